Source: an optimization exercise on an open RTL-to-GDS flow (aim: small area, a short achievable clock period and few clock cycles per item). Production flows keep margins and buffers that such runs may drop.
RTL that was checked went through simulation tests only; none was proved equivalent to the original.
Order is by start time. A run may have started before the one above it ended, and the first run may already hold edits.
The series may have gaps, and a smaller design here may also do less where the tests do not look.
For runs 2 and 3, only the layout was checked, not whether the RTL still works.
Power is estimated from default activity; no workload was simulated.

$ cat flow/config.mk
export PLATFORM = sky130hd
export DESIGN_NAME = ooo_core
export DESIGN_NICKNAME = ooo_core
export VERILOG_FILES = /design/flow/design.v
export SDC_FILE = /design/flow/constraint.sdc
export NUM_CORES = 4
export LEC_CHECK = 0
export CAP_MARGIN = 20
export CORE_MARGIN = 2
export CORE_UTILIZATION = 25
export GPL_ROUTABILITY_DRIVEN = 1
export PLACE_DENSITY = 0.35
export SLEW_MARGIN = 20
$ cat flow/constraint.sdc
create_clock -name core_clock -period 12.0 [get_ports {clk}]
set_input_delay 2.4000 -clock core_clock [delete_from_list [all_inputs] [get_ports {clk}]]
set_output_delay 2.4000 -clock core_clock [all_outputs]
set_load 0.01 [all_outputs]
$ cat flow/design.v
`timescale 1ns/1ps
module ooo_regfile (
  input  logic        clk,
  input  logic        rst,
  input  logic        i_we,
  input  logic [4:0]  i_waddr,
  input  logic [31:0] i_wdata,
  input  logic [4:0]  i_raddr1,
  input  logic [4:0]  i_raddr2,
  output logic [31:0] o_rdata1,
  output logic [31:0] o_rdata2
);
  logic [31:0] regs [32];
  logic [31:0] wdata;
  assign wdata = i_wdata & {32{~rst}};
  always_ff @(posedge clk) begin
    for (int i = 1; i < 32; i++) begin
      if (rst || (i_we && i_waddr == 5'(i))) regs[i] <= wdata;
    end
  end
  always_comb begin
    o_rdata1 = '0;
    o_rdata2 = '0;
    for (int i = 1; i < 32; i++) begin
      if (i_raddr1 == 5'(i)) o_rdata1 = regs[i];
      if (i_raddr2 == 5'(i)) o_rdata2 = regs[i];
    end
  end
endmodule
`timescale 1ns/1ps
module ooo_alu (
  input  logic [2:0]  i_op,
  input  logic [31:0] i_a,
  input  logic [31:0] i_b,
  output logic [31:0] o_result
);
  logic        sub;
  logic [32:0] sum;
  logic        slt;
  assign sub = (i_op == 3'd1) || (i_op == 3'd7);
  assign sum = {1'b0, i_a} + {1'b0, i_b ^ {32{sub}}} + 33'(sub);
  assign slt = (i_a[31] ^ i_b[31]) ? i_a[31] : sum[31];
  always_comb begin
    case (i_op)
      3'd0, 3'd1: o_result = sum[31:0];
      3'd2:       o_result = i_a & i_b;
      3'd3:       o_result = i_a | i_b;
      3'd4:       o_result = i_a ^ i_b;
      3'd5:       o_result = i_a << i_b[4:0];
      3'd6:       o_result = i_a >> i_b[4:0];
      default:    o_result = {31'd0, slt};
    endcase
  end
endmodule
`timescale 1ns/1ps
module ooo_core (
  input  logic        clk,
  input  logic        rst,
  input  logic        i_valid,
  input  logic [4:0]  i_uop_rd,
  input  logic [4:0]  i_uop_rs1,
  input  logic [4:0]  i_uop_rs2,
  input  logic [2:0]  i_uop_op,
  input  logic        i_uop_use_imm,
  input  logic [31:0] i_uop_imm,
  output logic        o_ready,
  output logic        o_commit_valid,
  output logic [4:0]  o_commit_rd,
  output logic [31:0] o_commit_data
);
  assign o_ready = 1'b1;
  logic        i_v;
  logic [4:0]  i_rd, i_rs1, i_rs2;
  logic [2:0]  i_op;
  logic        i_imm_sel;
  logic [31:0] i_imm;
  logic        e_v;
  logic [4:0]  e_rd;
  logic [2:0]  e_op;
  logic [31:0] e_a, e_b;
  logic        c_v;
  logic [4:0]  c_rd;
  logic [31:0] c_data;
  always_ff @(posedge clk) begin
    i_rd      <= i_uop_rd;
    i_rs1     <= i_uop_rs1;
    i_rs2     <= i_uop_rs2;
    i_op      <= i_uop_op;
    i_imm_sel <= i_uop_use_imm;
    i_imm     <= i_uop_imm;
    if (rst) i_v <= 1'b0;
    else     i_v <= i_valid;
  end
  logic [31:0] rf_a, rf_b, alu_out;
  logic        e_w, c_w;
  logic [31:0] fwd_a, fwd_b;
  assign e_w = e_v && (e_rd != 5'd0);
  assign c_w = c_v && (c_rd != 5'd0);
  ooo_regfile regfile_i (
    .clk      (clk),
    .rst      (rst),
    .i_we     (c_w),
    .i_waddr  (c_rd),
    .i_wdata  (c_data),
    .i_raddr1 (i_rs1),
    .i_raddr2 (i_rs2),
    .o_rdata1 (rf_a),
    .o_rdata2 (rf_b)
  );
  always_comb begin
    if (e_w && e_rd == i_rs1)      fwd_a = alu_out;
    else if (c_w && c_rd == i_rs1) fwd_a = c_data;
    else                           fwd_a = rf_a;
    if (i_imm_sel)                 fwd_b = i_imm;
    else if (e_w && e_rd == i_rs2) fwd_b = alu_out;
    else if (c_w && c_rd == i_rs2) fwd_b = c_data;
    else                           fwd_b = rf_b;
  end
  always_ff @(posedge clk) begin
    e_rd <= i_rd;
    e_op <= i_op;
    e_a  <= fwd_a;
    e_b  <= fwd_b;
    if (rst) e_v <= 1'b0;
    else     e_v <= i_v;
  end
  ooo_alu alu_i (
    .i_op     (e_op),
    .i_a      (e_a),
    .i_b      (e_b),
    .o_result (alu_out)
  );
  always_ff @(posedge clk) begin
    c_rd   <= e_rd;
    c_data <= (e_rd == 5'd0) ? 32'd0 : alu_out;
    if (rst) c_v <= 1'b0;
    else     c_v <= e_v;
  end
  assign o_commit_valid = c_v;
  assign o_commit_rd    = c_rd;
  assign o_commit_data  = c_data;
endmodule
$ cat flow/run.sh
#!/bin/bash
# synth_recipe.tcl (not shown) runs the flow's synth.tcl, then flattens the netlist and writes it again
# the make line also repeats each setting of config.mk as NAME=value (left out here)
make -C /OpenROAD-flow-scripts/flow DESIGN_CONFIG=/design/flow/config.mk WORK_HOME=/design/flow/orfs CLKGATE_MAP_FILE= SYNTH_SCRIPT=/design/flow/synth_recipe.tcl finish
==> out/summary.md, run 1 <==
Setup violations remaining at the end of the flow were counted as 0. The most used flip-flop cell after synthesis is sky130_fd_sc_hd__edfxtp_1. The clock tree synthesis step divided the H-tree into 4 levels. The critical setup path kind was reg -> reg. When the netlist entered floorplanning its net count stood at 5,205.

HPWL after detailed placement: 233.4 mm. The number of search-and-repair iterations in the first detailed-routing pass came out at 8. The logs give 17 for the initial antenna violation count and 177 for the site row count. The slack of the worst reg-to-reg path came out at 6.50 ns. For the count of cells resized by post-cts repair, the log shows 0. The clock arrives with 0.03755 ns of skew. Traced cell by cell, the critical path runs through nor2b_4 > buf_4 > o21ai_0 > nand2_1 > a221oi_1 > o21ai_0 > a21oi_1 > nor4_1 > o22ai_1 > mux2i_1. The worst-case reg-to-reg path depth came out at 10. Counting I/O delays and the setup requirement, the final critical path takes 5.496 ns. The static power due to leakage is 24.13 nW, and the reported max-cap violation count is 0.

For the maximum buffer depth of the clock tree, the log shows 3. The logs give 0.9543 for the routability congestion estimate from global placement and 12.75 ns for the worst endpoint required time. Compared with the post-synthesis result, the final layout area differs by 17.83%. A synthesized cell averages 11.61 µm².

The relative slew slack is 15.91%. The wire length of the first global-routing pass is 446.5 mm. The sequential-to-total area share from yosys stat was 56.31%; the overall routed net length was 332.9 mm. For this block, the initial DRC count from the detailed router was 7,096. The via count of the first global-routing pass was 47,566; the total power divided by cell area was 187.0 nW/µm². The most numerous cell type found on the critical path is sky130_fd_sc_hd__o21ai_0. The die covers 238,700 µm². The tools report the pin count of the biggest net entering global routing as 60. The CTS clock-pin slew for the worst setup and hold paths was 0.06 ns; the warning count from the yosys run was 4.

During I/O placement, the number of pins put on the boundary was 93. Tracing the worst setup path back leads to its startpoint at i_rs1[1]. The flow ran to the end and the layout has no timing, DRC or antenna violations. In this run the standard cell core region covers 233,000 µm². The worst path uses 45.80% of the clock period.

In the layout the commonest cells are sky130_fd_sc_hd__edfxtp_1 (992), sky130_fd_sc_hd__nor2_1 (374), sky130_fd_sc_hd__o21ai_0 (313), sky130_fd_sc_hd__nand2_1 (304), sky130_fd_sc_hd__a21oi_1 (291). The number of vias after detailed routing came out at 49,773. For the number of buffers inserted to repair setup after CTS, the log shows 0.

Global routing finished with a remaining overflow of 0. The worst hold path stage count is 0. For the number of different library cells in the post-synthesis netlist, the log shows 113. The cell sitting at the root of the clock tree is a sky130_fd_sc_hd__clkbuf_16. Global routing consumed, over all layers together, 27.20% of the routing resources. The detail route stage leaves a number of antenna-violating nets equal to 0. Count of state elements after synthesis: 1,155. The post-synthesis instance total is 5,055, and the peak supply drop is 0.0001592 V. Yosys mapped a number of flops with a built-in enable equal to 992.

On the critical path, the stage with the largest delay is an instance of sky130_fd_sc_hd__o21ai_0. In this run, CTS created clock tree buffers numbering 146. In this run the cell area of the synthesized design comes to 58,700 µm².

TritonCTS built the clock tree. The wire length per cell works out to 39.42 µm. The stage delay of the slowest cell on the critical path was 0.99 ns; the clock net sink count was 1,155. The pin slew with the least headroom to its limit is 1.248 ns. The die span in y is 488.6 µm, and the number of buffers inserted by port buffering is 91. The final routed DRC violation total came out at 0.

In this run the worst path has a maximum fanout of 33. In this run, post-CTS hold repair placed 0 buffers. The kind of end point of the critical path is a register. At the worst endpoint, the arrival time is 6.24 ns. Derived from the worst setup path, the maximum achievable clock frequency is 181.9 MHz. Measured on the finished design, the core utilization comes to 29.69%. After detailed routing, the number of vias per cell comes to 5.894. The run gives 6.632 ns as the setup slack at placement. Setup slack on the critical path of the routed design comes to 6.504 ns.

The instance count after placement with tap cells included was 8,179. In this run the worst hold path is classified as reg -> reg. The end of the critical path is e_a[27]. Setup repair after global routing left no endpoint under its margin.

From left edge to right edge, the die measures 488.6 µm. For the final-report max-slew violation count, the log shows 0. STA classifies the critical path startpoint as a register. The worst register-to-register path begins at i_rs1[1]. The proportion of synthesized flip-flops having asynchronous set or reset is 0%. The initial utilization of the core area, before any placement, comes to 25.19%.

The post-route netlist has 15.47% of its cells at a drive strength greater than 1. The capture instance of the worst register-to-register path is e_a[27]. The number of hold violations in the final report was 0. The clock reaches the later pin of the worst-skew pair after 0.83 ns.

Leaving out fill and tap cells, the most frequent cell in the layout is sky130_fd_sc_hd__edfxtp_1. The aggregate negative setup slack is 0 ns, and the non-filler instance count after layout is 8,444. The net count of the finished layout is 5,345.
## metrics by stage
step | hold WS [ns] | power, W | area, µm²
6_report | 0.3248 | 0.01293 | 69170
5_1_grt | 0.3319 | 0.01331 | 69160
4_1_cts | 0.3269 | 0.01293 | 69140
3_5_place_dp | 0.3144 | 0.008371 | 64320
3_3_place_gp | 0.3118 | 0.008397 | 64290
2_1_floorplan | 0.3096 | 0.006908 | 58700
## critical path, delay by kind of cell (launching register included)
family | cells | cell delay [ns]
AO/OA/AOI/OAI | 5 | 2.09
flip-flops | 1 | 0.74
buffers and inverters | 1 | 0.62
AND/OR/NAND/NOR | 3 | 1.69
multiplexers | 1 | 0.15
## Yosys cell counts, drive strengths merged, types with 15 or more instances
| master | instances | area (µm²) |
|---|---|---|
| xnor2 | 56 | 490.5 |
| dfxtp | 163 | 3263 |
| a221oi | 106 | 970.9 |
| o211ai | 49 | 367.9 |
| o22a | 20 | 175.2 |
| nand3 | 84 | 420.4 |
| nand4 | 37 | 231.5 |
| o21bai | 25 | 191.4 |
| nor4 | 45 | 281.5 |
| o21a | 26 | 195.2 |
| o22ai | 281 | 1764 |
| a22o | 19 | 166.4 |
| a31oi | 51 | 331.6 |
| a221o | 23 | 230.2 |
| o21ai | 336 | 1689 |
| nor2b | 74 | 462.9 |
| nor3 | 86 | 450.4 |
| o221ai | 71 | 628.1 |
| nand3b | 15 | 116.4 |
| mux4 | 68 | 1531 |
| a2111oi | 20 | 237.7 |
| and3 | 25 | 156.4 |
| inv | 96 | 360.3 |
| nand2b | 21 | 131.4 |
| o2111ai | 24 | 210.2 |
| a22oi | 216 | 1627 |
| a222oi | 28 | 280.3 |
| mux2 | 65 | 732.0 |
| edfxtp | 992 | 29790 |
| nor2 | 416 | 1662 |
| buf | 206 | 1176 |
| a21oi | 295 | 1495 |
| ha | 95 | 1189 |
| a211oi | 50 | 380.4 |
| o31ai | 16 | 125.1 |
| clkbuf | 168 | 630.6 |
| a21o | 35 | 262.8 |
| mux2i | 129 | 1291 |
| or3 | 24 | 155.1 |
| nand2 | 310 | 1176 |
## layout make-up
type	instances	area, µm²
antenna	5	12.51
clock buffer	196	4051
clock inverter	64	765.7
fill	23937	163800
inverter	98	367.9
multi-input combinational	3428	23990
sequential	1155	33080
tap	3132	3919
timing repair buffer	366	2975
## cell families after synthesis
| family | after synthesis | synth area share (%) |
|---|---|---|
| compound gates | 1800 | 21.03 |
| simple gates | 1200 | 9.810 |
| flops | 1155 | 56.31 |
| buf+inv | 472 | 3.705 |
| mux | 262 | 6.056 |
| fa+ha+maj | 96 | 2.059 |
| xor+xnor | 69 | 1.030 |
| other cells | 1 | 0.006389 |
## flip-flops by register name, summed over array words and instances, names as in the netlist, 5 cells and up
register and count:
c_rd 5, i_rd 5, i_rs2 5, i_rs1 5, regfile_i.regs 992, i_imm 32, e_a 32, e_b 32
e_rd 5, c_data 32
## where the power goes
group          internal [W]  switching [W]
registers           0.00512       0.000552
logic              0.000891        0.00181
clock network       0.00269        0.00186
total               0.00870        0.00423
## how the worst min path moves through the flow
stage / to / from / slack, ns
finish: e_rd[0] / i_rd[0] / 0.32
global route: e_op[1] / i_op[1] / 0.33
CTS: e_rd[0] / i_rd[0] / 0.33
detailed placement: e_rd[0] / i_rd[0] / 0.31
global placement: e_rd[1] / i_rd[1] / 0.31
floorplan: e_op[0] / i_op[0] / 0.31
## per-layer routing
layer	wire length [µm]	global-route usage [%]	share of wire (%)
met1	141500	36.74	43
met2	149600	42.61	45
met3	26810	5.190	8.1
met4	14900	11.03	4.5
met5	46	0	0.014
Testbench counts, summed over its fixed seeds: cycles 6,424, items 6,400.
==> run 2: changes to the inputs <==
--- a/flow/design.v
+++ b/flow/design.v
@@ -1,7 +1,7 @@
 `timescale 1ns/1ps
 module ooo_regfile (
   input  logic        clk,
-  input  logic        rst,
+  input  logic        i_clr,
   input  logic        i_we,
   input  logic [4:0]  i_waddr,
   input  logic [31:0] i_wdata,
@@ -12,45 +12,49 @@
 );
   logic [31:0] regs [32];
   logic [31:0] wdata;
-  assign wdata = i_wdata & {32{~rst}};
+  assign wdata = i_wdata & {32{~i_clr}};
   always_ff @(posedge clk) begin
     for (int i = 1; i < 32; i++) begin
-      if (rst || (i_we && i_waddr == 5'(i))) regs[i] <= wdata;
+      if (i_clr || (i_we && i_waddr == 5'(i))) regs[i] <= wdata;
+    end
+  end
+  logic [31:0] sel1, sel2;
+  always_comb begin
+    for (int i = 0; i < 32; i++) begin
+      sel1[i] = (i_raddr1 == 5'(i)) && (i != 0);
+      sel2[i] = (i_raddr2 == 5'(i)) && (i != 0);
     end
   end
   always_comb begin
     o_rdata1 = '0;
     o_rdata2 = '0;
     for (int i = 1; i < 32; i++) begin
-      if (i_raddr1 == 5'(i)) o_rdata1 = regs[i];
-      if (i_raddr2 == 5'(i)) o_rdata2 = regs[i];
+      o_rdata1 = o_rdata1 | (regs[i] & {32{sel1[i]}});
+      o_rdata2 = o_rdata2 | (regs[i] & {32{sel2[i]}});
     end
   end
 endmodule
 `timescale 1ns/1ps
 module ooo_alu (
-  input  logic [2:0]  i_op,
+  input  logic        i_sub,
+  input  logic [6:0]  i_sel,
   input  logic [31:0] i_a,
   input  logic [31:0] i_b,
   output logic [31:0] o_result
 );
-  logic        sub;
-  logic [32:0] sum;
+  logic [31:0] bx;
+  logic [31:0] sum;
   logic        slt;
-  assign sub = (i_op == 3'd1) || (i_op == 3'd7);
-  assign sum = {1'b0, i_a} + {1'b0, i_b ^ {32{sub}}} + 33'(sub);
+  assign bx  = i_b ^ {32{i_sub}};
+  assign sum = i_a + bx + 32'(i_sub);
   assign slt = (i_a[31] ^ i_b[31]) ? i_a[31] : sum[31];
-  always_comb begin
-    case (i_op)
-      3'd0, 3'd1: o_result = sum[31:0];
-      3'd2:       o_result = i_a & i_b;
-      3'd3:       o_result = i_a | i_b;
-      3'd4:       o_result = i_a ^ i_b;
-      3'd5:       o_result = i_a << i_b[4:0];
-      3'd6:       o_result = i_a >> i_b[4:0];
-      default:    o_result = {31'd0, slt};
-    endcase
-  end
+  assign o_result = ({32{i_sel[0]}} & sum)
+                  | ({32{i_sel[1]}} & (i_a & i_b))
+                  | ({32{i_sel[2]}} & (i_a | i_b))
+                  | ({32{i_sel[3]}} & (i_a ^ i_b))
+                  | ({32{i_sel[4]}} & (i_a << i_b[4:0]))
+                  | ({32{i_sel[5]}} & (i_a >> i_b[4:0]))
+                  | {31'd0, i_sel[6] & slt};
 endmodule
 `timescale 1ns/1ps
 module ooo_core (
@@ -76,7 +80,8 @@
   logic [31:0] i_imm;
   logic        e_v;
   logic [4:0]  e_rd;
-  logic [2:0]  e_op;
+  logic        e_sub;
+  logic [6:0]  e_sel;
   logic [31:0] e_a, e_b;
   logic        c_v;
   logic [4:0]  c_rd;
@@ -91,6 +96,8 @@
     if (rst) i_v <= 1'b0;
     else     i_v <= i_valid;
   end
+  logic        rst_q;
+  always_ff @(posedge clk) rst_q <= rst;
   logic [31:0] rf_a, rf_b, alu_out;
   logic        e_w, c_w;
   logic [31:0] fwd_a, fwd_b;
@@ -98,7 +105,7 @@
   assign c_w = c_v && (c_rd != 5'd0);
   ooo_regfile regfile_i (
     .clk      (clk),
-    .rst      (rst),
+    .i_clr    (rst_q),
     .i_we     (c_w),
     .i_waddr  (c_rd),
     .i_wdata  (c_data),
@@ -118,14 +125,17 @@
   end
   always_ff @(posedge clk) begin
     e_rd <= i_rd;
-    e_op <= i_op;
+    e_sub <= (i_op == 3'd1) || (i_op == 3'd7);
+    e_sel <= {i_op == 3'd7, i_op == 3'd6, i_op == 3'd5, i_op == 3'd4,
+              i_op == 3'd3, i_op == 3'd2, i_op[2:1] == 2'd0};
     e_a  <= fwd_a;
     e_b  <= fwd_b;
     if (rst) e_v <= 1'b0;
     else     e_v <= i_v;
   end
   ooo_alu alu_i (
-    .i_op     (e_op),
+    .i_sub    (e_sub),
+    .i_sel    (e_sel),
     .i_a      (e_a),
     .i_b      (e_b),
     .o_result (alu_out)
==> run 2 against run 1 <==
Sequential cell count is 6 higher. Via count is 8.2% lower. Clock power is 6.4% lower. Sequential power is 2% higher. Critical path depth is 9 lower. Clock-buffer cell count is 24 lower. Global-route usage is 2.2 points higher. Critical path type is now reg -> out. Largest cell class unchanged. Highest routed layer unchanged.
==> out/summary.md, run 2 <==
The slack of the worst reg-to-reg path came out at 7.17 ns. The post-cts hold buffer count came out at 0. In the post-synthesis netlist, the biggest area contributors are sky130_fd_sc_hd__edfxtp_1 (55%), sky130_fd_sc_hd__a22oi_1 (9.4%), sky130_fd_sc_hd__dfxtp_1 (6.3%), sky130_fd_sc_hd__ha_1 (2.2%), sky130_fd_sc_hd__mux4_2 (2.1%).

Among cell families on the critical path, the largest total delay comes from flip-flops. The initial antenna violation count is 21. The logs give 0 for the number of buffers inserted to repair setup after CTS and 45,711 for the number of vias after detailed routing. For this design the ratio of total power to cell area is 192.8 nW/µm². Synthesis handed over a netlist of 4,229 instances. CTS placed an instance of sky130_fd_sc_hd__clkbuf_16 at the clock tree root. The relative slew slack was 12.89%.

The worst hold path terminates at e_rd[3]. The capture instance of the worst register-to-register path is e_b[26]. The run gives 59,400 µm² as the cell area reported after detailed placement. Global routing finished with a remaining overflow of 0. Max-cap violations in this run came to 0. The largest single stage delay on the critical path is 0.93 ns. The tools report the synthesized net count as 4,379. Clock latency on the worst-skew pair, taken at its later pin, is 0.81 ns. The count of cells resized by post-cts repair was 0. Counting flops per register, the top entry is regfile_i.regs. Clock-pin slew was measured on the worst setup and hold paths at 0.06 ns. Sorting the synthesized cells by how often they occur yields sky130_fd_sc_hd__edfxtp_1 (992), sky130_fd_sc_hd__a22oi_1 (671), sky130_fd_sc_hd__nand2_1 (274). In the final design database the tool counted 4,499 nets. For the data arrival time of the critical path, the log shows 2.47 ns. VDD sags by at most 0.00009615 V. For the pin with the worst max-slew slack, the measured transition is 1.297 ns.

The number of buffers and inverters on the critical path was 1. The final critical-path required period was 4.869 ns. The number of hold violations in the final report is 0, and the clock net sink count is 1,161. The site row count is 170, and the area of the mapped netlist is 53,730 µm².

The most frequently used flop master after synthesis was sky130_fd_sc_hd__edfxtp_1. At the end of routability-driven placement, the weighted congestion stood at 0.9342. In this run the mean area of a mapped cell was 12.71 µm². Setup violations remaining at the end of the flow were counted as 0.

Entering global routing, the biggest net connects 65 pins. The run gives 87 as the number of different library cells in the post-synthesis netlist. The clock tree synthesis step divided the H-tree into 4 levels. Startpoint kind of the worst setup timing path: a register. The top cell types in the final layout, fill and taps aside, are sky130_fd_sc_hd__edfxtp_1 (992), sky130_fd_sc_hd__a22oi_1 (671), sky130_fd_sc_hd__nand2_1 (274), sky130_fd_sc_hd__nor2_1 (199), sky130_fd_sc_hd__buf_4 (198). The min-delay analysis places its worst path in the category reg -> reg. The region available for standard cell placement spans 214,200 µm². The floorplan step defined a die boundary enclosing 218,700 µm². The run gives 10 as the number of search-and-repair iterations in the first detailed-routing pass.

In this run the worst path has a maximum fanout of 4. The worst path uses 40.58% of the clock period. The signal on the critical path passes through clkdlybuf4s50_1. The run gives 330.2 mm as the overall routed net length. Summing the sequential cell areas from Yosys gives 61.73% of the chip area. The top achievable clock speed came out at 205.4 MHz. The logic depth of the worst path, buffers included came out at 1.

Of the cells placed in the final design, the portion with a size suffix greater than 1 is 14.31%. In this run, the number of DRC markers left after iteration 0 of detailed routing was 8,738. For this run, design rule violations remaining after detail routing come to 0. The first global-routing pass estimated 428.9 mm of wire. At the placement stage, the worst setup path has a slack of 7.211 ns. The largest individual stage delay along the critical path comes from the cell sky130_fd_sc_hd__dfxtp_1. Measured in cells, the most critical reg-to-reg path has a length of 12. The run gives 43,772 as the via count of the first global-routing pass. Adding up every negative setup slack in the final design gives 0 ns.

No sink is reached through more buffers than the 3 on the longest clock path. The register area was 33,190 µm²; the overall routing resource usage was 29.36%. The run finished with no timing, DRC or antenna violations. STA classifies the critical path endpoint as a primary output. The warning count from the yosys run is 3.

The analysis attributes to cell leakage a power of 22.54 nW. TritonCTS built the clock tree. The start of the worst register-to-register path was e_b[0].

Input and output buffers added on the ports amount to 91. The run gives 25.09% as the starting utilization of the core area. In this run, synthesis produced a sequential element count of 1,161. The number of synthesized flops with an enable pin is 992.

The worst endpoint required time is 9.60 ns. The dominant cell type by area after synthesis was sky130_fd_sc_hd__edfxtp_1. The startpoint of the most critical hold path is i_rd[3]. The area occupied by multi-input gates was 19,880 µm²; the flip-flop count of the largest register after layout was 992. Leaving out fill and tap cells, the most frequent cell in the layout is sky130_fd_sc_hd__edfxtp_1. The die is 467.6 µm wide. The setup slack after layout was 7.131 ns. The via-per-instance ratio was 6.257; the maximum clock skew at final layout was 0.03223 ns.

Die span in y: 467.6 µm. The proportion of synthesized flip-flops having asynchronous set or reset was 0%; the area added between synthesis and finish was 19.08%. After synthesis, the largest area contributor takes up 55.44% of total cell area. The number of buffers created by CTS was 138. Among all cell types in the netlist, the one instantiated most often is sky130_fd_sc_hd__edfxtp_1. The number of top-level pins is 93. The detail route stage leaves a number of antenna-violating nets equal to 0.

Setup repair after global routing left no endpoint under its margin. The setup path with the least slack is of type reg -> out. The finished cells cover 63,990 µm². The design draws 0.01234 W.

The fill cell instance count of the final layout is 21,521, and the wire length per cell is 45.21 µm. The worst hold path stage count works out to 0. The run gives 197.4 mm as the HPWL after detailed placement. The tools report the final-report max-slew violation count as 0.
run 2: changes by cell type in the layout (fill, tap and decap cells not counted), sizes merged, moves of 38 or more:
cell	previous run	this run
buf	275	201
a21oi	295	92
mux2	65	18
o221ai	71	4
o22ai	281	11
mux2i	129	37
o21ai	336	111
a22oi	216	671
a22o	19	119
nand4	37	86
nor2	416	262
xor2	13	51
a222oi	28	94
run 2: cell families after synthesis:
| family | after synthesis | share of synthesized area, % |
|---|---|---|
| adder cells (fa/ha/maj) | 96 | 2.249 |
| AO/OA/AOI/OAI | 1429 | 20.33 |
| other | 1 | 0.006979 |
| AND/OR/NAND/NOR | 946 | 8.241 |
| flip-flops | 1161 | 61.73 |
| XOR/XNOR | 70 | 1.141 |
| buffers and inverters | 421 | 3.111 |
| multiplexers | 105 | 3.183 |
run 2: worst max-delay path by stage:
stage                     from                 to  slack [ns]
floorplan               e_b[2]            e_b[31]        8.49
global placement        e_b[0]            e_b[26]        7.26
detailed placement      e_b[0]            e_b[26]        7.21
CTS                 c_data[30]  o_commit_data[30]        7.17
global route            e_b[0]            e_b[26]        6.79
finish              c_data[21]  o_commit_data[21]        7.13
run 2: per-layer routing:
metal,share of wire (%),track usage [%],vias up,wire (µm)
li1,-,-,17449,-
met2,44,44.88,3681,144700
met5,0.084,0,-,278
met3,11,9.215,974,35870
met1,39,37.34,23595,130200
met4,5.8,14.58,12,19190
run 2: report_power, final:
| part | switching (W) | leakage, nW | internal (W) | total, W |
|---|---|---|---|---|
| Clock | 0.00187 | 2.18 | 0.00240 | 0.00427 |
| Sequential | 0.000646 | 11.6 | 0.00515 | 0.00579 |
| Combinational | 0.00155 | 8.75 | 0.000727 | 0.00228 |
run 2: layout make-up:
type	count	share of cell area (%)
antenna	8	0.03129
multi-input combinational	2647	31.07
inverter	109	0.6414
timing repair buffer	292	3.864
sequential	1161	51.86
clock inverter	78	1.167
clock buffer	172	5.810
tap	2838	5.549
run 2: metrics by stage:
| step | hold slack [ns] | cells | utilization (%) |
|---|---|---|---|
| finish | 0.3291 | 7305 | 29.87 |
| global route | 0.3414 | 7300 | 29.87 |
| CTS | 0.3316 | 7297 | 29.82 |
| detailed placement | 0.3257 | 7047 | 27.73 |
| floorplan | 0.3096 | 4229 | - |
| global placement | 0.3175 | 7043 | 27.68 |
==> run 3: changes to the inputs <==
==> flow/design.v (replaced) <==
`timescale 1ns/1ps
module ooo_regfile (
  input  logic        clk,
  input  logic        i_clr,
  input  logic        i_we,
  input  logic [4:0]  i_waddr,
  input  logic [31:0] i_wdata,
  input  logic [31:1] i_rsel1,
  input  logic [31:1] i_rsel2,
  output logic [31:0] o_rdata1,
  output logic [31:0] o_rdata2
);
  logic [31:0] regs [32];
  logic [31:0] wdata;
  assign wdata = i_wdata & {32{~i_clr}};
  always_ff @(posedge clk) begin
    for (int i = 1; i < 32; i++) begin
      if (i_clr || (i_we && i_waddr == 5'(i))) regs[i] <= wdata;
    end
  end
  always_comb begin
    o_rdata1 = '0;
    o_rdata2 = '0;
    for (int i = 1; i < 32; i++) begin
      o_rdata1 = o_rdata1 | (regs[i] & {32{i_rsel1[i]}});
      o_rdata2 = o_rdata2 | (regs[i] & {32{i_rsel2[i]}});
    end
  end
endmodule
`timescale 1ns/1ps
module ooo_alu (
  input  logic        i_sub,
  input  logic [6:0]  i_sel,
  input  logic [31:0] i_a,
  input  logic [31:0] i_b,
  output logic [31:0] o_result
);
  logic [31:0] bx;
  logic [31:0] sum;
  logic        slt;
  logic [31:0] sh_in, sh_out, sh_rev;
  always_comb begin
    for (int i = 0; i < 32; i++) sh_in[i] = i_sel[4] ? i_a[31-i] : i_a[i];
  end
  assign sh_out = sh_in >> i_b[4:0];
  always_comb begin
    for (int i = 0; i < 32; i++) sh_rev[i] = sh_out[31-i];
  end
  assign bx  = i_b ^ {32{i_sub}};
  assign sum = i_a + bx + 32'(i_sub);
  assign slt = (i_a[31] ^ i_b[31]) ? i_a[31] : sum[31];
  assign o_result = ({32{i_sel[0]}} & sum)
                  | ({32{i_sel[1]}} & (i_a & i_b))
                  | ({32{i_sel[2]}} & (i_a | i_b))
                  | ({32{i_sel[3]}} & (i_a ^ i_b))
                  | ({32{i_sel[4]}} & sh_rev)
                  | ({32{i_sel[5]}} & sh_out)
                  | {31'd0, i_sel[6] & slt};
endmodule
`timescale 1ns/1ps
module ooo_core (
  input  logic        clk,
  input  logic        rst,
  input  logic        i_valid,
  input  logic [4:0]  i_uop_rd,
  input  logic [4:0]  i_uop_rs1,
  input  logic [4:0]  i_uop_rs2,
  input  logic [2:0]  i_uop_op,
  input  logic        i_uop_use_imm,
  input  logic [31:0] i_uop_imm,
  output logic        o_ready,
  output logic        o_commit_valid,
  output logic [4:0]  o_commit_rd,
  output logic [31:0] o_commit_data
);
  assign o_ready = 1'b1;
  logic        i_v;           
  logic        i_w;           
  logic [4:0]  i_rd;
  logic [31:1] i_rsel1;       
  logic [31:1] i_rsel2;
  logic        i_fwd1_e;      
  logic        i_fwd1_c;      
  logic        i_fwd2_e;
  logic        i_fwd2_c;
  logic [2:0]  i_op;
  logic        i_imm_sel;
  logic [31:0] i_imm;
  logic        e_v;
  logic        e_w;
  logic [4:0]  e_rd;
  logic        e_sub;
  logic [6:0]  e_sel;
  logic [31:0] e_a, e_b;
  logic        c_v;
  logic        c_w;
  logic [4:0]  c_rd;
  logic [31:0] c_data;
  always_ff @(posedge clk) begin
    i_rd      <= i_uop_rd;
    i_op      <= i_uop_op;
    i_imm_sel <= i_uop_use_imm;
    i_imm     <= i_uop_imm;
    for (int r = 1; r < 32; r++) begin
      i_rsel1[r] <= (i_uop_rs1 == 5'(r));
      i_rsel2[r] <= (i_uop_rs2 == 5'(r)) && !i_uop_use_imm;
    end
    i_fwd1_e <= i_w && (i_uop_rs1 == i_rd);
    i_fwd1_c <= e_w && (i_uop_rs1 == e_rd);
    i_fwd2_e <= i_w && (i_uop_rs2 == i_rd);
    i_fwd2_c <= e_w && (i_uop_rs2 == e_rd);
    if (rst) begin
      i_v <= 1'b0;
      i_w <= 1'b0;
    end else begin
      i_v <= i_valid;
      i_w <= i_valid && (i_uop_rd != 5'd0);
    end
  end
  logic        rst_q;
  always_ff @(posedge clk) rst_q <= rst;
  logic [31:0] rf_a, rf_b, alu_out;
  logic [31:0] fwd_a, fwd_b;
  ooo_regfile regfile_i (
    .clk      (clk),
    .i_clr    (rst_q),
    .i_we     (c_w),
    .i_waddr  (c_rd),
    .i_wdata  (c_data),
    .i_rsel1  (i_rsel1),
    .i_rsel2  (i_rsel2),
    .o_rdata1 (rf_a),
    .o_rdata2 (rf_b)
  );
  always_comb begin
    if (i_fwd1_e)       fwd_a = alu_out;
    else if (i_fwd1_c)  fwd_a = c_data;
    else                fwd_a = rf_a;
    if (i_imm_sel)      fwd_b = i_imm;
    else if (i_fwd2_e)  fwd_b = alu_out;
    else if (i_fwd2_c)  fwd_b = c_data;
    else                fwd_b = rf_b;
  end
  always_ff @(posedge clk) begin
    e_rd  <= i_rd;
    e_sub <= (i_op == 3'd1) || (i_op == 3'd7);
    e_sel <= {i_op == 3'd7, i_op == 3'd6, i_op == 3'd5, i_op == 3'd4,
              i_op == 3'd3, i_op == 3'd2, i_op[2:1] == 2'd0} & {7{i_w}};
    e_a   <= fwd_a;
    e_b   <= fwd_b;
    if (rst) begin
      e_v <= 1'b0;
      e_w <= 1'b0;
    end else begin
      e_v <= i_v;
      e_w <= i_w;
    end
  end
  ooo_alu alu_i (
    .i_sub    (e_sub),
    .i_sel    (e_sel),
    .i_a      (e_a),
    .i_b      (e_b),
    .o_result (alu_out)
  );
  always_ff @(posedge clk) begin
    c_rd   <= e_rd;
    c_data <= alu_out;
    if (rst) begin
      c_v <= 1'b0;
      c_w <= 1'b0;
    end else begin
      c_v <= e_v;
      c_w <= e_w;
    end
  end
  assign o_commit_valid = c_v;
  assign o_commit_rd    = c_rd;
  assign o_commit_data  = c_data;
endmodule
==> flow/flow/run.sh (new file) <==
#!/bin/bash
set -o pipefail
bash standard.sh SETUP_SLACK_MARGIN=8 finish > standard.log 2>&1
==> flow/standard.sh (new file) <==
#!/bin/bash
# synth_recipe.tcl (not shown) runs the flow's synth.tcl, then flattens the netlist and writes it again
# the make line also repeats each setting of config.mk as NAME=value (left out here)
make -C /OpenROAD-flow-scripts/flow DESIGN_CONFIG=/design/flow/config.mk WORK_HOME=/design/flow/orfs CLKGATE_MAP_FILE= SYNTH_SCRIPT=/design/flow/synth_recipe.tcl "${@:-finish}"
--- a/flow/config.mk
+++ b/flow/config.mk
@@ -7,7 +7,8 @@
 export LEC_CHECK = 0
 export CAP_MARGIN = 20
 export CORE_MARGIN = 2
-export CORE_UTILIZATION = 25
+export CORE_UTILIZATION = 45
 export GPL_ROUTABILITY_DRIVEN = 1
-export PLACE_DENSITY = 0.35
+export GPL_TIMING_DRIVEN = 1
+export PLACE_DENSITY = 0.6
 export SLEW_MARGIN = 20
removed: flow/run.sh
==> run 3 against run 2 <==
Utilization rose by 22 points. Combinational power fell by 43%. Clock-buffer cell count fell by 4. Global-route usage rose by 13 points. Sequential share of layout area rose by 4.1 points. Register-to-register slack improved by 0.96 ns. Worst hold slack improved by 0.075 ns. Die area fell by 44%. Fmax rose by 23%. Critical path type unchanged. Largest power group unchanged.
==> out/summary.md, run 3 <==
The flow ran to the end and the layout has no timing, DRC or antenna violations. The logs give 0 ns for the aggregate negative setup slack and 43,035 for the via count of the first global-routing pass. The register with the most flip-flops in the layout has 992 of them.

The worst path needs 3.966 ns of the cycle, external delays included. Counting instances, the worst hold path has a depth of 0. Once detailed placement completed, the half-perimeter wirelength came to 144.9 mm.

The run gives 0 as the final routed DRC violation total. Counting flops and latches in the post-synthesis netlist gives 1,220. In the layout the commonest cells are sky130_fd_sc_hd__edfxtp_1 (992), sky130_fd_sc_hd__a22oi_1 (509), sky130_fd_sc_hd__a221oi_1 (234), sky130_fd_sc_hd__a22o_1 (227), sky130_fd_sc_hd__buf_4 (159). The number of hold violations in the final report came out at 0.

The dominant cell type by area after synthesis was sky130_fd_sc_hd__edfxtp_1. Data on the critical path is required at its endpoint by 9.60 ns. Ranked by flip-flop count, first place goes to regfile_i.regs. At the end of the flow the core is filled with cells to 52.13%.

In this run the horizontal extent of the chip is 350.1 µm. The run gives 45.54% as the starting utilization of the core area. In this run the worst path has a maximum fanout of 4. The initial antenna violation count was 5. Clock-pin slew was measured on the worst setup and hold paths at 0.06 ns. At the pin with the least slew margin, the transition time is 1.302 ns. Number of different library cells in the post-synthesis netlist: 76.

The floorplan has 126 rows. Summed over all layers, the global routing overflow is 0. The worst-case reg-to-reg path depth was 13; the DRC marker count from the first detailed-route iteration was 10,383. The cell sitting at the root of the clock tree is a sky130_fd_sc_hd__clkbuf_16. The area of the mapped netlist came out at 53,920 µm².

In the post-synthesis netlist, the biggest area contributors are sky130_fd_sc_hd__edfxtp_1 (55%), sky130_fd_sc_hd__dfxtp_1 (8.5%), sky130_fd_sc_hd__a22oi_1 (7.1%), sky130_fd_sc_hd__a221oi_1 (3.8%), sky130_fd_sc_hd__a22o_1 (3.7%). For this design the top-level I/O count stands at 93. The number of nets in the synthesized netlist is 4,186. By startpoint and endpoint, the worst setup path is classified as reg -> out. TritonCTS built the clock tree. Sequential cells were found to cover 63.71% of the synthesized design area.

The most frequently used flop master after synthesis was sky130_fd_sc_hd__edfxtp_1. Warning count from the yosys run: 4. In this run the worst hold path is classified as reg -> reg. The run gives 0 as the final-report max-slew violation count.

The region available for standard cell placement spans 118,400 µm². The most common library cell in the layout ignoring fill and taps was sky130_fd_sc_hd__edfxtp_1. The first detailed-routing pass took 13 iterations. Derived from the worst setup path, the maximum achievable clock frequency is 252.1 MHz.

The cell area reported after detailed placement was 57,340 µm². The reported max-cap violation count is 0. Number of nets with antenna violations after detailed routing: 0. The pin count of the biggest net entering global routing is 66.

Startpoint kind of the worst setup timing path: a register. In this run, post-CTS hold repair placed 0 buffers. The relative slew slack was 12.45%.

Compared with the post-synthesis result, the final layout area differs by 14.47%. In this run the register-to-register setup slack is 8.13 ns. After synthesis, the share of flip-flops with an asynchronous set or reset is 0%. The routability congestion estimate from global placement came out at 0.9825. Setup repair after global routing could not meet its margin everywhere. The detailed router placed 46,007 vias in this run.

Dividing the detail-routed wire length by the instance count gives 45.47 µm. The setup violation total in the final timing report is 0. The data arrival time of the critical path was 1.57 ns; the maximum buffer depth of the clock tree was 3. Across the routed clock network, the largest skew measured is 0.02631 ns. Among all cell types in the netlist, the one instantiated most often is sky130_fd_sc_hd__edfxtp_1. The floorplan die area was 122,600 µm².

In the final design database the tool counted 4,283 nets. The total number of H-tree levels came out at 4. From bottom edge to top edge, the die measures 350.1 µm.

The design draws 0.01050 W. In the synthesized netlist, the cells that appear most often are sky130_fd_sc_hd__edfxtp_1 (992), sky130_fd_sc_hd__a22oi_1 (509), sky130_fd_sc_hd__clkbuf_1 (241). The number of buffers inserted by port buffering was 91; the clock net sink count was 1,220. Summed over all cells, the static leakage comes to 22.05 nW.

Share of the synthesized area in the top cell type: 55.25%. The logs give 266.1 mm for the overall routed net length and 9,976 for the fill cell instance count of the final layout. The overall routing resource usage is 42.48%, and the number of synthesized flops with an enable pin is 992.

After technology mapping, the gate count stands at 4,037. Power spread over the standard cell area amounts to 170.1 nW/µm². Clock latency on the worst-skew pair, taken at its later pin, is 0.78 ns.

The number of clock buffers added by TritonCTS is 132. The share of the cycle needed by the critical path after routing was 33.05%. STA classifies the critical path endpoint as a primary output.

The wire length of the first global-routing pass was 355.4 mm; the share of layout cells above drive strength 1 was 14.11%. The average footprint of a synthesized cell was 13.36 µm². The area of all placed cells without fillers was 61,720 µm²; the via-per-instance ratio was 7.860. The worst-case IR drop observed on VDD is 0.00008922 V.
-- run 3: cell count changes in the layout (fill, tap and decap cells not counted), moves of 39 or more --
cell / before / now
sky130_fd_sc_hd__nor2b_1: 21 / 70
sky130_fd_sc_hd__nand4_1: 86 / 135
sky130_fd_sc_hd__dfxtp_2: 5 / 76
sky130_fd_sc_hd__a22oi_1: 671 / 509
sky130_fd_sc_hd__a22o_1: 119 / 227
sky130_fd_sc_hd__nor2_1: 199 / 128
sky130_fd_sc_hd__nor2_4: 63 / 1
sky130_fd_sc_hd__a222oi_1: 94 / 0
sky130_fd_sc_hd__buf_4: 198 / 159
sky130_fd_sc_hd__nand2_1: 274 / 123
sky130_fd_sc_hd__a221oi_1: 121 / 234
-- run 3: final timing paths --
| path | start | endpoint |
|---|---|---|
| setup / recovery | c_data[25] | o_commit_data[25] |
| hold / removal | i_rd[4] | e_rd[4] |
| setup reg to reg | e_sub | e_b[24] |
| hold reg to reg | i_rd[4] | e_rd[4] |
-- run 3: final cells by class --
| cell class | instances | area, µm² | area share (%) |
|---|---|---|---|
| repair buffers | 257 | 2142 | 3.471 |
| clock inverters | 71 | 629.4 | 1.020 |
| inverters | 88 | 330.3 | 0.5352 |
| multi-input cells | 2435 | 18510 | 29.99 |
| clock buffers | 168 | 3531 | 5.721 |
| well taps | 1600 | 2002 | 3.244 |
| flip-flops and latches | 1220 | 34540 | 55.97 |
| diodes | 14 | 35.03 | 0.05676 |
-- run 3: kinds of logic (layout without fill, tap and decap cells) --
kind of cell    Yosys count  in the layout  share of synthesized area (%)
mux                      95             95                          2.831
simple gates            760            760                          7.257
other cells               1             15                       0.006955
buf+inv                 382            584                          2.738
fa+ha+maj                95             95                          2.219
xor+xnor                 71             71                          1.153
compound gates         1413           1413                          20.08
flops                  1220           1220                          63.71
-- run 3: through the flow --
stage | setup WS [ns] | hold WS [ns] | std cells
global route | 7.905 | 0.4045 | 5839
floorplan | 7.973 | 0.3730 | 4037
detailed placement | 7.927 | 0.3962 | 5599
finish | 8.034 | 0.4044 | 5853
global placement | 7.927 | 0.3982 | 5599
CTS | 7.795 | 0.3944 | 5839
-- run 3: metal layers --
| layer | share of wire, % | global-route usage [%] | vias up |
|---|---|---|---|
| met2 | 40 | 59.98 | 5209 |
| met5 | 0.18 | 1.177 | - |
| met3 | 18 | 22.74 | 1580 |
| met4 | 9.1 | 28.18 | 14 |
| met1 | 32 | 49.79 | 22327 |
| li1 | - | - | 16877 |
-- run 3: report_power, final --
group	internal (W)	total (W)	switching [W]	leakage (nW)
sequential	0.00491	0.00518	0.000278	12.2
combinational	0.000409	0.00129	0.000880	7.84
clock	0.00227	0.00402	0.00175	2.05
-- run 3: worst max-delay path, cell delays in order, from the launching register on --
cell and delay [ns]:
sky130_fd_sc_hd__dfxtp_1 0.34, sky130_fd_sc_hd__buf_6 0.18, sky130_fd_sc_hd__dlygate4sd2_1 0.29
-- run 3: timing repair --
item / CTS / global route
cloned: 0 / 0
resized for setup: 96 / 11
endpoints found under the setup margin: 41 / 20
pin swaps: 0 / 0
setup buffers: 1 / 0
==> run 4: changes to the inputs <==
==> flow/design.v (replaced) <==
`timescale 1ns/1ps
module ooo_regfile (
  input  logic        clk,
  input  logic        i_clr,
  input  logic        i_we,
  input  logic [4:0]  i_waddr,
  input  logic [31:0] i_wdata,
  input  logic [31:1] i_rsel1,
  input  logic [31:1] i_rsel2,
  output logic [31:0] o_rdata1,
  output logic [31:0] o_rdata2
);
  logic [31:0] regs [32];
  logic [31:0] wdata;
  assign wdata = i_wdata & {32{~i_clr}};
  always_ff @(posedge clk) begin
    for (int i = 1; i < 32; i++) begin
      if (i_clr || (i_we && i_waddr == 5'(i))) regs[i] <= wdata;
    end
  end
  always_comb begin
    o_rdata1 = '0;
    o_rdata2 = '0;
    for (int i = 1; i < 32; i++) begin
      o_rdata1 = o_rdata1 | (regs[i] & {32{i_rsel1[i]}});
      o_rdata2 = o_rdata2 | (regs[i] & {32{i_rsel2[i]}});
    end
  end
endmodule
`timescale 1ns/1ps
module ooo_alu (
  input  logic        i_sub,
  input  logic [6:0]  i_sel,
  input  logic [31:0] i_a,
  input  logic [31:0] i_bx,
  input  logic [4:0]  i_shamt,    
  output logic [31:0] o_result
);
  logic [31:0] p, g;
  logic [31:0] gk [6];
  logic [31:0] pk [6];
  logic [31:0] carry;         
  logic [31:0] sum;
  logic        slt;
  assign p = i_a ^ i_bx;
  assign g = i_a & i_bx;
  always_comb begin
    gk[0] = g;
    pk[0] = p;
    gk[0][0] = g[0] | (p[0] & i_sub);
    for (int l = 0; l < 5; l++) begin
      for (int i = 0; i < 32; i++) begin
        if (i >= (1 << l)) begin
          gk[l+1][i] = gk[l][i] | (pk[l][i] & gk[l][i - (1 << l)]);
          pk[l+1][i] = pk[l][i] & pk[l][i - (1 << l)];
        end else begin
          gk[l+1][i] = gk[l][i];
          pk[l+1][i] = pk[l][i];
        end
      end
    end
    carry = {gk[5][30:0], i_sub};
  end
  assign sum = p ^ carry;
  assign slt = (i_a[31] == i_bx[31]) ? i_a[31] : sum[31];
  logic [31:0] sh_in, sh_out, sh_rev;
  always_comb begin
    for (int i = 0; i < 32; i++) sh_in[i] = i_sel[4] ? i_a[31-i] : i_a[i];
  end
  assign sh_out = sh_in >> i_shamt;
  always_comb begin
    for (int i = 0; i < 32; i++) sh_rev[i] = sh_out[31-i];
  end
  assign o_result = ({32{i_sel[0]}} & sum)
                  | ({32{i_sel[1]}} & g)
                  | ({32{i_sel[2]}} & (p | g))
                  | ({32{i_sel[3]}} & p)
                  | ({32{i_sel[4]}} & sh_rev)
                  | ({32{i_sel[5]}} & sh_out)
                  | {31'd0, i_sel[6] & slt};
endmodule
`timescale 1ns/1ps
module ooo_core (
  input  logic        clk,
  input  logic        rst,
  input  logic        i_valid,
  input  logic [4:0]  i_uop_rd,
  input  logic [4:0]  i_uop_rs1,
  input  logic [4:0]  i_uop_rs2,
  input  logic [2:0]  i_uop_op,
  input  logic        i_uop_use_imm,
  input  logic [31:0] i_uop_imm,
  output logic        o_ready,
  output logic        o_commit_valid,
  output logic [4:0]  o_commit_rd,
  output logic [31:0] o_commit_data
);
  assign o_ready = 1'b1;
  logic        i_v;           
  logic        i_w;           
  logic [4:0]  i_rd;
  logic [4:0]  i_rs1;         
  logic [4:0]  i_rs2;
  logic        i_fwd1;        
  logic        i_fwd2;
  logic [2:0]  i_op;
  logic        i_sub;         
  logic        i_imm_sel;
  logic [31:0] i_imm;
  logic        e_v;
  logic        e_w;
  logic [4:0]  e_rd;
  logic        e_sub;
  logic [6:0]  e_sel;
  logic [31:0] e_a;
  logic [31:0] e_bx;          
  logic [4:0]  e_shamt;       
  logic        c_v;
  logic [4:0]  c_rd;
  logic [31:0] c_data;
  always_ff @(posedge clk) begin
    i_rd      <= i_uop_rd;
    i_op      <= i_uop_op;
    i_sub     <= (i_uop_op == 3'd1) || (i_uop_op == 3'd7);
    i_imm_sel <= i_uop_use_imm;
    i_imm     <= i_uop_imm;
    i_rs1     <= i_uop_rs1;
    i_rs2     <= i_uop_use_imm ? 5'd0 : i_uop_rs2;
    i_fwd1    <= i_w && (i_uop_rs1 == i_rd);
    i_fwd2    <= i_w && (i_uop_rs2 == i_rd);
    if (rst) begin
      i_v <= 1'b0;
      i_w <= 1'b0;
    end else begin
      i_v <= i_valid;
      i_w <= i_valid && (i_uop_rd != 5'd0);
    end
  end
  logic        rst_q;
  always_ff @(posedge clk) rst_q <= rst;
  logic [31:0] rf_a, rf_b, alu_out;
  logic [31:0] fwd_a, fwd_b;
  logic [31:1] rsel1, rsel2;
  always_comb begin
    for (int r = 1; r < 32; r++) begin
      rsel1[r] = (i_rs1 == 5'(r));
      rsel2[r] = (i_rs2 == 5'(r));
    end
  end
  ooo_regfile regfile_i (
    .clk      (clk),
    .i_clr    (rst_q),
    .i_we     (e_w),
    .i_waddr  (e_rd),
    .i_wdata  (alu_out),
    .i_rsel1  (rsel1),
    .i_rsel2  (rsel2),
    .o_rdata1 (rf_a),
    .o_rdata2 (rf_b)
  );
  always_comb begin
    if (i_fwd1)         fwd_a = alu_out;
    else                fwd_a = rf_a;
    if (i_imm_sel)      fwd_b = i_imm;
    else if (i_fwd2)    fwd_b = alu_out;
    else                fwd_b = rf_b;
  end
  always_ff @(posedge clk) begin
    e_rd    <= i_rd;
    e_sub   <= i_sub;
    e_sel   <= {i_op == 3'd7, i_op == 3'd6, i_op == 3'd5, i_op == 3'd4,
                i_op == 3'd3, i_op == 3'd2, i_op[2:1] == 2'd0} & {7{i_w}};
    e_a     <= fwd_a;
    e_bx    <= fwd_b ^ {32{i_sub}};
    e_shamt <= fwd_b[4:0];
    if (rst) begin
      e_v <= 1'b0;
      e_w <= 1'b0;
    end else begin
      e_v <= i_v;
      e_w <= i_w;
    end
  end
  ooo_alu alu_i (
    .i_sub    (e_sub),
    .i_sel    (e_sel),
    .i_a      (e_a),
    .i_bx     (e_bx),
    .i_shamt  (e_shamt),
    .o_result (alu_out)
  );
  always_ff @(posedge clk) begin
    c_rd   <= e_rd & {5{e_v}};
    c_data <= alu_out & {32{e_v}};
    if (rst) c_v <= 1'b0;
    else     c_v <= e_v;
  end
  assign o_commit_valid = c_v;
  assign o_commit_rd    = c_rd;
  assign o_commit_data  = c_data;
endmodule
==> flow/flow/run.sh (replaced) <==
#!/bin/bash
# The standard layout (standard.sh, standard synthesis unchanged) with two
# changes to how the layout is optimised; the constraints are not changed:
#  - the buffer put on every input and output port is buf_4 instead of the
#    delay cell that buffer_ports picks by default.
set -o pipefail
bash standard.sh SETUP_SLACK_MARGIN=8.5 \
  "BUFFER_PORTS_ARGS=-buffer_cell sky130_fd_sc_hd__buf_4" finish > standard.log 2>&1
--- a/flow/config.mk
+++ b/flow/config.mk
@@ -8,6 +8,8 @@
 export CAP_MARGIN = 20
 export CORE_MARGIN = 2
 export CORE_UTILIZATION = 45
+export CTS_CLUSTER_DIAMETER = 80
+export CTS_CLUSTER_SIZE = 20
 export GPL_ROUTABILITY_DRIVEN = 1
 export GPL_TIMING_DRIVEN = 1
 export PLACE_DENSITY = 0.6
==> run 4 against run 3 <==
Still clean. Worst hold slack improved by 0.0043 ns. Register-to-register slack improved by 0.31 ns. Utilization fell by 0.66 points. Via count rose by 0.57%. Total power fell by 12%. Combinational power rose by 23%. First-iteration DRC count rose by 0.15%. Sequential cell count fell by 49. Die area fell by 1.3%. Non-clock buffer count rose by 66. Area after synthesis fell by 1.3%. Critical endpoint is now o_commit_data[21].
==> out/summary.md, run 4 <==
Number of buffers inserted by port buffering: 91. Each instance of the synthesized netlist takes up on average 13.01 µm². The worst hold path begins at i_rd[2]. After layout, the worst path uses 30.01% of the clock period.

Kind of end point of the critical path: a primary output. The most common library cell in the layout ignoring fill and taps was sky130_fd_sc_hd__edfxtp_1. The register with the most flip-flops in the layout has 992 of them. After global routing the overflow that remains totals 0.

Dividing total power by cell area gives a power density of 153.1 nW/µm². The worst register-to-register path begins at i_rs2[1]. Final critical-path required period: 3.601 ns.

The run gives 121,000 µm² as the floorplan die area. The number of nets handed over by synthesis was 4,210. The critical path is of the reg -> out type. Adding up every negative setup slack in the final design gives 0 ns. After clock tree synthesis, the clock-pin slew on the worst setup and hold paths is 0.10 ns. The sequential-to-total area share from yosys stat is 62.73%. The path class of the tightest hold or removal check is reg -> reg.

At the later pin of the worst-skew pair, clock insertion delay measures 0.71 ns. The worst register-to-register path has a setup slack of 8.44 ns. The dominant cell type by area after synthesis is sky130_fd_sc_hd__edfxtp_1. The site row count came out at 126.

The run gives 0.4088 ns as the worst hold margin. The tools report the final-report max-slew violation count as 0. TritonCTS built the clock tree.

The clock passes through at most 3 buffers. For this run, the number of standard cells in the final layout without fillers is 5,777. From synthesis to final layout, the design area changed by 13.78%.

After synthesis the netlist holds a flip-flop and latch count of 1,171. Data arrives at the worst endpoint at 1.20 ns. The worst endpoint required time was 9.60 ns. The detail route stage leaves a number of antenna-violating nets equal to 0.

The tools report the number of hold violations in the final report as 0. For the pin with the worst max-slew slack, the measured transition is 1.328 ns. The worst register-to-register path ends at e_bx[5].

For the via count of the first global-routing pass, the log shows 42,364. Setup violations remaining at the end of the flow were counted as 0. Summed over all cells, the static leakage comes to 21.20 nW. Summed over all nets, the half-perimeter wirelength after detailed placement is 146.5 mm.

The tool flagged a number of max-cap violations equal to 0. The clock net sink count was 1,171; the worst-case reg-to-reg path depth was 9. The worst hold path stage count is 0, and the warning count from the yosys run is 6.

In this run, distinct cell masters in the synthesized netlist total 97. For the top achievable clock speed, the log shows 277.7 MHz. Traced cell by cell, the critical path runs through buf_6. Setup repair after global routing could not meet its margin everywhere. The DRC marker count from the first detailed-route iteration was 10,399; the share of layout cells above drive strength 1 was 18.85%. For the wire length of the first global-routing pass, the log shows 356.0 mm.

The placeable core region came out at 117,600 µm². Yosys attributes the largest share of cell area to sky130_fd_sc_hd__edfxtp_1 (56%), sky130_fd_sc_hd__a22oi_1 (8.6%), sky130_fd_sc_hd__dfxtp_1 (6.7%), sky130_fd_sc_hd__a221oi_1 (3.1%), sky130_fd_sc_hd__a22o_1 (2.8%). The largest fanout on the critical path was 1. The leading cell type by number of instances after synthesis is sky130_fd_sc_hd__edfxtp_1.

The mapped netlist covers 53,200 µm². Counting flops with an async set or reset pin after synthesis yields a share of 0%. In the routed design, unresolved DRC markers number 0.

Measured against its own limit, the worst slew margin works out to 10.79%. The number of buffers and inverters on the critical path works out to 1. The root buffer cell chosen for the clock tree is sky130_fd_sc_hd__clkbuf_16. For the instance count after placement with tap cells included, the log shows 5,583. The pin count of the biggest net entering global routing came out at 51. From left edge to right edge, the die measures 347.8 µm. The final layout contains 4,322 nets. The maximum clock skew at final layout came out at 0.04471 ns. The stage delay of the slowest cell on the critical path is 0.37 ns, and the total number of H-tree levels is 3. The share of synthesized area in the top cell type comes to 55.99%.

The routability congestion estimate from global placement is 0.9942, and the number of buffers created by CTS is 73. The floorplan step set the die height to 347.8 µm. Dividing the detail-routed wire length by the instance count gives 46.22 µm. The run finished with no timing, DRC or antenna violations. Ranked by flip-flop count, first place goes to regfile_i.regs. Ranked by instance count, the synthesized netlist is headed by sky130_fd_sc_hd__edfxtp_1 (992), sky130_fd_sc_hd__a22oi_1 (608), sky130_fd_sc_hd__nand2_1 (272). IR analysis of the VDD net gives a maximum drop of 0.0001185 V. The most frequently used flop master after synthesis is sky130_fd_sc_hd__edfxtp_1. The category of cells accounting for the largest share of critical-path delay is flip-flops. The number of synthesized flops with an enable pin was 992.

Using the TritonRoute via totals, the vias-per-cell ratio works out to 8.009. The routed design has 267.0 mm of wire. In the layout the commonest cells are sky130_fd_sc_hd__edfxtp_1 (992), sky130_fd_sc_hd__a22oi_1 (608), sky130_fd_sc_hd__nand2_1 (261), sky130_fd_sc_hd__buf_4 (251), sky130_fd_sc_hd__a221oi_1 (184).

The cell type of the slowest stage on the worst timing path is sky130_fd_sc_hd__dfxtp_4. Once the floorplan was initialized, standard cells occupied 45.24% of the core. Global routing consumed, over all layers together, 42.80% of the routing resources. For the initial antenna violation count, the log shows 10. The logs give 4,090 for the post-synthesis instance total and 0 for the post-cts hold buffer count. The path with the worst hold slack has its endpoint at e_rd[2]. For this design the top-level I/O count stands at 93.

The number of search-and-repair iterations in the first detailed-routing pass is 10. STA classifies the critical path startpoint as a register. The routed layout has 46,270 vias.
## run 4: per-stage QoR
step	cell area [µm²]	utilization [%]	worst slack, ns	power [W]
after floorplan	53270	-	8.175	0.005811
after global placement	56530	48.07	7.204	0.006464
after detailed placement	56540	48.07	7.073	0.006468
after CTS	59770	50.83	8.309	0.009068
after global routing	60510	51.45	8.398	0.009435
final	60530	51.47	8.399	0.009267
## run 4: final cells by class
type / instances / area [µm²]
fill: 9994 / 57080
sequential: 1171 / 33490
multi-input combinational: 2539 / 19740
timing repair buffer: 323 / 2872
clock buffer: 93 / 1976
tap: 1536 / 1922
inverter: 93 / 356.6
clock inverter: 13 / 150.1
antenna: 8 / 20.02
timing repair inverter: 1 / 5.005
## run 4: cell families (layout without fill, tap and decap cells)
| group | Yosys count | in the layout | share of synthesized area, % |
|---|---|---|---|
| compound gates | 1429 | 1429 | 20.19 |
| xor+xnor | 56 | 56 | 0.9360 |
| fa+ha+maj | 66 | 66 | 1.580 |
| buf+inv | 389 | 523 | 3.043 |
| flops | 1171 | 1171 | 62.73 |
| mux | 109 | 109 | 3.652 |
| other cells | 1 | 9 | 0.007049 |
| simple gates | 869 | 878 | 7.867 |
## run 4: worst max path at each step
stage,from,endpoint,slack [ns],cells after the start
floorplan,e_rd[2],regfile_i.regs[21][0],8.17,4
global placement,e_a[0],regfile_i.regs[26][30],7.20,12
detailed placement,e_a[0],regfile_i.regs[2][30],7.07,12
CTS,e_shamt[2],e_bx[12],8.31,10
global route,c_data[21],o_commit_data[21],8.40,1
finish,c_data[21],o_commit_data[21],8.40,1
## run 4: per-layer routing
| metal | share of wire, % | vias up | global-route usage, % |
|---|---|---|---|
| li1 | - | 16820 | - |
| met1 | 33 | 22310 | 52.61 |
| met2 | 40 | 5486 | 59.09 |
| met3 | 18 | 1638 | 20.24 |
| met4 | 9.4 | 16 | 29.49 |
| met5 | 0.11 | - | 1.641 |
## run 4: where the power goes
| part | total, W | internal (W) | switching (W) | leakage [nW] |
|---|---|---|---|---|
| Sequential | 0.00504 | 0.00478 | 0.000257 | 11.8 |
| Combinational | 0.00159 | 0.000505 | 0.00109 | 8.42 |
| Clock | 0.00263 | 0.00118 | 0.00145 | 1.03 |
| Total | 0.00927 | 0.00647 | 0.00280 | 21.2 |
## run 4: what timing repair did
item / CTS / global route
pin swaps: 27 / 31
gates resized for setup: 178 / 97
setup buffers: 38 / 30
setup endpoints to repair: 1126 / 883
gates cloned: 9 / 3
Testbench counts for the RTL of run 4, summed over its fixed seeds: cycles 6,424, items 6,400.
==> run 5: changes to the inputs <==
--- a/flow/config.mk
+++ b/flow/config.mk
@@ -8,8 +8,8 @@
 export CAP_MARGIN = 20
 export CORE_MARGIN = 2
 export CORE_UTILIZATION = 45
-export CTS_CLUSTER_DIAMETER = 80
-export CTS_CLUSTER_SIZE = 20
+export CTS_CLUSTER_DIAMETER = 90
+export CTS_CLUSTER_SIZE = 25
 export GPL_ROUTABILITY_DRIVEN = 1
 export GPL_TIMING_DRIVEN = 1
 export PLACE_DENSITY = 0.6
==> run 5 against run 4 <==
Area after synthesis stayed put. Synthesized cell count unchanged. Global-route usage shrank 0.30 points. Via count fell by 1.0%. Non-clock buffer count down 10. Sequential cell count stayed put.
==> out/summary.md, run 5 <==
Dividing the final minimum period by the clock period gives 31.59%. Port buffering added 91 buffers. Entering global routing, the biggest net connects 51 pins. Setup total negative slack on the finished layout was measured at 0 ns. The routability congestion estimate from global placement came out at 0.9942. Row generation in the floorplan step produced 126 rows.

The initial antenna violation count was 11. Counting flops per register, the top entry is regfile_i.regs. The first TritonRoute pass finished after 13 iterations. A synthesized cell averages 13.01 µm².

The leading cell type by number of instances after synthesis was sky130_fd_sc_hd__edfxtp_1. The via-per-instance ratio works out to 7.975. The post-synthesis instance total was 4,090.

The sequential cells in the finished layout cover a total of 33,500 µm². For this design the static power due to leakage is 20.88 nW. After routing the design area is 59,800 µm². The share of the Yosys chip area taken by registers is 62.73%.

The most common library cell in the layout ignoring fill and taps is sky130_fd_sc_hd__edfxtp_1. The count of state elements after synthesis is 1,171. Pin slew with the least headroom to its limit: 1.342 ns.

TritonCTS built the clock tree. The final layout contains 4,294 nets. The via count of the first global-routing pass is 42,093, and the setup violation total in the final timing report is 0.

Detailed routing inserted a total of 45,806 vias. The first global-routing pass estimated 353.3 mm of wire. The register with the most flip-flops in the layout has 992 of them. The kind of end point of the critical path was a register.

In the post-synthesis netlist, the biggest area contributors are sky130_fd_sc_hd__edfxtp_1 (56%), sky130_fd_sc_hd__a22oi_1 (8.6%), sky130_fd_sc_hd__dfxtp_1 (6.7%), sky130_fd_sc_hd__a221oi_1 (3.1%), sky130_fd_sc_hd__a22o_1 (2.8%). The switching share of total power works out to 30.45%. Area added between synthesis and finish: 12.41%. The largest total area in the synthesized netlist belongs to sky130_fd_sc_hd__edfxtp_1. After legalization and detailed placement, the total HPWL measured 146.5 mm.

For the number of buffers created by CTS, the log shows 56. Leaving out fill and tap cells, the most frequent cells in the layout are sky130_fd_sc_hd__edfxtp_1 (992), sky130_fd_sc_hd__a22oi_1 (608), sky130_fd_sc_hd__nand2_1 (262), sky130_fd_sc_hd__buf_4 (243), sky130_fd_sc_hd__a221oi_1 (187). Warning count from the yosys run: 6.

The wire length per cell is 46.29 µm. For the top achievable clock speed, the log shows 263.8 MHz. The worst setup path is of the reg -> reg kind.

The final-report max-slew violation count is 0. Clock latency on the worst-skew pair, taken at its later pin, is 0.76 ns. The number of nets with antenna violations after detailed routing was 0.

The number of nets in the synthesized netlist is 4,210. The die span in y was 347.8 µm; the overall routing resource usage was 42.50%. The tools report the number of different library cells in the post-synthesis netlist as 97.

Cell internal power was estimated by the tool at 0.006176 W. The sum of overflow across all layers after global routing was 0. The combinational share of power is 17.8%, and the largest fanout on the critical path is 31.

The tightest min-delay check is of the reg -> reg type. After detailed routing, the total wire length is 265.9 mm. The tools report the power dissipated by switching net loads as 0.002704 W.

The flow ran to the end and the layout has no timing, DRC or antenna violations. After synthesis the cells add up to 53,200 µm². The width of the die is 347.8 µm. The data arrival time of the critical path was 4.41 ns.

The tools report the DRC marker count from the first detailed-route iteration as 10,698. Counting instances in the post-synthesis netlist gives the leading cell types as sky130_fd_sc_hd__edfxtp_1 (992), sky130_fd_sc_hd__a22oi_1 (608), sky130_fd_sc_hd__nand2_1 (272). Area occupied by multi-input gates: 19,620 µm².

The fill cell instance count of the final layout is 10,057. The floorplan die area was 121,000 µm²; the final critical-path required period was 3.791 ns. The clock drives 1,171 sinks.

In this run the count of I/O pins placed on the die edge is 93. The worst setup path is launched from a register. After detailed routing, the number of remaining DRC violations is 0.

The root buffer cell is sky130_fd_sc_hd__clkbuf_16. Clock-pin slew was measured on the worst setup and hold paths at 0.10 ns. In the final layout, the share of cells above drive strength 1 is 18.14%.

Number of synthesized flops with an enable pin: 992. The number of hold violations in the final report came out at 0. VDD sags by at most 0.0001044 V. The placeable core region is 117,600 µm². For the final database, setup skew stands at 0.04633 ns. After synthesis, the largest area contributor takes up 55.99% of total cell area. In this run, the clock network consumes 25.5% of the power. Power spread over the standard cell area amounts to 148.5 nW/µm². The reported max-cap violation count is 0, and the relative slew slack is 10.54%.

Among all flip-flop cells after synthesis, the most frequent one is sky130_fd_sc_hd__edfxtp_1. Registers are responsible for 56.7% of the overall power. Once the floorplan was initialized, standard cells occupied 45.24% of the core.

Cell area reported after detailed placement: 56,540 µm². Setup repair after global routing could not meet its margin everywhere. The total number of H-tree levels is 2, and the maximum buffer depth of the clock tree is 3.

In the synthesized netlist the async set-or-reset flop fraction comes to 0%. The run gives 12.62 ns as the worst endpoint required time.
[run 5: power by group through the flow]
stage / clock, W / combinational (W) / sequential, W
global route: 0.00238 / 0.00161 / 0.00505
CTS: 0.00224 / 0.00144 / 0.00501
detailed placement: 0 / 0.00136 / 0.00511
finish: 0.00226 / 0.00158 / 0.00503
global placement: 0 / 0.00136 / 0.00511
floorplan: 0 / 0.000811 / 0.00500
[run 5: cell families after synthesis]
kind of cell               after synthesis  share of synthesized area [%]
and+or+nand+nor                        869                          7.867
xor gates and xnor gates                56                         0.9360
buffers and inverters                  389                          3.043
adders and majority gates               66                          1.580
other                                    1                       0.007049
DFF                                   1171                          62.73
AOI/OAI and AO/OA                     1429                          20.19
muxes                                  109                          3.652
[run 5: metrics by stage]
step | setup WS [ns] | std cells | util (%) | hold slack (ns) | total power (W)
2_1_floorplan | 8.175 | 4090 | - | 0.3507 | 0.005811
3_3_place_gp | 7.204 | 5583 | 48.07 | 0.3992 | 0.006464
3_5_place_dp | 7.073 | 5583 | 48.07 | 0.3944 | 0.006468
4_1_cts | 8.346 | 5707 | 50.33 | 0.4090 | 0.008693
5_1_grt | 8.346 | 5737 | 50.84 | 0.4204 | 0.009042
6_report | 8.209 | 5744 | 50.85 | 0.4131 | 0.008879
[run 5: final cells by class]
class | count | area share (%)
antenna | 8 | 0.03347
clock buffer | 73 | 2.504
clock inverter | 11 | 0.2364
inverter | 93 | 0.6004
multi-input combinational | 2538 | 32.81
sequential | 1171 | 56.01
tap | 1536 | 3.214
timing repair buffer | 313 | 4.582
timing repair inverter | 1 | 0.008369
[run 5: timing repair]
item | CTS | global route
hold buffers | 0 | 0
gates resized for setup | 176 | 94
setup buffers | 33 | 26
setup endpoints to repair | 1139 | 862
pin swaps | 23 | 24
cloned | 7 | 3
[run 5: final timing paths]
kind,from,end,slack [ns],depth (start not counted)
min,i_rd[2],e_rd[2],0.41,0
max reg2reg,i_rs2[1],e_bx[2],8.21,9
max,i_rs2[1],e_bx[2],8.21,9
min reg2reg,i_rd[2],e_rd[2],0.41,0
[run 5: metal layers]
| layer | vias up | global-route usage (%) | part of all wire, % |
|---|---|---|---|
| li1 | 16752 | - | - |
| met1 | 22083 | 52.50 | 33 |
| met2 | 5419 | 58.71 | 40 |
| met3 | 1534 | 19.88 | 18 |
| met4 | 18 | 28.87 | 9.0 |
| met5 | - | 1.961 | 0.14 |
[run 5: critical path, stage by stage (launching register included)]
cell	delay [ns]
sky130_fd_sc_hd__dfxtp_1	0.53
sky130_fd_sc_hd__nand2b_2	0.51
sky130_fd_sc_hd__nor2_4	0.06
sky130_fd_sc_hd__buf_4	0.44
sky130_fd_sc_hd__a22oi_1	0.34
sky130_fd_sc_hd__nand4_1	0.15
sky130_fd_sc_hd__nor3_1	1.03
sky130_fd_sc_hd__a221oi_1	0.22
sky130_fd_sc_hd__a21o_1	0.24
sky130_fd_sc_hd__xnor2_1	0.13
==> run 6: changes to the inputs <==
--- a/flow/design.v
+++ b/flow/design.v
@@ -99,8 +99,8 @@
   logic        i_v;           
   logic        i_w;           
   logic [4:0]  i_rd;
-  logic [4:0]  i_rs1;         
-  logic [4:0]  i_rs2;
+  logic [31:1] i_rsel1;       
+  logic [31:1] i_rsel2;
   logic        i_fwd1;        
   logic        i_fwd2;
   logic [2:0]  i_op;
@@ -124,8 +124,10 @@
     i_sub     <= (i_uop_op == 3'd1) || (i_uop_op == 3'd7);
     i_imm_sel <= i_uop_use_imm;
     i_imm     <= i_uop_imm;
-    i_rs1     <= i_uop_rs1;
-    i_rs2     <= i_uop_use_imm ? 5'd0 : i_uop_rs2;
+    for (int r = 1; r < 32; r++) begin
+      i_rsel1[r] <= (i_uop_rs1 == 5'(r));
+      i_rsel2[r] <= (i_uop_rs2 == 5'(r)) && !i_uop_use_imm;
+    end
     i_fwd1    <= i_w && (i_uop_rs1 == i_rd);
     i_fwd2    <= i_w && (i_uop_rs2 == i_rd);
     if (rst) begin
@@ -140,21 +142,14 @@
   always_ff @(posedge clk) rst_q <= rst;
   logic [31:0] rf_a, rf_b, alu_out;
   logic [31:0] fwd_a, fwd_b;
-  logic [31:1] rsel1, rsel2;
-  always_comb begin
-    for (int r = 1; r < 32; r++) begin
-      rsel1[r] = (i_rs1 == 5'(r));
-      rsel2[r] = (i_rs2 == 5'(r));
-    end
-  end
   ooo_regfile regfile_i (
     .clk      (clk),
     .i_clr    (rst_q),
     .i_we     (e_w),
     .i_waddr  (e_rd),
     .i_wdata  (alu_out),
-    .i_rsel1  (rsel1),
-    .i_rsel2  (rsel2),
+    .i_rsel1  (i_rsel1),
+    .i_rsel2  (i_rsel2),
     .o_rdata1 (rf_a),
     .o_rdata2 (rf_b)
   );
--- a/flow/config.mk
+++ b/flow/config.mk
@@ -8,8 +8,8 @@
 export CAP_MARGIN = 20
 export CORE_MARGIN = 2
 export CORE_UTILIZATION = 45
-export CTS_CLUSTER_DIAMETER = 90
-export CTS_CLUSTER_SIZE = 25
+export CTS_CLUSTER_DIAMETER = 80
+export CTS_CLUSTER_SIZE = 20
 export GPL_ROUTABILITY_DRIVEN = 1
 export GPL_TIMING_DRIVEN = 1
 export PLACE_DENSITY = 0.6
==> run 6 against run 5 <==
Still clean on timing, DRC and antenna. Via count is 2.1% higher. Worst hold slack got worse by 0.00059 ns. Register-to-register slack gained 0.24 ns. Die area up 1.8%. Critical endpoint is now o_commit_data[15].
==> out/summary.md, run 6 <==
The insertion delay to the later sink of the worst-skew pair was 0.72 ns. Counting instances, the worst hold path has a depth of 0. The worst hold path terminates at e_rd[3]. During synthesis, Yosys emitted a total of 6 warnings.

Across the routed clock network, the largest skew measured is 0.03829 ns. The detailed router finished its first iteration with 11,071 violations. The analysis attributes to cell leakage a power of 21.30 nW. The capture instance of the worst register-to-register path was regfile_i.regs[24][30]. The clock network accounts for 29.5% of the total power. The clock net in this run drives a total of 1,223 sinks. In this run the most critical hold path is launched from i_rd[3]. Dividing total power by cell area gives a power density of 157.0 nW/µm².

In the routed design, unresolved DRC markers number 0. In this run the core area contains 127 standard-cell rows. The routability congestion estimate from global placement was 1.062; the synthesized net count was 4,173. The floorplan die area is 123,100 µm², and the HPWL after detailed placement is 156.5 mm. After synthesis, the cell types taking the most area are sky130_fd_sc_hd__edfxtp_1 (55%), sky130_fd_sc_hd__dfxtp_1 (8.5%), sky130_fd_sc_hd__a22oi_1 (7.2%), sky130_fd_sc_hd__a221oi_1 (3.8%), sky130_fd_sc_hd__a22o_1 (3.7%).

The average footprint of a synthesized cell works out to 13.36 µm². The setup violation total in the final timing report was 0. The worst setup path is captured at a primary output. The final layout net count came out at 4,260. The critical path goes through buf_6. The area added between synthesis and finish is 13.12%, and the number of search-and-repair iterations in the first detailed-routing pass is 9. By count the netlist is led by sky130_fd_sc_hd__edfxtp_1 (992), sky130_fd_sc_hd__a22oi_1 (523), sky130_fd_sc_hd__a221oi_1 (234), sky130_fd_sc_hd__clkbuf_1 (234), sky130_fd_sc_hd__dfxtp_1 (231). In the synthesized netlist, the number of instances is 4,053. The combinational share of power was 16.1%; the relative slew slack was 15.81%. For this design the top-level I/O count stands at 93.

The synthesized netlist occupies a cell area of 54,160 µm². By instance count, the leading cell after synthesis is sky130_fd_sc_hd__edfxtp_1. The run gives 42,544 as the via count of the first global-routing pass. Share of the synthesized area in the top cell type: 55.00%. The largest register by flop count is regfile_i.regs. Summing over every cut layer, the via total after detailed routing is 46,748. Summed over all layers, the routed wires come to 277.9 mm. The switching share of total power is 29.91%, and the instance count after placement with tap cells included is 5,634.

On the critical path the largest part of the delay comes from flip-flops. The flip-flop count of the largest register after layout was 992; the share of the cycle needed by the critical path after routing was 30.37%. In this run the critical register-to-register path is launched from e_a[26]. Data on the critical path arrives at its endpoint at 1.24 ns. The post-cts hold buffer count came out at 0. The first global-routing pass estimated 367.0 mm of wire. For the worst flop-to-flop path, the logic depth is 11. The H-tree was split into 3 levels.

At the pin with the least slew margin, the transition time is 1.263 ns. After detailed routing, the average wire length per cell comes to 47.60 µm. The run gives 15 as the initial antenna violation count.

The flow ran to the end and the layout has no timing, DRC or antenna violations. Yosys mapped a number of flops with a built-in enable equal to 992. The most common library cell in the layout ignoring fill and taps was sky130_fd_sc_hd__edfxtp_1. After synthesis, the share of flip-flops with an asynchronous set or reset is 0%. The biggest area contributor in the post-synthesis netlist is sky130_fd_sc_hd__edfxtp_1. Setup repair after global routing could not meet its margin everywhere.

Excluding fillers, the count of instances in the completed layout stands at 5,839. VDD sags by at most 0.0001158 V. Buffers inserted during clock tree synthesis total 77.

The pin count of the biggest net entering global routing was 66. The final-report max-slew violation count is 0. The largest individual stage delay along the critical path comes from the cell sky130_fd_sc_hd__dfxtp_4.

For this configuration, the core starts out at a cell density of 45.26%. The final critical-path required period was 3.644 ns. The root buffer cell chosen for the clock tree is sky130_fd_sc_hd__clkbuf_16. For the sequential-to-total area share from yosys stat, the log shows 63.54%. The floorplan step set the die width to 350.9 µm. For this run the aggregate overflow at the end of global routing stands at 0. Setup slack on the worst reg-to-reg path comes out at 8.45 ns. The number of buffers and inverters on the critical path works out to 1. Number of nets with antenna violations after detailed routing: 0. The critical setup path kind is reg -> out.

The startpoint kind of the worst setup timing path was a register. The number of hold violations in the final report is 0, and the reported max-cap violation count is 0. After floorplanning, the core was sized to cover 119,700 µm². Input and output buffers added on the ports amount to 91.

In the synthesized netlist the dominant register cell turns out to be sky130_fd_sc_hd__edfxtp_1. The stage delay of the slowest cell on the critical path works out to 0.41 ns. After clock tree synthesis, the clock-pin slew on the worst setup and hold paths is 0.09 ns.

In the routed layout, each cell is associated on average with a via count of 8.006. For the worst endpoint required time, the log shows 9.60 ns. In this run the worst hold path is classified as reg -> reg. The internal power of the cells totals 0.006742 W. The post-route netlist has 18.54% of its cells at a drive strength greater than 1. After synthesis, the netlist uses 86 different library cells. In this run the power spent charging and discharging nets is 0.002877 W.

Static timing analysis puts the maximum clock frequency at 274.4 MHz. The largest fanout on the critical path was 1. After routing, the total negative slack on setup checks comes to 0 ns. The die span in y came out at 350.9 µm.

Overall routing resource usage: 44.12%. TritonCTS built the clock tree. Synthesis inferred 1,223 register bits. The longest clock path from root to sink contains 3 buffers. In the layout the commonest cells are sky130_fd_sc_hd__edfxtp_1 (992), sky130_fd_sc_hd__a22oi_1 (522), sky130_fd_sc_hd__buf_4 (237), sky130_fd_sc_hd__a22o_1 (226), sky130_fd_sc_hd__a221oi_1 (226). In this run, flip-flops and latches consume 54.3% of the power.
[run 6: layout make-up]
class / instances / area, µm²
fillers: 10203 / 58390
repair buffers: 298 / 2616
multi-input cells: 2439 / 19130
diodes: 30 / 75.07
flip-flops and latches: 1223 / 34630
clock inverters: 15 / 200.2
well taps: 1612 / 2017
inverters: 101 / 381.6
clock buffers: 121 / 2208
[run 6: routing by layer]
metal	vias up	wire length (µm)	global-route usage, %
met3	1664	51240	22.71
met1	22703	91630	53.77
li1	16831	-	-
met4	24	25260	31.60
met5	-	396	0.5102
met2	5526	109400	59.61
[run 6: worst max path at each step]
stage	startpoint	endpoint	slack, ns	depth (start not counted)
floorplan	e_a[3]	regfile_i.regs[10][13]	8.59	10
global placement	e_shamt[0]	e_bx[9]	7.21	10
detailed placement	e_shamt[0]	regfile_i.regs[23][22]	7.33	10
CTS	c_data[15]	o_commit_data[15]	8.35	1
global route	c_data[15]	o_commit_data[15]	8.35	1
finish	c_data[15]	o_commit_data[15]	8.36	1
[run 6: worst reg2reg max path, delay by kind of cell (launching register included)]
family,cells,cell delay [ns]
simple gates,2,0.43
fa+ha+maj,1,0.51
flops,1,0.52
compound gates,6,1.55
buf+inv,2,0.28
[run 6: kinds of logic after synthesis]
family / count (synthesis) / synth area share (%)
other: 1 / 0.006924
buffers and inverters: 398 / 3.202
multiplexers: 119 / 3.646
AND/OR/NAND/NOR: 750 / 7.100
XOR/XNOR: 56 / 0.9056
adder cells (fa/ha/maj): 66 / 1.553
AO/OA/AOI/OAI: 1440 / 20.04
flip-flops: 1223 / 63.54
[run 6: power groups by stage]
stage,Combinational [W],Clock [W],Sequential [W]
after floorplan,0.000768,0,0.00517
after global placement,0.00132,0,0.00529
after detailed placement,0.00132,0,0.00529
after CTS,0.00141,0.00283,0.00520
after global routing,0.00159,0.00297,0.00524
final,0.00155,0.00284,0.00523
[run 6: through the flow]
step                utilization (%)  total power, W  hold slack [ns]  instance area, µm²  setup WS [ns]
finish                        51.20        0.009619           0.4125               61260          8.356
global route                  51.15        0.009800           0.4300               61200          8.352
CTS                           50.71        0.009440           0.4138               60680          8.350
detailed placement            47.83        0.006608           0.4020               57230          7.331
global placement              47.81        0.006610           0.4027               57210          7.214
floorplan                         -        0.005939           0.3319               54170          8.587
[run 6: timing repair]
action,in CTS,in global routing
endpoints found under the setup margin,1129,933
resized for setup,220,91
setup buffers,16,12
pin swaps,21,12
cloned,8,3
hold endpoints to repair,0,0
Testbench counts for the RTL of run 6, summed over its fixed seeds: cycles 6,424, items 6,400.
==> run 7: changes to the inputs <==
--- a/flow/design.v
+++ b/flow/design.v
@@ -118,6 +118,9 @@
   logic        c_v;
   logic [4:0]  c_rd;
   logic [31:0] c_data;
+  logic        o_v;
+  logic [4:0]  o_rd;
+  logic [31:0] o_data;
   always_ff @(posedge clk) begin
     i_rd      <= i_uop_rd;
     i_op      <= i_uop_op;
@@ -190,7 +193,13 @@
     if (rst) c_v <= 1'b0;
     else     c_v <= e_v;
   end
-  assign o_commit_valid = c_v;
-  assign o_commit_rd    = c_rd;
-  assign o_commit_data  = c_data;
+  always_ff @(posedge clk) begin
+    o_rd   <= c_rd;
+    o_data <= c_data;
+    if (rst) o_v <= 1'b0;
+    else     o_v <= c_v;
+  end
+  assign o_commit_valid = o_v;
+  assign o_commit_rd    = o_rd;
+  assign o_commit_data  = o_data;
 endmodule
==> run 7 against run 6 <==
Die area rose by 1.5%. Still clean on timing, DRC and antenna. Largest cell class unchanged. Sequential share of layout area rose by 0.59 points. Non-clock buffer count fell by 10. Critical path depth did not move. Final cell count barely moved.
==> out/summary.md, run 7 <==
The site row count came out at 128. The class of the most critical hold timing path is reg -> reg. The run gives 0.0001187 V as the peak supply drop.

After floorplanning, the core was sized to cover 121,600 µm². The run gives 0.02691 ns as the maximum clock skew at final layout. The sequential-to-total area share from yosys stat was 63.95%.

The setup slack after layout came out at 8.449 ns. Once detailed placement completed, the half-perimeter wirelength came to 138.3 mm. In this run, post-CTS hold repair placed 0 buffers. The cell count after synthesis came out at 4,073. For the cell area reported after detailed placement, the log shows 58,010 µm². The non-filler instance count after layout is 5,838.

The setup violation total in the final timing report is 0. Summing over every cut layer, the via total after detailed routing is 46,313. In this run the worst setup path begins at o_rd[3]. The count of nets left with antenna violations once routing finished came out at 0. Summed over all layers, the global routing overflow is 0.

From bottom edge to top edge, the die measures 353.6 µm. For this block, the routed nets add up to 264.7 mm of wire. The run gives 1.15 ns as the data arrival time of the critical path.

The initial antenna violation count is 17, and the flip-flop count of the largest register after layout is 992. In this run, the number of DRC markers left after iteration 0 of detailed routing was 10,248. The warning count from the yosys run came out at 6.

The critical path goes through buf_6. Clock latency on the worst-skew pair, taken at its later pin, is 0.72 ns. Prior to clock tree synthesis, the placed netlist has a worst setup slack of 7.476 ns. Yosys instantiated no cell more often than sky130_fd_sc_hd__edfxtp_1. The run gives 3 as the total number of H-tree levels. After routing the design area is 61,990 µm².

Dividing total power by cell area gives a power density of 155.2 nW/µm². After detailed routing, the average wire length per cell comes to 45.34 µm. Setup repair after global routing could not meet its margin everywhere. The share of layout cells above drive strength 1 is 17.95%, and the width of the die is 353.6 µm.

Via count of the first global-routing pass: 43,114. The cell family contributing the most delay on the critical path is flip-flops. The root buffer cell was sky130_fd_sc_hd__clkbuf_16. The congestion estimate from routability-driven global placement came to 1.051. In this design, the stage delay of the slowest critical-path cell is 0.33 ns. After synthesis, the cell types taking the most area are sky130_fd_sc_hd__edfxtp_1 (54%), sky130_fd_sc_hd__dfxtp_1 (9.8%), sky130_fd_sc_hd__a22oi_1 (7.1%), sky130_fd_sc_hd__a221oi_1 (3.7%), sky130_fd_sc_hd__a22o_1 (3.6%). The synthesized design spends more area on one cell type than any other, namely sky130_fd_sc_hd__edfxtp_1.

In the synthesized netlist the async set-or-reset flop fraction comes to 0%. TritonCTS built the clock tree. The most common library cell in the layout ignoring fill and taps is sky130_fd_sc_hd__edfxtp_1.

At the pin with the least slew margin, the transition time is 1.280 ns. The most used flip-flop cell after synthesis is sky130_fd_sc_hd__edfxtp_1. In the layout the commonest cells are sky130_fd_sc_hd__edfxtp_1 (992), sky130_fd_sc_hd__a22oi_1 (519), sky130_fd_sc_hd__a221oi_1 (229), sky130_fd_sc_hd__buf_4 (227), sky130_fd_sc_hd__a22o_1 (225). The wire length of the first global-routing pass came out at 354.3 mm. Startpoint kind of the worst setup timing path: a register. After synthesis the netlist holds a flip-flop and latch count of 1,261. Using the TritonRoute via totals, the vias-per-cell ratio works out to 7.933. For the area of the mapped netlist, the log shows 55,000 µm². Global routing used 40.90% of the available tracks. The relative contribution of the clock network to total power came out at 29.1%. Net switching is 28.93% of the power. In this run, the combinational gates consume 15.6% of the power. The final routed DRC violation total came out at 0.

The run finished with no timing, DRC or antenna violations. Final layout net count: 4,262. The share of the synthesized area in the top cell type was 54.16%. The final-report max-slew violation count is 0. The start of the worst register-to-register path was e_shamt[1].

The run gives 0 as the number of hold violations in the final report. For the floorplan die area, the log shows 125,000 µm². The run gives 281.6 MHz as the top achievable clock speed. The number of buffers inserted by port buffering was 91; the number of buffers created by CTS was 76. The power dissipated by switching net loads was 0.002783 W; the starting utilization of the core area was 45.25%. The analysis attributes to cell leakage a power of 21.38 nW. The aggregate negative setup slack was 0 ns; the CTS clock-pin slew for the worst setup and hold paths was 0.09 ns. Sorting the synthesized cells by how often they occur yields sky130_fd_sc_hd__edfxtp_1 (992), sky130_fd_sc_hd__a22oi_1 (519), sky130_fd_sc_hd__dfxtp_1 (269). Entering global routing, the biggest net connects 51 pins. For the finished layout, the period the worst path requires is 3.551 ns.

Startpoint of the most critical hold path: c_data[4]. The number of nets in the synthesized netlist is 4,193. After synthesis, the netlist uses 82 different library cells.

Counting the fill cells in the layout gives 10,221. Internal power comes to 0.006836 W. During I/O placement, the number of pins put on the boundary was 93. The worst pin sits at a relative slew slack of 13.86%. Cell type of the slowest stage on the worst timing path: sky130_fd_sc_hd__dfxtp_2. Each instance of the synthesized netlist takes up on average 13.50 µm². The reported max-cap violation count was 0; the worst endpoint required time was 9.60 ns. For the part of the total power dissipated in sequential elements, the log shows 55.3%.

The number of buffers and inverters on the critical path is 1. The share of the cycle needed by the critical path after routing works out to 29.59%. The number of synthesized flops with an enable pin was 992; the clock net sink count was 1,261. The run gives 5,627 as the instance count after placement with tap cells included.

The critical setup path kind is reg -> out. The area added between synthesis and finish was 12.70%; the number of search-and-repair iterations in the first detailed-routing pass was 7. The longest clock path from root to sink contains 3 buffers. The largest fanout on the critical path works out to 1.

The largest register by flop count was regfile_i.regs. The kind of end point of the critical path is a primary output.
## run 7: cell types whose count changed in the layout (fill, tap and decap cells not counted), sizes merged, moves of 15 or more
cell / previous run / this run
a21oi: 185 / 170
diode: 30 / 8
nand2: 125 / 104
dfxtp: 231 / 269
xor2: 36 / 14
xnor2: 20 / 38
## run 7: final cells by class
class | count | area, µm² | area share (%)
Multi-Input combinational cell | 2427 | 19320 | 31.16
Timing Repair Buffer | 288 | 2551 | 4.116
Tap cell | 1625 | 2033 | 3.280
Antenna cell | 8 | 20.02 | 0.03230
Inverter | 88 | 330.3 | 0.5329
Clock inverter | 14 | 172.7 | 0.2786
Clock buffer | 127 | 2157 | 3.480
Sequential cell | 1261 | 35410 | 57.12
## run 7: kinds of logic after synthesis
family	count (synthesis)	share of synthesized area (%)
compound gates	1430	19.73
flops	1261	63.95
simple gates	727	6.806
buf+inv	395	2.839
mux	141	4.311
fa+ha+maj	66	1.529
xor+xnor	52	0.8280
other cells	1	0.006818
## run 7: per-stage QoR
stage	hold slack [ns]	utilization [%]	total power, W
6_report	0.3175	50.99	0.009618
5_1_grt	0.3324	50.98	0.009800
4_1_cts	0.3183	50.51	0.009433
3_5_place_dp	0.3121	47.72	0.006654
3_3_place_gp	0.3098	47.70	0.006651
2_1_floorplan	0.3096	-	0.006038
## run 7: path summary, 6_finish.rpt
path	endpoint	slack (ns)	depth (start not counted)
setup / recovery	o_commit_rd[3]	8.45	1
hold / removal	o_data[4]	0.32	0
setup reg to reg	e_bx[13]	8.46	11
hold reg to reg	o_data[4]	0.32	0
## run 7: power groups by stage
stage / Sequential (W) / Clock [W] / Combinational [W]
2_1_floorplan: 0.00527 / 0 / 0.000766
3_3_place_gp: 0.00541 / 0 / 0.00124
3_5_place_dp: 0.00541 / 0 / 0.00124
4_1_cts: 0.00530 / 0.00278 / 0.00135
5_1_grt: 0.00534 / 0.00294 / 0.00152
6_report: 0.00532 / 0.00280 / 0.00150
## run 7: what timing repair did
item / in CTS / in global routing
setup buffers: 32 / 19
pin swaps: 21 / 15
gates cloned: 8 / 3
endpoints found under the setup margin: 1114 / 921
resized for setup: 193 / 77
## run 7: routing by layer
layer	share of wire [%]	up-vias	track usage (%)	routed length, µm
li1	-	16866	-	-
met3	18	1655	18.76	47240
met4	9.6	16	28.54	25350
met1	32	22365	49.15	84830
met5	0.046	-	0	121
met2	40	5411	58.25	107200
Testbench counts for the RTL of run 7, summed over its fixed seeds: cycles 6,432, items 6,400.
==> run 8: changes to the inputs <==
--- a/flow/design.v
+++ b/flow/design.v
@@ -101,8 +101,10 @@
   logic [4:0]  i_rd;
   logic [31:1] i_rsel1;       
   logic [31:1] i_rsel2;
-  logic        i_fwd1;        
-  logic        i_fwd2;
+  logic        i_fwd1_e;      
+  logic        i_fwd1_c;      
+  logic        i_fwd2_e;
+  logic        i_fwd2_c;
   logic [2:0]  i_op;
   logic        i_sub;         
   logic        i_imm_sel;
@@ -116,6 +118,7 @@
   logic [31:0] e_bx;          
   logic [4:0]  e_shamt;       
   logic        c_v;
+  logic        c_w;
   logic [4:0]  c_rd;
   logic [31:0] c_data;
   logic        o_v;
@@ -131,8 +134,10 @@
       i_rsel1[r] <= (i_uop_rs1 == 5'(r));
       i_rsel2[r] <= (i_uop_rs2 == 5'(r)) && !i_uop_use_imm;
     end
-    i_fwd1    <= i_w && (i_uop_rs1 == i_rd);
-    i_fwd2    <= i_w && (i_uop_rs2 == i_rd);
+    i_fwd1_e  <= i_w && (i_uop_rs1 == i_rd);
+    i_fwd1_c  <= e_w && (i_uop_rs1 == e_rd);
+    i_fwd2_e  <= i_w && (i_uop_rs2 == i_rd);
+    i_fwd2_c  <= e_w && (i_uop_rs2 == e_rd);
     if (rst) begin
       i_v <= 1'b0;
       i_w <= 1'b0;
@@ -148,19 +153,21 @@
   ooo_regfile regfile_i (
     .clk      (clk),
     .i_clr    (rst_q),
-    .i_we     (e_w),
-    .i_waddr  (e_rd),
-    .i_wdata  (alu_out),
+    .i_we     (c_w),
+    .i_waddr  (c_rd),
+    .i_wdata  (c_data),
     .i_rsel1  (i_rsel1),
     .i_rsel2  (i_rsel2),
     .o_rdata1 (rf_a),
     .o_rdata2 (rf_b)
   );
   always_comb begin
-    if (i_fwd1)         fwd_a = alu_out;
+    if (i_fwd1_e)       fwd_a = alu_out;
+    else if (i_fwd1_c)  fwd_a = c_data;
     else                fwd_a = rf_a;
     if (i_imm_sel)      fwd_b = i_imm;
-    else if (i_fwd2)    fwd_b = alu_out;
+    else if (i_fwd2_e)  fwd_b = alu_out;
+    else if (i_fwd2_c)  fwd_b = c_data;
     else                fwd_b = rf_b;
   end
   always_ff @(posedge clk) begin
@@ -190,8 +197,13 @@
   always_ff @(posedge clk) begin
     c_rd   <= e_rd & {5{e_v}};
     c_data <= alu_out & {32{e_v}};
-    if (rst) c_v <= 1'b0;
-    else     c_v <= e_v;
+    if (rst) begin
+      c_v <= 1'b0;
+      c_w <= 1'b0;
+    end else begin
+      c_v <= e_v;
+      c_w <= e_w;
+    end
   end
   always_ff @(posedge clk) begin
     o_rd   <= c_rd;
==> flow/run.sh (new file) <==
#!/bin/bash
# synth_recipe.tcl (not shown) runs the flow's synth.tcl, then flattens the netlist and writes it again
# the make line also repeats each setting of config.mk as NAME=value (left out here)
make -C /OpenROAD-flow-scripts/flow DESIGN_CONFIG=/design/flow/config.mk WORK_HOME=/design/flow/orfs CLKGATE_MAP_FILE= SYNTH_SCRIPT=/design/flow/synth_recipe.tcl finish
--- a/flow/config.mk
+++ b/flow/config.mk
@@ -13,4 +13,5 @@
 export GPL_ROUTABILITY_DRIVEN = 1
 export GPL_TIMING_DRIVEN = 1
 export PLACE_DENSITY = 0.6
+export SETUP_SLACK_MARGIN = 5
 export SLEW_MARGIN = 20
removed: flow/flow/run.sh
removed: flow/standard.sh
==> run 8 against run 7 <==
Clock power about the same. Sequential cell count up 3. Routed wire length up 3.5%. Still clean. Register-to-register slack worse by 0.90 ns. Via count about the same. Clock-buffer cell count down 26. Fmax down 20%. Largest cell class unchanged. Global-route usage up 1.2 points.
==> out/summary.md, run 8 <==
The via count of the first global-routing pass was 43,250. During placement, the flow inserted port buffers numbering 91. Wires add up to 274.0 mm. The share of the cycle needed by the critical path after routing works out to 37.00%.

The setup slack after layout is 7.561 ns. Setup repair after global routing left no endpoint under its margin. Clock-pin slew was measured on the worst setup and hold paths at 0.09 ns. Ranked by instance count, the synthesized netlist is headed by sky130_fd_sc_hd__edfxtp_1 (992), sky130_fd_sc_hd__a22oi_1 (441), sky130_fd_sc_hd__a221oi_1 (285). The number of hold violations in the final report is 0, and the reported max-cap violation count is 0. At the worst endpoint, the required time is 12.64 ns.

For the final layout net count, the log shows 4,309. The initial antenna violation count is 17, and the die span in y is 355.7 µm. TritonCTS created 77 clock buffers. The placeable core region is 123,200 µm², and the post-cts hold buffer count is 0. Compared with the post-synthesis result, the final layout area differs by 10.19%. The count of cells resized by post-cts repair was 0. The flow ran to the end and the layout has no timing, DRC or antenna violations.

The first global-routing pass estimated 364.0 mm of wire. The maximum buffer depth of the clock tree was 3; the number of search-and-repair iterations in the first detailed-routing pass was 10. The most common library cell in the layout ignoring fill and taps was sky130_fd_sc_hd__edfxtp_1.

Dividing the detail-routed wire length by the instance count gives 46.65 µm. The clock reaches the later pin of the worst-skew pair after 0.74 ns. The setup violation total in the final timing report came out at 0. The tools report the floorplan die area as 126,500 µm². The worst setup path is of the reg -> reg kind. Counting every instance in the synthesized netlist gives 4,166.

The average footprint of a synthesized cell is 13.36 µm². The dominant cell type by area after synthesis was sky130_fd_sc_hd__edfxtp_1. The class of the most critical hold timing path was reg -> reg. For the fill cell instance count of the final layout, the log shows 10,527.

The floorplan has 129 rows. The startpoint kind of the worst setup timing path is a register. The count of state elements after synthesis is 1,264, and the final critical-path required period is 4.439 ns.

The mapped netlist covers 55,670 µm². In the layout the commonest cells are sky130_fd_sc_hd__edfxtp_1 (992), sky130_fd_sc_hd__a22oi_1 (441), sky130_fd_sc_hd__a221oi_1 (285), sky130_fd_sc_hd__a22o_1 (263), sky130_fd_sc_hd__dfxtp_1 (200). For the pin with the worst max-slew slack, the measured transition is 1.307 ns.

The synthesized net count is 4,286. In the post-synthesis netlist, the cell with the most instances is sky130_fd_sc_hd__edfxtp_1. For the final routed database, the setup TNS stands at 0 ns. In this run the horizontal extent of the chip is 355.7 µm. For the final-report max-slew violation count, the log shows 0. On the final layout, the worst clock skew is 0.05019 ns. Yosys attributes the largest share of cell area to sky130_fd_sc_hd__edfxtp_1 (54%), sky130_fd_sc_hd__dfxtp_1 (9.8%), sky130_fd_sc_hd__a22oi_1 (5.9%), sky130_fd_sc_hd__a221oi_1 (4.5%), sky130_fd_sc_hd__a22o_1 (4.1%). The via-per-instance ratio is 7.883, and the peak supply drop is 0.0001276 V. The worst hold path passes through 0 cells. The first routing iteration left 10,555 violations.

The final route contains 46,304 vias. For the HPWL after detailed placement, the log shows 150.0 mm. The share of the synthesized area in the top cell type was 53.51%; the number of top-level pins was 93. For this run, the share of the core covered by cells in the final layout is 49.81%.

The instance count after placement with tap cells included is 5,746, and the setup slack at placement is 7.830 ns. Across the whole layout, storage elements account for 35,330 µm². TritonCTS built the clock tree. Counting flops with a built-in enable in the synthesized netlist gives 992. The warning count from the yosys run was 6; the share of layout cells above drive strength 1 was 11.10%. The largest fanout on the critical path came out at 10.

For the number of nets with antenna violations after detailed routing, the log shows 0. Summing all multi-input logic gate instances after layout gives 19,180 µm². STA classifies the critical path endpoint as a register.

The run gives 88 as the number of different library cells in the post-synthesis netlist. The sequential-to-total area share from yosys stat is 63.29%, and the sum of overflow across all layers after global routing is 0. The flip-flop count of the largest register after layout is 992, and the non-filler instance count after layout is 5,874. The worst register-to-register path has a depth of 11. The number of setup buffers added after CTS is 0.

Global routing used 42.12% of the available tracks. The relative slew slack was 12.59%; the clock net sink count was 1,264. The tools report the static power due to leakage as 21.22 nW. The starting utilization of the core area is 45.21%, and the total number of H-tree levels is 3.

Routability-driven placement finished with a final weighted congestion of 1.038. Counting flops with an async set or reset pin after synthesis yields a share of 0%. For this run, the leading register cell type out of synthesis is sky130_fd_sc_hd__edfxtp_1. Timing would allow up to 225.3 MHz. The root buffer cell was sky130_fd_sc_hd__clkbuf_16. For this run, design rule violations remaining after detail routing come to 0. Entering global routing, the biggest net connects 60 pins. The tools report the data arrival time of the critical path as 5.08 ns. regfile_i.regs holds more flip-flops than any other register.

Dividing total power by cell area gives a power density of 148.9 nW/µm².
-- run 8: changes by cell type in the layout (fill, tap and decap cells not counted), sizes merged, moves of 38 or more --
cell,delta
buf,-120
o32ai,+38
a22o,+38
a221oi,+52
a22oi,-78
clkdlybuf4s50,+91
o21ai,+60
nand2,+52
-- run 8: cell families after synthesis --
family	synth area share, %
buffers and inverters	3.011
AND/OR/NAND/NOR	6.834
adder cells (fa/ha/maj)	1.510
AO/OA/AOI/OAI	20.37
XOR/XNOR	1.023
multiplexers	3.955
flip-flops	63.29
other	0.006736
-- run 8: report_power, final --
group / internal (W) / leakage (nW) / total (W) / switching [W]
Combinational: 0.000386 / 7.63 / 0.00123 / 0.000845
Clock: 0.00123 / 1.09 / 0.00279 / 0.00156
Sequential: 0.00491 / 12.5 / 0.00511 / 0.000204
-- run 8: layer usage --
metal	GRT usage (%)	vias up	share of wire [%]	wire length [µm]
li1	-	17111	-	-
met1	49.30	22416	32	87860
met2	61.34	5154	41	113500
met3	18.90	1609	17	46340
met4	30.25	14	9.5	26120
met5	0.6038	-	0.058	159
-- run 8: layout make-up --
cell class / count / area share [%]
flip-flops and latches: 1264 / 57.59
multi-input cells: 2495 / 31.26
repair buffers: 258 / 3.529
well taps: 1637 / 3.339
clock buffers: 101 / 3.323
inverters: 93 / 0.5691
clock inverters: 15 / 0.3467
diodes: 11 / 0.04487
-- run 8: worst paths after layout --
| path | from | end | slack, ns |
|---|---|---|---|
| setup reg to reg | e_a[6] | e_bx[0] | 7.56 |
| hold / removal | c_data[24] | o_data[24] | 0.36 |
| setup / recovery | e_a[6] | e_bx[0] | 7.56 |
| hold reg to reg | c_data[24] | o_data[24] | 0.36 |
-- run 8: critical path, cell delays in order (launching register included) --
cell and delay (ns):
sky130_fd_sc_hd__dfxtp_1 0.65, sky130_fd_sc_hd__inv_1 0.11, sky130_fd_sc_hd__ha_1 0.39, sky130_fd_sc_hd__a21oi_1 0.37, sky130_fd_sc_hd__nor3_1 0.12, sky130_fd_sc_hd__o41ai_2 0.67
sky130_fd_sc_hd__a21boi_0 0.32, sky130_fd_sc_hd__o211ai_1 0.83, sky130_fd_sc_hd__a41oi_1 0.30, sky130_fd_sc_hd__o21ai_0 0.26, sky130_fd_sc_hd__o21a_1 0.19, sky130_fd_sc_hd__xor2_1 0.14
-- run 8: metrics by stage --
| stage | area [µm²] | total power (W) | hold slack (ns) |
|---|---|---|---|
| 2_1_floorplan | 55670 | 0.005779 | 0.3290 |
| 3_3_place_gp | 58930 | 0.006353 | 0.3448 |
| 3_5_place_dp | 58940 | 0.006354 | 0.3452 |
| 4_1_cts | 61190 | 0.009027 | 0.3628 |
| 5_1_grt | 61320 | 0.009307 | 0.3745 |
| 6_report | 61340 | 0.009133 | 0.3644 |
Testbench counts for the RTL of run 8, summed over its fixed seeds: cycles 6,432, items 6,400.
==> run 9: changes to the inputs <==
--- a/flow/design.v
+++ b/flow/design.v
@@ -101,10 +101,8 @@
   logic [4:0]  i_rd;
   logic [31:1] i_rsel1;       
   logic [31:1] i_rsel2;
-  logic        i_fwd1_e;      
-  logic        i_fwd1_c;      
-  logic        i_fwd2_e;
-  logic        i_fwd2_c;
+  logic        i_fwd1;        
+  logic        i_fwd2;
   logic [2:0]  i_op;
   logic        i_sub;         
   logic        i_imm_sel;
@@ -118,7 +116,6 @@
   logic [31:0] e_bx;          
   logic [4:0]  e_shamt;       
   logic        c_v;
-  logic        c_w;
   logic [4:0]  c_rd;
   logic [31:0] c_data;
   logic        o_v;
@@ -132,12 +129,10 @@
     i_imm     <= i_uop_imm;
     for (int r = 1; r < 32; r++) begin
       i_rsel1[r] <= (i_uop_rs1 == 5'(r));
-      i_rsel2[r] <= (i_uop_rs2 == 5'(r)) && !i_uop_use_imm;
-    end
-    i_fwd1_e  <= i_w && (i_uop_rs1 == i_rd);
-    i_fwd1_c  <= e_w && (i_uop_rs1 == e_rd);
-    i_fwd2_e  <= i_w && (i_uop_rs2 == i_rd);
-    i_fwd2_c  <= e_w && (i_uop_rs2 == e_rd);
+      i_rsel2[r] <= (i_uop_rs2 == 5'(r));
+    end
+    i_fwd1    <= i_w && (i_uop_rs1 == i_rd);
+    i_fwd2    <= i_w && (i_uop_rs2 == i_rd);
     if (rst) begin
       i_v <= 1'b0;
       i_w <= 1'b0;
@@ -153,21 +148,19 @@
   ooo_regfile regfile_i (
     .clk      (clk),
     .i_clr    (rst_q),
-    .i_we     (c_w),
-    .i_waddr  (c_rd),
-    .i_wdata  (c_data),
+    .i_we     (e_w),
+    .i_waddr  (e_rd),
+    .i_wdata  (alu_out),
     .i_rsel1  (i_rsel1),
     .i_rsel2  (i_rsel2),
     .o_rdata1 (rf_a),
     .o_rdata2 (rf_b)
   );
   always_comb begin
-    if (i_fwd1_e)       fwd_a = alu_out;
-    else if (i_fwd1_c)  fwd_a = c_data;
+    if (i_fwd1)         fwd_a = alu_out;
     else                fwd_a = rf_a;
     if (i_imm_sel)      fwd_b = i_imm;
-    else if (i_fwd2_e)  fwd_b = alu_out;
-    else if (i_fwd2_c)  fwd_b = c_data;
+    else if (i_fwd2)    fwd_b = alu_out;
     else                fwd_b = rf_b;
   end
   always_ff @(posedge clk) begin
@@ -195,15 +188,10 @@
     .o_result (alu_out)
   );
   always_ff @(posedge clk) begin
-    c_rd   <= e_rd & {5{e_v}};
-    c_data <= alu_out & {32{e_v}};
-    if (rst) begin
-      c_v <= 1'b0;
-      c_w <= 1'b0;
-    end else begin
-      c_v <= e_v;
-      c_w <= e_w;
-    end
+    c_rd   <= e_rd;
+    c_data <= alu_out;
+    if (rst) c_v <= 1'b0;
+    else     c_v <= e_v;
   end
   always_ff @(posedge clk) begin
     o_rd   <= c_rd;
==> flow/flow/run.sh (new file) <==
#!/bin/bash
# The standard layout (standard.sh, standard synthesis unchanged) with two
# changes to how the layout is optimised; the constraints are not changed:
#  - the buffer put on every input and output port is buf_4 instead of the
#    delay cell that buffer_ports picks by default.
set -o pipefail
bash standard.sh SETUP_SLACK_MARGIN=8.5 \
  "BUFFER_PORTS_ARGS=-buffer_cell sky130_fd_sc_hd__buf_4" finish > standard.log 2>&1
==> flow/standard.sh (new file) <==
#!/bin/bash
# synth_recipe.tcl (not shown) runs the flow's synth.tcl, then flattens the netlist and writes it again
# the make line also repeats each setting of config.mk as NAME=value (left out here)
make -C /OpenROAD-flow-scripts/flow DESIGN_CONFIG=/design/flow/config.mk WORK_HOME=/design/flow/orfs CLKGATE_MAP_FILE= SYNTH_SCRIPT=/design/flow/synth_recipe.tcl "${@:-finish}"
--- a/flow/config.mk
+++ b/flow/config.mk
@@ -8,10 +8,9 @@
 export CAP_MARGIN = 20
 export CORE_MARGIN = 2
 export CORE_UTILIZATION = 45
-export CTS_CLUSTER_DIAMETER = 80
-export CTS_CLUSTER_SIZE = 20
+export CTS_CLUSTER_DIAMETER = 90
+export CTS_CLUSTER_SIZE = 25
 export GPL_ROUTABILITY_DRIVEN = 1
 export GPL_TIMING_DRIVEN = 1
 export PLACE_DENSITY = 0.6
-export SETUP_SLACK_MARGIN = 5
 export SLEW_MARGIN = 20
removed: flow/run.sh
==> run 9 against run 8 <==
Setup slack better by 0.73 ns. Clock power is 14% lower. Still clean on timing, DRC and antenna. Clock skew is 0.0037 ns higher. Largest power group unchanged. Register-to-register slack better by 0.73 ns. Utilization is 0.96 points higher.
==> out/summary.md, run 9 <==
The run finished with no timing, DRC or antenna violations. By count the netlist is led by sky130_fd_sc_hd__edfxtp_1 (992), sky130_fd_sc_hd__a22oi_1 (514), sky130_fd_sc_hd__dfxtp_1 (269). The floorplan step set the die width to 352.9 µm. Setup violations remaining at the end of the flow were counted as 0. In this run the worst path has a maximum fanout of 10. The number of vias after detailed routing was 45,915. The flip-flop count of the largest register after layout came out at 992. Static power due to leakage: 21.29 nW. The worst-case IR drop observed on VDD is 0.0001401 V. The clock drives 1,261 sinks.

The floorplan has 127 rows. Sorting the synthesized cells by area gives the leading types as sky130_fd_sc_hd__edfxtp_1 (54%), sky130_fd_sc_hd__dfxtp_1 (9.8%), sky130_fd_sc_hd__a22oi_1 (7.0%), sky130_fd_sc_hd__a221oi_1 (3.7%), sky130_fd_sc_hd__a22o_1 (3.6%). The tools report the number of hold violations in the final report as 0.

The die span in y came out at 352.9 µm. The final critical-path required period is 3.713 ns, and the aggregate negative setup slack is 0 ns. The kind of end point of the critical path was a register. Power spread over the standard cell area amounts to 156.6 nW/µm². The dominant cell type by area after synthesis is sky130_fd_sc_hd__edfxtp_1. For this design the top-level I/O count stands at 93. The logs give 16 for the initial antenna violation count and 2 for the total number of H-tree levels.

The count of state elements after synthesis works out to 1,261. The share of the synthesized area in the top cell type is 54.39%, and the number of different library cells in the post-synthesis netlist is 89. In this run the tool buffered the top-level ports with 91 buffer cells. The via count of the first global-routing pass was 42,280.

After layout, the worst path uses 30.94% of the clock period. The wire length of the first global-routing pass came out at 352.4 mm. For the overall routed net length, the log shows 264.7 mm.

In the final layout, flip-flops and latches occupy 35,370 µm². In the synthesized netlist, the number of instances is 4,093. Relative slew slack: 11.57%. Prior to clock tree synthesis, the placed netlist has a worst setup slack of 7.265 ns. For this run, the number of Yosys warnings is 6. The multi-input combinational cells in the finished layout cover a total of 18,870 µm².

The final-report max-slew violation count came out at 0. TritonCTS built the clock tree. The pre-antenna-repair detailed-routing pass consisted of 11 iterations. The CTS clock-pin slew for the worst setup and hold paths was 0.10 ns; the area of the mapped netlist was 54,770 µm². Leaving out fill and tap cells, the most frequent cells in the layout are sky130_fd_sc_hd__edfxtp_1 (992), sky130_fd_sc_hd__a22oi_1 (514), sky130_fd_sc_hd__a221oi_1 (228), sky130_fd_sc_hd__a22o_1 (225), sky130_fd_sc_hd__buf_4 (212).

The run gives 4,213 as the synthesized net count. After detailed routing, the number of remaining DRC violations is 0. By instance count, the leading cell after synthesis is sky130_fd_sc_hd__edfxtp_1. The detailed router finished its first iteration with 10,876 violations.

By instance count, the cell type seen most on the critical path is sky130_fd_sc_hd__nor2_4. The proportion of synthesized flip-flops having asynchronous set or reset works out to 0%. The tools report the setup slack after layout as 8.287 ns. The tree is rooted in a sky130_fd_sc_hd__clkbuf_16.

The worst endpoint required time is 12.51 ns. For the sequential-to-total area share from yosys stat, the log shows 64.22%. The most frequently used flop master after synthesis was sky130_fd_sc_hd__edfxtp_1.

Counting along the longest clock path gives a buffer depth of 3. Dividing the detail-routed wire length by the instance count gives 45.65 µm. The pin slew with the least headroom to its limit is 1.314 ns, and the fill cell instance count of the final layout is 10,220.

Between clock sinks in the finished design, the worst skew comes to 0.05393 ns. The congestion estimate from routability-driven global placement came to 0.9842. Setup repair after global routing could not meet its margin everywhere.

In the final design database the tool counted 4,259 nets. The top achievable clock speed came out at 269.3 MHz. Class of the most critical hold timing path: reg -> reg. On the critical path the largest part of the delay comes from simple AND/OR/NAND/NOR gates.

The area added between synthesis and finish was 11.52%. For the worst setup path, the data arrival time is 4.22 ns. For this run, the slowest stage of the critical path takes 0.50 ns.

Leaving out fill and tap cells, the most frequent cell in the layout is sky130_fd_sc_hd__edfxtp_1. The reported max-cap violation count was 0; the starting utilization of the core area was 45.53%. Together, buffers and inverters on the worst path number 3. The number of synthesized flops with an enable pin is 992, and the placeable core region is 120,300 µm². The worst setup path is launched from a register. The number of nets with antenna violations after detailed routing is 0.

The later pin in the worst-skew pair is clocked with a latency of 0.75 ns. Entering global routing, the biggest net connects 47 pins. Summed over all layers, the global routing overflow is 0. The critical path in this run is classified as reg -> reg. Each instance of the synthesized netlist takes up on average 13.38 µm².

Largest register by flop count: regfile_i.regs. The via-per-instance ratio was 7.919; the floorplan die area was 124,500 µm². Once detailed placement completed, the half-perimeter wirelength came to 143.6 mm.

The tools report the post-cts hold buffer count as 0. The cell type of the slowest stage on the worst timing path is sky130_fd_sc_hd__dfxtp_2. Traced cell by cell, the critical path runs through inv_1 > ha_1 > nand4_1 > a211oi_2 > o211ai_1 > nand4b_1 > buf_6 > nor4_4 > or3_4 > nor2_4 > nor2_4 > clkbuf_16.

The tools report the overall routing resource usage as 40.75%. Cells with a size suffix above 1 make up 17.55% of the layout. Number of buffers created by CTS: 59.
-- run 9: cell count changes after synthesis, sizes merged, moves of 38 or more --
| cell | change |
|---|---|
| o21ai | -54 |
| nor2b | -47 |
| o32ai | -38 |
| a221oi | -51 |
| a22oi | +73 |
| a22o | -38 |
-- run 9: final timing paths --
kind                               from                     end  slack [ns]  cells after the start
worst min register to register  c_rd[4]                 o_rd[4]        0.32                      0
worst max-delay path             e_a[9]  regfile_i.regs[17][26]        8.29                     12
worst min-delay path            c_rd[4]                 o_rd[4]        0.32                      0
worst max register to register   e_a[9]  regfile_i.regs[17][26]        8.29                     12
-- run 9: metrics by stage --
stage | utilization (%) | total power, W | std cells | hold WS [ns] | area [µm²]
3_3_place_gp | 48.05 | 0.006992 | 5640 | 0.3122 | 57800
4_1_cts | 50.11 | 0.009365 | 5760 | 0.3268 | 60280
2_1_floorplan | - | 0.006259 | 4093 | 0.3096 | 54830
3_5_place_dp | 48.08 | 0.006994 | 5641 | 0.3121 | 57840
6_report | 50.77 | 0.009562 | 5798 | 0.3225 | 61080
5_1_grt | 50.75 | 0.009753 | 5788 | 0.3358 | 61050
-- run 9: cell type report --
type                       count  share of cell area [%]
antenna                       10                 0.04097
clock buffer                  89                   2.637
clock inverter                 9                  0.2069
inverter                     127                  0.7990
multi-input combinational   2407                   30.89
sequential                  1261                   57.91
tap                         1612                   3.302
timing repair buffer         282                   4.200
timing repair inverter         1                 0.01229
-- run 9: layer usage --
layer	global-route usage (%)	up-vias	part of all wire (%)
li1	-	16788	-
met1	49.02	22170	32
met2	59.05	5233	41
met3	16.68	1700	17
met4	29.38	24	9.8
met5	0.2642	-	0.11
-- run 9: logic make-up after synthesis --
logic type	after synthesis	synth area share [%]
fa+ha+maj	66	1.535
xor+xnor	55	0.9207
other cells	1	0.006847
simple gates	728	6.593
mux	127	3.897
buf+inv	430	3.064
flops	1261	64.22
compound gates	1425	19.76
-- run 9: what timing repair did --
action / 4_1_cts / 5_1_grt
endpoints found under the setup margin: 1127 / 969
gates resized for setup: 149 / 131
pin swaps: 15 / 20
cloned: 5 / 14
setup buffers: 16 / 14
hold endpoints to repair: 0 / 0
-- run 9: where the power goes --
group	total [W]	switching, W	internal, W
clock network	0.00239	0.00144	0.000951
registers	0.00545	0.000311	0.00514
logic	0.00172	0.00116	0.000564
total	0.00956	0.00291	0.00666
Testbench counts for the RTL of run 9, summed over its fixed seeds: cycles 6,432, items 6,400.
==> run 10: changes to the inputs <==
--- a/flow/design.v
+++ b/flow/design.v
@@ -33,7 +33,6 @@
   input  logic [6:0]  i_sel,
   input  logic [31:0] i_a,
   input  logic [31:0] i_bx,
-  input  logic [4:0]  i_shamt,    
   output logic [31:0] o_result
 );
   logic [31:0] p, g;
@@ -67,7 +66,7 @@
   always_comb begin
     for (int i = 0; i < 32; i++) sh_in[i] = i_sel[4] ? i_a[31-i] : i_a[i];
   end
-  assign sh_out = sh_in >> i_shamt;
+  assign sh_out = sh_in >> i_bx[4:0];
   always_comb begin
     for (int i = 0; i < 32; i++) sh_rev[i] = sh_out[31-i];
   end
@@ -114,7 +113,6 @@
   logic [6:0]  e_sel;
   logic [31:0] e_a;
   logic [31:0] e_bx;          
-  logic [4:0]  e_shamt;       
   logic        c_v;
   logic [4:0]  c_rd;
   logic [31:0] c_data;
@@ -170,7 +168,6 @@
                 i_op == 3'd3, i_op == 3'd2, i_op[2:1] == 2'd0} & {7{i_w}};
     e_a     <= fwd_a;
     e_bx    <= fwd_b ^ {32{i_sub}};
-    e_shamt <= fwd_b[4:0];
     if (rst) begin
       e_v <= 1'b0;
       e_w <= 1'b0;
@@ -184,7 +181,6 @@
     .i_sel    (e_sel),
     .i_a      (e_a),
     .i_bx     (e_bx),
-    .i_shamt  (e_shamt),
     .o_result (alu_out)
   );
   always_ff @(posedge clk) begin
--- a/flow/config.mk
+++ b/flow/config.mk
@@ -8,8 +8,8 @@
 export CAP_MARGIN = 20
 export CORE_MARGIN = 2
 export CORE_UTILIZATION = 45
-export CTS_CLUSTER_DIAMETER = 90
-export CTS_CLUSTER_SIZE = 25
+export CTS_CLUSTER_DIAMETER = 80
+export CTS_CLUSTER_SIZE = 20
 export GPL_ROUTABILITY_DRIVEN = 1
 export GPL_TIMING_DRIVEN = 1
 export PLACE_DENSITY = 0.6
==> run 10 against run 9 <==
Critical path depth fell by 11. Clock skew decreased by 0.0068 ns. Utilization up 0.47 points. Sequential power about the same. Critical endpoint is now o_commit_data[24].
==> out/summary.md, run 10 <==
TritonCTS built the clock tree. Root buffer cell: sky130_fd_sc_hd__clkbuf_16. Cell internal power was estimated by the tool at 0.006939 W. The register with the most flip-flops in the layout has 992 of them.

The kind of end point of the critical path was a primary output. The number of buffers created by CTS is 75, and the insertion delay to the later sink of the worst-skew pair is 0.72 ns. The number of buffers and inverters on the critical path works out to 1.

The tools report the site row count as 126. The library cell used most frequently in the layout, excluding fill and tap cells, is sky130_fd_sc_hd__edfxtp_1. sky130_fd_sc_hd__edfxtp_1 takes more of the synthesized area than any other cell. Traced cell by cell, the critical path runs through buf_6.

The top achievable clock speed was 277.4 MHz; the area of all placed cells without fillers was 60,670 µm². In this run the tightest slew margin relative to its limit is 19.02%. In this run the critical register-to-register path is launched from e_bx[0].

Final routed DRC violation total: 0. The CTS clock-pin slew for the worst setup and hold paths is 0.09 ns. The overall routed net length is 266.6 mm, and the worst-case reg-to-reg path depth is 8. The analysis attributes to cell leakage a power of 21.08 nW. The aggregate negative setup slack came out at 0 ns. The first global-routing pass estimated 353.0 mm of wire. The clock drives 1,256 sinks. The top cell types in the final layout, fill and taps aside, are sky130_fd_sc_hd__edfxtp_1 (992), sky130_fd_sc_hd__a22oi_1 (522), sky130_fd_sc_hd__a221oi_1 (232), sky130_fd_sc_hd__a22o_1 (228), sky130_fd_sc_hd__buf_4 (208). For the reported max-cap violation count, the log shows 0.

The final critical-path required period works out to 3.605 ns. Routability-driven placement finished with a final weighted congestion of 1.047. The analysis attributes to net switching a power of 0.003017 W. The capture instance of the worst register-to-register path is e_a[9]. Global routing used 42.23% of the available tracks across all layers. The startpoint of the most critical hold path was c_data[11]. The tools report the via count of the first global-routing pass as 42,132. The run gives 0 as the sum of overflow across all layers after global routing. The register with the most flip-flops in the final layout is regfile_i.regs.

The proportion of synthesized flip-flops having asynchronous set or reset is 0%. The class of the most critical hold timing path is reg -> reg. By area the synthesized netlist is led by sky130_fd_sc_hd__edfxtp_1 (55%), sky130_fd_sc_hd__dfxtp_1 (9.8%), sky130_fd_sc_hd__a22oi_1 (7.3%), sky130_fd_sc_hd__a221oi_1 (3.8%), sky130_fd_sc_hd__a22o_1 (3.7%). Startpoint kind of the worst setup timing path: a register. Among all stages on the critical path, the largest delay is contributed by sky130_fd_sc_hd__dfxtp_4. The maximum buffer depth of the clock tree was 3; the stage delay of the slowest cell on the critical path was 0.41 ns. The largest fanout on the critical path is 1. The DRC marker count from the first detailed-route iteration was 10,724; the worst endpoint required time was 9.60 ns. The leading cell type by number of instances after synthesis is sky130_fd_sc_hd__edfxtp_1. The setup violation total in the final timing report is 0.

The run finished with no timing, DRC or antenna violations. The maximum clock skew at final layout is 0.04712 ns. End of the worst hold path: o_data[11]. Of the available clock period, the critical path in the final layout requires 30.04%. After synthesis, the netlist uses 86 different library cells. Dividing the detail-routed via count by the number of cells gives 7.966. The initial antenna violation count was 12; the number of buffers inserted by port buffering was 91.

At the pin with the least slew margin, the transition time is 1.204 ns. The run gives 122,500 µm² as the floorplan die area. The switching share of total power is 30.30%, and the final layout net count is 4,195. Of the total power, the clock network draws 27.9%.

The pin count of the biggest net entering global routing is 42. Detailed routing inserted a total of 45,693 vias. The fill cell instance count of the final layout was 9,995; the warning count from the yosys run was 6. Power spread over the standard cell area amounts to 164.1 nW/µm². IR analysis of the VDD net gives a maximum drop of 0.0001040 V. Buffers inserted to repair hold after CTS numbered 0. The cell area that synthesis handed to floorplanning was 53,890 µm². After detailed routing, the average wire length per cell comes to 46.48 µm. The commonest cells after synthesis are sky130_fd_sc_hd__edfxtp_1 (992), sky130_fd_sc_hd__a22oi_1 (522), sky130_fd_sc_hd__dfxtp_1 (264).

The worst hold path stage count was 0. The number of top-level pins came out at 93. From left edge to right edge, the die measures 350.0 µm.

The average footprint of a synthesized cell is 13.44 µm², and the starting utilization of the core area is 45.51%. The HPWL after detailed placement is 142.3 mm. The count of state elements after synthesis works out to 1,256. Die span in y: 350.0 µm. The run gives 0 as the number of hold violations in the final report. Data on the critical path arrives at its endpoint at 1.20 ns. The count of nets left with antenna violations once routing finished came out at 0. Of the cells placed in the final design, the portion with a size suffix greater than 1 is 17.12%. Sequential cells account for 54.4% of the total power. The critical setup path kind is reg -> out. The number of synthesized flops with an enable pin works out to 992. The share of the synthesized area in the top cell type is 55.28%. The number of search-and-repair iterations in the first detailed-routing pass is 10, and the sequential-to-total area share from yosys stat is 65.09%. From synthesis to final layout, the design area changed by 12.59%. The tools report the post-synthesis instance total as 4,010. The final-report max-slew violation count came out at 0. The placeable core region is 118,400 µm².

For the synthesized net count, the log shows 4,130. Per report_power, the combinational group accounts for 17.7% of the total. In this run the register-to-register setup slack is 8.52 ns. Cell area reported after detailed placement: 56,860 µm².

The most frequently used flop master after synthesis was sky130_fd_sc_hd__edfxtp_1. The kind of cell with the highest combined delay along the critical path is flip-flops. Setup repair after global routing could not meet its margin everywhere. The run gives 3 as the total number of H-tree levels.
==> run 10: cell types whose count changed after synthesis, moves of 7 or more <==
cell,before,now
sky130_fd_sc_hd__o211ai_1,21,13
sky130_fd_sc_hd__xor2_1,16,26
sky130_fd_sc_hd__o221ai_1,3,11
sky130_fd_sc_hd__nand3_1,123,114
sky130_fd_sc_hd__nand2_1,148,128
sky130_fd_sc_hd__xnor2_1,36,29
sky130_fd_sc_hd__a22oi_1,514,522
sky130_fd_sc_hd__buf_1,38,24
sky130_fd_sc_hd__mux4_2,61,45
sky130_fd_sc_hd__o21ai_0,72,79
sky130_fd_sc_hd__a21o_1,23,14
sky130_fd_sc_hd__clkbuf_1,242,254
sky130_fd_sc_hd__inv_1,121,114
==> run 10: worst max-delay path by stage <==
stage / start / endpoint / slack [ns] / cells past startpoint
floorplan: e_rd[3] / regfile_i.regs[25][0] / 8.17 / 4
global placement: e_bx[0] / regfile_i.regs[27][28] / 7.13 / 11
detailed placement: e_bx[0] / regfile_i.regs[27][28] / 7.07 / 11
CTS: o_data[24] / o_commit_data[24] / 8.37 / 1
global route: o_data[24] / o_commit_data[24] / 8.38 / 1
finish: o_data[24] / o_commit_data[24] / 8.40 / 1
==> run 10: routing by layer <==
metal | vias up | wire length (µm) | track usage (%)
met5 | - | 278 | 1.138
met2 | 5320 | 104800 | 57.40
met3 | 1552 | 48450 | 20.57
met1 | 22270 | 90550 | 53.13
li1 | 16526 | - | -
met4 | 25 | 22500 | 27.27
==> run 10: cell families (layout without fill, tap and decap cells) <==
kind of cell	count (synthesis)	in the layout	synth area share [%]
xor+xnor	55	55	0.8939
other cells	1	7	0.006959
flops	1256	1256	65.09
buf+inv	409	513	2.942
simple gates	707	723	6.608
fa+ha+maj	66	66	1.560
compound gates	1416	1416	19.94
mux	100	100	2.958
==> run 10: layout make-up <==
| cell class | instances | area [µm²] | share of cell area [%] |
|---|---|---|---|
| sequential | 1256 | 35260 | 58.12 |
| multi-input combinational | 2361 | 18310 | 30.18 |
| timing repair buffer | 265 | 2365 | 3.898 |
| clock buffer | 123 | 2152 | 3.547 |
| tap | 1600 | 2002 | 3.300 |
| inverter | 116 | 441.7 | 0.7280 |
| clock inverter | 9 | 122.6 | 0.2021 |
| antenna | 6 | 15.01 | 0.02475 |
==> run 10: power by group through the flow <==
stage	sequential (W)	clock [W]	combinational (W)
3_3_place_gp	0.00549	0	0.00150
2_1_floorplan	0.00536	0	0.000875
5_1_grt	0.00543	0.00290	0.00179
3_5_place_dp	0.00549	0	0.00148
6_report	0.00542	0.00278	0.00176
4_1_cts	0.00539	0.00276	0.00161
==> run 10: per-stage QoR <==
stage	std cells	total power [W]	worst slack (ns)	hold slack [ns]	util, %
floorplan	4010	0.006234	8.171	0.3096	-
global placement	5538	0.006989	7.126	0.3113	48.02
detailed placement	5538	0.006977	7.072	0.3121	48.03
CTS	5711	0.009756	8.368	0.3205	50.84
global route	5730	0.01013	8.377	0.3242	51.23
finish	5736	0.009956	8.395	0.3109	51.24
==> run 10: repair_timing <==
| item | CTS | global route |
|---|---|---|
| setup buffers | 27 | 15 |
| cloned | 14 | 4 |
| setup endpoints to repair | 1121 | 740 |
| pin swaps | 31 | 20 |
| resized for setup | 173 | 63 |
Testbench counts for the RTL of run 10, summed over its fixed seeds: cycles 6,432, items 6,400.
==> run 11: changes to the inputs <==
--- a/flow/design.v
+++ b/flow/design.v
@@ -100,8 +100,10 @@
   logic [4:0]  i_rd;
   logic [31:1] i_rsel1;       
   logic [31:1] i_rsel2;
-  logic        i_fwd1;        
-  logic        i_fwd2;
+  logic        i_fwd1_e;      
+  logic        i_fwd1_c;      
+  logic        i_fwd2_e;
+  logic        i_fwd2_c;
   logic [2:0]  i_op;
   logic        i_sub;         
   logic        i_imm_sel;
@@ -114,6 +116,7 @@
   logic [31:0] e_a;
   logic [31:0] e_bx;          
   logic        c_v;
+  logic        c_w;
   logic [4:0]  c_rd;
   logic [31:0] c_data;
   logic        o_v;
@@ -129,8 +132,10 @@
       i_rsel1[r] <= (i_uop_rs1 == 5'(r));
       i_rsel2[r] <= (i_uop_rs2 == 5'(r));
     end
-    i_fwd1    <= i_w && (i_uop_rs1 == i_rd);
-    i_fwd2    <= i_w && (i_uop_rs2 == i_rd);
+    i_fwd1_e  <= i_w && (i_uop_rs1 == i_rd);
+    i_fwd1_c  <= e_w && (i_uop_rs1 == e_rd);
+    i_fwd2_e  <= i_w && (i_uop_rs2 == i_rd);
+    i_fwd2_c  <= e_w && (i_uop_rs2 == e_rd);
     if (rst) begin
       i_v <= 1'b0;
       i_w <= 1'b0;
@@ -146,19 +151,21 @@
   ooo_regfile regfile_i (
     .clk      (clk),
     .i_clr    (rst_q),
-    .i_we     (e_w),
-    .i_waddr  (e_rd),
-    .i_wdata  (alu_out),
+    .i_we     (c_w),
+    .i_waddr  (c_rd),
+    .i_wdata  (c_data),
     .i_rsel1  (i_rsel1),
     .i_rsel2  (i_rsel2),
     .o_rdata1 (rf_a),
     .o_rdata2 (rf_b)
   );
   always_comb begin
-    if (i_fwd1)         fwd_a = alu_out;
+    if (i_fwd1_e)       fwd_a = alu_out;
+    else if (i_fwd1_c)  fwd_a = c_data;
     else                fwd_a = rf_a;
     if (i_imm_sel)      fwd_b = i_imm;
-    else if (i_fwd2)    fwd_b = alu_out;
+    else if (i_fwd2_e)  fwd_b = alu_out;
+    else if (i_fwd2_c)  fwd_b = c_data;
     else                fwd_b = rf_b;
   end
   always_ff @(posedge clk) begin
@@ -186,8 +193,13 @@
   always_ff @(posedge clk) begin
     c_rd   <= e_rd;
     c_data <= alu_out;
-    if (rst) c_v <= 1'b0;
-    else     c_v <= e_v;
+    if (rst) begin
+      c_v <= 1'b0;
+      c_w <= 1'b0;
+    end else begin
+      c_v <= e_v;
+      c_w <= e_w;
+    end
   end
   always_ff @(posedge clk) begin
     o_rd   <= c_rd;
==> run 11 against run 10 <==
Synthesized cell count up 2.4%. Utilization down 0.73 points. Area after synthesis up 1.0%. Routed wire length up 2.9%. Sequential power about the same. Register-to-register slack worse by 0.13 ns. Critical endpoint is now e_bx[20]. Highest routed layer unchanged.
==> out/summary.md, run 11 <==
Ranked by instance count, the synthesized netlist is headed by sky130_fd_sc_hd__edfxtp_1 (992), sky130_fd_sc_hd__a22oi_1 (497), sky130_fd_sc_hd__dfxtp_1 (267). For this run, asynchronously set or reset flops after synthesis account for 0%. The fill cell instance count of the final layout is 10,312, and the cell internal power dissipation is 0.006822 W. The tools report the overall routing resource usage as 43.33%.

For the part of the total power dissipated in sequential elements, the log shows 55.8%. The area of the mapped netlist is 54,430 µm², and the largest fanout on the critical path is 24. The register area is 35,310 µm², and the CTS clock-pin slew for the worst setup and hold paths is 0.09 ns. The final-report max-slew violation count is 0, and the overall routed net length is 274.4 mm.

Using the TritonRoute via totals, the vias-per-cell ratio works out to 8.000. For the maximum clock skew at final layout, the log shows 0.03104 ns. Synthesis produced a netlist with a net count of 4,226.

Share of the cycle needed by the critical path after routing: 30.07%. Counting flops and latches in the post-synthesis netlist gives 1,259. Once the floorplan was initialized, standard cells occupied 45.37% of the core. For the setup violation total in the final timing report, the log shows 0.

The worst hold path begins at i_rd[3]. The synthesized netlist contains 77 unique library cells. The data arrival time of the critical path was 4.22 ns; the number of buffers inserted by port buffering was 91. In the post-route analysis, the smallest setup slack over all paths is 8.392 ns. The logs give 0 for the number of hold violations in the final report and 0.002847 W for the power dissipated by switching net loads.

Summed over its instances, the top area cell type makes up 54.72% of the synthesized netlist area. Yosys instantiated no cell more often than sky130_fd_sc_hd__edfxtp_1. Counting instances, the worst hold path has a depth of 0. Ranked by total cell area, the synthesized netlist is headed by sky130_fd_sc_hd__edfxtp_1 (55%), sky130_fd_sc_hd__dfxtp_1 (9.8%), sky130_fd_sc_hd__a22oi_1 (6.9%), sky130_fd_sc_hd__a221oi_1 (4.0%), sky130_fd_sc_hd__a22o_1 (3.8%). Static timing analysis puts the maximum clock frequency at 277.1 MHz. At the worst endpoint, the required time is 12.62 ns. Capture instance of the worst register-to-register path: e_bx[20]. The run gives 4,283 as the final layout net count.

The start of the worst register-to-register path was i_rsel2[28]. Power spread over the standard cell area amounts to 159.6 nW/µm². Dominant cell type by area after synthesis: sky130_fd_sc_hd__edfxtp_1. The tools report the peak supply drop as 0.0001033 V.

The synthesized design contains 992 enable-type register cells. The tools report the end of the worst hold path as e_rd[3]. The total number of H-tree levels was 3; the floorplan die area was 123,800 µm². Once detail routing completed, the nets flagged for antenna violations numbered 0.

The worst setup path is of the reg -> reg kind. Summing all multi-input logic gate instances after layout gives 18,350 µm². Of the cells placed in the final design, the portion with a size suffix greater than 1 is 15.31%. The routability congestion estimate from global placement came out at 1.076.

The first global-routing pass estimated 362.4 mm of wire. The die span in y is 351.8 µm, and the area added between synthesis and finish is 11.32%. The tools report the static power due to leakage as 21.14 nW. The cell count after synthesis came out at 4,106.

The worst setup path is captured at a register. Counting along the longest clock path gives a buffer depth of 3. The aggregate negative setup slack is 0 ns.

For the relative contribution of the clock network to total power, the log shows 28.4%. Clock tree synthesis selected as its root buffer the cell sky130_fd_sc_hd__clkbuf_16. regfile_i.regs holds more flip-flops than any other register. Before CTS, the worst setup slack after placement is 7.279 ns. The clock reaches the later pin of the worst-skew pair after 0.71 ns. The worst-case reg-to-reg path depth was 8. Wire length per cell: 47.04 µm. Setup repair after global routing could not meet its margin everywhere.

The reported max-cap violation count was 0. The tools report the pin count of the biggest net entering global routing as 64. In the routed design, unresolved DRC markers number 0.

Before antenna repair, the detailed router went through 12 iterations. TritonCTS built the clock tree. For flop-to-flop paths, the worst setup slack is 8.39 ns.

The clock drives 1,259 sinks. The worst pin sits at a relative slew slack of 9.478%. Leaving out fill and tap cells, the most frequent cells in the layout are sky130_fd_sc_hd__edfxtp_1 (992), sky130_fd_sc_hd__a22oi_1 (497), sky130_fd_sc_hd__a221oi_1 (245), sky130_fd_sc_hd__a22o_1 (238), sky130_fd_sc_hd__buf_4 (238). The run finished with no timing, DRC or antenna violations. Placeable core region: 120,000 µm². In this run, the number of DRC markers left after iteration 0 of detailed routing was 11,392. The switching share of total power is 29.45%. After clock tree synthesis, the flow added hold-fix buffers numbering 0. The tools report the startpoint kind of the worst setup timing path as a register. The register with the most flip-flops in the layout has 992 of them. After global routing the overflow that remains totals 0.

The initial antenna violation count is 22. The HPWL after detailed placement is 150.3 mm. The floorplan step set the die width to 351.8 µm. The pin slew with the least headroom to its limit came out at 1.345 ns. The tools report the via count of the first global-routing pass as 42,702.

The site row count is 127. The average footprint of a synthesized cell came out at 13.26 µm². The most frequently used flop master after synthesis was sky130_fd_sc_hd__edfxtp_1.

The class of the most critical hold timing path was reg -> reg. The run gives 64.54% as the sequential-to-total area share from yosys stat. Number of vias after detailed routing: 46,670.

The worst path needs 3.608 ns of the cycle, external delays included. The tools report the warning count from the yosys run as 6. The number of buffers created by CTS came out at 74.

Combinational logic burns 15.8% of the power. 93 I/O pins were placed. The most common library cell in the layout ignoring fill and taps was sky130_fd_sc_hd__edfxtp_1.
==> run 11: cell count changes after synthesis, sizes merged, moves of 22 or more <==
cell    delta
a211oi    -22
a21oi     -45
a22oi     -25
inv       -35
nand2     +53
nor2b     +33
o21ai     +63
o32ai     +36
==> run 11: area by class of cell <==
class	count	share of cell area, %
multi-input combinational	2463	30.29
antenna	21	0.08672
sequential	1259	58.27
clock buffer	104	3.382
clock inverter	10	0.2581
inverter	82	0.5162
tap	1612	3.329
timing repair buffer	283	3.870
==> run 11: worst max path at each step <==
stage / slack, ns / endpoint / from / depth (start not counted)
5_1_grt: 8.40 / o_commit_data[29] / o_data[29] / 1
2_1_floorplan: 8.17 / regfile_i.regs[25][0] / c_rd[3] / 4
6_report: 8.39 / e_bx[20] / i_rsel2[28] / 8
4_1_cts: 8.39 / o_commit_data[29] / o_data[29] / 1
3_5_place_dp: 7.28 / e_bx[24] / e_bx[4] / 11
3_3_place_gp: 7.41 / e_bx[24] / e_bx[4] / 11
==> run 11: cells by family (layout without fill, tap and decap cells) <==
family	count (synthesis)	after routing	share of synthesized area, %
AOI/OAI and AO/OA	1467	1467	20.40
other	1	22	0.006889
buffers and inverters	384	479	2.715
xor gates and xnor gates	56	56	0.9010
and+or+nand+nor	772	772	7.096
adders and majority gates	66	66	1.545
muxes	101	101	2.790
DFF	1259	1259	64.54
==> run 11: metal layers <==
layer,GRT usage [%],routed length [µm],share of wire (%)
met2,58.67,106800,39
met3,22.43,50900,19
met5,2.786,797,0.29
met1,53.16,91100,33
met4,29.16,24800,9.0
==> run 11: power by group through the flow <==
| stage | Combinational, W | Sequential (W) | Clock, W |
|---|---|---|---|
| 3_3_place_gp | 0.00138 | 0.00546 | 0 |
| 2_1_floorplan | 0.000803 | 0.00531 | 0 |
| 3_5_place_dp | 0.00137 | 0.00546 | 0 |
| 4_1_cts | 0.00141 | 0.00537 | 0.00271 |
| 5_1_grt | 0.00157 | 0.00541 | 0.00286 |
| 6_report | 0.00153 | 0.00540 | 0.00274 |
==> run 11: through the flow <==
stage / instance area, µm² / instances / util, % / hold slack, ns / power, W
final: 60600 / 5834 / 50.51 / 0.3997 / 0.009669
after CTS: 60160 / 5789 / 50.14 / 0.3990 / 0.009490
after global placement: 57610 / 5671 / 48.02 / 0.3851 / 0.006839
after floorplan: 54490 / 4106 / - / 0.3290 / 0.006117
after global routing: 60550 / 5816 / 50.47 / 0.4048 / 0.009838
after detailed placement: 57610 / 5671 / 48.02 / 0.3881 / 0.006832
==> run 11: timing repair <==
action                                  CTS  global route
cloned                                    1             0
endpoints found under the setup margin  143            73
resized for setup                        96            51
setup buffers                             3            24
pin swaps                                 3             9
==> run 11: worst max-delay path, stage by stage, from the launching register on <==
cell and delay (ns):
sky130_fd_sc_hd__dfxtp_2 0.50, sky130_fd_sc_hd__buf_4 0.47, sky130_fd_sc_hd__a22o_1 0.31, sky130_fd_sc_hd__a221oi_1 0.23, sky130_fd_sc_hd__nand3_1 0.15, sky130_fd_sc_hd__nor4_2 1.14
sky130_fd_sc_hd__nor2_1 0.13, sky130_fd_sc_hd__a311oi_1 0.37, sky130_fd_sc_hd__xnor2_1 0.15
Testbench counts for the RTL of run 11, summed over its fixed seeds: cycles 6,432, items 6,400.
==> run 12: changes to the inputs <==
--- a/flow/design.v
+++ b/flow/design.v
@@ -100,10 +100,8 @@
   logic [4:0]  i_rd;
   logic [31:1] i_rsel1;       
   logic [31:1] i_rsel2;
-  logic        i_fwd1_e;      
-  logic        i_fwd1_c;      
-  logic        i_fwd2_e;
-  logic        i_fwd2_c;
+  logic        i_fwd1;        
+  logic        i_fwd2;
   logic [2:0]  i_op;
   logic        i_sub;         
   logic        i_imm_sel;
@@ -116,12 +114,8 @@
   logic [31:0] e_a;
   logic [31:0] e_bx;          
   logic        c_v;
-  logic        c_w;
   logic [4:0]  c_rd;
   logic [31:0] c_data;
-  logic        o_v;
-  logic [4:0]  o_rd;
-  logic [31:0] o_data;
   always_ff @(posedge clk) begin
     i_rd      <= i_uop_rd;
     i_op      <= i_uop_op;
@@ -132,10 +126,8 @@
       i_rsel1[r] <= (i_uop_rs1 == 5'(r));
       i_rsel2[r] <= (i_uop_rs2 == 5'(r));
     end
-    i_fwd1_e  <= i_w && (i_uop_rs1 == i_rd);
-    i_fwd1_c  <= e_w && (i_uop_rs1 == e_rd);
-    i_fwd2_e  <= i_w && (i_uop_rs2 == i_rd);
-    i_fwd2_c  <= e_w && (i_uop_rs2 == e_rd);
+    i_fwd1    <= i_w && (i_uop_rs1 == i_rd);
+    i_fwd2    <= i_w && (i_uop_rs2 == i_rd);
     if (rst) begin
       i_v <= 1'b0;
       i_w <= 1'b0;
@@ -151,21 +143,19 @@
   ooo_regfile regfile_i (
     .clk      (clk),
     .i_clr    (rst_q),
-    .i_we     (c_w),
-    .i_waddr  (c_rd),
-    .i_wdata  (c_data),
+    .i_we     (e_w),
+    .i_waddr  (e_rd),
+    .i_wdata  (alu_out),
     .i_rsel1  (i_rsel1),
     .i_rsel2  (i_rsel2),
     .o_rdata1 (rf_a),
     .o_rdata2 (rf_b)
   );
   always_comb begin
-    if (i_fwd1_e)       fwd_a = alu_out;
-    else if (i_fwd1_c)  fwd_a = c_data;
+    if (i_fwd1)         fwd_a = alu_out;
     else                fwd_a = rf_a;
     if (i_imm_sel)      fwd_b = i_imm;
-    else if (i_fwd2_e)  fwd_b = alu_out;
-    else if (i_fwd2_c)  fwd_b = c_data;
+    else if (i_fwd2)    fwd_b = alu_out;
     else                fwd_b = rf_b;
   end
   always_ff @(posedge clk) begin
@@ -193,21 +183,10 @@
   always_ff @(posedge clk) begin
     c_rd   <= e_rd;
     c_data <= alu_out;
-    if (rst) begin
-      c_v <= 1'b0;
-      c_w <= 1'b0;
-    end else begin
-      c_v <= e_v;
-      c_w <= e_w;
-    end
+    if (rst) c_v <= 1'b0;
+    else     c_v <= e_v;
   end
-  always_ff @(posedge clk) begin
-    o_rd   <= c_rd;
-    o_data <= c_data;
-    if (rst) o_v <= 1'b0;
-    else     o_v <= c_v;
-  end
-  assign o_commit_valid = o_v;
-  assign o_commit_rd    = o_rd;
-  assign o_commit_data  = o_data;
+  assign o_commit_valid = c_v;
+  assign o_commit_rd    = c_rd;
+  assign o_commit_data  = c_data;
 endmodule
==> run 12 against run 11 <==
Still clean on timing, DRC and antenna. Clock-buffer cell count up 20. Critical path depth up 6. First-iteration DRC count down 3.4%. Area after synthesis down 3.2%. Register-to-register slack worse by 0.05 ns. Fmax down 1.5%. Total power up 0.77%. Largest power group unchanged. Highest routed layer unchanged.
==> out/summary.md, run 12 <==
The flow ran to the end and the layout has no timing, DRC or antenna violations. The tools report the power after layout as 0.009744 W. The sum of overflow across all layers after global routing was 0. The critical path goes through fa_2 > inv_2 > fa_2 > nor2b_2 > o31a_1 > o41a_1 > a22oi_2 > buf_4 > a211oi_2 > o21ai_1 > a21oi_2 > nor2b_4 > nor2_4 > clkbuf_16. Max-cap violations in this run came to 0.

The tools report the end of the critical path as regfile_i.regs[13][30]. The area added between synthesis and finish was 13.85%; the warning count from the yosys run was 6. sky130_fd_sc_hd__edfxtp_1 is the most common cell in the netlist. The tools report the initial antenna violation count as 21.

Dominant cell type by area after synthesis: sky130_fd_sc_hd__edfxtp_1. The run gives 0 as the setup violation total in the final timing report. STA classifies the critical path endpoint as a register. STA classifies the critical path startpoint as a register. The H-tree was split into 3 levels. Number of buffers inserted by port buffering: 91. After synthesis, the share of flip-flops with an asynchronous set or reset is 0%.

The cell type of the slowest stage on the worst timing path is sky130_fd_sc_hd__o41a_1. By instance count, the cell type seen most on the critical path is sky130_fd_sc_hd__fa_2. The start of the worst register-to-register path was e_a[0]. Sorting the synthesized cells by area gives the leading types as sky130_fd_sc_hd__edfxtp_1 (57%), sky130_fd_sc_hd__dfxtp_1 (8.6%), sky130_fd_sc_hd__a22oi_1 (7.4%), sky130_fd_sc_hd__a221oi_1 (3.9%), sky130_fd_sc_hd__a22o_1 (3.8%). Sorting the synthesized cells by how often they occur yields sky130_fd_sc_hd__edfxtp_1 (992), sky130_fd_sc_hd__a22oi_1 (516), sky130_fd_sc_hd__clkbuf_1 (235). For the site row count, the log shows 125. The final critical path takes up 30.52% of the cycle. Yosys mapped the design onto 76 distinct sky130hd cell types. The number of nets with antenna violations after detailed routing is 0.

After synthesis, the largest area contributor takes up 56.54% of total cell area. The largest fanout on the critical path is 7. The total power divided by cell area was 162.4 nW/µm²; the placeable core region was 116,200 µm². Based on the critical path, the design can be clocked at up to 273.1 MHz.

The number of nets in the synthesized netlist is 4,017. The tools report the capture instance of the worst register-to-register path as regfile_i.regs[13][30]. The run gives 45,630 as the number of vias after detailed routing.

Setup repair after global routing could not meet its margin everywhere. For flop-to-flop paths, the worst setup slack is 8.34 ns. The number of hold violations in the final report was 0; the flip-flop count of the largest register after layout was 992. The final routed DRC violation total was 0; the overall routed net length was 274.3 mm.

HPWL after detailed placement: 149.4 mm. The area of all placed cells without fillers is 59,990 µm², and the share of layout cells above drive strength 1 is 18.25%. Once the floorplan was initialized, standard cells occupied 45.34% of the core. The clock drives 1,218 sinks. The smallest clock period supported by the final layout is computed as 3.662 ns. The die is 346.2 µm tall. In this run the cell area of the synthesized design comes to 52,690 µm². The critical path in this run is classified as reg -> reg. The aggregate negative setup slack was 0 ns. The most critical setup path has its startpoint at e_a[0].

Clock-pin slew was measured on the worst setup and hold paths at 0.09 ns. For the DRC marker count from the first detailed-route iteration, the log shows 11,003. The wire length of the first global-routing pass is 361.4 mm, and the width of the die is 346.2 µm.

Global routing used 44.29% of the available tracks. The library cell used most frequently in the layout, excluding fill and tap cells, is sky130_fd_sc_hd__edfxtp_1. For the final-report max-slew violation count, the log shows 0. 93 I/O pins were placed.

The cell area reported after detailed placement is 55,690 µm². For the worst setup path, the data required time is 12.46 ns. Entering global routing, the biggest net connects 36 pins.

The most used flip-flop cell after synthesis is sky130_fd_sc_hd__edfxtp_1. The final layout net count was 4,126; the number of synthesized flops with an enable pin was 992. STA puts the critical path data arrival time at 4.12 ns. The stage delay of the slowest cell on the critical path came out at 0.52 ns.

The tools report the static power due to leakage as 20.97 nW. At the placement stage, the worst setup path has a slack of 7.119 ns. The number of buffers created by CTS was 75.

The class of the most critical hold timing path was reg -> reg. Sequential cells were found to cover 65.12% of the synthesized design area. The worst path meets setup with 8.338 ns of slack.

The library cells used most frequently in the layout, excluding fill and tap cells, are sky130_fd_sc_hd__edfxtp_1 (992), sky130_fd_sc_hd__a22oi_1 (515), sky130_fd_sc_hd__a221oi_1 (231), sky130_fd_sc_hd__a22o_1 (229), sky130_fd_sc_hd__buf_4 (219). The root buffer cell is sky130_fd_sc_hd__clkbuf_16. Counting every instance in the synthesized netlist gives 3,897. TritonCTS built the clock tree.

The via-per-instance ratio came out at 8.144. The average footprint of a synthesized cell works out to 13.52 µm². For the final database, setup skew stands at 0.03643 ns. The floorplan die area is 119,800 µm².

The peak supply drop was 0.0001144 V. The run gives 0.70 ns as the insertion delay to the later sink of the worst-skew pair. In this run the deepest clock path goes through 3 buffers. The tools report the relative slew slack as 15.92%. The via count of the first global-routing pass came out at 41,946. The largest register by flop count was regfile_i.regs. The wire length per cell is 48.96 µm, and the worst-case reg-to-reg path depth is 14. The synthesized design contains 1,218 register bits. Routability-driven placement finished with a final weighted congestion of 1.073.

The logs give 51.62% for the core utilization of the finished layout and 13 for the number of search-and-repair iterations in the first detailed-routing pass. For the pin with the worst max-slew slack, the measured transition is 1.252 ns.
[run 12: cell types whose count changed in the layout (fill, tap and decap cells not counted), sizes merged, moves of 19 or more]
cell / previous run / this run
nand2: 181 / 113
clkbuf: 104 / 127
nor2b: 46 / 12
nor2: 136 / 161
o32ai: 38 / 5
dfxtp: 267 / 226
a221oi: 253 / 234
inv: 83 / 123
nor3: 39 / 62
o21ai: 145 / 75
a21oi: 135 / 167
[run 12: final cells by class]
type	instances	area, µm²
antenna	14	35.03
clock buffer	124	2166
clock inverter	12	170.2
fill	9896	56220
inverter	119	484.2
multi-input combinational	2301	18010
sequential	1218	34520
tap	1524	1907
timing repair buffer	291	2695
[run 12: worst min-delay path by stage]
| stage | cells after the start | from | endpoint | slack [ns] |
|---|---|---|---|---|
| after global routing | 0 | i_rd[3] | e_rd[3] | 0.44 |
| after floorplan | 0 | e_rd[0] | c_rd[0] | 0.33 |
| after global placement | 0 | i_rd[0] | e_rd[0] | 0.40 |
| final | 0 | i_rd[0] | e_rd[0] | 0.42 |
| after CTS | 0 | i_rd[0] | e_rd[0] | 0.41 |
| after detailed placement | 0 | i_rd[0] | e_rd[0] | 0.40 |
[run 12: cells by family after synthesis]
group | synth area share, %
other cells | 0.007117
fa+ha+maj | 1.596
mux | 3.106
flops | 65.12
buf+inv | 2.890
xor+xnor | 0.8976
compound gates | 19.99
simple gates | 6.388
[run 12: timing repair]
item                                    in CTS  in global routing
setup buffers                               30                 29
gates resized for setup                    199                 79
hold buffers                                 0                  0
gates cloned                                16                  8
pin swaps                                   31                 44
endpoints found under the setup margin    1137                959
[run 12: where the power goes]
part	total [W]	switching, W	internal (W)
combinational	0.00168	0.00111	0.000569
sequential	0.00527	0.000311	0.00496
clock	0.00280	0.00150	0.00129
total	0.00974	0.00293	0.00682
[run 12: critical path, delay by kind of cell, from the launching register on]
kind | cells | cell delay [ns]
AOI/OAI and AO/OA | 6 | 1.49
adders and majority gates | 2 | 0.62
and+or+nand+nor | 3 | 0.47
buffers and inverters | 3 | 0.45
DFF | 1 | 0.37
[run 12: per-layer routing]
layer  share of wire [%]  vias up  GRT usage, %  wire, µm
li1                    -    16260             -         -
met1                  32    21987         52.45     88480
met2                  40     5604         60.88    108400
met3                  18     1761         23.15     50120
met4                 9.9       18         32.71     27110
met5               0.065        -        0.8804       178
[run 12: stage by stage]
step	hold slack, ns	cells
after floorplan	0.3290	3897
after global placement	0.4020	5370
after detailed placement	0.4031	5370
after CTS	0.4148	5552
after global routing	0.4402	5592
final	0.4177	5603
Testbench counts for the RTL of run 12, summed over its fixed seeds: cycles 6,424, items 6,400.
==> run 13: changes to the inputs <==
--- a/flow/config.mk
+++ b/flow/config.mk
@@ -8,8 +8,9 @@
 export CAP_MARGIN = 20
 export CORE_MARGIN = 2
 export CORE_UTILIZATION = 45
+export CTS_BUF_LIST = sky130_fd_sc_hd__clkbuf_8 sky130_fd_sc_hd__clkbuf_16
 export CTS_CLUSTER_DIAMETER = 80
-export CTS_CLUSTER_SIZE = 20
+export CTS_CLUSTER_SIZE = 25
 export GPL_ROUTABILITY_DRIVEN = 1
 export GPL_TIMING_DRIVEN = 1
 export PLACE_DENSITY = 0.6
==> run 13 against run 12 <==
Clock-buffer cell count is 52 lower. Utilization hardly changed. First-iteration DRC count is 1.4% higher. Fmax decreased by 3.4%. Critical path depth fell by 10. Synthesized cell count is the same. Die area did not move. Area after synthesis is the same.
==> out/summary.md, run 13 <==
The worst endpoint required time was 12.31 ns. The number of hold buffers added after CTS was 0. The number of nets with antenna violations after detailed routing was 0. In the layout the commonest cells are sky130_fd_sc_hd__edfxtp_1 (992), sky130_fd_sc_hd__a22oi_1 (515), sky130_fd_sc_hd__a221oi_1 (231), sky130_fd_sc_hd__a22o_1 (229), sky130_fd_sc_hd__buf_4 (229). For this design the total switching power over the nets is 0.002945 W. Global routing consumed, on the met2 layer, 60.90% of the routing resources. The maximum clock skew at final layout is 0.05802 ns, and the placeable core region is 116,200 µm².

After synthesis, the cell types taking the most area are sky130_fd_sc_hd__edfxtp_1 (57%), sky130_fd_sc_hd__dfxtp_1 (8.6%), sky130_fd_sc_hd__a22oi_1 (7.4%), sky130_fd_sc_hd__a221oi_1 (3.9%), sky130_fd_sc_hd__a22o_1 (3.8%). The tools report the number of hold violations in the final report as 0. The run gives 1.073 as the routability congestion estimate from global placement.

The internal portion of the total power is 0.006711 W. The startpoint identified for the worst hold timing path is i_rd[0]. In this run the mean area of a mapped cell was 13.52 µm². In this run, the combinational gates consume 17.7% of the power.

The post-synthesis instance total came out at 3,897. Most common cell type on the critical path: sky130_fd_sc_hd__buf_4. The number of buffers and inverters on the critical path works out to 3. The worst-case IR drop observed on VDD is 0.0001022 V. On the final layout, the worst hold slack is 0.4209 ns. The netlist uses 76 different library cells. The final-report max-slew violation count came out at 0.

In this run the number of H-tree levels came out at 3. The area share of xor/xnor cells in the synthesized design was 0.8976%. In this design, the largest share of critical-path delay is due to buffers and inverters.

When the netlist entered floorplanning its net count stood at 4,017. Setup violations remaining at the end of the flow were counted as 0. On the critical path, the stage with the largest delay is an instance of sky130_fd_sc_hd__dfxtp_4. Pin placement for this block handled 93 I/O pins. In this run the static leakage power is 21.12 nW.

The first global-routing pass estimated 360.1 mm of wire. Across the run, the number of max-cap violations was 0. The HPWL after detailed placement was 149.4 mm; the die span in y was 346.2 µm. Row generation in the floorplan step produced 125 rows. Simple-gate share of the synthesized area: 6.388%. The share of the cycle needed by the critical path after routing was 31.59%; the final routed DRC violation total was 0. The tools report the overall routing resource usage as 44.16%. The flow ran to the end and the layout has no timing, DRC or antenna violations. The largest single stage delay on the critical path is 0.96 ns. The tree is rooted in a sky130_fd_sc_hd__clkbuf_16.

The layer flagged by global routing as most heavily used is met2. The number of cells on the worst reg-to-reg path is 4. Largest register by flop count: regfile_i.regs.

The Yosys step of the flow raised 6 warnings. The finished layout holds 5,598 standard cells, fillers aside. The worst hold path stage count came out at 0. Summing all flip-flop and latch instances after layout gives 34,530 µm².

In the final layout, the share of cells above drive strength 1 is 18.50%. The final critical-path required period is 3.791 ns, and the total power divided by cell area is 160.9 nW/µm². The flip-flop count of the largest register after layout works out to 992. Data on the critical path arrives at its endpoint at 4.10 ns. Counting tap cells, the placed design contains a total of 5,370 instances. The fill cell instance count of the final layout is 9,834.

The capture instance of the worst register-to-register path is regfile_i.regs[1][27]. For the pin count of the biggest net entering global routing, the log shows 36. For this run, the top clock speed supported by timing is 263.8 MHz.

Counting flops with a built-in enable in the synthesized netlist gives 992. For the slack of the worst reg-to-reg path, the log shows 8.21 ns. For the final routed database, the setup TNS stands at 0 ns. Clock tree synthesis found a total of 1,218 sinks. After detailed routing, the number of vias per cell comes to 8.148. The met3 usage in global routing came out at 22.53%. Of the post-synthesis cell area, the dominant cell type holds 56.54%. The CTS clock-pin slew for the worst setup and hold paths was 0.10 ns. The run gives 275.0 mm as the overall routed net length.

Clock tree synthesis inserted a total of 66 buffers. At the pin with the least slew margin, the transition time is 1.302 ns. The first routing iteration left 11,153 violations. The commonest cells after synthesis are sky130_fd_sc_hd__edfxtp_1 (992), sky130_fd_sc_hd__a22oi_1 (516), sky130_fd_sc_hd__clkbuf_1 (235). For the worst-skew pair, the clock arrives at the later sink with an insertion delay of 0.71 ns. The count of state elements after synthesis came out at 1,218.

The min-delay analysis places its worst path in the category reg -> reg. TritonCTS built the clock tree. The worst setup path is captured at a register. The end of the worst hold path was e_rd[0]. The post-synthesis adder-cell area fraction was 1.596%. The proportion of synthesized flip-flops having asynchronous set or reset was 0%. No sink is reached through more buffers than the 3 on the longest clock path. The tools report the startpoint kind of the worst setup timing path as a register. Summed over all layers, the global routing overflow is 0.

The run gives 4,132 as the final layout net count. Most common library cell in the layout ignoring fill and taps: sky130_fd_sc_hd__edfxtp_1. The wire length per cell is 49.12 µm, and the part of the total power dissipated in sequential elements is 54.6%.

Setup repair after global routing could not meet its margin everywhere. The area added between synthesis and finish is 13.88%. Floorplan die area: 119,800 µm². The combinational family with the most area after synthesis was compound AO/OA/AOI/OAI gates. For the power after layout, the log shows 0.009657 W. The first TritonRoute pass finished after 10 iterations. The most common cell in the synthesized netlist is sky130_fd_sc_hd__edfxtp_1. The tools report the via count of the first global-routing pass as 41,733. In the synthesized netlist, mux cells make up 3.106% of the area. Relative contribution of the clock network to total power: 27.8%. For this run, the leading register cell type out of synthesis is sky130_fd_sc_hd__edfxtp_1.

Once the floorplan was initialized, standard cells occupied 45.34% of the core. The switching share of total power came out at 30.50%. The dominant cell type by area after synthesis is sky130_fd_sc_hd__edfxtp_1. Along the worst path, the maximum fanout reaches 25. Critical setup path kind: reg -> reg. The tools report the start of the worst register-to-register path as rst_q. Summing all multi-input logic gate instances after layout gives 17,980 µm². The cell area that synthesis handed to floorplanning was 52,690 µm². The count of buffers added on input and output ports is 91. Once layout is complete, the utilization of the core stands at 51.63%. Sequential elements use 65.12% of the synthesized area.

Headroom to the max-slew limit came out at 12.55%. Traced cell by cell, the critical path runs through inv_2 > buf_4 > nand2_2 > buf_4. Global routing used 52.81% of the available met1 tracks.

The synthesized netlist devotes 19.99% of its cell area to compound gates. The width of the die came out at 346.2 µm. For the initial antenna violation count, the log shows 17. Number of vias after detailed routing: 45,615.
-- run 13: cells by family after synthesis --
kind of cell               Yosys count
adders and majority gates           66
buffers and inverters              398
and+or+nand+nor                    671
other                                1
DFF                               1218
muxes                               98
xor gates and xnor gates            54
AOI/OAI and AO/OA                 1391
-- run 13: worst max path at each step --
stage	cells after the start	startpoint	slack, ns	endpoint
floorplan	4	e_rd[3]	8.17	regfile_i.regs[25][0]
detailed placement	11	e_bx[0]	7.12	regfile_i.regs[25][18]
global placement	11	e_bx[0]	7.18	regfile_i.regs[20][18]
global route	14	e_bx[0]	8.34	regfile_i.regs[9][30]
finish	4	rst_q	8.21	regfile_i.regs[1][27]
CTS	1	c_data[29]	8.37	o_commit_data[29]
-- run 13: layout make-up --
cell class	instances	area share, %
Timing Repair inverter	1	0.01460
Inverter	119	0.8133
Sequential cell	1218	57.55
Multi-Input combinational cell	2302	29.96
Clock buffer	72	2.984
Tap cell	1524	3.178
Timing Repair Buffer	304	4.736
Clock inverter	48	0.7215
Antenna cell	10	0.04171
-- run 13: power groups by stage --
stage               clock network [W]  registers [W]  logic [W]
floorplan                           0        0.00518   0.000847
global placement                    0        0.00533    0.00140
detailed placement                  0        0.00533    0.00139
CTS                           0.00264        0.00524    0.00151
global route                  0.00280        0.00528    0.00174
finish                        0.00268        0.00527    0.00171
-- run 13: metal layers --
metal	vias to the layer above	share of wire, %
met1	21868	32
met5	-	0.15
met4	24	9.9
met3	1820	18
met2	5626	39
li1	16277	-
-- run 13: stage by stage --
stage | setup slack, ns | instance area, µm²
floorplan | 8.171 | 52870
global placement | 7.178 | 55690
detailed placement | 7.119 | 55690
CTS | 8.367 | 59050
global route | 8.337 | 59980
finish | 8.209 | 60000
-- run 13: timing repair --
action	in CTS	in global routing
setup endpoints to repair	1137	965
pin swaps	26	34
gates resized for setup	190	96
cloned	15	14
setup buffers	35	34

-- separate check: timing with driven ports --
The flow's constraints put no driver on any port. The routed layouts listed below were extracted and timed again, unchanged, in two steps.
Step 1 (the two cells are an assumption about what drives the block):
set clk [get_ports {clk}]
set_driving_cell -lib_cell sky130_fd_sc_hd__clkbuf_16 $clk
set_driving_cell -lib_cell sky130_fd_sc_hd__buf_2 [delete_from_list [all_inputs] $clk]
Step 2 adds t to the input delays and takes it off the output delays; t is the mean of the earliest and latest rising clock arrival at the registers after step 1. Input paths then give back, and output paths get back, about the clock's delay inside the block.
a / b / c = ideal ports / drivers / drivers and shift; a / b = the first two.
run	t (ns)	slack for setup (ns)	slew at the worst register clock pin (ns)
run 1	0.906	6.504 / 6.504 / 6.504	0.06 / 0.06
run 2	0.893	7.131 / 7.037 / 7.165	0.07 / 0.07
run 3	0.844	8.034 / 7.952 / 8.075	0.07 / 0.07
run 4	0.768	8.399 / 8.319 / 8.440	0.10 / 0.10
run 5	0.815	8.209 / 8.209 / 8.209	0.11 / 0.11
run 6	0.788	8.356 / 8.268 / 8.455	0.09 / 0.09
run 7	0.779	8.449 / 8.375 / 8.457	0.10 / 0.10
run 8	0.785	7.561 / 7.561 / 7.561	0.10 / 0.10
run 9	0.803	8.287 / 8.275 / 8.287	0.11 / 0.11
run 10	0.768	8.395 / 8.319 / 8.519	0.10 / 0.10
run 11	0.767	8.392 / 8.326 / 8.392	0.10 / 0.10
run 12	0.757	8.338 / 8.297 / 8.338	0.10 / 0.10
run 13	0.754	8.209 / 8.209 / 8.209	0.11 / 0.11
After both steps every run listed still meets setup and hold.
